What follows belongs to an exercise in optimizing a design on an open flow for small area, a short achievable clock period and few clock cycles; a production flow would make more cautious choices. RTL that was checked went through simulation tests only; none was proved equivalent to the original. Runs are listed by start time; runs that overlapped did not see each other's results, and the first one shown may already differ from the original design. Not every run is shown, and edits may drop behaviour that the tests do not exercise. Only the layout flow was run in run 16; the RTL was not checked for function there.

File: flow/config.mk
export PLATFORM = sky130hd
export DESIGN_NAME = memory_functional_unit
export DESIGN_NICKNAME = memory_functional_unit
export VERILOG_FILES = /design/flow/design.v
export SDC_FILE = /design/flow/constraint.sdc
export NUM_CORES = 4
export LEC_CHECK = 0
export CAP_MARGIN = 20
export CORE_MARGIN = 2
export CORE_UTILIZATION = 40
export SETUP_SLACK_MARGIN = 0.2
export SLEW_MARGIN = 20
File: flow/constraint.sdc
create_clock -name core_clock -period 7.0 [get_ports {clk}]
set_input_delay 1.4000 -clock core_clock [delete_from_list [all_inputs] [get_ports {clk}]]
set_output_delay 1.4000 -clock core_clock [all_outputs]
set_load 0.01 [all_outputs]
File: flow/design.v
package mfu_pkg;
   localparam int DATA_W   = 32;
   localparam int RSV_ID_W = 4;
   localparam int INSTR_W  = 5;
   localparam logic [INSTR_W-1:0] I_LOAD   = 5'h08;
   localparam logic [INSTR_W-1:0] I_LOADB  = 5'h09;    
   localparam logic [INSTR_W-1:0] I_LOADR  = 5'h0a;
   localparam logic [INSTR_W-1:0] I_INPUT  = 5'h0b;    
   localparam logic [INSTR_W-1:0] I_STORE  = 5'h0c;
   localparam logic [INSTR_W-1:0] I_STOREB = 5'h0d;
   localparam logic [INSTR_W-1:0] I_STORER = 5'h0e;
   localparam logic [INSTR_W-1:0] I_OUTPUT = 5'h0f;
   localparam int SB_DEPTH   = 4;
   localparam int SB_PTR_W   = 2;
   localparam int OS_DEPTH   = 4;
   localparam int OS_PTR_W   = 2;
   localparam int AQ_DEPTH_W = 2;
   localparam int CDB_W    = RSV_ID_W + DATA_W;                    
   localparam int OPND_W   = RSV_ID_W + DATA_W + 1;                
   localparam int ISSUE_W  = RSV_ID_W + INSTR_W + 3 * OPND_W;      
   localparam int AENT_W   = RSV_ID_W + INSTR_W + DATA_W;          
   localparam int COMMIT_W = RSV_ID_W + 1;                         
   localparam int MREQ_W   = RSV_ID_W + INSTR_W + 2 * DATA_W;      
   function automatic logic is_store(input logic [INSTR_W-1:0] op);
      is_store = (op == I_STORE) || (op == I_STOREB) || (op == I_STORER) || (op == I_OUTPUT);
   endfunction
   function automatic logic is_load(input logic [INSTR_W-1:0] op);
      is_load = (op == I_LOAD) || (op == I_LOADB) || (op == I_LOADR) || (op == I_INPUT);
   endfunction
   function automatic logic is_minus(input logic [INSTR_W-1:0] op);
      is_minus = (op == I_LOADB) || (op == I_STOREB);
   endfunction
   function automatic logic [OPND_W-1:0] capture(input logic [OPND_W-1:0] op,
                                                 input logic [CDB_W-1:0] cdb,
                                                 input logic cdb_valid);
      capture = op;
      if (cdb_valid && !op[0] && op[OPND_W-1 -: RSV_ID_W] == cdb[CDB_W-1 -: RSV_ID_W]) begin
         capture = {op[OPND_W-1 -: RSV_ID_W], cdb[DATA_W-1:0], 1'b1};
      end
   endfunction
endpackage
module fifo #(
   parameter int WIDTH   = 32,
   parameter int DEPTH_W = 2
) (
   input  logic             clk,
   input  logic             nrst,
   input  logic [WIDTH-1:0] i_data,
   input  logic             i_valid,
   output logic             o_ready,
   output logic [WIDTH-1:0] o_data,
   output logic             o_valid,
   input  logic             i_ready
);
   logic [WIDTH-1:0] mem [0:2**DEPTH_W-1];
   logic [DEPTH_W:0] wr_ptr;
   logic [DEPTH_W:0] rd_ptr;
   logic [DEPTH_W:0] used;
   assign used    = wr_ptr - rd_ptr;
   assign o_ready = !used[DEPTH_W];      
   assign o_valid = (used != '0);
   assign o_data  = mem[rd_ptr[DEPTH_W-1:0]];
   always_ff @(posedge clk) begin
      if (i_valid && o_ready) begin
         mem[wr_ptr[DEPTH_W-1:0]] <= i_data;
      end
   end
   always_ff @(posedge clk) begin
      if (nrst) begin
         wr_ptr <= '0;
         rd_ptr <= '0;
      end else begin
         if (i_valid && o_ready) begin
            wr_ptr <= wr_ptr + 1'b1;
         end
         if (o_valid && i_ready) begin
            rd_ptr <= rd_ptr + 1'b1;
         end
      end
   end
endmodule
module operand_station (
   input  logic                         clk,
   input  logic                         nrst,
   input  logic [mfu_pkg::ISSUE_W-1:0]  i_issue,
   input  logic                         i_issue_valid,
   input  logic [mfu_pkg::CDB_W-1:0]    i_cdb,
   input  logic                         i_cdb_valid,
   input  logic                         i_ready,
   output logic                         o_issue_ready,
   output logic [mfu_pkg::ISSUE_W-1:0]  o_disp,
   output logic                         o_valid
);
   localparam int OW = mfu_pkg::OPND_W;
   localparam int NW = mfu_pkg::RSV_ID_W + mfu_pkg::INSTR_W;
   logic [NW-1:0]                     slot_id   [0:mfu_pkg::OS_DEPTH-1];
   logic [OW-1:0]                     slot_base [0:mfu_pkg::OS_DEPTH-1];
   logic [OW-1:0]                     slot_off  [0:mfu_pkg::OS_DEPTH-1];
   logic [OW-1:0]                     slot_data [0:mfu_pkg::OS_DEPTH-1];
   logic [OW-1:0]                     head_base;
   logic [OW-1:0]                     head_off;
   logic [mfu_pkg::OS_PTR_W-1:0]      head;
   logic [mfu_pkg::OS_PTR_W-1:0]      tail;
   logic [mfu_pkg::OS_PTR_W:0]        count;
   logic                              active;      
   logic                              push;
   logic                              pop;
   assign o_issue_ready = active && (count != mfu_pkg::OS_DEPTH);
   assign push          = i_issue_valid && o_issue_ready;
   assign head_base = slot_base[head];
   assign head_off  = slot_off[head];
   assign o_disp    = {slot_id[head], head_base, head_off, slot_data[head]};
   assign o_valid   = (count != '0) && head_base[0] && head_off[0];
   assign pop       = o_valid && i_ready;
   always_ff @(posedge clk) begin
      if (nrst) begin
         active <= 1'b0;
         head   <= '0;
         tail   <= '0;
         count  <= '0;
      end else begin
         active <= 1'b1;
         for (int i = 0; i < mfu_pkg::OS_DEPTH; i++) begin
            slot_base[i] <= mfu_pkg::capture(slot_base[i], i_cdb, i_cdb_valid);
            slot_off[i]  <= mfu_pkg::capture(slot_off[i], i_cdb, i_cdb_valid);
            slot_data[i] <= mfu_pkg::capture(slot_data[i], i_cdb, i_cdb_valid);
         end
         if (push) begin
            slot_id[tail]   <= i_issue[mfu_pkg::ISSUE_W-1 -: NW];
            slot_base[tail] <= mfu_pkg::capture(i_issue[3*OW-1 -: OW], i_cdb, i_cdb_valid);
            slot_off[tail]  <= mfu_pkg::capture(i_issue[2*OW-1 -: OW], i_cdb, i_cdb_valid);
            slot_data[tail] <= mfu_pkg::capture(i_issue[OW-1 -: OW], i_cdb, i_cdb_valid);
            tail            <= tail + 1'b1;
         end
         if (pop) begin
            head <= head + 1'b1;
         end
         count <= count + push - pop;
      end
   end
endmodule
module address_unit (
   input  logic                         clk,
   input  logic                         nrst,
   input  logic [mfu_pkg::ISSUE_W-1:0]  i_disp,
   input  logic                         i_valid,
   input  logic                         i_head_ready,
   output logic                         o_ready,
   output logic [mfu_pkg::AENT_W-1:0]   o_head,
   output logic                         o_head_valid
);
   localparam int OW = mfu_pkg::OPND_W;
   localparam int NW = mfu_pkg::RSV_ID_W + mfu_pkg::INSTR_W;
   logic [mfu_pkg::INSTR_W-1:0] opcode;
   logic [mfu_pkg::DATA_W-1:0]  base;
   logic [mfu_pkg::DATA_W-1:0]  offset;
   logic [mfu_pkg::DATA_W-1:0]  addr;
   logic [mfu_pkg::AENT_W-1:0]  entry;
   assign opcode = i_disp[mfu_pkg::ISSUE_W-mfu_pkg::RSV_ID_W-1 -: mfu_pkg::INSTR_W];
   assign base   = i_disp[3*OW-1-mfu_pkg::RSV_ID_W -: mfu_pkg::DATA_W];
   assign offset = i_disp[2*OW-1-mfu_pkg::RSV_ID_W -: mfu_pkg::DATA_W];
   always_comb begin
      if (mfu_pkg::is_minus(opcode)) begin
         addr = base - offset;
      end else begin
         addr = base + offset;
      end
   end
   assign entry = {i_disp[mfu_pkg::ISSUE_W-1 -: NW], addr};
   fifo #(
      .WIDTH   (mfu_pkg::AENT_W),
      .DEPTH_W (mfu_pkg::AQ_DEPTH_W)
   ) address_queue (
      .clk     (clk),
      .nrst    (nrst),
      .i_data  (entry),
      .i_valid (i_valid),
      .o_ready (o_ready),
      .o_data  (o_head),
      .o_valid (o_head_valid),
      .i_ready (i_head_ready)
   );
endmodule
module store_buffer (
   input  logic                         clk,
   input  logic                         nrst,
   input  logic [mfu_pkg::ISSUE_W-1:0]  i_push,
   input  logic                         i_push_valid,
   input  logic [mfu_pkg::CDB_W-1:0]    i_cdb,
   input  logic                         i_cdb_valid,
   input  logic [mfu_pkg::AENT_W-1:0]   i_addr,
   input  logic                         i_addr_write,
   input  logic [mfu_pkg::COMMIT_W-1:0] i_commit,
   input  logic                         i_commit_valid,
   input  logic                         i_pop,
   output logic                         o_full,
   output logic                         o_hit,
   output logic                         o_hit_ready,
   output logic [mfu_pkg::DATA_W-1:0]   o_hit_data,
   output logic                         o_unresolved,
   output logic [mfu_pkg::MREQ_W-1:0]   o_head,
   output logic                         o_head_ready,
   output logic                         o_head_drop
);
   localparam int OW = mfu_pkg::OPND_W;
   localparam int DW = mfu_pkg::DATA_W;
   localparam int RW = mfu_pkg::RSV_ID_W;
   localparam int IW = mfu_pkg::INSTR_W;
   localparam int N  = mfu_pkg::SB_DEPTH;
   logic          sb_valid      [0:N-1];
   logic [RW-1:0] sb_rob_id     [0:N-1];
   logic [IW-1:0] sb_opcode     [0:N-1];
   logic [OW-1:0] sb_data       [0:N-1];    
   logic [DW-1:0] sb_addr       [0:N-1];
   logic          sb_addr_ready [0:N-1];
   logic          sb_committed  [0:N-1];
   logic          sb_invalidate [0:N-1];
   logic          sb_override   [0:N-1];    
   logic [mfu_pkg::SB_PTR_W-1:0] head;
   logic [mfu_pkg::SB_PTR_W-1:0] tail;
   logic                         pop;
   logic [OW-1:0]                head_data;
   logic [RW-1:0]                addr_rob_id;
   logic [DW-1:0]                addr_value;
   logic [RW-1:0]                commit_rob_id;
   assign addr_rob_id   = i_addr[mfu_pkg::AENT_W-1 -: RW];
   assign addr_value    = i_addr[DW-1:0];
   assign commit_rob_id = i_commit[mfu_pkg::COMMIT_W-1 -: RW];
   assign head_data    = sb_data[head];
   assign o_full       = sb_valid[tail];    
   assign o_head_drop  = sb_valid[head] && sb_committed[head] && sb_invalidate[head];
   assign o_head_ready = sb_valid[head] && sb_committed[head] && !sb_invalidate[head]
                         && sb_addr_ready[head] && head_data[0];
   assign o_head       = {sb_rob_id[head], sb_opcode[head], sb_addr[head], head_data[DW:1]};
   assign pop          = i_pop || o_head_drop;
   always_comb begin
      logic [mfu_pkg::SB_PTR_W-1:0] k;
      logic [OW-1:0]                d;
      logic                         gap;
      o_hit        = 1'b0;
      o_hit_ready  = 1'b0;
      o_hit_data   = '0;
      o_unresolved = 1'b0;
      gap          = 1'b0;
      for (int i = 0; i < N; i++) begin
         k = head + i[mfu_pkg::SB_PTR_W-1:0];
         d = sb_data[k];
         if (sb_valid[k] && !sb_addr_ready[k]) begin
            gap = 1'b1;
         end else if (sb_valid[k] && gap) begin
            o_unresolved = 1'b1;    
         end
         if (sb_valid[k] && sb_addr_ready[k] && !sb_override[k] && !sb_invalidate[k]
             && sb_addr[k] == addr_value) begin
            o_hit       = 1'b1;
            o_hit_ready = d[0];
            o_hit_data  = d[DW:1];
         end
      end
   end
   always_ff @(posedge clk) begin
      if (nrst) begin
         head <= '0;
         tail <= '0;
         for (int i = 0; i < N; i++) begin
            sb_valid[i] <= 1'b0;
         end
      end else begin
         for (int i = 0; i < N; i++) begin
            sb_data[i] <= mfu_pkg::capture(sb_data[i], i_cdb, i_cdb_valid);
            if (i_addr_write && sb_valid[i]) begin
               if (sb_rob_id[i] == addr_rob_id) begin
                  sb_addr[i]       <= addr_value;
                  sb_addr_ready[i] <= 1'b1;
               end else if (sb_addr_ready[i] && sb_addr[i] == addr_value) begin
                  sb_override[i] <= 1'b1;
               end
            end
            if (i_commit_valid && sb_valid[i] && sb_rob_id[i] == commit_rob_id) begin
               sb_committed[i]  <= 1'b1;
               sb_invalidate[i] <= i_commit[0];
            end
         end
         if (i_push_valid) begin
            sb_valid[tail]      <= 1'b1;
            sb_rob_id[tail]     <= i_push[mfu_pkg::ISSUE_W-1 -: RW];
            sb_opcode[tail]     <= i_push[mfu_pkg::ISSUE_W-RW-1 -: IW];
            sb_data[tail]       <= mfu_pkg::capture(i_push[OW-1:0], i_cdb, i_cdb_valid);
            sb_addr[tail]       <= '0;
            sb_addr_ready[tail] <= 1'b0;
            sb_committed[tail]  <= 1'b0;
            sb_invalidate[tail] <= 1'b0;
            sb_override[tail]   <= 1'b0;
            tail                <= tail + 1'b1;
         end
         if (pop) begin
            sb_valid[head] <= 1'b0;
            head           <= head + 1'b1;
         end
      end
   end
endmodule
module load_store_select (
   input  logic                         clk,
   input  logic                         nrst,
   input  logic [mfu_pkg::AENT_W-1:0]   i_head,
   input  logic                         i_head_valid,
   input  logic                         i_hit,
   input  logic                         i_hit_ready,
   input  logic [mfu_pkg::DATA_W-1:0]   i_hit_data,
   input  logic                         i_unresolved,
   input  logic [mfu_pkg::MREQ_W-1:0]   i_sb_head,
   input  logic                         i_sb_head_ready,
   input  logic                         i_cdb_ready,
   input  logic                         i_mem_ready,
   output logic                         o_head_pop,
   output logic                         o_addr_write,
   output logic                         o_sb_pop,
   output logic [mfu_pkg::CDB_W-1:0]    o_cdb,
   output logic                         o_cdb_valid,
   output logic [mfu_pkg::MREQ_W-1:0]   o_mem,
   output logic                         o_mem_valid
);
   localparam int RW = mfu_pkg::RSV_ID_W;
   logic [mfu_pkg::INSTR_W-1:0] head_opcode;
   logic head_load;
   logic head_store;
   logic fwd;
   logic to_mem;
   logic sel_sb;
   logic sb_held;    
   assign head_opcode = i_head[mfu_pkg::AENT_W-RW-1 -: mfu_pkg::INSTR_W];
   assign head_load   = i_head_valid && mfu_pkg::is_load(head_opcode);
   assign head_store  = i_head_valid && mfu_pkg::is_store(head_opcode);
   assign fwd    = head_load && i_hit && i_hit_ready && !i_unresolved && !sb_held;
   assign to_mem = head_load && !i_hit && !i_unresolved && !sb_held;
   assign sel_sb = i_sb_head_ready && (sb_held || (!to_mem && !fwd));
   assign o_addr_write = head_store;    
   assign o_head_pop   = head_store || (fwd && i_cdb_ready) || (to_mem && i_mem_ready);
   assign o_sb_pop     = sel_sb && i_mem_ready;
   assign o_cdb_valid = fwd;
   assign o_cdb       = {i_head[mfu_pkg::AENT_W-1 -: RW], i_hit_data};
   assign o_mem_valid = to_mem || sel_sb;
   always_comb begin
      if (to_mem) begin
         o_mem = {i_head, {mfu_pkg::DATA_W{1'b0}}};
      end else begin
         o_mem = i_sb_head;
      end
   end
   always_ff @(posedge clk) begin
      if (nrst) begin
         sb_held <= 1'b0;
      end else begin
         sb_held <= sel_sb && !i_mem_ready;
      end
   end
endmodule
module memory_functional_unit (
   input  logic                         clk,
   input  logic                         nrst,
   input  logic [119:0]                 i_issue,
   input  logic                         i_issue_valid,
   output logic                         o_issue_ready,
   input  logic [35:0]                  i_cdb,
   input  logic                         i_cdb_valid,
   input  logic [4:0]                   i_commit,
   input  logic                         i_commit_valid,
   output logic [35:0]                  o_cdb,
   output logic                         o_cdb_valid,
   input  logic                         i_cdb_ready,
   output logic [72:0]                  o_mem,
   output logic                         o_mem_valid,
   input  logic                         i_mem_ready
);
   logic [mfu_pkg::ISSUE_W-1:0] disp;
   logic              disp_valid;
   logic              au_ready;
   logic              os_ready;
   logic [mfu_pkg::AENT_W-1:0]  q_head;
   logic              q_head_valid;
   logic              q_pop;
   logic              addr_write;
   logic              sb_full;
   logic              sb_push_valid;
   logic              hit;
   logic              hit_ready;
   logic [mfu_pkg::DATA_W-1:0]  hit_data;
   logic              unresolved;
   logic [mfu_pkg::MREQ_W-1:0]  sb_head;
   logic              sb_head_ready;
   logic              sb_drop;
   logic              sb_pop;
   assign o_issue_ready = os_ready && !sb_full;
   assign sb_push_valid = i_issue_valid && o_issue_ready && mfu_pkg::is_store(i_issue[mfu_pkg::ISSUE_W-mfu_pkg::RSV_ID_W-1 -: mfu_pkg::INSTR_W]);
   operand_station u_station (
      .clk           (clk),
      .nrst          (nrst),
      .i_issue       (i_issue),
      .i_issue_valid (i_issue_valid && !sb_full),
      .i_cdb         (i_cdb),
      .i_cdb_valid   (i_cdb_valid),
      .i_ready       (au_ready),
      .o_issue_ready (os_ready),
      .o_disp        (disp),
      .o_valid       (disp_valid)
   );
   address_unit u_addr (
      .clk          (clk),
      .nrst         (nrst),
      .i_disp       (disp),
      .i_valid      (disp_valid),
      .i_head_ready (q_pop),
      .o_ready      (au_ready),
      .o_head       (q_head),
      .o_head_valid (q_head_valid)
   );
   store_buffer u_sbuf (
      .clk            (clk),
      .nrst           (nrst),
      .i_push         (i_issue),
      .i_push_valid   (sb_push_valid),
      .i_cdb          (i_cdb),
      .i_cdb_valid    (i_cdb_valid),
      .i_addr         (q_head),
      .i_addr_write   (addr_write),
      .i_commit       (i_commit),
      .i_commit_valid (i_commit_valid),
      .i_pop          (sb_pop),
      .o_full         (sb_full),
      .o_hit          (hit),
      .o_hit_ready    (hit_ready),
      .o_hit_data     (hit_data),
      .o_unresolved   (unresolved),
      .o_head         (sb_head),
      .o_head_ready   (sb_head_ready),
      .o_head_drop    (sb_drop)
   );
   load_store_select u_select (
      .clk             (clk),
      .nrst            (nrst),
      .i_head          (q_head),
      .i_head_valid    (q_head_valid),
      .i_hit           (hit),
      .i_hit_ready     (hit_ready),
      .i_hit_data      (hit_data),
      .i_unresolved    (unresolved),
      .i_sb_head       (sb_head),
      .i_sb_head_ready (sb_head_ready),
      .i_cdb_ready     (i_cdb_ready),
      .i_mem_ready     (i_mem_ready),
      .o_head_pop      (q_pop),
      .o_addr_write    (addr_write),
      .o_sb_pop        (sb_pop),
      .o_cdb           (o_cdb),
      .o_cdb_valid     (o_cdb_valid),
      .o_mem           (o_mem),
      .o_mem_valid     (o_mem_valid)
   );
endmodule
File: flow/run.sh
#!/bin/bash
# synth_recipe.tcl (not shown) runs the flow's synth.tcl, then flattens the netlist and writes it again
# the make line also repeats each setting of config.mk as NAME=value (left out here)
make -C /OpenROAD-flow-scripts/flow DESIGN_CONFIG=/design/flow/config.mk WORK_HOME=/design/flow/orfs CLKGATE_MAP_FILE= SYNTH_SCRIPT=/design/flow/synth_recipe.tcl finish
==> flow_summary.yaml, run 1 <==
finish:
  stdcell_area_mm2: 0.0577
  final-seq-area_mm2: 0.0239
  fillers: 10800
  final_cells: 5626
  syn_to_final_growth_pct: 16.9
  drive_gt1_share_pct: 27.1
  multiInputGateArea_mm2: 0.0244
  nets: 4140
floorplan:
  dieHeight_um: 355
  core_area_mm2: 0.122
  dieArea_mm2: 0.126
  fp-row-count: 128
  ios: 280
  start_util_pct: 40.4
  die_w_um: 355
placement:
  io_buffers: 279
  placed_cell_area_mm2: 0.0540
  dp_hpwl_mm: 109
  gp_congestion: 1.02
  placed_cells: 5408
clock_network:
  clock_latency_ps: 700
  cts_tree: "done"
  path_clk_slew_ps: 60
  cts_buffer_depth: 3
  htreeDepth: 3
  ctsRootBufferMaster: "clkbuf_16"
  cts.sink_count: 855
  holdBufCountCts: 0
  cts_buffers: 95
outcome:
  status: "finished clean"
routing:
  vias_per_cell: 5.86
  drt_drc_violations_left: 0
  drt_first_pass_iters: 6
  wl_per_cell_um: 28.4
  vias: 33000
  ant_nets: 0
  drt_iter0_markers: 2940
  totalWireLength_mm: 160
logic_synthesis:
  synthTopCellsByArea: "edfxtp_1, mux4_2, mux2_2"
  synth_comb_area_leader: "multiplexers"
  ys_seq_area_share_pct: 48.5
  synth_top_cells_by_count: "edfxtp_1, mux2_2, nor2_1"
  synth_seq_cells: 855
  synth_compound_area_share_pct: 3.36
  synth_top_area_share_pct: 41.4
  avgSynthCellArea_um2: 13.3
  synthesis.nets: 3923
  synth_mux_area_share_pct: 28.4
  synth_edf_count: 680
  ys.warnings.count: 6
  synth_most_common_cell: "edfxtp_1"
  synth_ff_type: "edfxtp_1"
  synth_top_cell_by_area: "edfxtp_1"
  synth_fa_ha_area_share_pct: 1.44
  synth-xor-area-share_pct: 7.34
  synth_async_sr_flop_share_pct: 0
  synthSimpleGateAreaFrac_pct: 8.12
  syn_area_mm2: 0.0494
  synth_cell_types: 83
  syn_inst: 3700
critical_path:
  reg2reg_depth: 18
  cp.required_ps: 5600
  cp-endpoint: "o_mem_valid"
  worstSetupPathType: "flip-flop to output pin"
  cp-startpoint: "u_sbuf.head[0]$_SDFFE_PP0N_"
  crit_path_end_kind: "output pin"
  r2r_slack_ps: 840
  worstPathArrival_ps: 5300
  rr_endpoint: "u_addr.address_queue.mem[2][28]$_DFFE_PP_"
  critPathLaunchType: "flip-flop"
  critPathMaxFanout: 17
timing:
  skew_ps: 56.2
  min_period_ps: 6700
  final.setup.tns_ps: 0
  grt_setup_unrepaired: "false"
  worstMarginPinSlew_ps: 988
  max_freq_mhz: 149
  finalHoldViolations: 0
  maxSlewHeadroom_pct: 34.0
  setup_viol: 0
  finalCritPeriodShare_pct: 95.8
  finalMaxSlewViolations: 0
global_routing:
  grt_usage_pct: 24.7
  antenna_found_initial: 14
  grt_pass1_wl_mm: 230
  grt_pass1_vias: 32900
  grt_start_max_net_pins: 98
  grt.overflow.total: 0
run:
  cap_violations: 0
min_path:
  hold_class: "flip-flop to flip-flop"
-- critical path, cell delays in order (launching register included) --
cell,delay [ps]
dfxtp_4,410
clkinv_1,130
ha_4,320
buf_12,140
buf_12,160
buf_4,210
mux4_2,320
xor2_1,210
nor4_1,500
nand4_1,320
nor4_1,340
o221ai_1,210
a21oi_2,430
nand2_1,150
nand2_1,160
clkdlybuf4s50_1,560
-- metal layers --
layer	track usage, %	vias up	part of all wire (%)
li1	-	14500	-
met1	31.5	17000	40
met2	43.0	1207	50
met3	3.69	273	6.0
met4	7.94	14	3.5
met5	0	-	0.055
-- what timing repair did --
| action | CTS | global route |
|---|---|---|
| setup buffers | 14 | 19 |
| setup endpoints to repair | 72 | 79 |
| cloned | 0 | 4 |
| pin swaps | 3 | 3 |
| resized for setup | 4 | 6 |
-- cells in the final DEF, fill, tap and decap left out, types with 13 or more instances in the layout --
| master | n |
|---|---|
| clkinv_2 | 20 |
| mux2i_1 | 202 |
| a21oi_1 | 150 |
| xnor2_1 | 279 |
| nand3_1 | 69 |
| o21ai_0 | 46 |
| edfxtp_1 | 680 |
| nand2_1 | 169 |
| and2_1 | 40 |
| clkinv_1 | 13 |
| inv_1 | 38 |
| mux4_2 | 317 |
| mux2_2 | 419 |
| clkdlybuf4s50_1 | 279 |
| dfxtp_1 | 167 |
| nor4_1 | 41 |
| bufinv_16 | 13 |
| clkbuf_16 | 99 |
| buf_4 | 106 |
| nor2_4 | 13 |
| xor2_1 | 131 |
| ha_1 | 51 |
| nor3_1 | 19 |
| clkbuf_1 | 16 |
| nor2_1 | 327 |
| nand4_1 | 52 |
| nor2b_1 | 14 |
-- worst min path at each step --
stage | endpoint | slack [ps] | from | depth (start not counted)
detailed placement | u_sbuf.sb_committed[1]$_SDFF_PP0_ | 460 | u_sbuf.sb_committed[1]$_SDFF_PP0_ | 2
finish | u_sbuf.sb_committed[1]$_SDFF_PP0_ | 470 | u_sbuf.sb_committed[1]$_SDFF_PP0_ | 2
floorplan | u_sbuf.sb_committed[2]$_SDFF_PP0_ | 430 | u_sbuf.sb_committed[2]$_SDFF_PP0_ | 2
global route | u_sbuf.sb_committed[2]$_SDFF_PP0_ | 510 | u_sbuf.sb_committed[2]$_SDFF_PP0_ | 2
global placement | u_sbuf.sb_committed[3]$_SDFF_PP0_ | 450 | u_sbuf.sb_committed[3]$_SDFF_PP0_ | 2
CTS | u_sbuf.sb_committed[1]$_SDFF_PP0_ | 470 | u_sbuf.sb_committed[1]$_SDFF_PP0_ | 2
-- layout make-up --
class / count / share of cell area, %
antenna: 6 / 0.0260
inverter: 44 / 0.295
tap: 1625 / 3.52
timing repair buffer: 402 / 6.83
multi-input combinational: 2519 / 42.2
sequential: 855 / 41.5
clock buffer: 116 / 4.36
clock inverter: 59 / 1.27
-- flip-flops by register name (all words and copies together), names as in the netlist, 16 cells and up, named ones only --
register and count:
u_sbuf.sb_addr 128, u_sbuf.sb_opcode 20, u_station.slot_off 148, u_station.slot_id 36, u_sbuf.sb_rob_id 16, u_station.slot_base 148
u_addr.address_queue.mem 164, u_sbuf.sb_data 148
-- cell families after synthesis --
group,Yosys count
buffers and inverters,327
adder cells (fa/ha/maj),55
AND/OR/NAND/NOR,831
multiplexers,944
XOR/XNOR,412
AO/OA/AOI/OAI,276
flip-flops,855
-- metrics by stage --
step	setup WS, ps	hold WS (ps)	utilization (%)
after floorplan	608	435	-
after global placement	790	448	44.2
after detailed placement	807	461	44.2
after CTS	208	475	47.0
after global routing	184	514	47.2
final	296	469	47.2
Testbench counts, summed over its fixed seeds: cycles 6,687.
Power of run 1 is not shown: the default activity estimate is doubtful for this run.
==> inputs of run 2 (changes only) <==
==> flow/design.v (replaced) <==
package mfu_pkg;
   localparam int DATA_W   = 32;
   localparam int RSV_ID_W = 4;
   localparam int INSTR_W  = 5;
   localparam logic [INSTR_W-1:0] I_LOAD   = 5'h08;
   localparam logic [INSTR_W-1:0] I_LOADB  = 5'h09;    
   localparam logic [INSTR_W-1:0] I_LOADR  = 5'h0a;
   localparam logic [INSTR_W-1:0] I_INPUT  = 5'h0b;    
   localparam logic [INSTR_W-1:0] I_STORE  = 5'h0c;
   localparam logic [INSTR_W-1:0] I_STOREB = 5'h0d;
   localparam logic [INSTR_W-1:0] I_STORER = 5'h0e;
   localparam logic [INSTR_W-1:0] I_OUTPUT = 5'h0f;
   localparam int SB_DEPTH   = 4;
   localparam int SB_PTR_W   = 2;
   localparam int OS_DEPTH   = 4;
   localparam int OS_PTR_W   = 2;
   localparam int AQ_DEPTH_W = 2;
   localparam int CDB_W    = RSV_ID_W + DATA_W;                    
   localparam int OPND_W   = RSV_ID_W + DATA_W + 1;                
   localparam int ISSUE_W  = RSV_ID_W + INSTR_W + 3 * OPND_W;      
   localparam int AENT_W   = RSV_ID_W + INSTR_W + DATA_W;          
   localparam int COMMIT_W = RSV_ID_W + 1;                         
   localparam int MREQ_W   = RSV_ID_W + INSTR_W + 2 * DATA_W;      
   function automatic logic is_store(input logic [INSTR_W-1:0] op);
      is_store = (op == I_STORE) || (op == I_STOREB) || (op == I_STORER) || (op == I_OUTPUT);
   endfunction
   function automatic logic is_load(input logic [INSTR_W-1:0] op);
      is_load = (op == I_LOAD) || (op == I_LOADB) || (op == I_LOADR) || (op == I_INPUT);
   endfunction
   function automatic logic is_minus(input logic [INSTR_W-1:0] op);
      is_minus = (op == I_LOADB) || (op == I_STOREB);
   endfunction
   function automatic logic [OPND_W-1:0] capture(input logic [OPND_W-1:0] op,
                                                 input logic [CDB_W-1:0] cdb,
                                                 input logic cdb_valid);
      capture = op;
      if (cdb_valid && !op[0] && op[OPND_W-1 -: RSV_ID_W] == cdb[CDB_W-1 -: RSV_ID_W]) begin
         capture = {op[OPND_W-1 -: RSV_ID_W], cdb[DATA_W-1:0], 1'b1};
      end
   endfunction
endpackage
module memory_functional_unit #(
   parameter int NS  = 2,     
   parameter int NQ  = 1,     
   parameter int BYP = 0      
) (
   input  logic         clk,
   input  logic         nrst,
   input  logic [119:0] i_issue,
   input  logic         i_issue_valid,
   output logic         o_issue_ready,
   input  logic [35:0]  i_cdb,
   input  logic         i_cdb_valid,
   input  logic [4:0]   i_commit,
   input  logic         i_commit_valid,
   output logic [35:0]  o_cdb,
   output logic         o_cdb_valid,
   input  logic         i_cdb_ready,
   output logic [72:0]  o_mem,
   output logic         o_mem_valid,
   input  logic         i_mem_ready
);
   localparam int SW = (NS > 4) ? 3 : (NS > 2) ? 2 : 1;               
   localparam int PW = (NS > 4) ? 4 : (NS > 2) ? 3 : (NS > 1) ? 2 : 1;  
   localparam int QW = (NQ > 4) ? 3 : (NQ > 2) ? 2 : 1;
   logic [3:0]  is_rob;
   logic        is_st;        
   logic [1:0]  is_lo;        
   logic [36:0] is_base, is_off, is_data;
   assign is_rob  = i_issue[119:116];
   assign is_st   = i_issue[113];
   assign is_lo   = i_issue[112:111];
   assign is_base = i_issue[110:74];
   assign is_off  = i_issue[73:37];
   assign is_data = i_issue[36:0];
   logic [3:0]  cdb_tag;
   logic [31:0] cdb_val;
   assign cdb_tag = i_cdb[35:32];
   assign cdb_val = i_cdb[31:0];
   logic [3:0]  sb_rob   [NS];
   logic [1:0]  sb_lo    [NS];
   logic [31:0] sb_addr  [NS];
   logic [31:0] sb_data  [NS];
   logic [3:0]  sb_dtag  [NS];
   logic        sb_dfill [NS];
   logic        sb_pend  [NS];    
   logic        sb_aok   [NS];    
   logic        sb_live  [NS];    
   logic        sb_canc  [NS];
   logic [PW-1:0] sb_head, sb_tail, sb_cptr;
   logic [SW-1:0] hd, tl, cp;
   assign hd = (NS > 1) ? sb_head[SW-1:0] : '0;
   assign tl = (NS > 1) ? sb_tail[SW-1:0] : '0;
   assign cp = (NS > 1) ? sb_cptr[SW-1:0] : '0;
   logic [3:0]    q_rob  [NQ];
   logic          q_st   [NQ];
   logic [1:0]    q_lo   [NQ];
   logic [36:0]   q_base [NQ];
   logic [36:0]   q_off  [NQ];
   logic [SW-1:0] q_sbi  [NQ];
   logic [QW-1:0] q_head, q_tail;
   logic [QW:0]   q_cnt;
   logic          ml_valid;       
   logic [3:0]    ml_rob;
   logic [1:0]    ml_lo;
   logic [31:0]   ml_addr;
   logic          fr_valid;       
   logic [3:0]    fr_rob;
   logic [SW-1:0] fr_idx;
   logic          st_held;
   logic sb_can_alloc, q_full, q_empty;
   logic accept, alloc;
   assign sb_can_alloc = !sb_pend[tl] && !(fr_valid && fr_idx == tl);
   assign q_full  = (q_cnt == NQ);
   assign q_empty = (q_cnt == 0);
   logic q_pop;
   assign o_issue_ready = (!q_full || q_pop) && sb_can_alloc;
   assign accept = i_issue_valid && o_issue_ready;
   assign alloc  = accept && is_st;
   logic          ag_src_q;       
   logic          ag_ready;
   logic [3:0]    ag_rob;
   logic          ag_st;
   logic [1:0]    ag_lo;
   logic [31:0]   ag_base, ag_off, ag_addr;
   logic [SW-1:0] ag_sbi;
   logic [NS-1:0] ag_hit;
   logic          ag_any;
   logic [SW-1:0] ag_hidx;
   logic          ml_free, fr_free;
   logic          ag_go;
   logic          byp_go;
   assign ag_src_q = !q_empty;
   always_comb begin
      if (ag_src_q) begin
         ag_rob   = q_rob[q_head];
         ag_st    = q_st[q_head];
         ag_lo    = q_lo[q_head];
         ag_base  = q_base[q_head][32:1];
         ag_off   = q_off[q_head][32:1];
         ag_sbi   = q_sbi[q_head];
         ag_ready = q_base[q_head][0] && q_off[q_head][0];
      end else begin
         ag_rob   = is_rob;
         ag_st    = is_st;
         ag_lo    = is_lo;
         ag_base  = is_base[32:1];
         ag_off   = is_off[32:1];
         ag_sbi   = tl;
         ag_ready = (BYP != 0) && accept && is_base[0] && is_off[0];
      end
   end
   assign ag_addr = (ag_lo == 2'b01) ? ag_base - ag_off : ag_base + ag_off;
   always_comb begin
      ag_any  = 1'b0;
      ag_hidx = '0;
      for (int e = 0; e < NS; e++) begin
         ag_hit[e] = sb_live[e] && sb_addr[e] == ag_addr && !(i_issue_valid && is_st && !sb_pend[e] && tl == e[SW-1:0]);
         if (ag_hit[e]) begin
            ag_any  = 1'b1;
            ag_hidx = e[SW-1:0];
         end
      end
   end
   logic mem_take_ld, mem_take_st, sel_st;
   logic st_cand, st_drop;
   logic cdb_take;
   assign cdb_take = fr_valid && sb_dfill[fr_idx] && i_cdb_ready;
   assign ml_free  = !ml_valid || mem_take_ld;
   assign fr_free  = !fr_valid || cdb_take;
   assign ag_go    = ag_ready && (ag_st || (ag_any ? fr_free : ml_free));
   assign byp_go   = ag_go && !ag_src_q;
   assign q_pop    = ag_go && ag_src_q;
   assign st_cand = sb_pend[hd] && (sb_cptr != sb_head) && sb_aok[hd] && !sb_canc[hd] && sb_dfill[hd];
   assign st_drop = sb_pend[hd] && (sb_cptr != sb_head) && sb_aok[hd] && sb_canc[hd];
   assign sel_st  = st_cand && (st_held || !ml_valid);
   assign o_mem_valid = ml_valid || st_cand;
   assign mem_take_st = sel_st && i_mem_ready;
   assign mem_take_ld = ml_valid && !sel_st && i_mem_ready;
   assign o_mem = sel_st ? {sb_rob[hd], 3'b011, sb_lo[hd], sb_addr[hd], sb_data[hd]}
                         : {ml_rob, 3'b010, ml_lo, ml_addr, sb_data[hd]};
   assign o_cdb_valid = fr_valid && sb_dfill[fr_idx];
   assign o_cdb       = {fr_rob, sb_data[fr_idx]};
   logic commit_st;
   assign commit_st = i_commit_valid && (sb_cptr != sb_tail) && sb_rob[cp] == i_commit[4:1];
   always_ff @(posedge clk) begin
      if (nrst) begin
         for (int e = 0; e < NS; e++) begin
            sb_pend[e] <= 1'b0;
            sb_live[e] <= 1'b0;
         end
         sb_head  <= '0;
         sb_tail  <= '0;
         sb_cptr  <= '0;
         q_head   <= '0;
         q_tail   <= '0;
         q_cnt    <= '0;
         ml_valid <= 1'b0;
         fr_valid <= 1'b0;
         st_held  <= 1'b0;
      end else begin
         for (int e = 0; e < NS; e++) begin
            if (i_cdb_valid && !sb_dfill[e] && sb_dtag[e] == cdb_tag) begin
               sb_data[e]  <= cdb_val;
               sb_dfill[e] <= 1'b1;
            end
         end
         for (int j = 0; j < NQ; j++) begin
            if (i_cdb_valid && !q_base[j][0] && q_base[j][36:33] == cdb_tag) begin
               q_base[j][32:0] <= {cdb_val, 1'b1};
            end
            if (i_cdb_valid && !q_off[j][0] && q_off[j][36:33] == cdb_tag) begin
               q_off[j][32:0] <= {cdb_val, 1'b1};
            end
         end
         if (alloc) begin
            sb_rob[tl]   <= is_rob;
            sb_lo[tl]    <= is_lo;
            sb_dtag[tl]  <= is_data[36:33];
            sb_data[tl]  <= is_data[32:1];
            sb_dfill[tl] <= is_data[0];
            if (i_cdb_valid && !is_data[0] && is_data[36:33] == cdb_tag) begin
               sb_data[tl]  <= cdb_val;
               sb_dfill[tl] <= 1'b1;
            end
            sb_pend[tl] <= 1'b1;
            sb_aok[tl]  <= 1'b0;
            sb_canc[tl] <= 1'b0;
            sb_live[tl] <= 1'b0;
            sb_tail <= PW'(sb_tail + 1'b1);
         end
         if (ag_go) begin
            if (ag_st) begin
               for (int e = 0; e < NS; e++) begin
                  if (ag_hit[e]) begin
                     sb_live[e] <= 1'b0;
                  end
               end
               sb_addr[ag_sbi] <= ag_addr;
               sb_aok[ag_sbi]  <= 1'b1;
               sb_live[ag_sbi] <= 1'b1;
            end else if (ag_any) begin
               fr_rob <= ag_rob;
               fr_idx <= ag_hidx;
            end else begin
               ml_rob  <= ag_rob;
               ml_lo   <= ag_lo;
               ml_addr <= ag_addr;
            end
         end
         if (ag_go && !ag_st && ag_any) begin
            fr_valid <= 1'b1;
         end else if (cdb_take) begin
            fr_valid <= 1'b0;
         end
         if (ag_go && !ag_st && !ag_any) begin
            ml_valid <= 1'b1;
         end else if (mem_take_ld) begin
            ml_valid <= 1'b0;
         end
         if (accept && !byp_go) begin
            q_rob[q_tail] <= is_rob;
            q_st[q_tail]  <= is_st;
            q_lo[q_tail]  <= is_lo;
            q_sbi[q_tail] <= tl;
            q_base[q_tail] <= is_base;
            q_off[q_tail]  <= is_off;
            if (i_cdb_valid && !is_base[0] && is_base[36:33] == cdb_tag) begin
               q_base[q_tail][32:0] <= {cdb_val, 1'b1};
            end
            if (i_cdb_valid && !is_off[0] && is_off[36:33] == cdb_tag) begin
               q_off[q_tail][32:0] <= {cdb_val, 1'b1};
            end
            q_tail <= (NQ > 1) ? q_tail + 1'b1 : '0;
         end
         if (ag_go && ag_src_q) begin
            q_head <= (NQ > 1) ? q_head + 1'b1 : '0;
         end
         q_cnt <= q_cnt + (accept && !byp_go) - (ag_go && ag_src_q);
         if (commit_st) begin
            sb_canc[cp] <= i_commit[0];
            sb_cptr     <= PW'(sb_cptr + 1'b1);
         end
         if (mem_take_st || st_drop) begin
            sb_pend[hd] <= 1'b0;
            sb_head     <= PW'(sb_head + 1'b1);
         end
         if (st_drop) begin
            sb_live[hd] <= 1'b0;
         end
         st_held <= sel_st && !i_mem_ready;
      end
   end
endmodule
==> flow_summary.yaml, run 2 <==
placement:
  gp_congestion: 0.912
  io_buffers: 275
  post-place-ws_ps: -2160
  dp_hpwl_mm: 45.9
clock_network:
  cts.sink_count: 298
  cts_buffer_depth: 3
  clock_latency_ps: 560
  cts_tree: "done"
  path_clk_slew_ps: 60
  cts_buffers: 36
  htreeDepth: 2
  ctsRootBufferMaster: "clkbuf_16"
critical_path:
  critical-path-slowest-cell: "or4_4"
  worstSetupPathType: "input pin to output pin"
  crit_path_end_kind: "output pin"
  cp.required_ps: 5600
  critPathMaxStageDelay_ps: 430
  critPathLaunchType: "input pin"
  r2r_slack_ps: -440
  worstPathArrival_ps: 6860
  critPathMaxFanout: 3
  rr_endpoint: "sb_data[0][2]$_DFFE_PP_"
  reg2reg_depth: 31
  cp-startpoint: "i_issue[42]"
  reg2reg_from: "q_cnt[1]$_SDFF_PP0_"
logic_synthesis:
  synth_mux_area_share_pct: 17.2
  synthesis.nets: 1837
  synth_edf_count: 273
  synth_top_cells_by_count: "edfxtp_1, nand2_1, mux2_2"
  syn_area_mm2: 0.0185
  synth-xor-area-share_pct: 9.00
  synth_comb_area_leader: "multiplexers"
  syn_inst: 1635
  synth_seq_cells: 298
  synthSimpleGateAreaFrac_pct: 12.0
  synth_compound_area_share_pct: 9.44
  synth_cell_types: 90
  synth_top_area_share_pct: 44.2
  synth_most_common_cell: "edfxtp_1"
  avgSynthCellArea_um2: 11.3
  ys.warnings.count: 1
  synth_top_cell_by_area: "edfxtp_1"
  ys_seq_area_share_pct: 46.9
  synth_ff_type: "edfxtp_1"
  synth_async_sr_flop_share_pct: 0
  synthTopCellsByArea: "edfxtp_1, mux2_2, mux2_4"
  synth_fa_ha_area_share_pct: 2.34
floorplan:
  die_w_um: 219
  core_area_mm2: 0.0456
  dieArea_mm2: 0.0481
  start_util_pct: 40.7
  ios: 280
  fp-row-count: 78
  dieHeight_um: 219
timing:
  finalMaxSlewViolations: 0
  finalCritPeriodShare_pct: 118
  finalWorstSetupSlack_ps: -1260
  skew_ps: 23.7
  grt_setup_unrepaired: "true"
  setup_viol: 280
  min_period_ps: 8260
  worstMarginPinSlew_ps: 1060
  max_freq_mhz: 121
  finalHoldViolations: 0
  maxSlewHeadroom_pct: 29.4
global_routing:
  grt_pass1_wl_mm: 92.4
  antenna_found_initial: 2
  grt_usage_pct: 25.4
  grt.overflow.total: 0
  grt_pass1_vias: 15700
  grt_start_max_net_pins: 79
routing:
  ant_nets: 0
  drt_iter0_markers: 922
  drt_drc_violations_left: 0
  vias_per_cell: 5.31
  drt_first_pass_iters: 5
  vias: 15000
  totalWireLength_mm: 60.9
  wl_per_cell_um: 21.5
outcome:
  status: "failed layout checks"
  so_faults: "setup timing"
finish:
  final_common_cell: "buf_4"
  drive_gt1_share_pct: 29.6
  reg_top3: "sb_addr: 64 flops, sb_data: 64 flops"
  nets: 2407
  final_cell_mix: "buf_4, edfxtp_1, clkdlybuf4s50_1"
  fillers: 3957
  syn_to_final_growth_pct: 41.0
min_path:
  hold_class: "flip-flop to flip-flop"
  whs_path_depth: 1
  hp-start: "sb_aok[1]$_DFF_P_"
  min_to: "sb_aok[1]$_DFF_P_"
run:
  cap_violations: 0
[run 2: changes by cell type in the layout (fill, tap and decap cells not counted), sizes merged, moves of 50 or more]
cell,before,now
mux2,419,196
nand3,69,19
nand2,169,220
nor2,340,73
a21oi,151,67
edfxtp,680,273
dfxtp,175,25
buf,120,351
xnor2,280,95
clkbuf,119,47
xor2,131,66
mux2i,202,75
mux4,324,0
[run 2: per-layer routing]
layer  up-vias  wire, µm  global-route usage (%)
met2       365     30600                    45.3
met5         -         0                       0
met4         0       964                    5.74
li1       7201         -                       -
met1      7410     26600                    32.8
met3        67      2710                    3.37
[run 2: through the flow]
step / instances / utilization (%) / hold WS, ps / area, µm² / setup TNS [ps]
floorplan: 1635 / - / 406 / 18700 / -29780
global placement: 2743 / 53.5 / 435 / 24400 / -382900
detailed placement: 2743 / 53.5 / 438 / 24400 / -452440
CTS: 2825 / 57.1 / 454 / 26000 / -61320
global route: 2832 / 57.4 / 475 / 26100 / -166280
finish: 2832 / 57.4 / 461 / 26100 / -93880
[run 2: worst max-delay path by stage]
stage | to | cells past startpoint
after floorplan | o_issue_ready | 26
after global placement | o_issue_ready | 30
after detailed placement | o_issue_ready | 30
after CTS | o_issue_ready | 27
after global routing | o_issue_ready | 29
final | o_issue_ready | 29
[run 2: timing repair]
item | CTS | global route
pin swaps | 27 | 16
hold buffers | 0 | 0
gates cloned | 9 | 2
endpoints found under the setup margin | 350 | 355
gates resized for setup | 75 | 17
setup buffers | 10 | 3
endpoints found under the hold margin | 0 | 0
[run 2: logic make-up (layout without fill, tap and decap cells)]
group                    after synthesis  after routing
flip-flops                           298            298
multiplexers                         271            271
AND/OR/NAND/NOR                      474            474
other                                  2              4
buffers and inverters                122            717
adder cells (fa/ha/maj)               34             34
AO/OA/AOI/OAI                        262            262
XOR/XNOR                             172            172
[run 2: worst max-delay path, delay by kind of cell]
family	cells	cell delay, ps
fa+ha+maj	1	340
buf+inv	4	550
compound gates	6	1120
simple gates	16	2950
mux	1	370
xor+xnor	1	140
[run 2: cell type report]
cell class                 instances  area [µm²]  area share, %
sequential                       298        8700           33.3
timing repair buffer             625        5850           22.4
tap                              600         751           2.87
clock buffer                      44         961           3.68
multi-input combinational       1215        9630           36.8
inverter                          29         111          0.426
antenna                            2        5.00         0.0191
clock inverter                    19         128          0.488
Testbench counts for the RTL of run 2, summed over its fixed seeds: cycles 10,003.
Power of run 2 is not shown: the default activity estimate is doubtful for this run.
==> inputs of run 3 (changes only) <==
--- a/flow/design.v
+++ b/flow/design.v
@@ -41,7 +41,6 @@
 endpackage
 module memory_functional_unit #(
-   parameter int NS  = 2,     
-   parameter int NQ  = 1,     
-   parameter int BYP = 0      
+   parameter int NS = 2,     
+   parameter int NQ = 1      
 ) (
    input  logic         clk,
@@ -61,10 +60,10 @@
    input  logic         i_mem_ready
 );
-   localparam int SW = (NS > 4) ? 3 : (NS > 2) ? 2 : 1;               
+   localparam int SW = (NS > 4) ? 3 : (NS > 2) ? 2 : 1;                 
    localparam int PW = (NS > 4) ? 4 : (NS > 2) ? 3 : (NS > 1) ? 2 : 1;  
    localparam int QW = (NQ > 4) ? 3 : (NQ > 2) ? 2 : 1;
    logic [3:0]  is_rob;
-   logic        is_st;        
-   logic [1:0]  is_lo;        
+   logic        is_st;
+   logic [1:0]  is_lo;
    logic [36:0] is_base, is_off, is_data;
    assign is_rob  = i_issue[119:116];
@@ -87,6 +86,6 @@
    logic        sb_aok   [NS];    
    logic        sb_live  [NS];    
-   logic        sb_canc  [NS];
-   logic [PW-1:0] sb_head, sb_tail, sb_cptr;
+   logic        sb_canc  [NS];    
+   logic [PW-1:0] sb_head, sb_tail, sb_cptr;    
    logic [SW-1:0] hd, tl, cp;
    assign hd = (NS > 1) ? sb_head[SW-1:0] : '0;
@@ -101,85 +100,68 @@
    logic [QW-1:0] q_head, q_tail;
    logic [QW:0]   q_cnt;
-   logic          ml_valid;       
-   logic [3:0]    ml_rob;
-   logic [1:0]    ml_lo;
-   logic [31:0]   ml_addr;
+   logic [QW-1:0] qh;
+   assign qh = (NQ > 1) ? q_head : '0;
+   logic          a_valid;
+   logic [3:0]    a_rob;
+   logic          a_st;
+   logic [1:0]    a_lo;
+   logic [31:0]   a_addr;
+   logic [SW-1:0] a_sbi;
+   logic          a_off;      
    logic          fr_valid;       
    logic [3:0]    fr_rob;
    logic [SW-1:0] fr_idx;
-   logic          st_held;
-   logic sb_can_alloc, q_full, q_empty;
-   logic accept, alloc;
-   assign sb_can_alloc = !sb_pend[tl] && !(fr_valid && fr_idx == tl);
-   assign q_full  = (q_cnt == NQ);
-   assign q_empty = (q_cnt == 0);
-   logic q_pop;
+   logic          st_held;        
+   logic [NS-1:0] a_hit;
+   logic          a_any;
+   logic [SW-1:0] a_hidx;
+   logic          a_ld;
+   assign a_ld = a_valid && !a_st;
+   always_comb begin
+      a_any  = 1'b0;
+      a_hidx = '0;
+      for (int e = 0; e < NS; e++) begin
+         a_hit[e] = sb_live[e] && sb_addr[e] == a_addr
+                    && !(i_issue_valid && is_st && !sb_pend[e] && tl == e[SW-1:0]);
+         if (a_hit[e]) begin
+            a_any  = 1'b1;
+            a_hidx = e[SW-1:0];
+         end
+      end
+   end
+   logic st_ok, st_cand, st_drop, sel_st, ld_offer, mem_take_st, mem_take_ld;
+   logic cdb_take, fr_free, a_fwd, a_go;
+   assign st_ok   = sb_pend[hd] && (sb_cptr != sb_head) && sb_aok[hd];
+   assign st_cand = st_ok && !sb_canc[hd] && sb_dfill[hd];
+   assign st_drop = st_ok && sb_canc[hd];
+   assign sel_st  = st_cand && (st_held || !a_ld);
+   assign ld_offer = a_ld && (!a_any || a_off) && !sel_st;
+   assign mem_take_st = sel_st && i_mem_ready;
+   assign mem_take_ld = ld_offer && i_mem_ready;
+   assign o_mem_valid = sel_st || ld_offer;
+   assign o_mem = sel_st ? {sb_rob[hd], 3'b011, sb_lo[hd], sb_addr[hd], sb_data[hd]}
+                         : {a_rob, 3'b010, a_lo, a_addr, sb_data[hd]};
+   assign o_cdb_valid = fr_valid && sb_dfill[fr_idx];
+   assign o_cdb       = {fr_rob, sb_data[fr_idx]};
+   assign cdb_take    = o_cdb_valid && i_cdb_ready;
+   assign fr_free     = !fr_valid || cdb_take;
+   assign a_fwd = a_ld && a_any && !a_off && fr_free;
+   assign a_go  = a_valid && (a_st || mem_take_ld || a_fwd);
+   logic          qh_ready, q_pop, q_empty, q_full, bypass;
+   logic [31:0]   qh_addr;
+   assign q_empty  = (q_cnt == 0);
+   assign q_full   = (q_cnt == NQ);
+   assign qh_ready = !q_empty && q_base[qh][0] && q_off[qh][0];
+   assign qh_addr  = (q_lo[qh] == 2'b01) ? q_base[qh][32:1] - q_off[qh][32:1]
+                                         : q_base[qh][32:1] + q_off[qh][32:1];
+   assign q_pop    = qh_ready && (!a_valid || a_go);
+   logic sb_can_alloc, accept, alloc;
+   assign sb_can_alloc  = !sb_pend[tl] && !(fr_valid && fr_idx == tl);
    assign o_issue_ready = (!q_full || q_pop) && sb_can_alloc;
    assign accept = i_issue_valid && o_issue_ready;
    assign alloc  = accept && is_st;
-   logic          ag_src_q;       
-   logic          ag_ready;
-   logic [3:0]    ag_rob;
-   logic          ag_st;
-   logic [1:0]    ag_lo;
-   logic [31:0]   ag_base, ag_off, ag_addr;
-   logic [SW-1:0] ag_sbi;
-   logic [NS-1:0] ag_hit;
-   logic          ag_any;
-   logic [SW-1:0] ag_hidx;
-   logic          ml_free, fr_free;
-   logic          ag_go;
-   logic          byp_go;
-   assign ag_src_q = !q_empty;
-   always_comb begin
-      if (ag_src_q) begin
-         ag_rob   = q_rob[q_head];
-         ag_st    = q_st[q_head];
-         ag_lo    = q_lo[q_head];
-         ag_base  = q_base[q_head][32:1];
-         ag_off   = q_off[q_head][32:1];
-         ag_sbi   = q_sbi[q_head];
-         ag_ready = q_base[q_head][0] && q_off[q_head][0];
-      end else begin
-         ag_rob   = is_rob;
-         ag_st    = is_st;
-         ag_lo    = is_lo;
-         ag_base  = is_base[32:1];
-         ag_off   = is_off[32:1];
-         ag_sbi   = tl;
-         ag_ready = (BYP != 0) && accept && is_base[0] && is_off[0];
-      end
-   end
-   assign ag_addr = (ag_lo == 2'b01) ? ag_base - ag_off : ag_base + ag_off;
-   always_comb begin
-      ag_any  = 1'b0;
-      ag_hidx = '0;
-      for (int e = 0; e < NS; e++) begin
-         ag_hit[e] = sb_live[e] && sb_addr[e] == ag_addr && !(i_issue_valid && is_st && !sb_pend[e] && tl == e[SW-1:0]);
-         if (ag_hit[e]) begin
-            ag_any  = 1'b1;
-            ag_hidx = e[SW-1:0];
-         end
-      end
-   end
-   logic mem_take_ld, mem_take_st, sel_st;
-   logic st_cand, st_drop;
-   logic cdb_take;
-   assign cdb_take = fr_valid && sb_dfill[fr_idx] && i_cdb_ready;
-   assign ml_free  = !ml_valid || mem_take_ld;
-   assign fr_free  = !fr_valid || cdb_take;
-   assign ag_go    = ag_ready && (ag_st || (ag_any ? fr_free : ml_free));
-   assign byp_go   = ag_go && !ag_src_q;
-   assign q_pop    = ag_go && ag_src_q;
-   assign st_cand = sb_pend[hd] && (sb_cptr != sb_head) && sb_aok[hd] && !sb_canc[hd] && sb_dfill[hd];
-   assign st_drop = sb_pend[hd] && (sb_cptr != sb_head) && sb_aok[hd] && sb_canc[hd];
-   assign sel_st  = st_cand && (st_held || !ml_valid);
-   assign o_mem_valid = ml_valid || st_cand;
-   assign mem_take_st = sel_st && i_mem_ready;
-   assign mem_take_ld = ml_valid && !sel_st && i_mem_ready;
-   assign o_mem = sel_st ? {sb_rob[hd], 3'b011, sb_lo[hd], sb_addr[hd], sb_data[hd]}
-                         : {ml_rob, 3'b010, ml_lo, ml_addr, sb_data[hd]};
-   assign o_cdb_valid = fr_valid && sb_dfill[fr_idx];
-   assign o_cdb       = {fr_rob, sb_data[fr_idx]};
+   assign bypass = accept && q_empty && is_base[0] && is_off[0] && (!a_valid || a_go);
+   logic [31:0] is_addr;
+   assign is_addr = (is_lo == 2'b01) ? is_base[32:1] - is_off[32:1] : is_base[32:1] + is_off[32:1];
    logic commit_st;
    assign commit_st = i_commit_valid && (sb_cptr != sb_tail) && sb_rob[cp] == i_commit[4:1];
@@ -196,5 +178,5 @@
          q_tail   <= '0;
          q_cnt    <= '0;
-         ml_valid <= 1'b0;
+         a_valid  <= 1'b0;
          fr_valid <= 1'b0;
          st_held  <= 1'b0;
@@ -228,40 +210,11 @@
             sb_canc[tl] <= 1'b0;
             sb_live[tl] <= 1'b0;
-            sb_tail <= PW'(sb_tail + 1'b1);
-         end
-         if (ag_go) begin
-            if (ag_st) begin
-               for (int e = 0; e < NS; e++) begin
-                  if (ag_hit[e]) begin
-                     sb_live[e] <= 1'b0;
-                  end
-               end
-               sb_addr[ag_sbi] <= ag_addr;
-               sb_aok[ag_sbi]  <= 1'b1;
-               sb_live[ag_sbi] <= 1'b1;
-            end else if (ag_any) begin
-               fr_rob <= ag_rob;
-               fr_idx <= ag_hidx;
-            end else begin
-               ml_rob  <= ag_rob;
-               ml_lo   <= ag_lo;
-               ml_addr <= ag_addr;
-            end
-         end
-         if (ag_go && !ag_st && ag_any) begin
-            fr_valid <= 1'b1;
-         end else if (cdb_take) begin
-            fr_valid <= 1'b0;
-         end
-         if (ag_go && !ag_st && !ag_any) begin
-            ml_valid <= 1'b1;
-         end else if (mem_take_ld) begin
-            ml_valid <= 1'b0;
-         end
-         if (accept && !byp_go) begin
-            q_rob[q_tail] <= is_rob;
-            q_st[q_tail]  <= is_st;
-            q_lo[q_tail]  <= is_lo;
-            q_sbi[q_tail] <= tl;
+            sb_tail     <= PW'(sb_tail + 1'b1);
+         end
+         if (accept && !bypass) begin
+            q_rob[q_tail]  <= is_rob;
+            q_st[q_tail]   <= is_st;
+            q_lo[q_tail]   <= is_lo;
+            q_sbi[q_tail]  <= tl;
             q_base[q_tail] <= is_base;
             q_off[q_tail]  <= is_off;
@@ -272,10 +225,51 @@
                q_off[q_tail][32:0] <= {cdb_val, 1'b1};
             end
-            q_tail <= (NQ > 1) ? q_tail + 1'b1 : '0;
-         end
-         if (ag_go && ag_src_q) begin
-            q_head <= (NQ > 1) ? q_head + 1'b1 : '0;
-         end
-         q_cnt <= q_cnt + (accept && !byp_go) - (ag_go && ag_src_q);
+            q_tail <= (NQ > 1) ? QW'(q_tail + 1'b1) : '0;
+         end
+         if (q_pop) begin
+            q_head <= (NQ > 1) ? QW'(q_head + 1'b1) : '0;
+         end
+         q_cnt <= q_cnt + (accept && !bypass) - q_pop;
+         if (q_pop) begin
+            a_rob  <= q_rob[qh];
+            a_st   <= q_st[qh];
+            a_lo   <= q_lo[qh];
+            a_addr <= qh_addr;
+            a_sbi  <= q_sbi[qh];
+         end else if (bypass) begin
+            a_rob  <= is_rob;
+            a_st   <= is_st;
+            a_lo   <= is_lo;
+            a_addr <= is_addr;
+            a_sbi  <= tl;
+         end
+         if (q_pop || bypass) begin
+            a_valid <= 1'b1;
+            a_off   <= 1'b0;
+         end else begin
+            if (a_go) begin
+               a_valid <= 1'b0;
+            end
+            if (ld_offer && !i_mem_ready) begin
+               a_off <= 1'b1;
+            end
+         end
+         if (a_valid && a_st) begin
+            for (int e = 0; e < NS; e++) begin
+               if (a_hit[e]) begin
+                  sb_live[e] <= 1'b0;
+               end
+            end
+            sb_addr[a_sbi] <= a_addr;
+            sb_aok[a_sbi]  <= 1'b1;
+            sb_live[a_sbi] <= 1'b1;
+         end
+         if (a_fwd) begin
+            fr_rob   <= a_rob;
+            fr_idx   <= a_hidx;
+            fr_valid <= 1'b1;
+         end else if (cdb_take) begin
+            fr_valid <= 1'b0;
+         end
          if (commit_st) begin
             sb_canc[cp] <= i_commit[0];
==> flow_summary.yaml, run 3 <==
finish:
  syn_to_final_growth_pct: 24.9
  final_cell_mix: "edfxtp_1, clkdlybuf4s50_1, xnor2_1"
  nets: 2137
  multiInputGateArea_mm2: 0.00955
  fillers: 4151
  drive_gt1_share_pct: 12.7
  final-seq-area_mm2: 0.00879
  diodes: 0
  final_common_cell: "edfxtp_1"
  reg_top3: "sb_addr: 64 flops, sb_data: 64 flops"
  stdcell_area_mm2: 0.0234
clock_network:
  cts.sink_count: 301
  path_clk_slew_ps: 60
  holdBufCountCts: 0
  cts_setup_buffers: 0
  cts_buffer_depth: 3
  cts_tree: "done"
  htreeDepth: 2
  cts_buffers: 37
  ctsRootBufferMaster: "clkbuf_16"
  clock_latency_ps: 560
  cts_resized: 0
logic_synthesis:
  syn_inst: 1628
  synth_top_cell_by_area: "edfxtp_1"
  synth_edf_count: 276
  ys.warnings.count: 1
  synthTopCellsByArea: "edfxtp_1, mux2_2, xnor2_1"
  synth_cell_types: 75
  syn_area_mm2: 0.0187
  synth_async_sr_flop_share_pct: 0
  ys_seq_area_share_pct: 46.9
  avgSynthCellArea_um2: 11.5
  synth_most_common_cell: "edfxtp_1"
  synth_ff_type: "edfxtp_1"
  synthesis.nets: 1864
  synth_seq_cells: 301
  synth_top_cells_by_count: "edfxtp_1, xnor2_1, mux2_2"
  synth_top_area_share_pct: 44.2
critical_path:
  critPathMaxStageDelay_ps: 600
  cp.required_ps: 5600
  critPathLaunchType: "input pin"
  cp_cell_sequence: "clkdlybuf4s50_1 > nor2b_1 > a31oi_1 > nand4_1 > or4_4 > a21o_1 > a211oi_4 > nor2_2 > nor2b_1 > clkdlybuf4s50_1"
  crit_path_end_kind: "output pin"
  rr_endpoint: "a_addr[29]$_DFFE_PP_"
  reg2reg_from: "q_off[0][10]$_DFFE_PP_"
  cp-startpoint: "i_issue[113]"
  r2r_slack_ps: 2190
  critical-path-slowest-cell: "or4_4"
  worstPathArrival_ps: 4570
  reg2reg_depth: 17
  worstSetupPathType: "input pin to output pin"
  critPathMaxFanout: 6
routing:
  wl_per_cell_um: 20.7
  vias: 13700
  totalWireLength_mm: 52.5
  drt_drc_violations_left: 0
  vias_per_cell: 5.40
  drt_first_pass_iters: 5
  drt_iter0_markers: 734
  ant_nets: 0
min_path:
  whs_path_depth: 0
  hold_class: "flip-flop to flip-flop"
  hp-start: "a_rob[0]$_DFFE_PP_"
  min_to: "fr_rob[0]$_DFFE_PP_"
placement:
  placed_cell_area_mm2: 0.0221
  dp_hpwl_mm: 39.5
  io_buffers: 275
  gp_congestion: 0.907
timing:
  finalCritPeriodShare_pct: 85.3
  final.setup.tns_ps: 0
  maxSlewHeadroom_pct: 40.2
  skew_ps: 25.1
  finalHoldViolations: 0
  finalMaxSlewViolations: 0
  min_period_ps: 5970
  max_freq_mhz: 168
  worstMarginPinSlew_ps: 885
  grt_setup_unrepaired: "false"
  setup_viol: 0
outcome:
  status: "finished clean"
run:
  cap_violations: 0
global_routing:
  grt_usage_pct: 21.5
  antenna_found_initial: 1
  grt_start_max_net_pins: 74
  grt_pass1_wl_mm: 79.8
  grt_pass1_vias: 13700
  grt.overflow.total: 0
floorplan:
  dieArea_mm2: 0.0486
  dieHeight_um: 220
  ios: 280
  start_util_pct: 40.4
  die_w_um: 220
  core_area_mm2: 0.0464
  fp-row-count: 79
## run 3: cell count changes after synthesis, sizes merged, moves of 21 or more
cell   before  now
a21o        5   26
a21oi      67   91
buf        49   27
ha         33   66
mux2i      75   49
nand2     220  114
o21ai      81  103
xnor2      95  123
xor2       66   90
## run 3: worst max-delay path by stage
stage / endpoint / slack [ps] / depth (start not counted)
CTS: o_issue_ready / 1040 / 10
detailed placement: a_addr[31]$_DFFE_PP_ / 720 / 20
floorplan: a_addr[0]$_DFFE_PP_ / 1510 / 10
global placement: a_addr[31]$_DFFE_PP_ / 850 / 20
finish: o_issue_ready / 1030 / 10
global route: a_addr[31]$_DFFE_PP_ / 860 / 20
## run 3: per-layer routing
metal | up-vias | part of all wire (%) | GRT usage [%]
met5 | - | 0.025 | 0
met4 | 2 | 1.6 | 5.12
met3 | 54 | 7.1 | 5.46
met2 | 379 | 44 | 33.2
met1 | 6630 | 47 | 30.4
li1 | 6625 | - | -
## run 3: area by class of cell
| type | instances | area share (%) |
|---|---|---|
| well taps | 607 | 3.25 |
| multi-input cells | 1229 | 40.8 |
| clock inverters | 19 | 1.19 |
| flip-flops and latches | 301 | 37.6 |
| repair buffers | 293 | 12.3 |
| inverters | 39 | 0.631 |
| clock buffers | 47 | 4.16 |
## run 3: worst max-delay path, delay by kind of cell
| family | cells | cell delay [ps] |
|---|---|---|
| AO/OA/AOI/OAI | 3 | 810 |
| buffers and inverters | 2 | 1130 |
| AND/OR/NAND/NOR | 5 | 1210 |
## run 3: metrics by stage
step                      std cells  hold slack, ps  utilization [%]  setup WS [ps]
final                          2535             457             50.5           1030
after floorplan                1628             403                -           1510
after global routing           2535             460             50.5            865
after global placement         2469             435             47.7            845
after detailed placement       2469             445             47.8            718
after CTS                      2535             460             50.5           1040
## run 3: kinds of logic (layout without fill, tap and decap cells)
kind of cell             after synthesis  after routing  share of synthesized area, %
AO/OA/AOI/OAI                        324            324                          10.8
XOR/XNOR                             213            213                          9.96
adder cells (fa/ha/maj)               68             68                          4.62
buffers and inverters                 98            398                          2.29
flip-flops                           301            301                          46.9
multiplexers                         255            255                          15.6
other                                  2              2                        0.0401
AND/OR/NAND/NOR                      367            367                          9.80
Testbench counts for the RTL of run 3, summed over its fixed seeds: cycles 9,894.
Power of run 3 is not shown: the default activity estimate is doubtful for this run.
==> inputs of run 4 (changes only) <==
--- a/flow/design.v
+++ b/flow/design.v
@@ -42,5 +42,7 @@
 module memory_functional_unit #(
    parameter int NS = 2,     
-   parameter int NQ = 1      
+   parameter int NQ = 1,     
+   parameter int EXCL = 0,
+   parameter int GOSAFE = 0
 ) (
    input  logic         clk,
@@ -123,5 +125,5 @@
       for (int e = 0; e < NS; e++) begin
          a_hit[e] = sb_live[e] && sb_addr[e] == a_addr
-                    && !(i_issue_valid && is_st && !sb_pend[e] && tl == e[SW-1:0]);
+                    && !(EXCL == 0 && !sb_pend[e] && tl == e[SW-1:0]);
          if (a_hit[e]) begin
             a_any  = 1'b1;
@@ -157,6 +159,10 @@
    assign q_pop    = qh_ready && (!a_valid || a_go);
    logic sb_can_alloc, accept, alloc;
-   assign sb_can_alloc  = !sb_pend[tl] && !(fr_valid && fr_idx == tl);
-   assign o_issue_ready = (!q_full || q_pop) && sb_can_alloc;
+   logic a_go_safe, q_pop_safe;
+   assign sb_can_alloc  = !sb_pend[tl] && !(fr_valid && fr_idx == tl)
+                          && !(EXCL == 1 && a_ld && !a_off && sb_live[tl]);
+   assign a_go_safe     = a_st || (GOSAFE == 1 && a_off && !sel_st && i_mem_ready);
+   assign q_pop_safe    = qh_ready && (!a_valid || a_go_safe);
+   assign o_issue_ready = (!q_full || q_pop_safe) && (sb_can_alloc || !is_st);
    assign accept = i_issue_valid && o_issue_ready;
    assign alloc  = accept && is_st;
==> flow_summary.yaml, run 4 <==
outcome:
  status: "finished clean"
timing:
  finalHoldViolations: 0
  max_freq_mhz: 170
  skew_ps: 29.1
  setup_viol: 0
  worstMarginPinSlew_ps: 1110
  finalMaxSlewViolations: 0
  finalCritPeriodShare_pct: 84.0
  maxSlewHeadroom_pct: 25.7
  final.setup.tns_ps: 0
  min_period_ps: 5880
  grt_setup_unrepaired: "false"
logic_synthesis:
  synth_cell_types: 73
  synth_ff_type: "edfxtp_1"
  synth_most_common_cell: "edfxtp_1"
  synth_async_sr_flop_share_pct: 0
  ys_seq_area_share_pct: 46.7
  synth_top_cell_by_area: "edfxtp_1"
  synth_top_area_share_pct: 44.1
  synthesis.nets: 1910
  synthTopCellsByArea: "edfxtp_1, mux2_2, xnor2_1"
  ys.warnings.count: 1
  synth_edf_count: 276
  synth_top_cells_by_count: "edfxtp_1, mux2_2, xnor2_1"
  syn_inst: 1674
  syn_area_mm2: 0.0188
  avgSynthCellArea_um2: 11.2
  synth_seq_cells: 301
global_routing:
  antenna_found_initial: 2
  grt_start_max_net_pins: 63
  grt_pass1_wl_mm: 83.7
  grt.overflow.total: 0
  grt_usage_pct: 22.1
  grt_pass1_vias: 14200
floorplan:
  start_util_pct: 40.5
  dieArea_mm2: 0.0488
  fp-row-count: 79
  dieHeight_um: 221
  die_w_um: 221
  core_area_mm2: 0.0465
  ios: 280
clock_network:
  cts_tree: "done"
  cts_resized: 0
  cts.sink_count: 301
  cts_buffer_depth: 3
  holdBufCountCts: 0
  ctsRootBufferMaster: "clkbuf_16"
  cts_buffers: 35
  cts_setup_buffers: 0
  path_clk_slew_ps: 60
  clock_latency_ps: 560
  htreeDepth: 2
critical_path:
  crit_path_end_kind: "flip-flop"
  critPathLaunchType: "input pin"
  reg2reg_depth: 17
  worstPathArrival_ps: 6140
  worstSetupPathType: "input pin to flip-flop"
  cp.required_ps: 7260
  critPathMaxFanout: 5
placement:
  io_buffers: 275
  gp_congestion: 0.878
  dp_hpwl_mm: 41.4
routing:
  drt_drc_violations_left: 0
  vias: 14100
  vias_per_cell: 5.48
  drt_first_pass_iters: 7
  totalWireLength_mm: 55.7
  drt_iter0_markers: 1132
  ant_nets: 0
  wl_per_cell_um: 21.6
finish:
  final_cell_mix: "edfxtp_1, clkdlybuf4s50_1, mux2_2"
  diodes: 0
  drive_gt1_share_pct: 15.8
  nets: 2181
  syn_to_final_growth_pct: 25.2
  reg_top3: "sb_addr: 64 flops, sb_data: 64 flops"
  fillers: 4218
  final_common_cell: "edfxtp_1"
min_path:
  whs_path_depth: 0
  hold_class: "flip-flop to flip-flop"
run:
  cap_violations: 0
-- run 4: changes by cell type in the layout (fill, tap and decap cells not counted), sizes merged, moves of 5 or more --
cell   change
a31o       +5
a31oi      -5
buf        +5
inv       +11
nand2      +9
nand3     +11
nand4      +6
nor4       -5
nor4b      +5
or2        -9
xnor2     +18
xor2      -18
-- run 4: path summary, 6_finish.rpt --
path	startpoint	end	slack, ps
worst max-delay path	i_issue[50]	a_addr[30]$_DFFE_PP_	1120
worst min-delay path	a_rob[3]$_DFFE_PP_	fr_rob[3]$_DFFE_PP_	450
worst max register to register	q_off[0][3]$_DFFE_PP_	a_addr[28]$_DFFE_PP_	2130
worst min register to register	a_rob[3]$_DFFE_PP_	fr_rob[3]$_DFFE_PP_	450
-- run 4: cell families after synthesis --
kind of cell / after synthesis / synth area share [%]
AND/OR/NAND/NOR: 392 / 10.4
AO/OA/AOI/OAI: 334 / 11.1
flip-flops: 301 / 46.7
multiplexers: 255 / 14.9
XOR/XNOR: 213 / 9.92
buffers and inverters: 109 / 2.35
adder cells (fa/ha/maj): 68 / 4.60
other: 2 / 0.0399
-- run 4: cell type report --
class                           count  area (µm²)  share of cell area (%)
Sequential cell                   301        8790                    37.3
Timing Repair Buffer              298        2960                    12.6
Tap cell                          607         759                    3.22
Clock buffer                       46         998                    4.24
Clock inverter                     17         226                   0.962
Multi-Input combinational cell   1264        9650                    41.0
Inverter                           45         169                   0.717
-- run 4: per-layer routing --
| layer | global-route usage, % | part of all wire (%) | vias to the layer above | wire, µm |
|---|---|---|---|---|
| met5 | 0 | 0.047 | - | 26 |
| met4 | 5.61 | 2.1 | 4 | 1190 |
| met3 | 4.82 | 5.7 | 62 | 3200 |
| met2 | 35.7 | 46 | 413 | 25700 |
| met1 | 30.2 | 46 | 6850 | 25600 |
| li1 | - | - | 6810 | - |
-- run 4: critical path, cell delays in order --
cell             delay [ps]
clkdlybuf4s50_1         490
or4_4                   570
or4_4                   470
nor4_1                  550
a21oi_1                 170
xnor2_1                 150
ha_1                    200
a21oi_1                 320
o21ai_0                 170
a221o_1                 360
or3_1                   320
a311o_1                 350
a31o_1                  230
a21oi_1                 160
xor2_1                  150
o21ai_0                  90
-- run 4: through the flow --
step	area [µm²]	hold slack [ps]	instances	worst slack [ps]	utilization (%)
floorplan	18800	426	1674	1150	-
global placement	22300	432	2513	559	48.0
detailed placement	22300	436	2513	557	48.0
CTS	23500	452	2576	1130	50.6
global route	23600	463	2578	774	50.7
finish	23600	453	2578	1120	50.7
Testbench counts for the RTL of run 4, summed over its fixed seeds: cycles 9,350.
Power of run 4 is not shown: the default activity estimate is doubtful for this run.
==> inputs of run 5 (changes only) <==
--- a/flow/config.mk
+++ b/flow/config.mk
@@ -8,5 +8,5 @@
 export CAP_MARGIN = 20
 export CORE_MARGIN = 2
-export CORE_UTILIZATION = 40
-export SETUP_SLACK_MARGIN = 0.2
+export CORE_UTILIZATION = 55
+export SETUP_SLACK_MARGIN = 3.0
 export SLEW_MARGIN = 20
==> flow_summary.yaml, run 5 <==
logic_synthesis:
  synth_ff_type: "edfxtp_1"
  synth_top_area_share_pct: 44.1
  synth_edf_count: 276
  synth_top_cells_by_count: "edfxtp_1, mux2_2, xnor2_1"
  ys.warnings.count: 1
  synthesis.nets: 1910
  synth_cell_types: 73
  synth_async_sr_flop_share_pct: 0
  synthTopCellsByArea: "edfxtp_1, mux2_2, xnor2_1"
  syn_inst: 1674
  syn_area_mm2: 0.0188
  avgSynthCellArea_um2: 11.2
  synth_top_cell_by_area: "edfxtp_1"
  ys_seq_area_share_pct: 46.7
  synth_most_common_cell: "edfxtp_1"
  synth_seq_cells: 301
placement:
  io_buffers: 275
  dp_hpwl_mm: 38.7
  gp_congestion: 0.915
floorplan:
  dieHeight_um: 189
  die_w_um: 189
  dieArea_mm2: 0.0357
  fp-row-count: 67
  core_area_mm2: 0.0336
  start_util_pct: 56.0
  ios: 280
finish:
  fillers: 2381
  nets: 2248
  syn_to_final_growth_pct: 31.5
  final_cell_mix: "edfxtp_1, clkdlybuf4s50_1, mux2_2"
  final_common_cell: "edfxtp_1"
  drive_gt1_share_pct: 24.8
  reg_top3: "sb_addr: 64 flops, sb_data: 64 flops"
routing:
  totalWireLength_mm: 54.7
  ant_nets: 0
  vias: 14800
  wl_per_cell_um: 22.0
  drt_first_pass_iters: 8
  vias_per_cell: 5.93
  drt_iter0_markers: 1042
  drt_drc_violations_left: 0
critical_path:
  cp-startpoint: "i_issue[50]"
  reg2reg_depth: 16
  reg2reg_from: "q_off[0][3]$_DFFE_PP_"
  cp_cell_sequence: "buf_6 > or4_4 > or4_4 > or4_4 > nor2_4 > nor2_2 > xnor2_2 > ha_4 > a21o_1 > a21o_1 > a221o_1 > or3_1 > a311o_1 > a31o_1 > a21oi_2 > xor2_1 > o21ai_1"
  path_depth: 17
  crit_path_frequent_cell: "or4_4"
  critical-path-slowest-cell: "or4_4"
  cpLargestDelayFamily: "simple AND/OR/NAND/NOR gates"
  r2r_slack_ps: 2460
  critPathLaunchType: "input pin"
  rr_endpoint: "a_addr[29]$_DFFE_PP_"
  critPathMaxFanout: 5
  worstPathArrival_ps: 5420
  cp-endpoint: "a_addr[30]$_DFFE_PP_"
  critPathMaxStageDelay_ps: 520
  cp.required_ps: 7270
  path_buf_inv: 1
  crit_path_end_kind: "flip-flop"
  worstSetupPathType: "input pin to flip-flop"
clock_network:
  holdBufCountCts: 0
  htreeDepth: 2
  path_clk_slew_ps: 60
  cts.sink_count: 301
  ctsRootBufferMaster: "clkbuf_16"
  cts_buffer_depth: 3
  cts_tree: "done"
  clock_latency_ps: 530
  cts_buffers: 36
global_routing:
  grt_pass1_wl_mm: 83.0
  grt_start_max_net_pins: 62
  grt.overflow.total: 0
  antenna_found_initial: 3
  grt_pass1_vias: 14700
  grt_usage_pct: 30.0
timing:
  final.setup.tns_ps: 0
  finalHoldViolations: 0
  finalMaxSlewViolations: 0
  hold_ws_ps: 448
  setup_viol: 0
  maxSlewHeadroom_pct: 46.2
  skew_ps: 27.5
  grt_setup_unrepaired: "true"
  finalCritPeriodShare_pct: 73.6
  max_freq_mhz: 194
  min_period_ps: 5150
  worstMarginPinSlew_ps: 786
outcome:
  status: "finished clean"
run:
  cap_violations: 0
min_path:
  hold_class: "flip-flop to flip-flop"
## run 5: worst min path at each step
stage	to	cells past startpoint	from	slack (ps)
floorplan	q_sbi[0]$_DFFE_PP_	0	sb_tail[0]$_SDFFE_PP0P_	430
global placement	fr_rob[0]$_DFFE_PP_	0	a_rob[0]$_DFFE_PP_	440
detailed placement	fr_rob[3]$_DFFE_PP_	0	a_rob[3]$_DFFE_PP_	440
CTS	fr_rob[0]$_DFFE_PP_	0	a_rob[0]$_DFFE_PP_	450
global route	sb_aok[1]$_DFF_P_	1	sb_aok[1]$_DFF_P_	470
finish	fr_rob[0]$_DFFE_PP_	0	a_rob[0]$_DFFE_PP_	450
## run 5: area by class of cell
class | instances | area [µm²] | area share, %
multi-input cells | 1264 | 10500 | 42.4
flip-flops and latches | 301 | 8790 | 35.5
repair buffers | 364 | 3570 | 14.4
clock buffers | 52 | 1020 | 4.14
well taps | 448 | 561 | 2.26
inverters | 45 | 174 | 0.703
clock inverters | 14 | 133 | 0.536
diodes | 1 | 2.50 | 0.0101
## run 5: kinds of logic after synthesis
| group | after synthesis | share of synthesized area, % |
|---|---|---|
| xor+xnor | 213 | 9.92 |
| compound gates | 334 | 11.1 |
| flops | 301 | 46.7 |
| buf+inv | 109 | 2.35 |
| fa+ha+maj | 68 | 4.60 |
| other cells | 2 | 0.0399 |
| mux | 255 | 14.9 |
| simple gates | 392 | 10.4 |
## run 5: layer usage
| layer | global-route usage, % | wire [µm] |
|---|---|---|
| met1 | 39.6 | 23400 |
| met2 | 50.3 | 25800 |
| met5 | 0 | 24 |
| met4 | 8.23 | 1360 |
| met3 | 5.95 | 4170 |
## run 5: stage by stage
stage                     area, µm²  utilization [%]  setup slack, ps  std cells
after floorplan               19000                -             1590       1674
after global placement        22200             65.9              726       2350
after detailed placement      22200             65.9              660       2350
after CTS                     24200             72.1             1690       2464
after global routing          24700             73.6             1760       2488
final                         24800             73.6             1850       2489
## run 5: timing repair
| item | in CTS | in global routing |
|---|---|---|
| setup buffers | 46 | 22 |
| pin swaps | 49 | 42 |
| resized for setup | 208 | 91 |
| cloned | 2 | 1 |
| setup endpoints to repair | 235 | 102 |
| endpoints found under the hold margin | 0 | 0 |
## run 5: worst register-to-register path, delay by kind of cell (launching register included)
family                     cells  cell delay, ps
and+or+nand+nor                5            1330
xor gates and xnor gates       2             330
AOI/OAI and AO/OA              7            1700
DFF                            1             430
adders and majority gates      1             390
muxes                          1             110
Power of run 5 is not shown: the default activity estimate is doubtful for this run.
==> inputs of run 6 (changes only) <==
--- a/flow/design.v
+++ b/flow/design.v
@@ -151,10 +151,7 @@
    assign a_go  = a_valid && (a_st || mem_take_ld || a_fwd);
    logic          qh_ready, q_pop, q_empty, q_full, bypass;
-   logic [31:0]   qh_addr;
    assign q_empty  = (q_cnt == 0);
    assign q_full   = (q_cnt == NQ);
    assign qh_ready = !q_empty && q_base[qh][0] && q_off[qh][0];
-   assign qh_addr  = (q_lo[qh] == 2'b01) ? q_base[qh][32:1] - q_off[qh][32:1]
-                                         : q_base[qh][32:1] + q_off[qh][32:1];
    assign q_pop    = qh_ready && (!a_valid || a_go);
    logic sb_can_alloc, accept, alloc;
@@ -168,6 +165,43 @@
    assign alloc  = accept && is_st;
    assign bypass = accept && q_empty && is_base[0] && is_off[0] && (!a_valid || a_go);
-   logic [31:0] is_addr;
-   assign is_addr = (is_lo == 2'b01) ? is_base[32:1] - is_off[32:1] : is_base[32:1] + is_off[32:1];
+   logic [31:0] ad_base, ad_off, ad_sum;
+   logic        ad_minus;
+   always_comb begin
+      if (!q_empty) begin
+         ad_base  = q_base[qh][32:1];
+         ad_off   = q_off[qh][32:1];
+         ad_minus = (q_lo[qh] == 2'b01);
+      end else begin
+         ad_base  = is_base[32:1];
+         ad_off   = is_off[32:1];
+         ad_minus = (is_lo == 2'b01);
+      end
+   end
+   logic [31:0] ad_b, ad_p, ad_g;
+   logic [31:0] pg_g [6];
+   logic [31:0] pg_p [6];
+   always_comb begin
+      ad_b = ad_off ^ {32{ad_minus}};
+      ad_p = ad_base ^ ad_b;
+      ad_g = ad_base & ad_b;
+      pg_g[0]    = ad_g;
+      pg_g[0][0] = ad_g[0] | (ad_p[0] & ad_minus);
+      pg_p[0]    = ad_p;
+      for (int l = 0; l < 5; l++) begin
+         for (int i = 0; i < 32; i++) begin
+            if (((i >> l) & 1) != 0) begin
+               pg_g[l+1][i] = pg_g[l][i] | (pg_p[l][i] & pg_g[l][((i >> l) << l) - 1]);
+               pg_p[l+1][i] = pg_p[l][i] & pg_p[l][((i >> l) << l) - 1];
+            end else begin
+               pg_g[l+1][i] = pg_g[l][i];
+               pg_p[l+1][i] = pg_p[l][i];
+            end
+         end
+      end
+      ad_sum[0] = ad_p[0] ^ ad_minus;
+      for (int i = 1; i < 32; i++) begin
+         ad_sum[i] = ad_p[i] ^ pg_g[5][i-1];
+      end
+   end
    logic commit_st;
    assign commit_st = i_commit_valid && (sb_cptr != sb_tail) && sb_rob[cp] == i_commit[4:1];
@@ -241,5 +275,5 @@
             a_st   <= q_st[qh];
             a_lo   <= q_lo[qh];
-            a_addr <= qh_addr;
+            a_addr <= ad_sum;
             a_sbi  <= q_sbi[qh];
          end else if (bypass) begin
@@ -247,5 +281,5 @@
             a_st   <= is_st;
             a_lo   <= is_lo;
-            a_addr <= is_addr;
+            a_addr <= ad_sum;
             a_sbi  <= tl;
          end
==> flow_summary.yaml, run 6 <==
floorplan:
  dieArea_mm2: 0.0320
  dieHeight_um: 179
  core_area_mm2: 0.0299
  fp-row-count: 63
  start_util_pct: 56.2
  die_w_um: 179
  ios: 280
critical_path:
  critPathLaunchType: "flip-flop"
  cp_cell_sequence: "xnor2_2 > nand4_1 > or4b_1 > or4_4 > a21oi_2 > o21ai_1 > buf_2"
  reg2reg_depth: 18
  worstPathArrival_ps: 2820
  critPathMaxStageDelay_ps: 510
  path_depth: 7
  crit_path_end_kind: "output pin"
  cp.required_ps: 5600
  cpLargestDelayFamily: "simple AND/OR/NAND/NOR gates"
  worstSetupPathType: "flip-flop to output pin"
  critPathMaxFanout: 2
  path_buf_inv: 1
  critical-path-slowest-cell: "edfxtp_1"
routing:
  vias_per_cell: 5.76
  wl_per_cell_um: 22.2
  totalWireLength_mm: 44.9
  ant_nets: 0
  drt_drc_violations_left: 0
  drt_first_pass_iters: 5
  vias: 11700
  drt_iter0_markers: 845
logic_synthesis:
  ys.warnings.count: 3
  synth_top_cell_by_area: "edfxtp_1"
  synth_async_sr_flop_share_pct: 0
  synth_edf_count: 276
  synth_ff_type: "edfxtp_1"
  synth_top_cells_by_count: "edfxtp_1, mux2_2, xnor2_1"
  avgSynthCellArea_um2: 13.5
  syn_area_mm2: 0.0168
  synth_most_common_cell: "edfxtp_1"
  synth_cell_types: 76
  synth_seq_cells: 301
  synthesis.nets: 1451
  synth_top_area_share_pct: 49.3
  synthTopCellsByArea: "edfxtp_1, mux2_2, xnor2_1"
  syn_inst: 1247
  ys_seq_area_share_pct: 52.3
placement:
  post-place-ws_ps: 1450
  dp_hpwl_mm: 30.2
  io_buffers: 275
  gp_congestion: 0.907
finish:
  syn_to_final_growth_pct: 33.6
  final_cell_mix: "edfxtp_1, clkdlybuf4s50_1, mux2_2"
  nets: 1811
  final-seq-area_mm2: 0.00880
  drive_gt1_share_pct: 29.3
  reg_top3: "sb_addr: 64 flops, sb_data: 64 flops"
  multiInputGateArea_mm2: 0.00814
  fillers: 1965
  final_common_cell: "edfxtp_1"
timing:
  min_period_ps: 4220
  setup_viol: 0
  final.setup.tns_ps: 0
  finalCritPeriodShare_pct: 60.3
  finalMaxSlewViolations: 0
  finalHoldViolations: 0
  grt_setup_unrepaired: "true"
  worstMarginPinSlew_ps: 778
  finalWorstSetupSlack_ps: 2780
  maxSlewHeadroom_pct: 48.0
  skew_ps: 18.7
  max_freq_mhz: 237
global_routing:
  grt_pass1_wl_mm: 66.3
  use_met3_pct: 7.04
  globalRouteMet2Util_pct: 43.9
  antenna_found_initial: 1
  grt_start_max_net_pins: 55
  grt.overflow.total: 0
  grtUsageMet1_pct: 37.8
  grt_usage_pct: 27.5
  grt_pass1_vias: 11600
  gr-max-usage-layer: "met2"
clock_network:
  htreeDepth: 2
  clock_latency_ps: 520
  ctsRootBufferMaster: "clkbuf_16"
  cts_buffer_depth: 3
  cts_tree: "done"
  holdBufCountCts: 0
  cts_buffers: 34
  cts.sink_count: 301
  path_clk_slew_ps: 60
outcome:
  status: "finished clean"
run:
  cap_violations: 0
min_path:
  hold_class: "flip-flop to flip-flop"
  whs_path_depth: 0
==> run 6: logic make-up (layout without fill, tap and decap cells) <==
family                   Yosys count  count (layout)  synth area share, %
multiplexers                     307             307                 21.3
adder cells (fa/ha/maj)           36              36                 2.90
XOR/XNOR                         159             159                 8.47
AO/OA/AOI/OAI                    140             140                 5.59
other                              2               3               0.0447
flip-flops                       301             301                 52.3
buffers and inverters             91             474                 2.70
AND/OR/NAND/NOR                  211             214                 6.66
==> run 6: metrics by stage <==
stage / instance area, µm² / cells / hold slack [ps] / utilization [%]
finish: 22400 / 2024 / 447 / 75.1
global route: 22400 / 2024 / 462 / 75.1
floorplan: 17000 / 1247 / 403 / -
global placement: 20000 / 1870 / 431 / 67.1
CTS: 21900 / 1986 / 446 / 73.3
detailed placement: 20000 / 1870 / 434 / 67.1
==> run 6: path summary, 6_finish.rpt <==
kind	slack [ps]	end	from
hold / removal	450	fr_rob[3]$_DFFE_PP_	a_rob[3]$_DFFE_PP_
setup reg to reg	2900	fr_rob[2]$_DFFE_PP_	a_addr[10]$_DFFE_PP_
hold reg to reg	450	fr_rob[3]$_DFFE_PP_	a_rob[3]$_DFFE_PP_
setup / recovery	2780	o_mem_valid	a_addr[10]$_DFFE_PP_
==> run 6: what timing repair did <==
action	CTS	global route
cloned	6	0
pin swaps	32	40
setup buffers	48	37
setup endpoints to repair	336	194
gates resized for setup	93	64
==> run 6: cell type report <==
| class | count | share of cell area (%) |
|---|---|---|
| clock buffers | 48 | 4.40 |
| multi-input cells | 858 | 36.2 |
| well taps | 390 | 2.17 |
| clock inverters | 14 | 0.635 |
| inverters | 36 | 0.635 |
| diodes | 1 | 0.0111 |
| flip-flops and latches | 301 | 39.2 |
| repair buffers | 376 | 16.7 |
==> run 6: per-layer routing <==
layer | vias up | share of wire, %
li1 | 5401 | -
met2 | 425 | 47
met4 | 0 | 2.0
met1 | 5768 | 44
met5 | - | 0
met3 | 62 | 7.8
Testbench counts for the RTL of run 6, summed over its fixed seeds: cycles 9,350.
Power of run 6 is not shown: the default activity estimate is doubtful for this run.
==> inputs of run 7 (changes only) <==
--- a/flow/config.mk
+++ b/flow/config.mk
@@ -9,4 +9,6 @@
 export CORE_MARGIN = 2
 export CORE_UTILIZATION = 55
+export CTS_BUF_LIST = sky130_fd_sc_hd__clkbuf_4
+export CTS_CLUSTER_SIZE = 30
 export SETUP_SLACK_MARGIN = 3.0
 export SLEW_MARGIN = 20
==> flow_summary.yaml, run 7 <==
clock_network:
  ctsRootBufferMaster: "clkbuf_4"
  path_clk_slew_ps: 70
  htreeDepth: 3
  holdBufCountCts: 0
  cts_buffer_depth: 3
  clock_latency_ps: 760
  cts_buffers: 79
  cts_tree: "done"
  cts.sink_count: 301
timing:
  grt_setup_unrepaired: "true"
  finalCritPeriodShare_pct: 63.8
  finalHoldViolations: 0
  max_freq_mhz: 224
  skew_ps: 74.4
  finalMaxSlewViolations: 0
  setup_viol: 0
  maxSlewHeadroom_pct: 46.8
  min_period_ps: 4470
  final.setup.tns_ps: 0
  worstMarginPinSlew_ps: 797
critical_path:
  critical-path-slowest-cell: "edfxtp_1"
  cp-endpoint: "o_mem_valid"
  r2r_slack_ps: 2840
  critPathLaunchType: "flip-flop"
  cpLargestDelayFamily: "simple AND/OR/NAND/NOR gates"
  critPathMaxFanout: 2
  worstPathArrival_ps: 3070
  cp-startpoint: "a_addr[10]$_DFFE_PP_"
  path_depth: 7
  crit_path_end_kind: "output pin"
  rr_endpoint: "fr_rob[2]$_DFFE_PP_"
  critPathMaxStageDelay_ps: 500
  reg2reg_depth: 23
  worstSetupPathType: "flip-flop to output pin"
  path_buf_inv: 1
  reg2reg_from: "a_addr[10]$_DFFE_PP_"
  cp_cell_sequence: "xnor2_2 > nand4_1 > or4b_1 > or4_4 > a21oi_2 > o21ai_1 > buf_2"
  cp.required_ps: 5600
logic_synthesis:
  avgSynthCellArea_um2: 13.5
  ys_seq_area_share_pct: 52.3
  synth_top_area_share_pct: 49.3
  synth_edf_count: 276
  synth_async_sr_flop_share_pct: 0
  synth_top_cells_by_count: "edfxtp_1, mux2_2, xnor2_1"
  synth_ff_type: "edfxtp_1"
  synth_cell_types: 76
  syn_inst: 1247
  synth_most_common_cell: "edfxtp_1"
  ys.warnings.count: 3
  synth_seq_cells: 301
  syn_area_mm2: 0.0168
  synth_top_cell_by_area: "edfxtp_1"
  synthesis.nets: 1451
  synthTopCellsByArea: "edfxtp_1, mux2_2, xnor2_1"
run:
  cap_violations: 0
placement:
  dp_hpwl_mm: 30.2
  io_buffers: 275
  gp_congestion: 0.907
finish:
  multiInputGateArea_mm2: 0.00810
  drive_gt1_share_pct: 34.2
  final_common_cell: "edfxtp_1"
  fillers: 2035
  syn_to_final_growth_pct: 32.2
  reg_top3: "sb_addr: 64 flops, sb_data: 64 flops"
  final-seq-area_mm2: 0.00880
  nets: 1855
  final_cell_mix: "edfxtp_1, clkdlybuf4s50_1, mux2_2"
global_routing:
  grt_pass1_wl_mm: 67.2
  globalRouteMet2Util_pct: 44.8
  antenna_found_initial: 1
  gr-max-usage-layer: "met2"
  grtUsageMet1_pct: 36.9
  grt_pass1_vias: 12100
  grt_start_max_net_pins: 55
  grt_usage_pct: 28.0
  use_met3_pct: 7.78
  grt.overflow.total: 0
floorplan:
  die_w_um: 179
  core_area_mm2: 0.0299
  dieArea_mm2: 0.0320
  start_util_pct: 56.2
  ios: 280
  dieHeight_um: 179
  fp-row-count: 63
routing:
  drt_iter0_markers: 862
  drt_first_pass_iters: 8
  totalWireLength_mm: 45.8
  wl_per_cell_um: 21.8
  vias_per_cell: 5.70
  vias: 12000
  ant_nets: 0
  drt_drc_violations_left: 0
min_path:
  whs_path_depth: 0
  hold_class: "flip-flop to flip-flop"
outcome:
  status: "finished clean"
-- run 7: cell count changes in the layout (fill, tap and decap cells not counted), moves of 9 or more --
cell            previous run  this run
clkbuf_4                   0       118
clkbuf_16                 37         2
clkbuf_2                   0        20
dlymetal6s2s_1            20         2
buf_4                     78        63
buf_6                     10        23
clkbuf_1                   9         0
-- run 7: what timing repair did --
action	4_1_cts	5_1_grt
setup buffers	48	34
endpoints found under the setup margin	301	148
gates cloned	6	2
resized for setup	119	113
pin swaps	25	33
-- run 7: logic make-up (layout without fill, tap and decap cells) --
family          count (synthesis)  in the layout  share of synthesized area [%]
compound gates                140            140                           5.59
xor+xnor                      159            159                           8.47
fa+ha+maj                      36             36                           2.90
buf+inv                        91            548                           2.70
flops                         301            301                           52.3
mux                           307            307                           21.3
other cells                     2              3                         0.0447
simple gates                  211            214                           6.66
-- run 7: cell type report --
class	count	area share, %
flip-flops and latches	301	39.6
multi-input cells	858	36.5
repair buffers	375	16.5
clock buffers	118	3.99
well taps	390	2.20
inverters	36	0.608
clock inverters	19	0.569
diodes	1	0.0113
-- run 7: per-stage QoR --
stage               hold WS, ps  util (%)  setup WS [ps]  cell area [µm²]  std cells
detailed placement          434      67.1           1450            20000       1870
floorplan                   403         -           2700            17000       1247
CTS                         450      72.8           2440            21700       2061
finish                      452      74.3           2530            22200       2098
global route                472      74.3           2450            22200       2098
global placement            431      67.1           1580            20000       1870
-- run 7: layer usage --
layer,wire length [µm],vias up
met1,19400,5881
met5,0,-
li1,-,5534
met4,1020,0
met3,3830,71
met2,21500,467
-- run 7: worst min path at each step --
stage / from / to / slack, ps
after floorplan: sb_tail[0]$_SDFFE_PP0P_ / q_sbi[0]$_DFFE_PP_ / 400
after global placement: a_rob[0]$_DFFE_PP_ / fr_rob[0]$_DFFE_PP_ / 430
after detailed placement: a_rob[3]$_DFFE_PP_ / fr_rob[3]$_DFFE_PP_ / 430
after CTS: a_rob[3]$_DFFE_PP_ / fr_rob[3]$_DFFE_PP_ / 450
after global routing: a_rob[0]$_DFFE_PP_ / fr_rob[0]$_DFFE_PP_ / 470
final: a_rob[0]$_DFFE_PP_ / fr_rob[0]$_DFFE_PP_ / 450
Power of run 7 is not shown: the default activity estimate is doubtful for this run.
==> inputs of run 8 (changes only) <==
--- a/flow/config.mk
+++ b/flow/config.mk
@@ -8,7 +8,5 @@
 export CAP_MARGIN = 20
 export CORE_MARGIN = 2
-export CORE_UTILIZATION = 55
-export CTS_BUF_LIST = sky130_fd_sc_hd__clkbuf_4
-export CTS_CLUSTER_SIZE = 30
-export SETUP_SLACK_MARGIN = 3.0
+export CORE_UTILIZATION = 65
+export SETUP_SLACK_MARGIN = 2.8
 export SLEW_MARGIN = 20
==> flow_summary.yaml, run 8 <==
outcome:
  status: "finished clean"
routing:
  wl_per_cell_um: 23.1
  drt_first_pass_iters: 6
  vias: 11700
  drt_drc_violations_left: 0
  drt_iter0_markers: 975
  totalWireLength_mm: 44.3
  vias_per_cell: 6.08
  ant_nets: 0
timing:
  final.setup.tns_ps: 0
  worstMarginPinSlew_ps: 1100
  max_freq_mhz: 234
  finalHoldViolations: 0
  finalWorstSetupSlack_ps: 2720
  finalMaxSlewViolations: 0
  skew_ps: 19.6
  min_period_ps: 4280
  maxSlewHeadroom_pct: 26.6
  finalCritPeriodShare_pct: 61.2
  setup_viol: 0
  grt_setup_unrepaired: "true"
clock_network:
  ctsRootBufferMaster: "clkbuf_16"
  path_clk_slew_ps: 60
  cts_buffers: 34
  cts.sink_count: 301
  cts_tree: "done"
  clock_latency_ps: 510
  htreeDepth: 2
  cts_buffer_depth: 3
  holdBufCountCts: 0
logic_synthesis:
  synth_fa_ha_area_share_pct: 2.90
  synth_top_cell_by_area: "edfxtp_1"
  syn_inst: 1247
  synth_edf_count: 276
  synth_compound_area_share_pct: 5.59
  synth_most_common_cell: "edfxtp_1"
  synth-xor-area-share_pct: 8.47
  ys.warnings.count: 3
  synthTopCellsByArea: "edfxtp_1, mux2_2, xnor2_1"
  synth_ff_type: "edfxtp_1"
  ys_seq_area_share_pct: 52.3
  synth_comb_area_leader: "multiplexers"
  synthSimpleGateAreaFrac_pct: 6.66
  syn_area_mm2: 0.0168
  synth_top_cells_by_count: "edfxtp_1, mux2_2, xnor2_1"
  synthesis.nets: 1451
  avgSynthCellArea_um2: 13.5
  synth_cell_types: 76
  synth_mux_area_share_pct: 21.3
  synth_top_area_share_pct: 49.3
  synth_async_sr_flop_share_pct: 0
  synth_seq_cells: 301
critical_path:
  critPathLaunchType: "input pin"
  cp.required_ps: 7250
  critPathMaxFanout: 5
  crit_path_end_kind: "flip-flop"
  worstSetupPathType: "input pin to flip-flop"
  worstPathArrival_ps: 4530
floorplan:
  start_util_pct: 66.5
  dieHeight_um: 165
  die_w_um: 165
  ios: 280
  dieArea_mm2: 0.0272
  core_area_mm2: 0.0253
  fp-row-count: 58
global_routing:
  antenna_found_initial: 2
  grt_pass1_vias: 11800
  grt_usage_pct: 31.9
  grt_start_max_net_pins: 51
  grt_pass1_wl_mm: 64.9
  grt.overflow.total: 0
finish:
  final_cell_mix: "edfxtp_1, clkdlybuf4s50_1, mux2_2"
  drive_gt1_share_pct: 26.0
  stdcell_area_mm2: 0.0218
  nets: 1765
  final_common_cell: "edfxtp_1"
  reg_top3: "sb_addr: 64 flops, sb_data: 64 flops"
  final_cells: 1916
  syn_to_final_growth_pct: 29.5
placement:
  placed_cell_area_mm2: 0.0199
  io_buffers: 275
  dp_hpwl_mm: 29.6
  placed_cells: 1810
  gp_congestion: 0.901
  post-place-ws_ps: 1530
run:
  cap_violations: 0
min_path:
  hold_class: "flip-flop to flip-flop"
==> run 8: final cells by class <==
class | count | area [µm²]
sequential | 301 | 8790
multi-input combinational | 857 | 7990
fill | 1259 | 3500
timing repair buffer | 331 | 3370
clock buffer | 46 | 970
tap | 330 | 413
inverter | 36 | 135
clock inverter | 12 | 81.3
antenna | 3 | 7.51
==> run 8: routing by layer <==
metal,vias to the layer above,part of all wire (%),GRT usage [%]
met5,-,0,0
met4,0,3.2,11.2
met3,93,9.0,8.81
met2,549,48,52.1
met1,5702,40,41.1
li1,5314,-,-
==> run 8: timing repair <==
item | 4_1_cts | 5_1_grt
setup buffers | 25 | 14
resized for setup | 66 | 30
endpoints found under the setup margin | 107 | 51
cloned | 3 | 0
pin swaps | 17 | 15
==> run 8: path summary, 6_finish.rpt <==
check / startpoint / to / slack (ps) / cells past startpoint
hold / removal: sb_aok[1]$_DFF_P_ / sb_aok[1]$_DFF_P_ / 460 / 1
setup / recovery: i_issue[112] / a_addr[29]$_DFFE_PP_ / 2720 / 15
hold reg to reg: sb_aok[1]$_DFF_P_ / sb_aok[1]$_DFF_P_ / 460 / 1
setup reg to reg: a_addr[10]$_DFFE_PP_ / q_off[0][35]$_DFFE_PP_ / 2800 / 9
==> run 8: through the flow <==
step	hold WS (ps)	utilization [%]
after floorplan	403	-
after global placement	431	78.9
after detailed placement	441	78.9
after CTS	458	84.9
after global routing	476	86.1
final	461	86.2
==> run 8: cells by family (layout without fill, tap and decap cells) <==
family,after synthesis,in the layout
buffers and inverters,91,425
AO/OA/AOI/OAI,140,142
XOR/XNOR,159,159
adder cells (fa/ha/maj),36,36
AND/OR/NAND/NOR,211,211
other,2,5
multiplexers,307,307
flip-flops,301,301
==> run 8: critical path: stages <==
cell       delay (ps)
buf_6              80
nand3b_1          150
o21ai_4           140
buf_12            170
mux2_4            270
o21ai_2           150
fa_2              250
nor2b_2            60
o31a_1            310
o2111a_2          300
o2111ai_4         280
o31ai_4           120
a221o_1           400
or2_4             280
xor2_1            160
Power of run 8 is not shown: the default activity estimate is doubtful for this run.
==> inputs of run 9 (changes only) <==
==> flow/flow/run.sh (new file) <==
#!/bin/bash
# Standard layout, with the port buffers made from the smallest buffer cell.
set -euo pipefail
bash standard.sh "BUFFER_PORTS_ARGS=-buffer_cell sky130_fd_sc_hd__buf_1" finish > standard_make.log 2>&1
==> flow/standard.sh (new file) <==
#!/bin/bash
# synth_recipe.tcl (not shown) runs the flow's synth.tcl, then flattens the netlist and writes it again
# the make line also repeats each setting of config.mk as NAME=value (left out here)
make -C /OpenROAD-flow-scripts/flow DESIGN_CONFIG=/design/flow/config.mk WORK_HOME=/design/flow/orfs CLKGATE_MAP_FILE= SYNTH_SCRIPT=/design/flow/synth_recipe.tcl "${@:-finish}"
--- a/flow/config.mk
+++ b/flow/config.mk
@@ -8,5 +8,5 @@
 export CAP_MARGIN = 20
 export CORE_MARGIN = 2
-export CORE_UTILIZATION = 65
-export SETUP_SLACK_MARGIN = 2.8
+export CORE_UTILIZATION = 60
+export SETUP_SLACK_MARGIN = 3.0
 export SLEW_MARGIN = 20
removed: flow/run.sh
==> flow_summary.yaml, run 9 <==
global_routing:
  grt_pass1_wl_mm: 62.0
  grt_start_max_net_pins: 70
  antenna_found_initial: 2
  grt_usage_pct: 28.3
  grt_pass1_vias: 10900
  grt.overflow.total: 0
critical_path:
  reg2reg_depth: 16
  cp_cell_sequence: "xnor2_2 > nand4_1 > or4b_1 > or4_4 > a21oi_4 > o21ai_2 > buf_2"
  cp.required_ps: 5600
  worstSetupPathType: "flip-flop to output pin"
  r2r_slack_ps: 3020
  worstPathArrival_ps: 2830
  cpLargestDelayFamily: "simple AND/OR/NAND/NOR gates"
  path_buf_inv: 1
  critical-path-slowest-cell: "edfxtp_1"
  critPathMaxStageDelay_ps: 520
  critPathMaxFanout: 2
  crit_path_end_kind: "output pin"
  critPathLaunchType: "flip-flop"
  reg2reg_from: "q_cnt[0]$_SDFF_PP0_"
  rr_endpoint: "a_addr[22]$_DFFE_PP_"
clock_network:
  clock_latency_ps: 510
  ctsRootBufferMaster: "clkbuf_16"
  cts_buffers: 34
  holdBufCountCts: 0
  cts_buffer_depth: 3
  htreeDepth: 2
  cts_tree: "done"
  path_clk_slew_ps: 60
  cts.sink_count: 301
finish:
  reg_top3: "sb_addr: 64 flops, sb_data: 64 flops"
  nets: 1774
  final_common_cell: "edfxtp_1"
  syn_to_final_growth_pct: 20.9
  multiInputGateArea_mm2: 0.00798
  final-seq-area_mm2: 0.00879
  final_cell_mix: "edfxtp_1, buf_1, mux2_2"
  drive_gt1_share_pct: 26.7
  fillers: 1943
timing:
  grt_setup_unrepaired: "true"
  maxSlewHeadroom_pct: 25.0
  skew_ps: 12.9
  finalHoldViolations: 0
  finalMaxSlewViolations: 0
  final.setup.tns_ps: 0
  worstMarginPinSlew_ps: 1120
  setup_viol: 0
  finalCritPeriodShare_pct: 60.5
  min_period_ps: 4230
  max_freq_mhz: 236
min_path:
  whs_path_depth: 0
  hold_class: "flip-flop to flip-flop"
  hp-start: "a_rob[0]$_DFFE_PP_"
  min_to: "fr_rob[0]$_DFFE_PP_"
logic_synthesis:
  synth_top_cells_by_count: "edfxtp_1, mux2_2, xnor2_1"
  syn_area_mm2: 0.0168
  synth_edf_count: 276
  synth_async_sr_flop_share_pct: 0
  synth_seq_cells: 301
  synth_ff_type: "edfxtp_1"
  syn_inst: 1247
  synth_top_area_share_pct: 49.3
  synthesis.nets: 1451
  synthTopCellsByArea: "edfxtp_1, mux2_2, xnor2_1"
  ys.warnings.count: 3
  synth_top_cell_by_area: "edfxtp_1"
  synth_cell_types: 76
  ys_seq_area_share_pct: 52.3
  avgSynthCellArea_um2: 13.5
  synth_most_common_cell: "edfxtp_1"
routing:
  wl_per_cell_um: 21.5
  drt_first_pass_iters: 6
  drt_iter0_markers: 733
  vias: 11300
  totalWireLength_mm: 42.6
  vias_per_cell: 5.72
  ant_nets: 0
  drt_drc_violations_left: 0
floorplan:
  start_util_pct: 60.6
  core_area_mm2: 0.0277
  dieHeight_um: 171
  die_w_um: 171
  ios: 280
  fp-row-count: 61
  dieArea_mm2: 0.0294
placement:
  dp_hpwl_mm: 29.0
  io_buffers: 275
  gp_congestion: 0.906
outcome:
  status: "finished clean"
run:
  cap_violations: 0
run 9: cell counts after synthesis:
Identical to the previous run, type by type.
run 9: timing repair:
action / CTS / global route
hold endpoints to repair: 0 / 0
setup buffers: 30 / 21
gates resized for setup: 33 / 38
setup endpoints to repair: 210 / 183
gates cloned: 3 / 0
pin swaps: 24 / 23
run 9: kinds of logic after synthesis:
group	count (synthesis)	synth area share, %
flops	301	52.3
xor+xnor	159	8.47
buf+inv	91	2.70
simple gates	211	6.66
other cells	2	0.0447
fa+ha+maj	36	2.90
compound gates	140	5.59
mux	307	21.3
run 9: worst max-delay path by stage:
stage,cells after the start,startpoint,end
final,7,a_addr[30]$_DFFE_PP_,o_mem_valid
after global routing,7,a_addr[30]$_DFFE_PP_,o_mem_valid
after CTS,7,a_addr[30]$_DFFE_PP_,o_mem_valid
after detailed placement,15,i_issue[112],a_addr[22]$_DFFE_PP_
after global placement,15,i_issue[112],a_addr[30]$_DFFE_PP_
after floorplan,4,i_cdb[33],sb_data[1][0]$_DFFE_PP_
run 9: through the flow:
step           std cells  cell area, µm²  hold slack [ps]  setup WS [ps]  util [%]
6_report            1975           20300              446           2770      73.3
4_1_cts             1953           20000              448           2660      72.3
3_3_place_gp        1856           18300              433           1870      66.1
2_1_floorplan       1247           17000              403           2700         -
3_5_place_dp        1858           18400              434           1780      66.3
5_1_grt             1974           20300              455           2680      73.3
run 9: routing by layer:
layer	part of all wire (%)	vias up	track usage, %
li1	-	5329	-
met3	7.6	76	6.63
met4	2.8	2	8.47
met1	43	5462	37.9
met5	0.031	-	0
met2	47	423	46.2
run 9: layout make-up:
cell class,count,area share (%)
antenna,1,0.0123
clock buffer,43,4.67
clock inverter,19,1.14
inverter,36,0.702
multi-input combinational,857,39.3
sequential,301,43.3
tap,378,2.33
timing repair buffer,340,8.58
Power of run 9 is not shown: the default activity estimate is doubtful for this run.
==> inputs of run 10 (changes only) <==
--- a/flow/design.v
+++ b/flow/design.v
@@ -83,5 +83,4 @@
    logic [31:0] sb_addr  [NS];
    logic [31:0] sb_data  [NS];
-   logic [3:0]  sb_dtag  [NS];
    logic        sb_dfill [NS];
    logic        sb_pend  [NS];    
@@ -97,6 +96,6 @@
    logic          q_st   [NQ];
    logic [1:0]    q_lo   [NQ];
-   logic [36:0]   q_base [NQ];
-   logic [36:0]   q_off  [NQ];
+   logic [32:0]   q_base [NQ];
+   logic [32:0]   q_off  [NQ];
    logic [SW-1:0] q_sbi  [NQ];
    logic [QW-1:0] q_head, q_tail;
@@ -161,12 +160,15 @@
    assign a_go_safe     = a_st || (GOSAFE == 1 && a_off && !sel_st && i_mem_ready);
    assign q_pop_safe    = qh_ready && (!a_valid || a_go_safe);
-   assign o_issue_ready = (!q_full || q_pop_safe) && (sb_can_alloc || !is_st);
+   logic pass_ok;
+   assign pass_ok = !q_empty && !q_st[qh] && !qh_ready && !is_st && is_base[0] && is_off[0];
+   assign o_issue_ready = (!q_full || q_pop_safe || (pass_ok && (!a_valid || a_go_safe)))
+                          && (sb_can_alloc || !is_st);
    assign accept = i_issue_valid && o_issue_ready;
    assign alloc  = accept && is_st;
-   assign bypass = accept && q_empty && is_base[0] && is_off[0] && (!a_valid || a_go);
+   assign bypass = accept && (q_empty || pass_ok) && is_base[0] && is_off[0] && (!a_valid || a_go);
    logic [31:0] ad_base, ad_off, ad_sum;
    logic        ad_minus;
    always_comb begin
-      if (!q_empty) begin
+      if (qh_ready) begin
          ad_base  = q_base[qh][32:1];
          ad_off   = q_off[qh][32:1];
@@ -223,5 +225,5 @@
       end else begin
          for (int e = 0; e < NS; e++) begin
-            if (i_cdb_valid && !sb_dfill[e] && sb_dtag[e] == cdb_tag) begin
+            if (i_cdb_valid && !sb_dfill[e] && sb_data[e][3:0] == cdb_tag) begin
                sb_data[e]  <= cdb_val;
                sb_dfill[e] <= 1'b1;
@@ -229,9 +231,9 @@
          end
          for (int j = 0; j < NQ; j++) begin
-            if (i_cdb_valid && !q_base[j][0] && q_base[j][36:33] == cdb_tag) begin
-               q_base[j][32:0] <= {cdb_val, 1'b1};
+            if (i_cdb_valid && !q_base[j][0] && q_base[j][4:1] == cdb_tag) begin
+               q_base[j] <= {cdb_val, 1'b1};
             end
-            if (i_cdb_valid && !q_off[j][0] && q_off[j][36:33] == cdb_tag) begin
-               q_off[j][32:0] <= {cdb_val, 1'b1};
+            if (i_cdb_valid && !q_off[j][0] && q_off[j][4:1] == cdb_tag) begin
+               q_off[j] <= {cdb_val, 1'b1};
             end
          end
@@ -239,6 +241,5 @@
             sb_rob[tl]   <= is_rob;
             sb_lo[tl]    <= is_lo;
-            sb_dtag[tl]  <= is_data[36:33];
-            sb_data[tl]  <= is_data[32:1];
+            sb_data[tl]  <= {is_data[32:5], is_data[0] ? is_data[4:1] : is_data[36:33]};
             sb_dfill[tl] <= is_data[0];
             if (i_cdb_valid && !is_data[0] && is_data[36:33] == cdb_tag) begin
@@ -257,11 +258,11 @@
             q_lo[q_tail]   <= is_lo;
             q_sbi[q_tail]  <= tl;
-            q_base[q_tail] <= is_base;
-            q_off[q_tail]  <= is_off;
+            q_base[q_tail] <= {is_base[32:5], is_base[0] ? is_base[4:1] : is_base[36:33], is_base[0]};
+            q_off[q_tail]  <= {is_off[32:5],  is_off[0]  ? is_off[4:1]  : is_off[36:33],  is_off[0]};
             if (i_cdb_valid && !is_base[0] && is_base[36:33] == cdb_tag) begin
-               q_base[q_tail][32:0] <= {cdb_val, 1'b1};
+               q_base[q_tail] <= {cdb_val, 1'b1};
             end
             if (i_cdb_valid && !is_off[0] && is_off[36:33] == cdb_tag) begin
-               q_off[q_tail][32:0] <= {cdb_val, 1'b1};
+               q_off[q_tail] <= {cdb_val, 1'b1};
             end
             q_tail <= (NQ > 1) ? QW'(q_tail + 1'b1) : '0;
==> flow_summary.yaml, run 10 <==
finish:
  fillers: 1954
  final-seq-area_mm2: 0.00832
  syn_to_final_growth_pct: 20.3
  final_common_cell: "buf_1"
  final_cell_mix: "buf_1, edfxtp_1, mux2_2"
  multiInputGateArea_mm2: 0.00788
  drive_gt1_share_pct: 23.9
  nets: 1826
  reg_top3: "sb_addr: 64 flops, sb_data: 64 flops"
routing:
  vias_per_cell: 5.78
  drt_first_pass_iters: 6
  wl_per_cell_um: 21.4
  ant_nets: 0
  totalWireLength_mm: 42.6
  drt_iter0_markers: 760
  drt_drc_violations_left: 0
  vias: 11500
critical_path:
  cp_cell_sequence: "xor2_1 > nor4_2 > nand4_1 > or4b_4 > o311ai_4 > nand2_1 > buf_2"
  critPathMaxStageDelay_ps: 560
  critical-path-slowest-cell: "or4b_4"
  cp.required_ps: 5600
  critPathLaunchType: "flip-flop"
  crit_path_end_kind: "output pin"
  worstPathArrival_ps: 2840
  critPathMaxFanout: 2
  worstSetupPathType: "flip-flop to output pin"
logic_synthesis:
  avgSynthCellArea_um2: 12.4
  synth_async_sr_flop_share_pct: 0
  syn_inst: 1303
  synth_mux_area_share_pct: 19.6
  synth_top_area_share_pct: 48.2
  synth_cell_types: 70
  synth_top_cell_by_area: "edfxtp_1"
  synth_ff_type: "edfxtp_1"
  synth-xor-area-share_pct: 8.71
  synth_edf_count: 260
  synth_most_common_cell: "edfxtp_1"
  ys.warnings.count: 3
  synthesis.nets: 1507
  synthSimpleGateAreaFrac_pct: 9.27
  synthTopCellsByArea: "edfxtp_1, mux2_2, xnor2_1"
  synth_compound_area_share_pct: 5.55
  ys_seq_area_share_pct: 51.3
  synth_comb_area_leader: "multiplexers"
  synth_fa_ha_area_share_pct: 3.01
  syn_area_mm2: 0.0162
  synth_seq_cells: 285
  synth_top_cells_by_count: "edfxtp_1, mux2_2, nand2_1"
timing:
  grt_setup_unrepaired: "true"
  min_period_ps: 4240
  final.setup.tns_ps: 0
  maxSlewHeadroom_pct: 32.0
  finalMaxSlewViolations: 0
  finalCritPeriodShare_pct: 60.5
  setup_viol: 0
  finalHoldViolations: 0
  max_freq_mhz: 236
  worstMarginPinSlew_ps: 1010
  skew_ps: 12.1
clock_network:
  ctsRootBufferMaster: "clkbuf_16"
  holdBufCountCts: 0
  htreeDepth: 1
  path_clk_slew_ps: 60
  cts_tree: "done"
  cts_buffer_depth: 3
  cts.sink_count: 285
  clock_latency_ps: 560
  cts_buffers: 31
floorplan:
  core_area_mm2: 0.0267
  dieArea_mm2: 0.0283
  dieHeight_um: 168
  die_w_um: 168
  ios: 280
  start_util_pct: 60.6
  fp-row-count: 60
placement:
  io_buffers: 275
  gp_congestion: 0.981
  dp_hpwl_mm: 28.7
global_routing:
  use_met3_pct: 5.95
  gr-max-usage-layer: "met2"
  grt_usage_pct: 28.7
  grt_start_max_net_pins: 52
  grt_pass1_wl_mm: 62.6
  antenna_found_initial: 5
  globalRouteMet2Util_pct: 49.8
  grtUsageMet1_pct: 36.4
  grt_pass1_vias: 11500
  grt.overflow.total: 0
run:
  cap_violations: 0
outcome:
  status: "finished clean"
min_path:
  hold_class: "flip-flop to flip-flop"
==> run 10: cell types whose count changed after synthesis, sizes merged, moves of 6 or more <==
cell    change
nand4      -11
nor4        +8
edfxtp     -16
nor4b       +7
nand2      +79
o21ai       -6
mux2       -16
xor2       +33
xnor2      -31
or3         +6
inv         -7
==> run 10: cell families (layout without fill, tap and decap cells) <==
kind of cell | after synthesis | count (layout)
AND/OR/NAND/NOR | 307 | 311
adder cells (fa/ha/maj) | 36 | 36
AO/OA/AOI/OAI | 132 | 132
XOR/XNOR | 161 | 161
other | 2 | 5
buffers and inverters | 90 | 427
multiplexers | 290 | 290
flip-flops | 285 | 285
==> run 10: stage by stage <==
step | worst slack, ps | hold WS [ps] | util, % | std cells | instance area, µm²
detailed placement | 1910 | 439 | 66.0 | 1872 | 17600
global placement | 1960 | 430 | 65.9 | 1871 | 17600
CTS | 2780 | 454 | 70.7 | 1942 | 18900
floorplan | 2940 | 403 | - | 1303 | 16400
finish | 2760 | 454 | 72.9 | 1988 | 19500
global route | 2660 | 461 | 72.8 | 1986 | 19500
==> run 10: layout make-up <==
| type | instances | share of cell area [%] |
|---|---|---|
| Sequential cell | 285 | 42.7 |
| Multi-Input combinational cell | 932 | 40.5 |
| Timing Repair Buffer | 343 | 9.04 |
| Clock buffer | 39 | 4.19 |
| Tap cell | 341 | 2.19 |
| Clock inverter | 16 | 0.816 |
| Inverter | 29 | 0.559 |
| Antenna cell | 3 | 0.0386 |
==> run 10: worst paths after layout <==
check	slack, ps	cells after the start	end	start
worst max-delay path	2760	7	o_mem_valid	a_addr[22]$_DFFE_PP_
worst max register to register	3070	18	a_addr[30]$_DFFE_PP_	q_base[0][0]$_SDFFE_PP1P_
worst min-delay path	450	0	fr_rob[0]$_DFFE_PP_	a_rob[0]$_DFFE_PP_
worst min register to register	450	0	fr_rob[0]$_DFFE_PP_	a_rob[0]$_DFFE_PP_
==> run 10: worst max-delay path, delay by kind of cell (launching register included) <==
| kind | cells | cell delay, ps |
|---|---|---|
| compound gates | 1 | 250 |
| xor+xnor | 1 | 200 |
| buf+inv | 1 | 170 |
| flops | 1 | 490 |
| simple gates | 4 | 1180 |
==> run 10: routing by layer <==
layer	wire, µm	vias to the layer above
met5	30	-
met3	2920	76
li1	-	5454
met2	20600	395
met4	1130	4
met1	17900	5565
==> run 10: timing repair <==
item                       in CTS  in global routing
cloned                          2                  5
pin swaps                      11                 23
setup buffers                  13                 37
resized for setup              23                 46
setup endpoints to repair     166                239
Testbench counts for the RTL of run 10, summed over its fixed seeds: cycles 9,134.
Power of run 10 is not shown: the default activity estimate is doubtful for this run.
==> inputs of run 11 (changes only) <==
--- a/flow/config.mk
+++ b/flow/config.mk
@@ -6,4 +6,5 @@
 export NUM_CORES = 4
 export LEC_CHECK = 0
+export ABC_AREA = 1
 export CAP_MARGIN = 20
 export CORE_MARGIN = 2
==> flow_summary.yaml, run 11 <==
outcome:
  status: "finished clean"
critical_path:
  crit_path_end_kind: "output pin"
  critPathMaxStageDelay_ps: 390
  critPathLaunchType: "flip-flop"
  worstSetupPathType: "flip-flop to output pin"
  cp_cell_sequence: "mux2i_1 > nor3_2 > nand2_1 > buf_12 > clkinvlp_4 > buf_6 > o21ai_1 > buf_2"
  worstPathArrival_ps: 2600
  critical-path-slowest-cell: "dfxtp_4"
  reg2reg_depth: 20
  critPathMaxFanout: 8
  cp.required_ps: 5600
finish:
  reg_top3: "sb_addr: 64 flops, sb_data: 64 flops"
  syn_to_final_growth_pct: 17.9
  diodes: 0
  final_common_cell: "nand2_1"
  final-seq-area_mm2: 0.00832
  drive_gt1_share_pct: 8.52
  fillers: 2167
  final_cell_mix: "nand2_1, edfxtp_1, buf_1"
  nets: 2586
  final_util_pct: 72.0
  multiInputGateArea_mm2: 0.00751
logic_synthesis:
  ys_seq_area_share_pct: 48.8
  synth_top_cells_by_count: "nand2_1, inv_1, edfxtp_1"
  syn_inst: 2111
  synth_async_sr_flop_share_pct: 0
  synth_seq_cells: 285
  ys.warnings.count: 3
  synth_top_cell_by_area: "edfxtp_1"
  synth_ff_type: "edfxtp_1"
  synthesis.nets: 2315
  synth_most_common_cell: "nand2_1"
  synth_top_area_share_pct: 45.9
  synth_edf_count: 260
  avgSynthCellArea_um2: 8.06
  synthTopCellsByArea: "edfxtp_1, nand2_1, o21ai_0"
  syn_area_mm2: 0.0170
  synth_cell_types: 54
clock_network:
  cts_buffers: 34
  cts_tree: "done"
  clock_latency_ps: 520
  path_clk_slew_ps: 60
  ctsRootBufferMaster: "clkbuf_16"
  cts.sink_count: 285
  htreeDepth: 2
  cts_buffer_depth: 3
timing:
  finalCritPeriodShare_pct: 57.1
  setup_viol: 0
  worstMarginPinSlew_ps: 1080
  max_freq_mhz: 250
  min_period_ps: 4000
  skew_ps: 14.2
  hold_ws_ps: 448
  finalHoldViolations: 0
  grt_setup_unrepaired: "true"
  finalMaxSlewViolations: 0
  final.setup.tns_ps: 0
  maxSlewHeadroom_pct: 28.0
routing:
  ant_nets: 0
  drt_first_pass_iters: 5
  wl_per_cell_um: 18.4
  vias_per_cell: 5.61
  totalWireLength_mm: 51.4
  wl_met2_mm: 24.5
  met1_length_mm: 19.7
  met3_length_mm: 4.85
  routed.top_layer: "met5"
  drt_drc_violations_left: 0
  drt_iter0_markers: 1445
  vias: 15600
global_routing:
  antenna_found_initial: 1
  grt_pass1_wl_mm: 74.8
  grt.overflow.total: 0
  grt_start_max_net_pins: 99
  grt_pass1_vias: 14200
  grt_usage_pct: 33.0
floorplan:
  die_w_um: 172
  core_area_mm2: 0.0279
  dieHeight_um: 172
  ios: 280
  fp-row-count: 61
  start_util_pct: 61.1
  dieArea_mm2: 0.0297
run:
  cap_violations: 0
min_path:
  whs_path_depth: 0
  hold_class: "flip-flop to flip-flop"
placement:
  io_buffers: 275
  dp_hpwl_mm: 34.4
  gp_congestion: 0.936
## run 11: cell count changes after synthesis, moves of 31 or more
cell,change
inv_1,+233
nand3_1,+57
mux2_2,-207
o21ai_0,+182
xnor2_1,-72
mux2i_1,-70
nand2_1,+624
nor2_1,+31
## run 11: metal layers
layer  GRT usage [%]  vias to the layer above
met2            54.9                      799
met3            6.71                      143
met4            14.1                        2
met1            42.0                     7207
met5               0                        -
li1                -                     7455
## run 11: what timing repair did
action	in CTS	in global routing
endpoints found under the setup margin	54	99
pin swaps	3	10
setup buffers	11	16
gates cloned	2	7
hold buffers	0	0
resized for setup	28	58
## run 11: layout make-up
class / instances / share of cell area, %
Clock buffer: 44 / 4.80
Sequential cell: 285 / 41.4
Clock inverter: 16 / 0.630
Tap cell: 378 / 2.36
Inverter: 266 / 5.00
Multi-Input combinational cell: 1464 / 37.4
Timing Repair Buffer: 331 / 8.34
## run 11: kinds of logic (layout without fill, tap and decap cells)
kind of cell | Yosys count | after routing | synth area share (%)
AND/OR/NAND/NOR | 953 | 954 | 22.3
AO/OA/AOI/OAI | 384 | 384 | 12.7
flip-flops | 285 | 285 | 48.8
XOR/XNOR | 78 | 78 | 4.01
multiplexers | 10 | 10 | 0.603
other | 2 | 2 | 0.0441
buffers and inverters | 363 | 657 | 8.72
adder cells (fa/ha/maj) | 36 | 36 | 2.87
## run 11: stage by stage
step                instance area (µm²)  cells  setup WS (ps)
finish                            20100   2784           3000
global route                      20100   2784           2920
CTS                               19700   2761           3000
detailed placement                18300   2688           2000
global placement                  18300   2688           2130
floorplan                         17100   2111           2640
## run 11: worst paths after layout
path / start / endpoint / slack (ps)
setup / recovery: flip-flop / o_mem[56] / 3000
hold / removal: a_rob[3]$_DFFE_PP_ / fr_rob[3]$_DFFE_PP_ / 450
setup reg to reg: q_off[0][0]$_SDFFE_PP1P_ / a_addr[16]$_DFFE_PP_ / 3180
hold reg to reg: a_rob[3]$_DFFE_PP_ / fr_rob[3]$_DFFE_PP_ / 450
## run 11: worst max-delay path, delay by kind of cell, from the launching register on
| family | cells | cell delay (ps) |
|---|---|---|
| and+or+nand+nor | 2 | 230 |
| AOI/OAI and AO/OA | 1 | 240 |
| buffers and inverters | 4 | 880 |
| muxes | 1 | 340 |
| DFF | 1 | 390 |
Power of run 11 is not shown: the default activity estimate is doubtful for this run.
==> inputs of run 12 (changes only) <==
--- a/flow/config.mk
+++ b/flow/config.mk
@@ -6,8 +6,7 @@
 export NUM_CORES = 4
 export LEC_CHECK = 0
-export ABC_AREA = 1
 export CAP_MARGIN = 20
 export CORE_MARGIN = 2
 export CORE_UTILIZATION = 60
-export SETUP_SLACK_MARGIN = 3.0
+export SETUP_SLACK_MARGIN = 3.3
 export SLEW_MARGIN = 20
==> flow_summary.yaml, run 12 <==
outcome:
  status: "finished clean"
logic_synthesis:
  synth-xor-area-share_pct: 8.71
  synth_compound_area_share_pct: 5.55
  syn_area_mm2: 0.0162
  syn_inst: 1303
  synth_seq_cells: 285
  synth_comb_area_leader: "multiplexers"
  synth_mux_area_share_pct: 19.6
  synthSimpleGateAreaFrac_pct: 9.27
  avgSynthCellArea_um2: 12.4
  synth_fa_ha_area_share_pct: 3.01
  ys.warnings.count: 3
  synth_most_common_cell: "edfxtp_1"
  synthTopCellsByArea: "edfxtp_1, mux2_2, xnor2_1"
  synth_top_cell_by_area: "edfxtp_1"
  synth_ff_type: "edfxtp_1"
  synth_edf_count: 260
  synth_cell_types: 70
  ys_seq_area_share_pct: 51.3
  synth_top_cells_by_count: "edfxtp_1, mux2_2, nand2_1"
  synth_top_area_share_pct: 48.2
  synth_async_sr_flop_share_pct: 0
  synthesis.nets: 1507
timing:
  grt_setup_unrepaired: "true"
  maxSlewHeadroom_pct: 35.0
  finalHoldViolations: 0
  skew_ps: 10.0
  worstMarginPinSlew_ps: 966
  final.setup.tns_ps: 0
  max_freq_mhz: 237
  min_period_ps: 4210
  finalMaxSlewViolations: 0
  setup_viol: 0
  finalCritPeriodShare_pct: 60.2
routing:
  wl_per_cell_um: 22.6
  totalWireLength_mm: 45.6
  drt_drc_violations_left: 0
  vias_per_cell: 5.89
  vias: 11900
  drt_first_pass_iters: 5
  ant_nets: 0
  drt_iter0_markers: 935
critical_path:
  cp-startpoint: "a_addr[5]$_DFFE_PP_"
  worstSetupPathType: "flip-flop to output pin"
  cp.required_ps: 5600
  crit_path_end_kind: "output pin"
  critPathLaunchType: "flip-flop"
  critPathMaxFanout: 5
  r2r_slack_ps: 3190
  reg2reg_from: "q_cnt[1]$_SDFF_PP0_"
  reg2reg_depth: 17
  cp-endpoint: "o_mem_valid"
  rr_endpoint: "a_addr[11]$_DFFE_PP_"
  worstPathArrival_ps: 2810
finish:
  final_cells: 2013
  syn_to_final_growth_pct: 24.5
  final_util_pct: 75.4
  stdcell_area_mm2: 0.0202
  multiInputGateArea_mm2: 0.00820
  reg_top3: "sb_addr: 64 flops, sb_data: 64 flops"
  nets: 1847
  final_cell_mix: "buf_1, edfxtp_1, mux2_2"
  final_common_cell: "buf_1"
  drive_gt1_share_pct: 26.3
  fillers: 1833
  final-seq-area_mm2: 0.00832
floorplan:
  start_util_pct: 60.6
  dieHeight_um: 168
  die_w_um: 168
  ios: 280
  fp-row-count: 60
  core_area_mm2: 0.0267
  dieArea_mm2: 0.0283
clock_network:
  ctsRootBufferMaster: "clkbuf_16"
  path_clk_slew_ps: 60
  htreeDepth: 1
  cts_tree: "done"
  clock_latency_ps: 560
  cts.sink_count: 285
  cts_buffers: 31
  holdBufCountCts: 0
  cts_buffer_depth: 3
global_routing:
  grt_pass1_wl_mm: 65.2
  use_met3_pct: 5.10
  grt_pass1_vias: 11600
  gr-max-usage-layer: "met2"
  antenna_found_initial: 4
  grt_usage_pct: 29.9
  grtUsageMet1_pct: 39.2
  grt_start_max_net_pins: 49
  grt.overflow.total: 0
  globalRouteMet2Util_pct: 50.9
min_path:
  hold_class: "flip-flop to flip-flop"
  hp-start: "a_rob[0]$_DFFE_PP_"
placement:
  placed_cells: 1872
  placed_cell_area_mm2: 0.0178
  io_buffers: 275
  gp_congestion: 0.951
  dp_hpwl_mm: 28.2
run:
  cap_violations: 0
-- run 12: cell count changes after synthesis, sizes merged, moves of 11 or more --
cell / before / now
a21oi: 36 / 20
buf: 41 / 26
clkbuf: 56 / 35
inv: 264 / 29
mux2: 2 / 212
mux2i: 8 / 78
nand2: 772 / 144
nand3: 71 / 14
nor2: 76 / 43
nor4: 2 / 15
o211ai: 26 / 5
o21ai: 275 / 50
xnor2: 28 / 100
xor2: 50 / 61
-- run 12: critical path, stage by stage, from the launching register on --
cell	delay, ps
edfxtp_1	520
xor2_2	240
nor4_2	290
nand4_1	140
or4b_4	550
o311ai_4	250
nand2_1	110
buf_2	150
-- run 12: final cells by class --
cell class	count	area share, %
Sequential cell	285	41.3
Tap cell	341	2.12
Inverter	29	0.540
Multi-Input combinational cell	935	40.7
Clock buffer	42	4.25
Clock inverter	15	0.379
Timing Repair Buffer	361	10.7
Antenna cell	5	0.0621
-- run 12: worst min-delay path by stage --
stage | end | slack [ps] | cells past startpoint
floorplan | q_sbi[0]$_DFFE_PP_ | 400 | 0
global placement | fr_rob[3]$_DFFE_PP_ | 430 | 0
detailed placement | fr_rob[0]$_DFFE_PP_ | 430 | 0
CTS | fr_rob[0]$_DFFE_PP_ | 450 | 0
global route | fr_rob[3]$_DFFE_PP_ | 450 | 0
finish | fr_rob[0]$_DFFE_PP_ | 450 | 0
-- run 12: what timing repair did --
action                                  in CTS  in global routing
endpoints found under the hold margin        0                  0
gates resized for setup                     90                 49
cloned                                       8                 10
pin swaps                                   32                 23
endpoints found under the setup margin     379                259
setup buffers                               38                 23
-- run 12: cells by family after synthesis --
group / count (synthesis)
buffers and inverters: 90
adders and majority gates: 36
DFF: 285
AOI/OAI and AO/OA: 132
xor gates and xnor gates: 161
muxes: 290
and+or+nand+nor: 307
other: 2
-- run 12: through the flow --
step                hold WS (ps)  setup slack [ps]
detailed placement           431              2100
global placement             430              2090
global route                 454              2680
CTS                          446              2800
floorplan                    403              2900
finish                       448              2790
-- run 12: metal layers --
| metal | vias up | share of wire, % |
|---|---|---|
| li1 | 5516 | - |
| met4 | 0 | 3.7 |
| met3 | 105 | 6.5 |
| met5 | - | 0 |
| met1 | 5786 | 41 |
| met2 | 459 | 49 |
Power of run 12 is not shown: the default activity estimate is doubtful for this run.
==> inputs of run 13 (changes only) <==
--- a/flow/config.mk
+++ b/flow/config.mk
@@ -6,4 +6,5 @@
 export NUM_CORES = 4
 export LEC_CHECK = 0
+export ABC_AREA = 1
 export CAP_MARGIN = 20
 export CORE_MARGIN = 2
==> flow_summary.yaml, run 13 <==
logic_synthesis:
  synth_top_cells_by_count: "nand2_1, inv_1, edfxtp_1"
  ys_seq_area_share_pct: 48.8
  synthTopCellsByArea: "edfxtp_1, nand2_1, o21ai_0"
  synthesis.nets: 2315
  synth_top_cell_by_area: "edfxtp_1"
  syn_inst: 2111
  avgSynthCellArea_um2: 8.06
  syn_area_mm2: 0.0170
  synth_cell_types: 54
  synth_most_common_cell: "nand2_1"
  synth_edf_count: 260
  synth_async_sr_flop_share_pct: 0
  synth_top_area_share_pct: 45.9
  ys.warnings.count: 3
  synth_seq_cells: 285
  synth_ff_type: "edfxtp_1"
timing:
  min_period_ps: 3970
  setup_viol: 0
  finalWorstSetupSlack_ps: 3030
  worstMarginPinSlew_ps: 1090
  grt_setup_unrepaired: "true"
  final.setup.tns_ps: 0
  max_freq_mhz: 252
  skew_ps: 23.7
  finalMaxSlewViolations: 0
  finalHoldViolations: 0
  finalCritPeriodShare_pct: 56.7
  maxSlewHeadroom_pct: 27.2
floorplan:
  fp-row-count: 61
  dieArea_mm2: 0.0297
  core_area_mm2: 0.0279
  dieHeight_um: 172
  die_w_um: 172
  ios: 280
  start_util_pct: 61.1
critical_path:
  worstPathArrival_ps: 4290
  worstSetupPathType: "input pin to flip-flop"
  critical-path-slowest-cell: "ha_1"
  cp_cell_sequence: "buf_8 > nand3b_1 > o31ai_4 > buf_12 > buf_12 > xor2_1 > ha_1 > nand2_1 > nor3_1 > inv_1 > nor3_2 > inv_1 > nor3_1 > nand2_4 > nand3_1 > nand2_1"
  crit_path_end_kind: "flip-flop"
  critPathLaunchType: "input pin"
  critPathMaxFanout: 14
  critPathMaxStageDelay_ps: 390
  cp.required_ps: 7320
clock_network:
  clock_latency_ps: 570
  ctsRootBufferMaster: "clkbuf_16"
  cts_buffers: 31
  holdBufCountCts: 0
  cts.sink_count: 285
  cts_tree: "done"
  cts_buffer_depth: 3
  path_clk_slew_ps: 60
  htreeDepth: 1
routing:
  vias_per_cell: 5.61
  drt_drc_violations_left: 0
  drt_first_pass_iters: 6
  vias: 15800
  wl_per_cell_um: 18.8
  drt_iter0_markers: 1770
  ant_nets: 0
  totalWireLength_mm: 52.9
finish:
  final_cell_mix: "nand2_1, edfxtp_1, inv_1"
  fillers: 2088
  drive_gt1_share_pct: 14.2
  syn_to_final_growth_pct: 22.5
  final_util_pct: 74.9
  nets: 2618
  reg_top3: "sb_addr: 64 flops, sb_data: 64 flops"
  stdcell_area_mm2: 0.0209
  final_common_cell: "nand2_1"
placement:
  post-place-ws_ps: 1970
  dp_hpwl_mm: 34.3
  gp_congestion: 0.975
  io_buffers: 275
  placed_cell_area_mm2: 0.0183
min_path:
  hold_class: "flip-flop to flip-flop"
global_routing:
  grt_pass1_wl_mm: 77.0
  grt_start_max_net_pins: 72
  grt_pass1_vias: 14600
  grt.overflow.total: 0
  grt_usage_pct: 33.8
  antenna_found_initial: 1
outcome:
  status: "finished clean"
run:
  cap_violations: 0
-- run 13: cell count changes after synthesis, moves of 70 or more --
cell,before,now
xnor2_1,100,28
nand2_1,144,768
mux2i_1,78,8
o21ai_0,49,231
inv_1,29,262
mux2_2,209,2
-- run 13: final timing paths --
kind / start / to / slack [ps] / depth (start not counted)
setup / recovery: i_issue[112] / a_addr[29]$_DFFE_PP_ / 3030 / 16
hold / removal: a_rob[0]$_DFFE_PP_ / fr_rob[0]$_DFFE_PP_ / 450 / 0
setup reg to reg: q_cnt[0]$_SDFF_PP0_ / a_addr[29]$_DFFE_PP_ / 3100 / 19
hold reg to reg: a_rob[0]$_DFFE_PP_ / fr_rob[0]$_DFFE_PP_ / 450 / 0
-- run 13: layout make-up --
type,count,area [µm²],share of cell area [%]
timing repair buffer,364,2120,10.1
sequential,285,8320,39.9
timing repair inverter,3,23.8,0.114
antenna,1,2.50,0.0120
clock buffer,41,853,4.09
multi-input combinational,1463,7850,37.6
tap,378,473,2.27
clock inverter,17,188,0.900
inverter,266,1030,4.96
-- run 13: what timing repair did --
action | 4_1_cts | 5_1_grt
gates cloned | 7 | 4
endpoints found under the setup margin | 134 | 143
pin swaps | 29 | 41
setup buffers | 42 | 18
resized for setup | 154 | 127
-- run 13: cell families (layout without fill, tap and decap cells) --
family	Yosys count	in the layout	synth area share, %
AO/OA/AOI/OAI	384	384	12.7
XOR/XNOR	78	78	4.01
adder cells (fa/ha/maj)	36	36	2.87
buffers and inverters	363	691	8.72
flip-flops	285	285	48.8
multiplexers	10	10	0.603
other	2	3	0.0441
AND/OR/NAND/NOR	953	953	22.3
-- run 13: worst max-delay path: cells and delay by family --
| kind | cells | cell delay (ps) |
|---|---|---|
| fa+ha+maj | 1 | 390 |
| compound gates | 1 | 100 |
| buf+inv | 5 | 820 |
| simple gates | 8 | 1460 |
| xor+xnor | 1 | 80 |
-- run 13: layer usage --
metal  global-route usage, %  vias to the layer above  part of all wire (%)  wire length (µm)
met5                       0                        -                     0                 0
met4                    15.1                        0                   4.8              2510
met3                    4.94                      147                   7.9              4200
met2                    57.3                      724                    48             25500
met1                    43.1                     7393                    39             20700
li1                        -                     7540                     -                 -
-- run 13: per-stage QoR --
step           std cells  hold slack [ps]
6_report            2818              453
5_1_grt             2817              466
4_1_cts             2795              451
3_5_place_dp        2688              438
3_3_place_gp        2688              431
2_1_floorplan       2111              419
Power of run 13 is not shown: the default activity estimate is doubtful for this run.
==> inputs of run 14 (changes only) <==
--- a/flow/design.v
+++ b/flow/design.v
@@ -140,7 +140,9 @@
    assign mem_take_st = sel_st && i_mem_ready;
    assign mem_take_ld = ld_offer && i_mem_ready;
-   assign o_mem_valid = sel_st || ld_offer;
-   assign o_mem = sel_st ? {sb_rob[hd], 3'b011, sb_lo[hd], sb_addr[hd], sb_data[hd]}
-                         : {a_rob, 3'b010, a_lo, a_addr, sb_data[hd]};
+   assign o_mem_valid = a_ld ? (st_held || a_off || !a_any) : st_cand;
+   logic out_ld;
+   assign out_ld = a_ld && !st_held;
+   assign o_mem = out_ld ? {a_rob, 3'b010, a_lo, a_addr, sb_data[hd]}
+                         : {sb_rob[hd], 3'b011, sb_lo[hd], sb_addr[hd], sb_data[hd]};
    assign o_cdb_valid = fr_valid && sb_dfill[fr_idx];
    assign o_cdb       = {fr_rob, sb_data[fr_idx]};
--- a/flow/config.mk
+++ b/flow/config.mk
@@ -10,4 +10,4 @@
 export CORE_MARGIN = 2
 export CORE_UTILIZATION = 60
-export SETUP_SLACK_MARGIN = 3.3
+export SETUP_SLACK_MARGIN = 3.0
 export SLEW_MARGIN = 20
==> flow_summary.yaml, run 14 <==
logic_synthesis:
  synth_edf_count: 260
  synth_most_common_cell: "nand2_1"
  synth_ff_type: "edfxtp_1"
  synth_top_cell_by_area: "edfxtp_1"
  synthesis.nets: 2404
  syn_inst: 2200
  synth_top_area_share_pct: 44.7
  synth_async_sr_flop_share_pct: 0
  syn_area_mm2: 0.0175
  synth_cell_types: 55
  synth_top_cells_by_count: "nand2_1, inv_1, edfxtp_1"
  ys.warnings.count: 3
  ys_seq_area_share_pct: 47.5
  synth_seq_cells: 285
  avgSynthCellArea_um2: 7.95
  synthTopCellsByArea: "edfxtp_1, nand2_1, o21ai_0"
floorplan:
  ios: 280
  dieArea_mm2: 0.0305
  fp-row-count: 62
  die_w_um: 175
  core_area_mm2: 0.0287
  start_util_pct: 60.9
  dieHeight_um: 175
critical_path:
  path_depth: 19
  reg2reg_depth: 19
  cpLargestDelayFamily: "adder cells"
  cp_cell_sequence: "buf_2 > nand3b_1 > o31ai_4 > buf_12 > buf_4 > xor2_2 > inv_1 > ha_1 > nand2_1 > o21ai_2 > a21o_1 > a21o_1 > nand2_1 > nand2_2 > nand2_4 > nand2_4 > inv_2 > fa_2 > inv_1"
  worstPathArrival_ps: 4300
  cp.required_ps: 7330
  worstSetupPathType: "input pin to flip-flop"
  critPathLaunchType: "input pin"
  critPathMaxFanout: 7
  crit_path_end_kind: "flip-flop"
  path_buf_inv: 6
  critPathMaxStageDelay_ps: 510
  critical-path-slowest-cell: "fa_2"
global_routing:
  grt_start_max_net_pins: 79
  grt_pass1_vias: 14800
  use_met3_pct: 5.83
  grt.overflow.total: 0
  grt_usage_pct: 32.5
  gr-max-usage-layer: "met2"
  grt_pass1_wl_mm: 78.1
  grtUsageMet1_pct: 42.8
  antenna_found_initial: 9
  globalRouteMet2Util_pct: 54.1
routing:
  wl_per_cell_um: 17.8
  drt_iter0_markers: 1512
  vias: 15900
  vias_per_cell: 5.52
  drt_first_pass_iters: 5
  totalWireLength_mm: 51.1
  drt_drc_violations_left: 0
  ant_nets: 0
clock_network:
  cts_buffers: 31
  path_clk_slew_ps: 60
  cts.sink_count: 285
  cts_tree: "done"
  holdBufCountCts: 0
  ctsRootBufferMaster: "clkbuf_16"
  htreeDepth: 1
  cts_buffer_depth: 3
  clock_latency_ps: 580
placement:
  dp_hpwl_mm: 36.4
  io_buffers: 275
  placed_cells: 2783
  gp_congestion: 0.910
timing:
  maxSlewHeadroom_pct: 39.0
  setup_viol: 0
  final.setup.tns_ps: 0
  grt_setup_unrepaired: "true"
  skew_ps: 21.9
  min_period_ps: 3970
  finalHoldViolations: 0
  worstMarginPinSlew_ps: 915
  finalCritPeriodShare_pct: 56.7
  finalMaxSlewViolations: 0
  max_freq_mhz: 252
finish:
  drive_gt1_share_pct: 6.89
  final_cell_mix: "nand2_1, buf_1, inv_1"
  syn_to_final_growth_pct: 15.7
  final_common_cell: "nand2_1"
  reg_top3: "sb_addr: 64 flops, sb_data: 64 flops"
  final_cells: 2873
  nets: 2662
outcome:
  status: "finished clean"
min_path:
  whs_path_depth: 0
  hold_class: "flip-flop to flip-flop"
run:
  cap_violations: 0
-- run 14: cell types whose count changed after synthesis, moves of 3 or more --
| cell | previous run | this run |
|---|---|---|
| and2_1 | 0 | 4 |
| buf_2 | 21 | 17 |
| inv_2 | 2 | 5 |
| nand2_1 | 768 | 798 |
| nand3_1 | 70 | 80 |
| nand4_1 | 9 | 20 |
| nor2_1 | 73 | 90 |
| o21ai_0 | 231 | 210 |
| o21ai_1 | 30 | 50 |
| xnor2_1 | 28 | 39 |
-- run 14: per-layer routing --
metal | part of all wire (%) | vias up | routed length, µm
met4 | 3.9 | 6 | 1980
li1 | - | 7718 | -
met1 | 41 | 7349 | 20800
met3 | 7.8 | 116 | 3980
met5 | 0.090 | - | 46
met2 | 48 | 672 | 24300
-- run 14: per-stage QoR --
step,instance area [µm²],util (%),hold slack [ps],setup WS [ps]
finish,20200,70.5,452,3030
global placement,18800,65.4,432,2000
global route,20200,70.5,456,2900
CTS,19900,69.5,453,2910
floorplan,17600,-,419,2770
detailed placement,18800,65.4,437,1880
-- run 14: final timing paths --
check / from / endpoint / slack (ps)
max reg2reg: q_off[0][0]$_SDFFE_PP1P_ / a_addr[16]$_DFFE_PP_ / 3160
max: i_issue[112] / a_addr[16]$_DFFE_PP_ / 3030
min reg2reg: a_rob[2]$_DFFE_PP_ / fr_rob[2]$_DFFE_PP_ / 450
min: a_rob[2]$_DFFE_PP_ / fr_rob[2]$_DFFE_PP_ / 450
-- run 14: timing repair --
item                       4_1_cts  5_1_grt
hold endpoints to repair         0        0
resized for setup               14       25
pin swaps                        2        4
setup endpoints to repair       73       35
cloned                           1        1
setup buffers                    5       19
-- run 14: logic make-up after synthesis --
group | share of synthesized area (%)
adder cells (fa/ha/maj) | 2.79
buffers and inverters | 8.68
AO/OA/AOI/OAI | 12.0
flip-flops | 47.5
XOR/XNOR | 4.56
multiplexers | 0.580
other | 0.0430
AND/OR/NAND/NOR | 23.8
-- run 14: final cells by class --
type / count / area, µm²
flip-flops and latches: 285 / 8310
inverters: 272 / 1030
clock buffers: 41 / 885
well taps: 384 / 480
clock inverters: 17 / 160
repair buffers: 320 / 1500
multi-input cells: 1548 / 7860
fillers: 2424 / 8470
diodes: 6 / 15.0
-- run 14: worst register-to-register path, cell delays in order (launching register included) --
cell and delay (ps):
dfxtp_1 350, inv_1 90, nor3_4 220, inv_2 110, buf_16 200, o21ai_0 460, xor2_2 220, inv_1 70
ha_1 270, nand2_1 50, o21ai_2 190, a21o_1 200, a21o_1 160, nand2_1 70, nand2_2 130, nand2_4 90
nand2_4 130, inv_2 50, fa_2 510, inv_1 30
Testbench counts for the RTL of run 14, summed over its fixed seeds: cycles 9,134.
Power of run 14 is not shown: the default activity estimate is doubtful for this run.
==> inputs of run 15 (changes only) <==
--- a/flow/config.mk
+++ b/flow/config.mk
@@ -10,4 +10,4 @@
 export CORE_MARGIN = 2
 export CORE_UTILIZATION = 60
-export SETUP_SLACK_MARGIN = 3.0
+export SETUP_SLACK_MARGIN = 2.5
 export SLEW_MARGIN = 20
==> flow_summary.yaml, run 15 <==
outcome:
  status: "finished clean"
floorplan:
  core_area_mm2: 0.0287
  dieHeight_um: 175
  die_w_um: 175
  ios: 280
  fp-row-count: 62
  start_util_pct: 60.9
  dieArea_mm2: 0.0305
critical_path:
  critPathLaunchType: "flip-flop"
  worstPathArrival_ps: 2890
  critPathMaxFanout: 64
  reg2reg_depth: 20
  crit_path_end_kind: "output pin"
  worstSetupPathType: "flip-flop to output pin"
  cp.required_ps: 5600
  rr_endpoint: "a_addr[17]$_DFFE_PP_"
  reg2reg_from: "q_off[0][0]$_SDFFE_PP1P_"
  r2r_slack_ps: 2860
logic_synthesis:
  synth_most_common_cell: "nand2_1"
  synth_cell_types: 55
  synthesis.nets: 2404
  ys_seq_area_share_pct: 47.5
  ys.warnings.count: 3
  synth_ff_type: "edfxtp_1"
  synth_async_sr_flop_share_pct: 0
  synth_top_cell_by_area: "edfxtp_1"
  synth_edf_count: 260
  avgSynthCellArea_um2: 7.95
  synth_top_cells_by_count: "nand2_1, inv_1, edfxtp_1"
  syn_inst: 2200
  synth_seq_cells: 285
  synth_top_area_share_pct: 44.7
  synthTopCellsByArea: "edfxtp_1, nand2_1, o21ai_0"
  syn_area_mm2: 0.0175
timing:
  finalWorstSetupSlack_ps: 2710
  skew_ps: 15.9
  finalHoldViolations: 0
  final.setup.tns_ps: 0
  max_freq_mhz: 233
  min_period_ps: 4290
  setup_viol: 0
  finalCritPeriodShare_pct: 61.2
  finalMaxSlewViolations: 0
  grt_setup_unrepaired: "true"
  worstMarginPinSlew_ps: 866
  maxSlewHeadroom_pct: 42.3
finish:
  fillers: 2440
  final_util_pct: 69.6
  final_cell_mix: "nand2_1, buf_1, inv_1"
  multiInputGateArea_mm2: 0.00773
  drive_gt1_share_pct: 5.24
  syn_to_final_growth_pct: 14.3
  final_common_cell: "nand2_1"
  nets: 2640
  reg_top3: "sb_addr: 64 flops, sb_data: 64 flops"
  final-seq-area_mm2: 0.00831
global_routing:
  grt_start_max_net_pins: 73
  grt_pass1_wl_mm: 78.1
  antenna_found_initial: 4
  grt_usage_pct: 32.5
  grt_pass1_vias: 14800
  grt.overflow.total: 0
routing:
  wl_per_cell_um: 17.6
  totalWireLength_mm: 50.2
  drt_iter0_markers: 1382
  drt_drc_violations_left: 0
  ant_nets: 0
  vias: 15600
  vias_per_cell: 5.49
  drt_first_pass_iters: 5
clock_network:
  cts_buffer_depth: 3
  cts_tree: "done"
  clock_latency_ps: 580
  holdBufCountCts: 0
  cts.sink_count: 285
  htreeDepth: 1
  path_clk_slew_ps: 60
  cts_buffers: 31
  ctsRootBufferMaster: "clkbuf_16"
placement:
  dp_hpwl_mm: 36.6
  gp_congestion: 0.932
  post-place-ws_ps: 1810
  io_buffers: 275
min_path:
  hold_class: "flip-flop to flip-flop"
  hp-start: "sb_aok[0]$_DFF_P_"
  min_to: "sb_aok[0]$_DFF_P_"
  whs_path_depth: 2
run:
  cap_violations: 0
run 15: cell counts after synthesis:
Identical to the previous run, type by type.
run 15: worst max-delay path, stage by stage (launching register included):
cell	delay, ps
edfxtp_1	390
nor2_2	270
inv_1	180
nor2_4	410
inv_4	360
o21ai_0	480
buf_1	200
run 15: layout make-up:
class | count | share of cell area (%)
clock buffers | 36 | 4.18
flip-flops and latches | 285 | 41.6
well taps | 384 | 2.40
diodes | 2 | 0.0250
inverters | 272 | 5.15
repair buffers | 299 | 6.33
multi-input cells | 1547 | 38.7
clock inverters | 22 | 1.64
run 15: kinds of logic (layout without fill, tap and decap cells):
| kind of cell | count (synthesis) | count (layout) | synth area share [%] |
|---|---|---|---|
| AOI/OAI and AO/OA | 377 | 377 | 12.0 |
| xor gates and xnor gates | 91 | 91 | 4.56 |
| adders and majority gates | 36 | 36 | 2.79 |
| buffers and inverters | 368 | 629 | 8.68 |
| DFF | 285 | 285 | 47.5 |
| muxes | 10 | 10 | 0.580 |
| other | 2 | 4 | 0.0430 |
| and+or+nand+nor | 1031 | 1031 | 23.8 |
run 15: worst max path at each step:
stage	to	start	cells after the start
after global placement	a_addr[31]$_DFFE_PP_	i_issue[112]	19
after CTS	a_addr[16]$_DFFE_PP_	i_issue[112]	20
after global routing	a_addr[31]$_DFFE_PP_	i_issue[112]	20
after floorplan	a_addr[17]$_DFFE_PP_	i_issue[112]	19
final	o_mem[37]	a_st$_DFFE_PP_	6
after detailed placement	a_addr[31]$_DFFE_PP_	i_issue[112]	19
run 15: per-stage QoR:
stage | instances | area (µm²) | hold WS, ps
final | 2847 | 20000 | 457
after global routing | 2845 | 20000 | 468
after CTS | 2844 | 19900 | 456
after detailed placement | 2783 | 18700 | 442
after global placement | 2783 | 18700 | 434
after floorplan | 2200 | 17500 | 419
run 15: per-layer routing:
layer	share of wire, %	up-vias	global-route usage [%]
met4	4.1	2	12.7
met5	0.026	-	0
met3	8.2	113	5.79
met1	41	7143	43.4
li1	-	7667	-
met2	46	691	53.2
run 15: what timing repair did:
action | in CTS | in global routing
resized for setup | 5 | 12
endpoints found under the setup margin | 17 | 55
pin swaps | 1 | 1
setup buffers | 3 | 1
hold endpoints to repair | 0 | 0
Power of run 15 is not shown: the default activity estimate is doubtful for this run.
==> inputs of run 16 (changes only) <==
--- a/flow/design.v
+++ b/flow/design.v
@@ -182,29 +182,38 @@
       end
    end
-   logic [31:0] ad_b, ad_p, ad_g;
-   logic [31:0] pg_g [6];
-   logic [31:0] pg_p [6];
+   logic [31:0] ad_px, ad_pl, ad_mi;
+   logic [31:0] pp_g [6];
+   logic [31:0] pp_p [6];
+   logic [31:0] pm_g [6];
+   logic [31:0] pm_p [6];
    always_comb begin
-      ad_b = ad_off ^ {32{ad_minus}};
-      ad_p = ad_base ^ ad_b;
-      ad_g = ad_base & ad_b;
-      pg_g[0]    = ad_g;
-      pg_g[0][0] = ad_g[0] | (ad_p[0] & ad_minus);
-      pg_p[0]    = ad_p;
+      ad_px   = ad_base ^ ad_off;
+      pp_g[0] = ad_base & ad_off;
+      pp_p[0] = ad_px;
+      pm_g[0] = ad_base & ~ad_off;
+      pm_p[0] = ~ad_px;
+      pm_g[0][0] = pm_g[0][0] | pm_p[0][0];    
       for (int l = 0; l < 5; l++) begin
          for (int i = 0; i < 32; i++) begin
             if (((i >> l) & 1) != 0) begin
-               pg_g[l+1][i] = pg_g[l][i] | (pg_p[l][i] & pg_g[l][((i >> l) << l) - 1]);
-               pg_p[l+1][i] = pg_p[l][i] & pg_p[l][((i >> l) << l) - 1];
+               pp_g[l+1][i] = pp_g[l][i] | (pp_p[l][i] & pp_g[l][((i >> l) << l) - 1]);
+               pp_p[l+1][i] = pp_p[l][i] & pp_p[l][((i >> l) << l) - 1];
+               pm_g[l+1][i] = pm_g[l][i] | (pm_p[l][i] & pm_g[l][((i >> l) << l) - 1]);
+               pm_p[l+1][i] = pm_p[l][i] & pm_p[l][((i >> l) << l) - 1];
             end else begin
-               pg_g[l+1][i] = pg_g[l][i];
-               pg_p[l+1][i] = pg_p[l][i];
+               pp_g[l+1][i] = pp_g[l][i];
+               pp_p[l+1][i] = pp_p[l][i];
+               pm_g[l+1][i] = pm_g[l][i];
+               pm_p[l+1][i] = pm_p[l][i];
             end
          end
       end
-      ad_sum[0] = ad_p[0] ^ ad_minus;
+      ad_pl[0] = ad_px[0];
+      ad_mi[0] = ad_px[0];
       for (int i = 1; i < 32; i++) begin
-         ad_sum[i] = ad_p[i] ^ pg_g[5][i-1];
+         ad_pl[i] = ad_px[i] ^ pp_g[5][i-1];
+         ad_mi[i] = ~ad_px[i] ^ pm_g[5][i-1];
       end
+      ad_sum = ad_minus ? ad_mi : ad_pl;
    end
    logic commit_st;
--- a/flow/config.mk
+++ b/flow/config.mk
@@ -10,4 +10,4 @@
 export CORE_MARGIN = 2
 export CORE_UTILIZATION = 60
-export SETUP_SLACK_MARGIN = 2.5
+export SETUP_SLACK_MARGIN = 3.0
 export SLEW_MARGIN = 20
==> flow_summary.yaml, run 16 <==
outcome:
  status: "finished clean"
clock_network:
  cts.sink_count: 285
  ctsRootBufferMaster: "clkbuf_16"
  clock_latency_ps: 570
  htreeDepth: 1
  path_clk_slew_ps: 60
  cts_tree: "done"
  cts_buffers: 31
  cts_buffer_depth: 3
critical_path:
  rr_endpoint: "a_addr[17]$_DFFE_PP_"
  worstPathArrival_ps: 2530
  cp-endpoint: "o_mem[42]"
  cp.required_ps: 5600
  crit_path_end_kind: "output pin"
  r2r_slack_ps: 3230
  critical-path-slowest-cell: "edfxtp_1"
  path_depth: 6
  path_buf_inv: 3
  cp-startpoint: "a_st$_DFFE_PP_"
  critPathMaxFanout: 79
  reg2reg_depth: 19
  critPathMaxStageDelay_ps: 430
  cp_cell_sequence: "nor2_4 > inv_1 > or2_2 > buf_6 > a21oi_1 > buf_1"
  worstSetupPathType: "flip-flop to output pin"
  reg2reg_from: "q_off[0][0]$_SDFFE_PP1P_"
  cpLargestDelayFamily: "buffers and inverters"
  critPathLaunchType: "flip-flop"
logic_synthesis:
  synth_top_cell_by_area: "edfxtp_1"
  syn_area_mm2: 0.0188
  synth_async_sr_flop_share_pct: 0
  synth_most_common_cell: "nand2_1"
  avgSynthCellArea_um2: 7.68
  synth_edf_count: 260
  ys_seq_area_share_pct: 44.2
  synthesis.nets: 2689
  synth_top_area_share_pct: 41.5
  synth_ff_type: "edfxtp_1"
  synth_top_cells_by_count: "nand2_1, inv_1, edfxtp_1"
  syn_inst: 2449
  synth_cell_types: 59
  synthTopCellsByArea: "edfxtp_1, nand2_1, inv_1"
  synth_seq_cells: 285
  ys.warnings.count: 5
global_routing:
  grt_pass1_vias: 16200
  grt_start_max_net_pins: 80
  grt.overflow.total: 0
  grt_usage_pct: 32.6
  grt_pass1_wl_mm: 85.1
  antenna_found_initial: 9
placement:
  io_buffers: 275
  gp_congestion: 0.932
  dp_hpwl_mm: 40.0
run:
  cap_violations: 0
routing:
  vias: 17400
  drt_iter0_markers: 1601
  drt_drc_violations_left: 0
  wl_per_cell_um: 17.7
  drt_first_pass_iters: 6
  totalWireLength_mm: 55.1
  ant_nets: 0
  vias_per_cell: 5.59
finish:
  drive_gt1_share_pct: 5.25
  syn_to_final_growth_pct: 13.3
  final_common_cell: "nand2_1"
  reg_top3: "sb_addr: 64 flops, sb_data: 64 flops"
  nets: 2922
  final_cell_mix: "nand2_1, inv_1, buf_1"
  fillers: 2608
floorplan:
  die_w_um: 181
  start_util_pct: 61.2
  dieHeight_um: 181
  fp-row-count: 64
  core_area_mm2: 0.0307
  ios: 280
  dieArea_mm2: 0.0328
timing:
  worstMarginPinSlew_ps: 1100
  finalHoldViolations: 0
  min_period_ps: 3930
  final.setup.tns_ps: 0
  finalMaxSlewViolations: 0
  grt_setup_unrepaired: "false"
  finalCritPeriodShare_pct: 56.1
  maxSlewHeadroom_pct: 26.5
  skew_ps: 21.1
  max_freq_mhz: 255
  setup_viol: 0
min_path:
  hold_class: "flip-flop to flip-flop"
  whs_path_depth: 2
## run 16: changes by cell type after synthesis, moves of 21 or more
cell     previous run  this run
nand3_1            80       107
nor2_1             90       125
a21oi_1            37        78
ha_1               31        62
inv_1             263       336
xnor2_1            39        18
o21ai_0           210       243
## run 16: timing repair
item / in CTS / in global routing
hold buffers: 0 / 0
pin swaps: 1 / 3
setup endpoints to repair: 41 / 46
setup buffers: 3 / 8
gates resized for setup: 22 / 36
gates cloned: 0 / 0
## run 16: cells by family after synthesis
kind of cell	share of synthesized area, %
adder cells (fa/ha/maj)	5.19
multiplexers	0.698
XOR/XNOR	3.07
AND/OR/NAND/NOR	24.2
flip-flops	44.2
other	0.0399
buffers and inverters	9.56
AO/OA/AOI/OAI	13.1
## run 16: layer usage
| metal | GRT usage [%] | vias to the layer above | share of wire [%] |
|---|---|---|---|
| li1 | - | 8448 | - |
| met3 | 4.74 | 138 | 7.9 |
| met1 | 43.2 | 7966 | 41 |
| met4 | 12.7 | 8 | 4.1 |
| met5 | 0 | - | 0.093 |
| met2 | 54.2 | 812 | 47 |
## run 16: final cells by class
class / instances / area [µm²] / area share (%)
clock inverters: 16 / 181 / 0.851
flip-flops and latches: 285 / 8310 / 39.0
clock buffers: 41 / 843 / 3.96
diodes: 5 / 12.5 / 0.0587
repair buffers: 304 / 1320 / 6.19
inverters: 345 / 1310 / 6.16
multi-input cells: 1715 / 8840 / 41.5
well taps: 396 / 495 / 2.32
## run 16: metrics by stage
step	worst slack (ps)	instances	area, µm²	utilization [%]	hold slack [ps]
2_1_floorplan	3040	2449	18800	-	419
3_3_place_gp	2030	3034	20000	65.1	441
3_5_place_dp	1920	3034	20000	65.1	444
4_1_cts	2930	3094	21100	68.7	460
5_1_grt	2990	3105	21300	69.3	475
6_report	3070	3107	21300	69.3	459
## run 16: worst min-delay path: cells and delay by family (launching register included)
kind | cells | cell delay (ps)
and+or+nand+nor | 2 | 100
DFF | 1 | 310
## run 16: worst min-delay path by stage
stage | slack (ps) | to | start
finish | 460 | sb_aok[1]$_DFF_P_ | sb_aok[1]$_DFF_P_
global route | 480 | fr_rob[3]$_DFFE_PP_ | a_rob[3]$_DFFE_PP_
CTS | 460 | sb_aok[1]$_DFF_P_ | sb_aok[1]$_DFF_P_
detailed placement | 440 | fr_rob[3]$_DFFE_PP_ | a_rob[3]$_DFFE_PP_
global placement | 440 | fr_rob[1]$_DFFE_PP_ | a_rob[1]$_DFFE_PP_
floorplan | 420 | sb_aok[1]$_DFF_P_ | sb_aok[1]$_DFF_P_
Power of run 16 is not shown: the default activity estimate is doubtful for this run.
==> inputs of run 17 (changes only) <==
--- a/flow/design.v
+++ b/flow/design.v
@@ -182,38 +182,29 @@
       end
    end
-   logic [31:0] ad_px, ad_pl, ad_mi;
-   logic [31:0] pp_g [6];
-   logic [31:0] pp_p [6];
-   logic [31:0] pm_g [6];
-   logic [31:0] pm_p [6];
+   logic [31:0] ad_b, ad_p, ad_g;
+   logic [31:0] pg_g [6];
+   logic [31:0] pg_p [6];
    always_comb begin
-      ad_px   = ad_base ^ ad_off;
-      pp_g[0] = ad_base & ad_off;
-      pp_p[0] = ad_px;
-      pm_g[0] = ad_base & ~ad_off;
-      pm_p[0] = ~ad_px;
-      pm_g[0][0] = pm_g[0][0] | pm_p[0][0];    
+      ad_b = ad_off ^ {32{ad_minus}};
+      ad_p = ad_base ^ ad_b;
+      ad_g = ad_base & ad_b;
+      pg_g[0]    = ad_g;
+      pg_g[0][0] = ad_g[0] | (ad_p[0] & ad_minus);
+      pg_p[0]    = ad_p;
       for (int l = 0; l < 5; l++) begin
          for (int i = 0; i < 32; i++) begin
             if (((i >> l) & 1) != 0) begin
-               pp_g[l+1][i] = pp_g[l][i] | (pp_p[l][i] & pp_g[l][((i >> l) << l) - 1]);
-               pp_p[l+1][i] = pp_p[l][i] & pp_p[l][((i >> l) << l) - 1];
-               pm_g[l+1][i] = pm_g[l][i] | (pm_p[l][i] & pm_g[l][((i >> l) << l) - 1]);
-               pm_p[l+1][i] = pm_p[l][i] & pm_p[l][((i >> l) << l) - 1];
+               pg_g[l+1][i] = pg_g[l][i] | (pg_p[l][i] & pg_g[l][((i >> l) << l) - 1]);
+               pg_p[l+1][i] = pg_p[l][i] & pg_p[l][((i >> l) << l) - 1];
             end else begin
-               pp_g[l+1][i] = pp_g[l][i];
-               pp_p[l+1][i] = pp_p[l][i];
-               pm_g[l+1][i] = pm_g[l][i];
-               pm_p[l+1][i] = pm_p[l][i];
+               pg_g[l+1][i] = pg_g[l][i];
+               pg_p[l+1][i] = pg_p[l][i];
             end
          end
       end
-      ad_pl[0] = ad_px[0];
-      ad_mi[0] = ad_px[0];
+      ad_sum[0] = ad_p[0] ^ ad_minus;
       for (int i = 1; i < 32; i++) begin
-         ad_pl[i] = ad_px[i] ^ pp_g[5][i-1];
-         ad_mi[i] = ~ad_px[i] ^ pm_g[5][i-1];
+         ad_sum[i] = ad_p[i] ^ pg_g[5][i-1];
       end
-      ad_sum = ad_minus ? ad_mi : ad_pl;
    end
    logic commit_st;
--- a/flow/config.mk
+++ b/flow/config.mk
@@ -10,4 +10,6 @@
 export CORE_MARGIN = 2
 export CORE_UTILIZATION = 60
+export CTS_CLUSTER_DIAMETER = 80
+export CTS_CLUSTER_SIZE = 22
 export SETUP_SLACK_MARGIN = 3.0
 export SLEW_MARGIN = 20
==> flow_summary.yaml, run 17 <==
routing:
  drt_first_pass_iters: 5
  drt_iter0_markers: 1364
  totalWireLength_mm: 49.9
  drt_drc_violations_left: 0
  vias: 15600
  vias_per_cell: 5.50
  ant_nets: 0
  wl_per_cell_um: 17.6
logic_synthesis:
  synth_edf_count: 260
  ys_seq_area_share_pct: 47.5
  synth_top_cells_by_count: "nand2_1, inv_1, edfxtp_1"
  synth_cell_types: 55
  synth_seq_cells: 285
  syn_inst: 2200
  synth_most_common_cell: "nand2_1"
  synthesis.nets: 2404
  synth_async_sr_flop_share_pct: 0
  syn_area_mm2: 0.0175
  ys.warnings.count: 3
  synth_top_area_share_pct: 44.7
  synthTopCellsByArea: "edfxtp_1, nand2_1, o21ai_0"
  avgSynthCellArea_um2: 7.95
  synth_ff_type: "edfxtp_1"
  synth_top_cell_by_area: "edfxtp_1"
finish:
  reg_top3: "sb_addr: 64 flops, sb_data: 64 flops"
  drive_gt1_share_pct: 5.69
  final_cells: 2834
  final_util_pct: 68.4
  final_common_cell: "nand2_1"
  nets: 2640
  syn_to_final_growth_pct: 12.3
  final_cell_mix: "nand2_1, buf_1, inv_1"
  stdcell_area_mm2: 0.0196
global_routing:
  grt_pass1_wl_mm: 77.5
  grt_start_max_net_pins: 79
  grt_usage_pct: 32.2
  grt.overflow.total: 0
  grt_pass1_vias: 14700
  antenna_found_initial: 8
critical_path:
  cp.required_ps: 7290
  critPathMaxFanout: 7
  critPathLaunchType: "input pin"
  worstPathArrival_ps: 4200
  path_depth: 18
  cpLargestDelayFamily: "adder cells"
  cp-startpoint: "i_issue[112]"
  cp_cell_sequence: "buf_2 > nand3b_1 > o31ai_4 > buf_12 > buf_16 > xor2_1 > ha_1 > nand2_1 > o21ai_4 > a21o_1 > a21o_1 > nand2_1 > nand2_2 > nand2_2 > nand2_4 > inv_2 > fa_2 > inv_1"
  critPathMaxStageDelay_ps: 510
  r2r_slack_ps: 3200
  rr_endpoint: "a_addr[16]$_DFFE_PP_"
  worstSetupPathType: "input pin to flip-flop"
  reg2reg_from: "q_off[0][0]$_SDFFE_PP1P_"
  reg2reg_depth: 17
  cp-endpoint: "a_addr[16]$_DFFE_PP_"
  path_buf_inv: 5
  critical-path-slowest-cell: "fa_2"
  crit_path_end_kind: "flip-flop"
outcome:
  status: "finished clean"
timing:
  min_period_ps: 3910
  finalHoldViolations: 0
  grt_setup_unrepaired: "true"
  finalMaxSlewViolations: 0
  finalCritPeriodShare_pct: 55.9
  final.setup.tns_ps: 0
  setup_viol: 0
  skew_ps: 18.6
  maxSlewHeadroom_pct: 39.2
  worstMarginPinSlew_ps: 912
  max_freq_mhz: 256
clock_network:
  ctsRootBufferMaster: "clkbuf_16"
  htreeDepth: 1
  cts_tree: "done"
  cts_buffer_depth: 3
  path_clk_slew_ps: 90
  cts.sink_count: 285
  clock_latency_ps: 530
  holdBufCountCts: 0
  cts_buffers: 17
floorplan:
  fp-row-count: 62
  ios: 280
  core_area_mm2: 0.0287
  start_util_pct: 60.9
  dieArea_mm2: 0.0305
  die_w_um: 175
  dieHeight_um: 175
placement:
  gp_congestion: 0.910
  io_buffers: 275
  placed_cells: 2783
  placed_cell_area_mm2: 0.0188
  dp_hpwl_mm: 36.4
min_path:
  hold_class: "flip-flop to flip-flop"
run:
  cap_violations: 0
==> run 17: final cells by class <==
class / count / area [µm²]
flip-flops and latches: 285 / 8310
inverters: 272 / 1030
diodes: 6 / 15.0
fillers: 2479 / 9070
repair buffers: 313 / 1440
multi-input cells: 1547 / 7870
clock inverters: 5 / 40.0
well taps: 384 / 480
clock buffers: 22 / 444
==> run 17: logic make-up after synthesis <==
kind of cell / share of synthesized area [%]
AO/OA/AOI/OAI: 12.0
XOR/XNOR: 4.56
adder cells (fa/ha/maj): 2.79
buffers and inverters: 8.68
flip-flops: 47.5
multiplexers: 0.580
other: 0.0430
AND/OR/NAND/NOR: 23.8
==> run 17: worst min-delay path by stage <==
stage	startpoint	to	slack, ps	cells after the start
after floorplan	sb_aok[0]$_DFF_P_	sb_aok[0]$_DFF_P_	420	2
after global placement	sb_aok[0]$_DFF_P_	sb_aok[0]$_DFF_P_	430	2
after detailed placement	a_rob[0]$_DFFE_PP_	fr_rob[0]$_DFFE_PP_	440	0
after CTS	a_rob[0]$_DFFE_PP_	fr_rob[0]$_DFFE_PP_	460	0
after global routing	a_rob[0]$_DFFE_PP_	fr_rob[0]$_DFFE_PP_	460	0
final	a_rob[0]$_DFFE_PP_	fr_rob[0]$_DFFE_PP_	460	0
==> run 17: metal layers <==
metal	share of wire, %	routed length (µm)	GRT usage, %	vias up
met1	41	20400	42.7	7183
met3	8.0	3980	5.48	97
met4	3.9	1970	11.6	4
li1	-	-	-	7653
met2	47	23500	53.6	646
met5	0.054	27	0	-
==> run 17: worst register-to-register path: cells and delay by family (launching register included) <==
| family | cells | cell delay (ps) |
|---|---|---|
| AOI/OAI and AO/OA | 1 | 700 |
| xor gates and xnor gates | 1 | 250 |
| adders and majority gates | 2 | 780 |
| buffers and inverters | 6 | 530 |
| DFF | 1 | 370 |
| and+or+nand+nor | 7 | 940 |
==> run 17: timing repair <==
action                                 CTS  global route
cloned                                   2             0
pin swaps                                2             6
gates resized for setup                 14            30
setup endpoints to repair               72            34
endpoints found under the hold margin    0             0
setup buffers                            6            10
==> run 17: through the flow <==
stage / hold slack (ps) / setup slack, ps
after floorplan: 419 / 2770
after global placement: 432 / 2000
after detailed placement: 437 / 1880
after CTS: 459 / 2920
after global routing: 464 / 2960
final: 459 / 3090
Testbench counts for the RTL of run 17, summed over its fixed seeds: cycles 9,134.
Power of run 17 is not shown: the default activity estimate is doubtful for this run.
==> inputs of run 18 (changes only) <==
--- a/flow/config.mk
+++ b/flow/config.mk
@@ -9,7 +9,5 @@
 export CAP_MARGIN = 20
 export CORE_MARGIN = 2
-export CORE_UTILIZATION = 60
-export CTS_CLUSTER_DIAMETER = 80
-export CTS_CLUSTER_SIZE = 22
+export CORE_UTILIZATION = 50
 export SETUP_SLACK_MARGIN = 3.0
 export SLEW_MARGIN = 20
==> flow_summary.yaml, run 18 <==
floorplan:
  die_w_um: 191
  dieArea_mm2: 0.0365
  start_util_pct: 50.7
  fp-row-count: 68
  dieHeight_um: 191
  core_area_mm2: 0.0345
  ios: 280
clock_network:
  holdBufCountCts: 0
  clock_latency_ps: 520
  cts.sink_count: 285
  cts_tree: "done"
  path_clk_slew_ps: 60
  ctsRootBufferMaster: "clkbuf_16"
  cts_buffers: 35
  cts_buffer_depth: 3
  htreeDepth: 2
routing:
  wl_per_cell_um: 18.1
  drt_iter0_markers: 1111
  totalWireLength_mm: 53.2
  vias: 15600
  ant_nets: 0
  drt_first_pass_iters: 6
  vias_per_cell: 5.30
  drt_drc_violations_left: 0
timing:
  finalCritPeriodShare_pct: 55.2
  skew_ps: 21.4
  finalHoldViolations: 0
  max_freq_mhz: 259
  maxSlewHeadroom_pct: 45.1
  setup_viol: 0
  finalMaxSlewViolations: 0
  final.setup.tns_ps: 0
  min_period_ps: 3870
  worstMarginPinSlew_ps: 824
  grt_setup_unrepaired: "true"
finish:
  drive_gt1_share_pct: 6.21
  stdcell_area_mm2: 0.0203
  reg_top3: "sb_addr: 64 flops, sb_data: 64 flops"
  final_util_pct: 58.8
  nets: 2657
  fillers: 3212
  syn_to_final_growth_pct: 15.9
  final_cell_mix: "nand2_1, buf_1, inv_1"
  final_common_cell: "nand2_1"
  final_cells: 2937
critical_path:
  worstSetupPathType: "input pin to flip-flop"
  critPathLaunchType: "input pin"
  cp.required_ps: 7270
  worstPathArrival_ps: 4140
  critical-path-slowest-cell: "fa_2"
  r2r_slack_ps: 3230
  cp-startpoint: "i_issue[112]"
  crit_path_frequent_cell: "nand2_1"
  rr_endpoint: "a_addr[16]$_DFFE_PP_"
  reg2reg_from: "q_off[0][0]$_SDFFE_PP1P_"
  reg2reg_depth: 20
  cp-endpoint: "a_addr[16]$_DFFE_PP_"
  cp_cell_sequence: "clkbuf_2 > nand3b_1 > o31ai_4 > buf_12 > buf_4 > xor2_1 > ha_1 > nand2_1 > o21ai_2 > a21o_1 > a21o_1 > nand2_1 > nand2_2 > nand2_1 > nand2_4 > inv_2 > fa_2 > inv_1"
  critPathMaxFanout: 11
  crit_path_end_kind: "flip-flop"
  critPathMaxStageDelay_ps: 500
logic_synthesis:
  synth_async_sr_flop_share_pct: 0
  synthTopCellsByArea: "edfxtp_1, nand2_1, o21ai_0"
  synth_top_cell_by_area: "edfxtp_1"
  synth_most_common_cell: "nand2_1"
  synth_seq_cells: 285
  syn_inst: 2200
  synth_ff_type: "edfxtp_1"
  syn_area_mm2: 0.0175
  avgSynthCellArea_um2: 7.95
  synth_cell_types: 55
  synth_top_cells_by_count: "nand2_1, inv_1, edfxtp_1"
  synthesis.nets: 2404
  synth_edf_count: 260
  ys.warnings.count: 3
  ys_seq_area_share_pct: 47.5
  synth_top_area_share_pct: 44.7
global_routing:
  grt_pass1_vias: 14600
  grt_pass1_wl_mm: 80.9
  grt.overflow.total: 0
  antenna_found_initial: 8
  grt_usage_pct: 29.0
  grt_start_max_net_pins: 81
placement:
  gp_congestion: 0.906
  placed_cells: 2855
  io_buffers: 275
  dp_hpwl_mm: 38.2
  placed_cell_area_mm2: 0.0189
run:
  cap_violations: 0
outcome:
  status: "finished clean"
min_path:
  whs_path_depth: 0
  hold_class: "flip-flop to flip-flop"
run 18: cell types whose count changed in the layout (fill, tap and decap cells not counted), sizes merged:
cell / change
bufinv: +3
clkinv: +11
buf: -2
diode: -3
inv: -2
clkbuf: +25
run 18: cell families after synthesis:
logic type,count (synthesis),share of synthesized area [%]
mux,10,0.580
xor+xnor,91,4.56
fa+ha+maj,36,2.79
compound gates,377,12.0
other cells,2,0.0430
buf+inv,368,8.68
simple gates,1031,23.8
flops,285,47.5
run 18: layout make-up:
cell class              instances  area [µm²]  share of cell area (%)
flip-flops and latches        285        8320                    41.1
multi-input cells            1547        7800                    38.5
repair buffers                312        1430                    7.07
inverters                     272        1040                    5.13
clock buffers                  46         960                    4.74
well taps                     455         569                    2.81
clock inverters                17         133                   0.655
diodes                          3        7.51                  0.0371
run 18: how the worst min path moves through the flow:
| stage | start | end | slack (ps) |
|---|---|---|---|
| CTS | a_rob[0]$_DFFE_PP_ | fr_rob[0]$_DFFE_PP_ | 460 |
| finish | a_rob[0]$_DFFE_PP_ | fr_rob[0]$_DFFE_PP_ | 450 |
| global placement | a_rob[1]$_DFFE_PP_ | fr_rob[1]$_DFFE_PP_ | 440 |
| global route | a_rob[1]$_DFFE_PP_ | fr_rob[1]$_DFFE_PP_ | 480 |
| floorplan | sb_aok[0]$_DFF_P_ | sb_aok[0]$_DFF_P_ | 420 |
| detailed placement | a_rob[0]$_DFFE_PP_ | fr_rob[0]$_DFFE_PP_ | 440 |
run 18: metrics by stage:
step / setup slack (ps) / hold WS [ps]
3_5_place_dp: 1900 / 441
5_1_grt: 2940 / 482
4_1_cts: 2970 / 455
2_1_floorplan: 2770 / 419
6_report: 3130 / 453
3_3_place_gp: 1940 / 440
run 18: worst max-delay path: cells and delay by family:
family | cells | cell delay, ps
AOI/OAI and AO/OA | 4 | 660
xor gates and xnor gates | 1 | 130
and+or+nand+nor | 6 | 580
adders and majority gates | 2 | 830
buffers and inverters | 5 | 510
run 18: timing repair:
| action | in CTS | in global routing |
|---|---|---|
| resized for setup | 13 | 26 |
| cloned | 1 | 0 |
| pin swaps | 4 | 3 |
| endpoints found under the setup margin | 139 | 27 |
| setup buffers | 9 | 6 |
run 18: routing by layer:
layer | GRT usage [%] | vias up | wire [µm] | share of wire, %
met4 | 11.9 | 6 | 2180 | 4.1
li1 | - | 7709 | - | -
met1 | 38.3 | 7257 | 22800 | 43
met5 | 0 | - | 41 | 0.077
met3 | 5.89 | 111 | 3690 | 6.9
met2 | 46.6 | 474 | 24500 | 46
Power of run 18 is not shown: the default activity estimate is doubtful for this run.
==> inputs of run 19 (changes only) <==
--- a/flow/config.mk
+++ b/flow/config.mk
@@ -10,4 +10,6 @@
 export CORE_MARGIN = 2
 export CORE_UTILIZATION = 50
+export CTS_CLUSTER_DIAMETER = 80
+export CTS_CLUSTER_SIZE = 22
 export SETUP_SLACK_MARGIN = 3.0
 export SLEW_MARGIN = 20
==> flow_summary.yaml, run 19 <==
logic_synthesis:
  ys_seq_area_share_pct: 47.5
  synth_top_area_share_pct: 44.7
  avgSynthCellArea_um2: 7.95
  synth_most_common_cell: "nand2_1"
  synth_cell_types: 55
  synth_top_cell_by_area: "edfxtp_1"
  syn_area_mm2: 0.0175
  synthTopCellsByArea: "edfxtp_1, nand2_1, o21ai_0"
  ys.warnings.count: 3
  syn_inst: 2200
  synth_seq_cells: 285
  synth_top_cells_by_count: "nand2_1, inv_1, edfxtp_1"
  synthesis.nets: 2404
  synth_ff_type: "edfxtp_1"
  synth_async_sr_flop_share_pct: 0
  synth_edf_count: 260
critical_path:
  crit_path_end_kind: "flip-flop"
  cpLargestDelayFamily: "adder cells"
  worstPathArrival_ps: 4200
  cp.required_ps: 7290
  critPathLaunchType: "input pin"
  critPathMaxStageDelay_ps: 500
  crit_path_frequent_cell: "nand2_1"
  path_buf_inv: 5
  cp_cell_sequence: "clkbuf_2 > nand3b_1 > o31ai_4 > buf_12 > buf_4 > xor2_1 > ha_1 > nand2_1 > o21ai_2 > a21o_1 > a21o_1 > nand2_1 > nand2_2 > nand2_1 > nand2_4 > inv_2 > fa_2 > inv_1"
  critical-path-slowest-cell: "fa_2"
  worstSetupPathType: "input pin to flip-flop"
  critPathMaxFanout: 11
global_routing:
  grt_pass1_wl_mm: 80.4
  antenna_found_initial: 7
  grt_usage_pct: 28.7
  grt_pass1_vias: 14400
  grt_start_max_net_pins: 81
  grt.overflow.total: 0
finish:
  nets: 2641
  reg_top3: "sb_addr: 64 flops, sb_data: 64 flops"
  fillers: 3284
  stdcell_area_mm2: 0.0198
  syn_to_final_growth_pct: 13.3
  final_common_cell: "nand2_1"
  drive_gt1_share_pct: 5.59
  final_cell_mix: "nand2_1, buf_1, inv_1"
clock_network:
  ctsRootBufferMaster: "clkbuf_16"
  holdBufCountCts: 0
  clock_latency_ps: 530
  htreeDepth: 1
  cts_tree: "done"
  path_clk_slew_ps: 90
  cts_buffer_depth: 3
  cts_buffers: 19
  cts.sink_count: 285
timing:
  min_period_ps: 3900
  finalMaxSlewViolations: 0
  final.setup.tns_ps: 0
  maxSlewHeadroom_pct: 45.8
  grt_setup_unrepaired: "true"
  setup_viol: 0
  worstMarginPinSlew_ps: 812
  finalCritPeriodShare_pct: 55.8
  max_freq_mhz: 256
  skew_ps: 22.7
  finalHoldViolations: 0
outcome:
  status: "finished clean"
routing:
  drt_first_pass_iters: 5
  wl_per_cell_um: 18.2
  totalWireLength_mm: 52.9
  vias: 15400
  drt_iter0_markers: 1041
  drt_drc_violations_left: 0
  ant_nets: 0
  vias_per_cell: 5.31
floorplan:
  ios: 280
  die_w_um: 191
  fp-row-count: 68
  core_area_mm2: 0.0345
  dieHeight_um: 191
  start_util_pct: 50.7
  dieArea_mm2: 0.0365
placement:
  dp_hpwl_mm: 38.2
  io_buffers: 275
  gp_congestion: 0.906
  placed_cell_area_mm2: 0.0189
min_path:
  hold_class: "flip-flop to flip-flop"
run:
  cap_violations: 0
[run 19: cell counts after synthesis]
No cell type changed its count.
[run 19: per-layer routing]
| layer | up-vias | global-route usage, % | part of all wire [%] |
|---|---|---|---|
| li1 | 7665 | - | - |
| met4 | 6 | 10.5 | 3.8 |
| met2 | 534 | 46.4 | 46 |
| met3 | 93 | 5.45 | 7.4 |
| met5 | - | 0 | 0.077 |
| met1 | 7149 | 38.5 | 43 |
[run 19: what timing repair did]
action	in CTS	in global routing
setup endpoints to repair	148	33
pin swaps	3	3
cloned	1	0
resized for setup	15	25
setup buffers	8	7
[run 19: worst register-to-register path: stages, from the launching register on]
cell,delay [ps]
dfxtp_1,370
inv_1,100
nor3_4,220
bufinv_16,260
nand3b_1,150
o31ai_4,100
buf_12,160
buf_4,150
xor2_1,130
ha_1,340
nand2_1,90
o21ai_2,240
a21o_1,200
a21o_1,140
nand2_1,70
nand2_2,100
nand2_1,90
nand2_4,110
inv_2,40
fa_2,500
inv_1,50
[run 19: stage by stage]
stage               hold slack (ps)  std cells  setup WS [ps]  utilization [%]
floorplan                       419       2200           2770                -
global placement                440       2855           1940             54.8
detailed placement              441       2855           1900             54.8
CTS                             462       2898           3000             57.0
global route                    489       2905           2960             57.4
finish                          460       2908           3100             57.5
[run 19: kinds of logic (layout without fill, tap and decap cells)]
kind of cell    after synthesis  after routing  synth area share (%)
mux                          10             10                 0.580
other cells                   2              5                0.0430
fa+ha+maj                    36             36                  2.79
simple gates               1031           1031                  23.8
compound gates              377            377                  12.0
buf+inv                     368            618                  8.68
flops                       285            285                  47.5
xor+xnor                     91             91                  4.56
[run 19: final timing paths]
path         slack [ps]  cells after the start                     start                    to
max reg2reg        3170                     20  q_off[0][0]$_SDFFE_PP1P_  a_addr[16]$_DFFE_PP_
min                 460                      0        a_rob[0]$_DFFE_PP_   fr_rob[0]$_DFFE_PP_
min reg2reg         460                      0        a_rob[0]$_DFFE_PP_   fr_rob[0]$_DFFE_PP_
max                3100                     18              i_issue[112]  a_addr[16]$_DFFE_PP_
[run 19: area by class of cell]
class	instances	area, µm²	share of cell area, %
antenna	3	7.51	0.0379
clock buffer	24	494	2.50
clock inverter	10	118	0.594
inverter	272	1050	5.31
multi-input combinational	1547	7820	39.5
sequential	285	8320	42.0
tap	455	569	2.87
timing repair buffer	312	1430	7.23
Power of run 19 is not shown: the default activity estimate is doubtful for this run.
==> inputs of run 20 (changes only) <==
--- a/flow/config.mk
+++ b/flow/config.mk
@@ -9,7 +9,7 @@
 export CAP_MARGIN = 20
 export CORE_MARGIN = 2
-export CORE_UTILIZATION = 50
+export CORE_UTILIZATION = 55
 export CTS_CLUSTER_DIAMETER = 80
-export CTS_CLUSTER_SIZE = 22
+export CTS_CLUSTER_SIZE = 25
 export SETUP_SLACK_MARGIN = 3.0
 export SLEW_MARGIN = 20
==> flow_summary.yaml, run 20 <==
finish:
  final_cell_mix: "nand2_1, buf_1, edfxtp_1"
  final_cells: 2858
  stdcell_area_mm2: 0.0199
  final_common_cell: "nand2_1"
  drive_gt1_share_pct: 6.29
  reg_top3: "sb_addr: 64 flops, sb_data: 64 flops"
  nets: 2643
  syn_to_final_growth_pct: 13.6
critical_path:
  critPathMaxFanout: 64
  critPathMaxStageDelay_ps: 430
  reg2reg_from: "q_cnt[0]$_SDFF_PP0_"
  worstSetupPathType: "flip-flop to output pin"
  critical-path-slowest-cell: "edfxtp_1"
  crit_path_end_kind: "output pin"
  path_buf_inv: 3
  cp.required_ps: 5600
  r2r_slack_ps: 3280
  cpLargestDelayFamily: "buffers and inverters"
  cp_cell_sequence: "nor2_2 > inv_1 > nor2_4 > inv_4 > o21ai_0 > buf_1"
  rr_endpoint: "a_addr[27]$_DFFE_PP_"
  reg2reg_depth: 22
  worstPathArrival_ps: 2480
  critPathLaunchType: "flip-flop"
timing:
  final.setup.tns_ps: 0
  finalHoldViolations: 0
  finalMaxSlewViolations: 0
  setup_viol: 0
  skew_ps: 23.7
  max_freq_mhz: 258
  maxSlewHeadroom_pct: 49.6
  worstMarginPinSlew_ps: 755
  min_period_ps: 3880
  finalWorstSetupSlack_ps: 3120
  grt_setup_unrepaired: "true"
  finalCritPeriodShare_pct: 55.4
placement:
  io_buffers: 275
  placed_cells: 2802
  post-place-ws_ps: 1920
  placed_cell_area_mm2: 0.0188
  gp_congestion: 0.938
  dp_hpwl_mm: 36.6
clock_network:
  holdBufCountCts: 0
  path_clk_slew_ps: 100
  cts.sink_count: 285
  clock_latency_ps: 530
  htreeDepth: 1
  cts_buffer_depth: 3
  cts_tree: "done"
  ctsRootBufferMaster: "clkbuf_16"
  cts_buffers: 18
floorplan:
  ios: 280
  dieHeight_um: 182
  die_w_um: 182
  core_area_mm2: 0.0314
  fp-row-count: 65
  dieArea_mm2: 0.0332
  start_util_pct: 55.7
routing:
  wl_per_cell_um: 17.6
  drt_drc_violations_left: 0
  drt_iter0_markers: 1117
  vias_per_cell: 5.36
  ant_nets: 0
  totalWireLength_mm: 50.4
  vias: 15300
  drt_first_pass_iters: 5
logic_synthesis:
  ys_seq_area_share_pct: 47.5
  syn_area_mm2: 0.0175
  ys.warnings.count: 3
  synth_top_cells_by_count: "nand2_1, inv_1, edfxtp_1"
  synthTopCellsByArea: "edfxtp_1, nand2_1, o21ai_0"
  synth_edf_count: 260
  synth_top_cell_by_area: "edfxtp_1"
  synthesis.nets: 2404
  synth_async_sr_flop_share_pct: 0
  synth_most_common_cell: "nand2_1"
  syn_inst: 2200
  synth_seq_cells: 285
  avgSynthCellArea_um2: 7.95
  synth_top_area_share_pct: 44.7
  synth_ff_type: "edfxtp_1"
  synth_cell_types: 55
min_path:
  whs_path_depth: 2
  min_to: "sb_aok[0]$_DFF_P_"
  hp-start: "sb_aok[0]$_DFF_P_"
  hold_class: "flip-flop to flip-flop"
global_routing:
  grt_pass1_vias: 14500
  antenna_found_initial: 10
  grt_pass1_wl_mm: 78.4
  grt.overflow.total: 0
  grt_start_max_net_pins: 79
  grt_usage_pct: 30.2
run:
  cap_violations: 0
outcome:
  status: "finished clean"
run 20: cell counts after synthesis:
Identical to the previous run, type by type.
run 20: metal layers:
layer	share of wire, %	global-route usage (%)	vias to the layer above
met5	0.13	0	-
met4	3.0	9.39	10
met3	7.3	5.73	77
met2	47	50.0	509
met1	42	40.3	7067
li1	-	-	7655
run 20: logic make-up after synthesis:
| kind of cell | count (synthesis) | synth area share (%) |
|---|---|---|
| xor gates and xnor gates | 91 | 4.56 |
| AOI/OAI and AO/OA | 377 | 12.0 |
| other | 2 | 0.0430 |
| DFF | 285 | 47.5 |
| buffers and inverters | 368 | 8.68 |
| adders and majority gates | 36 | 2.79 |
| muxes | 10 | 0.580 |
| and+or+nand+nor | 1031 | 23.8 |
run 20: stage by stage:
| stage | hold WS [ps] | utilization (%) |
|---|---|---|
| final | 458 | 63.3 |
| after global routing | 471 | 63.3 |
| after CTS | 460 | 62.4 |
| after detailed placement | 440 | 59.9 |
| after global placement | 433 | 59.9 |
| after floorplan | 419 | - |
run 20: how the worst max path moves through the flow:
stage	from	endpoint	slack, ps	cells past startpoint
after global routing	i_issue[112]	a_addr[31]$_DFFE_PP_	2960	19
final	a_st$_DFFE_PP_	o_mem[37]	3120	6
after CTS	i_issue[111]	a_addr[31]$_DFFE_PP_	2920	19
after global placement	i_issue[112]	a_addr[16]$_DFFE_PP_	1970	18
after detailed placement	i_issue[112]	a_addr[31]$_DFFE_PP_	1920	19
after floorplan	i_issue[112]	a_addr[16]$_DFFE_PP_	2770	19
run 20: repair_timing:
action	CTS	global route
setup endpoints to repair	129	37
pin swaps	2	9
cloned	1	0
setup buffers	8	10
gates resized for setup	16	34
run 20: cell type report:
cell class | instances | area, µm²
fill | 2858 | 11500
sequential | 285 | 8310
multi-input combinational | 1547 | 7920
timing repair buffer | 315 | 1450
inverter | 272 | 1030
tap | 402 | 503
clock buffer | 21 | 493
clock inverter | 10 | 139
antenna | 6 | 15.0
run 20: worst min-delay path, stage by stage (launching register included):
cell	delay, ps
dfxtp_1	320
nand2_1	60
nand2_1	40
Power of run 20 is not shown: the default activity estimate is doubtful for this run.
==> inputs of run 21 (changes only) <==
--- a/flow/config.mk
+++ b/flow/config.mk
@@ -9,7 +9,7 @@
 export CAP_MARGIN = 20
 export CORE_MARGIN = 2
-export CORE_UTILIZATION = 55
+export CORE_UTILIZATION = 50
 export CTS_CLUSTER_DIAMETER = 80
-export CTS_CLUSTER_SIZE = 25
-export SETUP_SLACK_MARGIN = 3.0
+export CTS_CLUSTER_SIZE = 22
+export SETUP_SLACK_MARGIN = 3.2
 export SLEW_MARGIN = 20
==> flow_summary.yaml, run 21 <==
timing:
  finalMaxSlewViolations: 0
  skew_ps: 29.4
  setup_viol: 0
  worstMarginPinSlew_ps: 795
  min_period_ps: 3870
  final.setup.tns_ps: 0
  finalWorstSetupSlack_ps: 3130
  grt_setup_unrepaired: "true"
  finalCritPeriodShare_pct: 55.3
  finalHoldViolations: 0
  maxSlewHeadroom_pct: 47.0
  max_freq_mhz: 258
finish:
  fillers: 3231
  syn_to_final_growth_pct: 16.4
  reg_top3: "sb_addr: 64 flops, sb_data: 64 flops"
  final_cells: 2934
  drive_gt1_share_pct: 9.06
  final_cell_mix: "nand2_1, buf_1, edfxtp_1"
  nets: 2664
  final_common_cell: "nand2_1"
  stdcell_area_mm2: 0.0203
clock_network:
  cts_buffer_depth: 3
  holdBufCountCts: 0
  htreeDepth: 1
  path_clk_slew_ps: 90
  clock_latency_ps: 530
  cts_tree: "done"
  cts.sink_count: 285
  cts_buffers: 18
  ctsRootBufferMaster: "clkbuf_16"
placement:
  post-place-ws_ps: 1890
  gp_congestion: 0.906
  io_buffers: 275
  placed_cell_area_mm2: 0.0189
  placed_cells: 2855
  dp_hpwl_mm: 37.8
logic_synthesis:
  ys.warnings.count: 3
  synth-xor-area-share_pct: 4.56
  syn_inst: 2200
  synth_edf_count: 260
  ys_seq_area_share_pct: 47.5
  synth_ff_type: "edfxtp_1"
  synth_compound_area_share_pct: 12.0
  synthSimpleGateAreaFrac_pct: 23.8
  synth_mux_area_share_pct: 0.580
  synth_most_common_cell: "nand2_1"
  synth_top_area_share_pct: 44.7
  synth_comb_area_leader: "simple AND/OR/NAND/NOR gates"
  avgSynthCellArea_um2: 7.95
  synth_cell_types: 55
  synthTopCellsByArea: "edfxtp_1, nand2_1, o21ai_0"
  synth_seq_cells: 285
  synthesis.nets: 2404
  synth_top_cells_by_count: "nand2_1, inv_1, edfxtp_1"
  synth_top_cell_by_area: "edfxtp_1"
  synth_fa_ha_area_share_pct: 2.79
  synth_async_sr_flop_share_pct: 0
  syn_area_mm2: 0.0175
critical_path:
  path_buf_inv: 5
  critPathMaxStageDelay_ps: 430
  cp_cell_sequence: "buf_8 > nand3b_1 > o31ai_4 > buf_12 > buf_12 > xor2_4 > ha_1 > a21o_1 > a21oi_4 > o21ai_4 > a21o_1 > a21o_1 > nand2_1 > nand2_2 > nand2_2 > nand2_4 > inv_2 > fa_2 > inv_2"
  r2r_slack_ps: 3220
  critical-path-slowest-cell: "fa_2"
  crit_path_end_kind: "flip-flop"
  cpLargestDelayFamily: "compound AO/OA/AOI/OAI gates"
  critPathLaunchType: "input pin"
  cp.required_ps: 7400
  worstPathArrival_ps: 4270
  crit_path_frequent_cell: "a21o_1"
  worstSetupPathType: "input pin to flip-flop"
  critPathMaxFanout: 5
floorplan:
  dieHeight_um: 191
  die_w_um: 191
  ios: 280
  start_util_pct: 50.7
  dieArea_mm2: 0.0365
  fp-row-count: 68
  core_area_mm2: 0.0345
routing:
  drt_first_pass_iters: 6
  vias: 15400
  wl_per_cell_um: 18.2
  ant_nets: 0
  drt_drc_violations_left: 0
  vias_per_cell: 5.26
  drt_iter0_markers: 1127
  totalWireLength_mm: 53.3
global_routing:
  grt_pass1_vias: 14500
  grt_start_max_net_pins: 72
  grt_pass1_wl_mm: 80.5
  grt.overflow.total: 0
  grt_usage_pct: 28.8
  antenna_found_initial: 7
min_path:
  hold_class: "flip-flop to flip-flop"
run:
  cap_violations: 0
outcome:
  status: "finished clean"
-- run 21: kinds of logic after synthesis --
| family | Yosys count |
|---|---|
| adders and majority gates | 36 |
| and+or+nand+nor | 1031 |
| buffers and inverters | 368 |
| AOI/OAI and AO/OA | 377 |
| xor gates and xnor gates | 91 |
| other | 2 |
| DFF | 285 |
| muxes | 10 |
-- run 21: per-layer routing --
layer  global-route usage [%]  vias to the layer above  share of wire, %
met5                        0                        -              0.11
met4                     9.09                        8               3.1
met3                     6.48                       88               7.2
met2                     46.9                      475                47
met1                     38.3                     7153                43
li1                         -                     7704                 -
-- run 21: final timing paths --
| path | start | end | cells past startpoint |
|---|---|---|---|
| setup / recovery | i_issue[112] | a_addr[16]$_DFFE_PP_ | 19 |
| hold / removal | sb_aok[0]$_DFF_P_ | sb_aok[0]$_DFF_P_ | 2 |
| setup reg to reg | q_off[0][0]$_SDFFE_PP1P_ | a_addr[16]$_DFFE_PP_ | 20 |
| hold reg to reg | sb_aok[0]$_DFF_P_ | sb_aok[0]$_DFF_P_ | 2 |
-- run 21: stage by stage --
stage | hold slack, ps | utilization, %
global placement | 431 | 54.8
detailed placement | 445 | 54.8
finish | 462 | 59.1
global route | 483 | 59.0
CTS | 462 | 57.8
floorplan | 419 | -
-- run 21: what timing repair did --
item | CTS | global route
hold endpoints to repair | 0 | 0
setup buffers | 25 | 11
pin swaps | 16 | 31
resized for setup | 61 | 86
cloned | 3 | 1
setup endpoints to repair | 232 | 104
-- run 21: final cells by class --
cell class | instances | area, µm² | area share [%]
multi-input cells | 1547 | 8140 | 40.0
inverters | 272 | 1060 | 5.20
repair buffers | 335 | 1690 | 8.29
clock buffers | 24 | 494 | 2.43
repair inverters | 1 | 7.51 | 0.0369
well taps | 455 | 569 | 2.80
clock inverters | 8 | 61.3 | 0.301
diodes | 7 | 17.5 | 0.0861
flip-flops and latches | 285 | 8310 | 40.9
-- run 21: tightest hold or removal path, stage by stage (launching register included) --
cell and delay [ps]:
dfxtp_1 320, nand2_1 60, nand2_1 50
Power of run 21 is not shown: the default activity estimate is doubtful for this run.
==> inputs of run 22 (changes only) <==
--- a/flow/config.mk
+++ b/flow/config.mk
@@ -9,7 +9,7 @@
 export CAP_MARGIN = 20
 export CORE_MARGIN = 2
-export CORE_UTILIZATION = 50
+export CORE_UTILIZATION = 45
 export CTS_CLUSTER_DIAMETER = 80
 export CTS_CLUSTER_SIZE = 22
-export SETUP_SLACK_MARGIN = 3.2
+export SETUP_SLACK_MARGIN = 3.0
 export SLEW_MARGIN = 20
==> flow_summary.yaml, run 22 <==
floorplan:
  dieArea_mm2: 0.0404
  dieHeight_um: 201
  ios: 280
  start_util_pct: 45.4
  core_area_mm2: 0.0385
  fp-row-count: 72
  die_w_um: 201
critical_path:
  path_buf_inv: 5
  cp.required_ps: 7290
  critPathMaxFanout: 5
  rr_endpoint: "a_addr[16]$_DFFE_PP_"
  worstPathArrival_ps: 4200
  reg2reg_from: "q_off[0][0]$_SDFFE_PP1P_"
  cp_cell_sequence: "clkbuf_2 > nand3b_1 > o31ai_4 > clkbuf_16 > buf_4 > xor2_1 > ha_1 > a21oi_4 > o21ai_2 > a21o_1 > a21o_1 > nand2_1 > nand2_2 > nand2_2 > nand2_4 > inv_2 > fa_2 > inv_1"
  crit_path_end_kind: "flip-flop"
  reg2reg_depth: 19
  worstSetupPathType: "input pin to flip-flop"
  critPathLaunchType: "input pin"
  r2r_slack_ps: 3200
  critPathMaxStageDelay_ps: 500
  cpLargestDelayFamily: "adder cells"
  critical-path-slowest-cell: "fa_2"
finish:
  drive_gt1_share_pct: 6.52
  final_common_cell: "nand2_1"
  final_cell_mix: "nand2_1, buf_1, edfxtp_1"
  reg_top3: "sb_addr: 64 flops, sb_data: 64 flops"
  nets: 2646
  final_cells: 2976
  syn_to_final_growth_pct: 14.4
  fillers: 3788
logic_synthesis:
  avgSynthCellArea_um2: 7.95
  ys.warnings.count: 3
  syn_inst: 2200
  synth_top_cells_by_count: "nand2_1, inv_1, edfxtp_1"
  synth_top_area_share_pct: 44.7
  synthTopCellsByArea: "edfxtp_1, nand2_1, o21ai_0"
  ys_seq_area_share_pct: 47.5
  synthesis.nets: 2404
  synth_top_cell_by_area: "edfxtp_1"
  synth_edf_count: 260
  syn_area_mm2: 0.0175
  synth_ff_type: "edfxtp_1"
  synth_seq_cells: 285
  synth_cell_types: 55
  synth_async_sr_flop_share_pct: 0
  synth_most_common_cell: "nand2_1"
routing:
  drt_drc_violations_left: 0
  drt_iter0_markers: 1012
  vias: 15500
  ant_nets: 0
  wl_per_cell_um: 18.0
  totalWireLength_mm: 53.6
  drt_first_pass_iters: 5
  vias_per_cell: 5.22
min_path:
  whs_path_depth: 0
  hold_class: "flip-flop to flip-flop"
  hp-start: "a_rob[2]$_DFFE_PP_"
  min_to: "fr_rob[2]$_DFFE_PP_"
outcome:
  status: "finished clean"
global_routing:
  antenna_found_initial: 10
  grt_pass1_vias: 14700
  grt_start_max_net_pins: 77
  grt.overflow.total: 0
  grt_usage_pct: 25.8
  grt_pass1_wl_mm: 81.5
timing:
  setup_viol: 0
  finalHoldViolations: 0
  worstMarginPinSlew_ps: 780
  finalCritPeriodShare_pct: 55.8
  grt_setup_unrepaired: "true"
  min_period_ps: 3910
  skew_ps: 23.9
  finalMaxSlewViolations: 0
  final.setup.tns_ps: 0
  finalWorstSetupSlack_ps: 3090
  maxSlewHeadroom_pct: 48.0
  max_freq_mhz: 256
clock_network:
  ctsRootBufferMaster: "clkbuf_16"
  cts_tree: "done"
  cts_buffer_depth: 3
  clock_latency_ps: 540
  cts.sink_count: 285
  htreeDepth: 1
  cts_buffers: 19
  path_clk_slew_ps: 90
placement:
  dp_hpwl_mm: 39.1
  gp_congestion: 0.909
  placed_cells: 2919
  post-place-ws_ps: 1920
  io_buffers: 275
run:
  cap_violations: 0
## run 22: cell counts after synthesis
Identical to the previous run, type by type.
## run 22: cell type report
| cell class | count | area [µm²] | area share, % |
|---|---|---|---|
| diodes | 4 | 10.0 | 0.0501 |
| well taps | 518 | 648 | 3.24 |
| flip-flops and latches | 285 | 8310 | 41.6 |
| repair buffers | 317 | 1470 | 7.33 |
| clock inverters | 7 | 103 | 0.513 |
| inverters | 272 | 1030 | 5.13 |
| multi-input cells | 1547 | 7930 | 39.7 |
| clock buffers | 26 | 502 | 2.51 |
## run 22: worst max-delay path by stage
| stage | startpoint | endpoint | slack, ps | cells after the start |
|---|---|---|---|---|
| floorplan | i_issue[112] | a_addr[16]$_DFFE_PP_ | 2770 | 19 |
| global placement | i_issue[112] | a_addr[16]$_DFFE_PP_ | 1970 | 18 |
| detailed placement | i_issue[112] | a_addr[16]$_DFFE_PP_ | 1920 | 18 |
| CTS | i_issue[112] | a_addr[16]$_DFFE_PP_ | 2990 | 19 |
| global route | i_issue[112] | a_addr[18]$_DFFE_PP_ | 2970 | 20 |
| finish | i_issue[112] | a_addr[16]$_DFFE_PP_ | 3090 | 18 |
## run 22: metrics by stage
stage	cell area [µm²]	hold WS, ps	utilization (%)
after floorplan	17600	419	-
after global placement	18900	434	49.3
after detailed placement	19000	436	49.3
final	20000	458	52.0
after CTS	19700	457	51.3
after global routing	20000	480	52.0
## run 22: metal layers
layer	part of all wire, %	vias to the layer above	global-route usage [%]
met5	0.13	-	0
met4	2.8	10	6.93
met3	6.9	85	4.94
met2	48	449	44.0
met1	42	7336	33.7
li1	-	7668	-
## run 22: kinds of logic after synthesis
logic type,synth area share (%)
compound gates,12.0
xor+xnor,4.56
fa+ha+maj,2.79
buf+inv,8.68
flops,47.5
mux,0.580
other cells,0.0430
simple gates,23.8
## run 22: repair_timing
item,CTS,global route
endpoints found under the setup margin,71,26
setup buffers,8,10
hold buffers,0,0
gates resized for setup,17,40
pin swaps,3,14
cloned,1,1
Power of run 22 is not shown: the default activity estimate is doubtful for this run.

## port drivers added, routing unchanged
No port has a modelled driver above. Below, the same layouts with a new extraction and two added sets of constraints.
Step 1 assumes that a clkbuf_16 drives the clock port and a buf_2 every other input.
Step 2, shift: input delay + t, output delay - t, t = (earliest + latest rising clock arrival at the registers) / 2. This alone moves slack from input paths to output paths.
Three values: ideal, step 1, step 2; two values: the first two.
run | shift t [ns] | slack for setup (ns) | latest minus earliest clock arrival (ns)
run 1 | 0.760 | 0.296 / 0.213 / 0.840 | 0.060 / 0.060
run 2 | 0.602 | -1.261 / -1.303 / -1.317 | 0.023 / 0.024
run 3 | 0.603 | 1.032 / 0.982 / 0.667 | 0.025 / 0.025
run 4 | 0.607 | 1.120 / 1.142 / 0.535 | 0.029 / 0.029
run 5 | 0.575 | 1.851 / 1.851 / 1.276 | 0.027 / 0.028
run 6 | 0.558 | 2.776 / 2.724 / 2.353 | 0.020 / 0.020
run 7 | 0.770 | 2.535 / 2.486 / 2.200 | 0.075 / 0.075
run 8 | 0.558 | 2.718 / 2.673 / 2.176 | 0.021 / 0.020
run 9 | 0.556 | 2.767 / 2.714 / 2.275 | 0.014 / 0.013
run 10 | 0.603 | 2.762 / 2.711 / 2.409 | 0.012 / 0.012
run 11 | 0.562 | 3.002 / 2.949 / 2.519 | 0.014 / 0.014
run 12 | 0.611 | 2.789 / 2.737 / 2.501 | 0.010 / 0.010
run 13 | 0.609 | 3.031 / 3.034 / 2.424 | 0.025 / 0.025
run 14 | 0.622 | 3.028 / 3.057 / 2.435 | 0.022 / 0.022
run 15 | 0.618 | 2.714 / 2.663 / 2.168 | 0.016 / 0.016
run 16 | 0.611 | 3.071 / 3.016 / 2.627 | 0.021 / 0.021
run 17 | 0.573 | 3.087 / 3.079 / 2.541 | 0.019 / 0.018
run 18 | 0.561 | 3.133 / 3.079 / 2.595 | 0.022 / 0.022
run 19 | 0.577 | 3.096 / 3.045 / 2.543 | 0.022 / 0.023
run 20 | 0.567 | 3.121 / 3.069 / 2.624 | 0.024 / 0.025
run 21 | 0.574 | 3.129 / 3.143 / 2.570 | 0.032 / 0.033
run 22 | 0.588 | 3.092 / 3.032 / 2.535 | 0.024 / 0.024
For run 13, which loses most, drivers alone change the setup slack by +0.003 ns; drivers and shift together by -0.607 ns.
